This is an optimization exercise on Yosys and OpenROAD, whose aim is small area and a short achievable clock period, not a production implementation.
Only simulation tests tie the RTL to the original design; equivalence was not proved.
The runs stand in the order in which they began. Some may have run side by side, so a run need not build on the results above it, and the first need not be the original design.
The series may have gaps, and a smaller design here may also do less where the tests do not look.
The clock port is modelled as an ideal driver; clocking choices that lean on that would not hold on a real chip.
No activity file was given, so power comes from the tool's default toggle rates.

**flow/run.sh**
```bash
#!/bin/bash
# synth_recipe.tcl (not shown) runs the flow's synth.tcl, then flattens the netlist and writes it again
# the make line also repeats each setting of config.mk as NAME=value (left out here)
make -C /OpenROAD-flow-scripts/flow DESIGN_CONFIG=/design/flow/config.mk WORK_HOME=/design/flow/orfs CLKGATE_MAP_FILE= SYNTH_SCRIPT=/design/flow/synth_recipe.tcl finish
```
**flow/config.mk**
```make
export PLATFORM = sky130hd
export DESIGN_NAME = array_mp4
export DESIGN_NICKNAME = array_mp4
export VERILOG_FILES = /design/flow/design.v
export SDC_FILE = /design/flow/constraint.sdc
export NUM_CORES = 4
export LEC_CHECK = 0
export CAP_MARGIN = 20
export CORE_MARGIN = 2
export CORE_UTILIZATION = 40
export SLEW_MARGIN = 20
```
**flow/constraint.sdc**
```tcl
create_clock -name core_clock -period 7.5 [get_ports {clk}]
set_input_delay 1.5000 -clock core_clock [delete_from_list [all_inputs] [get_ports {clk}]]
set_output_delay 1.5000 -clock core_clock [all_outputs]
set_load 0.01 [all_outputs]
```
**flow/design.v**
```verilog
package array_mp_pkg;
    localparam int DEFAULT_DATA_W = 8;
    localparam int DEFAULT_ADDR_W = 8;
    localparam int DEFAULT_CH     = 2;
    typedef enum logic [1:0] {
        ACC_IDLE,
        ACC_WRITE,
        ACC_READ,
        ACC_OOR
    } access_e;
    function automatic int idx_width(input int n);
        idx_width = (n > 1) ? $clog2(n) : 1;
    endfunction
    function automatic int wrap_inc(input int base, input int off, input int n);
        int s;
        s = base + off;
        wrap_inc = (s >= n) ? s - n : s;
    endfunction
endpackage
module rr_arbiter
#(
    parameter int N = array_mp_pkg::DEFAULT_CH
) (
    input  logic         clk,
    input  logic         rst,
    input  logic [N-1:0] req,
    output logic [N-1:0] gnt,
    output logic         any
);
    localparam int PTR_W = array_mp_pkg::idx_width(N);
    logic [PTR_W-1:0] ptr;
    logic [PTR_W-1:0] ptr_next;
    logic [PTR_W-1:0] idx;
    always_comb begin
        gnt      = '0;
        any      = 1'b0;
        ptr_next = ptr;
        idx      = '0;
        for (int k = 0; k < N; k++) begin
            idx = PTR_W'(array_mp_pkg::wrap_inc(int'(ptr), k, N));
            if (!any && req[idx]) begin
                gnt[idx] = 1'b1;
                any      = 1'b1;
                ptr_next = PTR_W'(array_mp_pkg::wrap_inc(int'(idx), 1, N));
            end
        end
    end
    always_ff @(posedge clk or posedge rst) begin
        if (rst) begin
            ptr <= '0;
        end else begin
            ptr <= ptr_next;
        end
    end
endmodule
module array_mp
#(
    parameter int DATA_W = array_mp_pkg::DEFAULT_DATA_W,
    parameter int ADDR_W = array_mp_pkg::DEFAULT_ADDR_W,
    parameter int DEPTH  = 1 << ADDR_W,
    parameter int CH     = array_mp_pkg::DEFAULT_CH
) (
    input  logic                 clk,
    input  logic                 rst,
    input  logic [CH*ADDR_W-1:0] addr,
    input  logic [CH-1:0]        we,
    input  logic [CH*DATA_W-1:0] di,
    input  logic [CH-1:0]        valid,
    output logic [CH-1:0]        ready,
    output logic [CH*DATA_W-1:0] dout
);
    localparam int IDX_W = array_mp_pkg::idx_width(CH);
    logic [DATA_W-1:0] mem [DEPTH];
    logic [CH-1:0]     eligible;
    logic [CH-1:0]     gnt;
    logic              any;
    logic [IDX_W-1:0]  sel_idx;
    logic [ADDR_W-1:0] sel_addr;
    logic              sel_we;
    logic [DATA_W-1:0] sel_di;
    array_mp_pkg::access_e           acc;
    assign eligible = valid & ~ready;
    rr_arbiter #(
        .N(CH)
    ) u_arb (
        .clk (clk),
        .rst (rst),
        .req (eligible),
        .gnt (gnt),
        .any (any)
    );
    always_comb begin
        sel_idx  = '0;
        sel_addr = '0;
        sel_we   = 1'b0;
        sel_di   = '0;
        for (int i = 0; i < CH; i++) begin
            if (gnt[i]) begin
                sel_idx  = IDX_W'(i);
                sel_addr = addr[i*ADDR_W +: ADDR_W];
                sel_we   = we[i];
                sel_di   = di[i*DATA_W +: DATA_W];
            end
        end
    end
    always_comb begin
        acc = array_mp_pkg::ACC_IDLE;
        if (any) begin
            if (int'(sel_addr) >= DEPTH) begin
                acc = array_mp_pkg::ACC_OOR;
            end else if (sel_we) begin
                acc = array_mp_pkg::ACC_WRITE;
            end else begin
                acc = array_mp_pkg::ACC_READ;
            end
        end
    end
    always_ff @(posedge clk) begin
        if (acc == array_mp_pkg::ACC_WRITE && !rst) begin
            mem[sel_addr] <= sel_di;
        end
    end
    always_ff @(posedge clk or posedge rst) begin
        if (rst) begin
            ready <= '0;
            dout  <= '0;
        end else begin
            ready <= gnt;
            case (acc)
                array_mp_pkg::ACC_WRITE: dout[int'(sel_idx)*DATA_W +: DATA_W] <= sel_di;
                array_mp_pkg::ACC_READ:  dout[int'(sel_idx)*DATA_W +: DATA_W] <= mem[sel_addr];
                array_mp_pkg::ACC_OOR:   dout[int'(sel_idx)*DATA_W +: DATA_W] <= '0;
                default:   ;
            endcase
        end
    end
endmodule
module array_mp4 (
    input  logic        clk,
    input  logic        rst,
    input  logic [31:0] addr,
    input  logic [3:0]  we,
    input  logic [31:0] di,
    input  logic [3:0]  valid,
    output logic [3:0]  ready,
    output logic [31:0] dout
);
    array_mp #(
        .DATA_W(8),
        .ADDR_W(8),
        .DEPTH (256),
        .CH    (4)
    ) u_mp (
        .clk   (clk),
        .rst   (rst),
        .addr  (addr),
        .we    (we),
        .di    (di),
        .valid (valid),
        .ready (ready),
        .dout  (dout)
    );
endmodule
```
==> results of run 1 <==
how the worst max path moves through the flow:
stage	startpoint	endpoint	slack [ns]	depth (start not counted)
3_3_place_gp	valid[2]	u_mp.dout[23]	-0.64	21
6_report	valid[0]	u_mp.dout[23]	0.31	21
2_1_floorplan	valid[1]	u_mp.dout[30]	-0.88	13
4_1_cts	valid[2]	u_mp.dout[23]	0.31	21
3_5_place_dp	valid[2]	u_mp.dout[23]	-0.58	21
5_1_grt	valid[2]	u_mp.dout[23]	0.27	21
cell families after synthesis:
| family | share of synthesized area |
|---|---|
| AND/OR/NAND/NOR | 0.116 |
| multiplexers | 0.0493 |
| flip-flops | 0.744 |
| XOR/XNOR | 0.000104 |
| buffers and inverters | 0.0228 |
| adder cells (fa/ha/maj) | 0.00194 |
| AO/OA/AOI/OAI | 0.0650 |
layer usage:
| layer | vias to the layer above | track usage | part of all wire |
|---|---|---|---|
| met4 | 14 | 0.0978 | 0.043 |
| met5 | - | 0 | 0.00035 |
| li1 | 23353 | - | - |
| met1 | 27661 | 0.353 | 0.40 |
| met2 | 3427 | 0.383 | 0.45 |
| met3 | 539 | 0.0553 | 0.11 |
cell usage in the layout (no fill, tap or decap), drive strengths merged, types with 16 or more instances in the layout:
cell type / synthesis / routed
dfrtp: 38 / 38
a22oi: 89 / 89
nor3: 26 / 26
a21oi: 151 / 151
edfxtp: 2048 / 2048
clkinv: 0 / 86
a311oi: 24 / 24
and3: 80 / 80
buf: 260 / 580
a31oi: 96 / 96
o22ai: 45 / 45
clkdlybuf4s50: 0 / 109
nand3: 424 / 424
inv: 15 / 20
mux2i: 287 / 287
a22o: 19 / 19
a32o: 18 / 18
a32oi: 82 / 82
clkbuf: 120 / 241
o21ai: 76 / 76
nand2: 1381 / 1381
nor2: 296 / 296
a221oi: 23 / 23
a21o: 21 / 21
mux4: 53 / 53
a41oi: 16 / 16
bufinv: 0 / 29
nand4: 45 / 45
worst max-delay path: stages:
cell and delay, ns:
clkdlybuf4s50_1 0.42, nor2b_1 0.22, mux4_2 0.58, and2_1 0.21
a2111oi_2 0.38, and2_1 0.34, buf_4 0.20, o2111ai_1 0.23
and2_4 0.34, buf_12 0.23, buf_4 0.23, buf_4 0.20
and3_1 0.16, a311oi_1 0.76, or4_1 0.22, nand4_1 0.11
nor4b_2 0.70, buf_4 0.23, a41oi_1 0.24, buf_4 0.26
o21ai_1 0.14
area by class of cell:
type	instances	area [um^2]
Clock buffer	241	5240
Antenna cell	2	5.00
Multi-Input combinational cell	3432	19800
Fill cell	18031	110000
Tap cell	2805	3510
Sequential cell	2086	62400
Clock inverter	129	1560
Timing Repair Buffer	689	6390
Inverter	15	56.3
registers in the layout (all words and copies together) (netlist names):
| signal | count |
|---|---|
| u_mp.mem | 2048 |
| u_mp.u_arb.ptr | 2 |
| u_mp.dout | 32 |
| u_mp.ready | 4 |
per-stage QoR:
step	area (um^2)	instances	setup TNS [ns]	hold slack, ns	worst slack (ns)
after detailed placement	92200	9027	-3.54	0.476	-0.585
after floorplan	83900	5913	-1581.93	0.523	-0.878
after CTS	99000	9397	0	0.490	0.307
final	99000	9399	0	0.482	0.307
after global placement	92200	9025	-4.14	0.470	-0.637
after global routing	99000	9397	0	0.509	0.267
==> summary.txt, run 1 <==
* CP Capture Type: flop
* Synth unique cells at 88
* Die height at 462 um
* Root Driver: clkbuf_16
* Slew margin rel. at 0.188
* Largest area contributor in the netlist: edfxtp_1
* Actual slew at the worst max-slew pin at 1.22 ns
* Skew final at 0.0675 ns
* CP max FO at 29
* Vias/cell at 5.85
* Worst R2R Start: u_mp.u_arb.ptr[0]
* Layout Nets at 6513
* Fmax at 139 MHz
* Top cell type's share of synthesized area at 0.733
* Outcome: timing/DRC/antenna clean
* Synth Instances at 5913
* First-pass GRT wire length at 387000 um
* Critical path required time at 8.27 ns
* Pin count of the biggest net entering global routing at 198
* Mean post-synth cell area at 14.2 um^2
* All-Layer GR Usage at 0.252
* Postcts setup bufs at 0
* Cell count of the worst reg-to-reg path at 21
* Layout Utilization at 0.474
* Final Max Tran Viols at 0
* CTS clk-pin slew, worst paths at 0.06 ns
* Yosys reg bits at 2086
* Ys flop type: edfxtp_1
* DIE WIDTH at 462 um
* Final HPWL DP at 176000 um
* Worst Path Arrival at 7.97 ns
* Post-CTS Hold Fix Bufs at 0
* Worst r2r dst: u_mp.dout[23]
* Minimum clock period after layout at 7.19 ns
* Final period utilization at 0.959
* DR DRC count at 0
* DR vias at 54994
* Number of flops mapped to enable cells by yosys at 2048
* HP Class: reg -> reg
* Commonest cells in the netlist: edfxtp_1, nand2_1, nand3_1
* Max Cap Viol at 0
* Final hold viol count at 0
* Clk buf depth at 3
* Top post-synthesis cells by area: edfxtp_1, nand2_1, mux2i_1, nand3_1, mux4_2
* Core area at 0.209 mm^2
* Hold Path End: u_mp.dout[11]
* Syn-to-layout area delta at 18.0%
* Unrepaired setup endpoints after global routing: no
* GRT overflow at 0
* Register area share after synthesis at 0.744
* Wire length per cell at 29.1 um
* Die area at 0.213 mm^2
* Async SR Flop Fraction at 0.0182
* CTS tree: done
* Min-Delay Startpoint: u_mp.dout[11]
* DRT iter0 DRCs at 7784
* Crit Path Category: in -> reg
* CTS Sinks at 2086
* Most common cell in the netlist: edfxtp_1
* DR pass1 iterations at 6
* Placer Congestion at 0.939
* Inserted Clock Buffers at 202
* R2R setup slack at 0.38 ns
* Cts repair resizes at 0
* Crit start category: input port
* Mapped Area at 0.0839 mm^2
* H-tree level count at 4
* Worst-Skew Late Latency at 0.88 ns
* Worst Hold Depth at 2
* # IOs at 110
* Synth warn at 2
* Routed Antenna Nets at 0
* Row count at 168
* I/O Buffers at 109
* Starting Density at 0.401
* Initial antenna violation count at 16
* Post-Route WL at 273000 um
* Number of global-route vias before repair at 51935
* Final setup fails at 0
* Layout cell share with drive strength beyond 1 at 0.150
Power of run 1 is not shown: default switching activity piles up to over one toggle a cycle in this logic, so the estimate is an artifact.
==> inputs of run 2 (changes only) <==
--- a/flow/design.v
+++ b/flow/design.v
@@ -60,3 +60,4 @@
     parameter int DEPTH  = 1 << ADDR_W,
-    parameter int CH     = array_mp_pkg::DEFAULT_CH
+    parameter int CH     = array_mp_pkg::DEFAULT_CH,
+    parameter int LO_W   = ADDR_W / 2
 ) (
@@ -71,51 +72,88 @@
 );
-    localparam int IDX_W = array_mp_pkg::idx_width(CH);
-    logic [DATA_W-1:0] mem [DEPTH];
-    logic [CH-1:0]     eligible;
-    logic [CH-1:0]     gnt;
-    logic              any;
-    logic [IDX_W-1:0]  sel_idx;
-    logic [ADDR_W-1:0] sel_addr;
+    localparam int HI_W  = ADDR_W - LO_W;
+    localparam int NGRP  = 1 << HI_W;
+    localparam int GSIZE = 1 << LO_W;
+    logic [CH-1:0]         gnt;
+    logic [CH-1:0][CH-1:0] blk;         
+    logic [CH-1:0][CH-1:0] blk_next;
+    always_comb begin
+        for (int c = 0; c < CH; c++) begin
+            gnt[c] = valid[c] & ~ready[c] & ~|(valid & blk[c]);
+        end
+    end
+    logic [CH-1:0] ptr_oh;         
+    logic [CH-1:0] ptr_oh_next;
+    always_comb begin
+        ptr_oh_next = ptr_oh;
+        for (int g = 0; g < CH; g++) begin
+            if (gnt[g]) ptr_oh_next = CH'(1) << ((g + 1) % CH);
+        end
+        for (int c = 0; c < CH; c++) begin
+            for (int k = 0; k < CH; k++) begin
+                blk_next[c][k] = 1'b0;
+                for (int q = 0; q < CH; q++) begin
+                    if (ptr_oh_next[q] && ((k - q + CH) % CH) < ((c - q + CH) % CH)) begin
+                        blk_next[c][k] = ~gnt[k];
+                    end
+                end
+            end
+        end
+    end
+    always_ff @(posedge clk or posedge rst) begin
+        if (rst) begin
+            ptr_oh <= CH'(1);
+            for (int c = 0; c < CH; c++) begin
+                for (int k = 0; k < CH; k++) begin
+                    blk[c][k] <= (k < c);
+                end
+            end
+        end else begin
+            ptr_oh <= ptr_oh_next;
+            blk    <= blk_next;
+        end
+    end
+    logic [GSIZE-1:0]  lo_oh;
+    logic [NGRP-1:0]   hi_oh;
     logic              sel_we;
     logic [DATA_W-1:0] sel_di;
-    array_mp_pkg::access_e           acc;
-    assign eligible = valid & ~ready;
-    rr_arbiter #(
-        .N(CH)
-    ) u_arb (
-        .clk (clk),
-        .rst (rst),
-        .req (eligible),
-        .gnt (gnt),
-        .any (any)
-    );
-    always_comb begin
-        sel_idx  = '0;
-        sel_addr = '0;
-        sel_we   = 1'b0;
-        sel_di   = '0;
-        for (int i = 0; i < CH; i++) begin
-            if (gnt[i]) begin
-                sel_idx  = IDX_W'(i);
-                sel_addr = addr[i*ADDR_W +: ADDR_W];
-                sel_we   = we[i];
-                sel_di   = di[i*DATA_W +: DATA_W];
-            end
-        end
-    end
-    always_comb begin
-        acc = array_mp_pkg::ACC_IDLE;
-        if (any) begin
-            if (int'(sel_addr) >= DEPTH) begin
-                acc = array_mp_pkg::ACC_OOR;
-            end else if (sel_we) begin
-                acc = array_mp_pkg::ACC_WRITE;
-            end else begin
-                acc = array_mp_pkg::ACC_READ;
-            end
-        end
-    end
+    logic              wr_en;
+    logic [NGRP-1:0]   hi_wr;
+    always_comb begin
+        lo_oh  = '0;
+        hi_oh  = '0;
+        sel_we = 1'b0;
+        sel_di = '0;
+        for (int c = 0; c < CH; c++) begin
+            for (int i = 0; i < GSIZE; i++) begin
+                lo_oh[i] = lo_oh[i] | (gnt[c] & (addr[c*ADDR_W +: LO_W] == LO_W'(i)));
+            end
+            for (int j = 0; j < NGRP; j++) begin
+                hi_oh[j] = hi_oh[j] | (gnt[c] & (addr[c*ADDR_W + LO_W +: HI_W] == HI_W'(j)));
+            end
+            sel_we = sel_we | (gnt[c] & we[c]);
+            sel_di = sel_di | (di[c*DATA_W +: DATA_W] & {DATA_W{gnt[c]}});
+        end
+    end
+    assign wr_en = sel_we & ~rst;
+    assign hi_wr = hi_oh & {NGRP{wr_en}};
+    logic [DEPTH-1:0][DATA_W-1:0] words;
     always_ff @(posedge clk) begin
-        if (acc == array_mp_pkg::ACC_WRITE && !rst) begin
-            mem[sel_addr] <= sel_di;
+        for (int j = 0; j < NGRP; j++) begin
+            for (int i = 0; i < GSIZE; i++) begin
+                if (hi_wr[j] && lo_oh[i]) begin
+                    words[j*GSIZE + i] <= sel_di;
+                end
+            end
+        end
+    end
+    logic [NGRP-1:0][DATA_W-1:0] part;
+    logic [DATA_W-1:0]           rd;
+    always_comb begin
+        rd = '0;
+        for (int j = 0; j < NGRP; j++) begin
+            part[j] = '0;
+            for (int i = 0; i < GSIZE; i++) begin
+                part[j] = part[j] | (words[j*GSIZE + i] & {DATA_W{lo_oh[i]}});
+            end
+            rd = rd | (part[j] & {DATA_W{hi_oh[j]}});
         end
@@ -128,8 +166,7 @@
             ready <= gnt;
-            case (acc)
-                array_mp_pkg::ACC_WRITE: dout[int'(sel_idx)*DATA_W +: DATA_W] <= sel_di;
-                array_mp_pkg::ACC_READ:  dout[int'(sel_idx)*DATA_W +: DATA_W] <= mem[sel_addr];
-                array_mp_pkg::ACC_OOR:   dout[int'(sel_idx)*DATA_W +: DATA_W] <= '0;
-                default:   ;
-            endcase
+            for (int c = 0; c < CH; c++) begin
+                if (gnt[c]) begin
+                    dout[c*DATA_W +: DATA_W] <= we[c] ? di[c*DATA_W +: DATA_W] : rd;
+                end
+            end
         end
--- a/flow/config.mk
+++ b/flow/config.mk
@@ -10,2 +10,4 @@
 export CORE_UTILIZATION = 40
+export SETUP_SLACK_MARGIN = 2.0
 export SLEW_MARGIN = 20
+export TNS_END_PERCENT = 0
==> run 2 against run 1 <==
Against the previous run:
- synthesized cell count decreased by 15%
- register-to-register slack improved by 2.1 ns
- fmax increased by 22%
- die area decreased by 3.0%
- largest cell class unchanged
==> summary.txt, run 2 <==
* Starting Density at 0.402 (was 0.401)
* Final setup TNS at 0 ns (unchanged)
* Row count at 165 (was 168)
* Root Driver: clkbuf_16 (unchanged)
* Placer Congestion at 0.928 (was 0.939)
* Fillcell total at 17179 (was 18031)
* DIE WIDTH at 455 um (was 462 um)
* Die height at 455 um (was 462 um)
* Commonest cells in the netlist: edfxtp_1, a22oi_1, nand2_1 (was edfxtp_1, nand2_1, nand3_1)
* Initial antenna violation count at 10 (was 16)
* Most common cell in the netlist: edfxtp_1 (unchanged)
* # IOs at 110 (unchanged)
* H-tree level count at 4 (unchanged)
* Post-Route WL at 272000 um (was 273000 um)
* DRT iter0 DRCs at 9020 (was 7784)
* Largest area contributor in the netlist: edfxtp_1 (unchanged)
* HP Class: reg -> reg (unchanged)
* Max Cap Viol at 0 (unchanged)
* Critical-path cell list: clkdlybuf4s50_1, nand2_1, nand4_1, nand4_4, buf_12, a22oi_1, nand3_1, o31ai_1, o2111ai_1, nor4_2, buf_4, o21ai_1 (was clkdlybuf4s50_1, nor2b_1, mux4_2, and2_1, a2111oi_2, and2_1, buf_4, o2111ai_1, and2_4, buf_12, buf_4, buf_4, and3_1, a311oi_1, or4_1, nand4_1, nor4b_2, buf_4, a41oi_1, buf_4, o21ai_1)
* DP Area at 0.0865 mm^2 (was 0.0922 mm^2)
* First-pass GRT wire length at 377000 um (was 387000 um)
* Final HPWL DP at 167000 um (was 176000 um)
* Ys flop type: edfxtp_1 (unchanged)
* I/O Buffers at 109 (unchanged)
* Pin count of the biggest net entering global routing at 123 (was 198)
* CP Capture Type: flop (unchanged)
* Async SR Flop Fraction at 0.0248 (was 0.0182)
* Worst Path Arrival at 6.63 ns (was 7.97 ns)
* Yosys reg bits at 2100 (was 2086)
* Layout cell share with drive strength beyond 1 at 0.122 (was 0.150)
* Crit Path Category: in -> reg (unchanged)
* Unrepaired setup endpoints after global routing: yes (was no)
* Critical path required time at 8.22 ns (was 8.27 ns)
* CP max FO at 83 (was 29)
* Post-CTS Hold Fix Bufs at 0 (unchanged)
* Layout Nets at 5333 (was 6513)
* Final hold viol count at 0 (unchanged)
* CTS tree: done (unchanged)
* Final Max Tran Viols at 0 (unchanged)
* Synth unique cells at 58 (was 88)
* Final period utilization at 0.788 (was 0.959)
* Skew final at 0.0300 ns (was 0.0675 ns)
* Inserted Clock Buffers at 205 (was 202)
* CTS Sinks at 2100 (was 2086)
* Most flop-heavy register: u_mp.words (was u_mp.mem)
* Commonest non-fill, non-tap cell in the layout: edfxtp_1 (unchanged)
* All-Layer GR Usage at 0.257 (was 0.252)
* Clk buf depth at 3 (unchanged)
* Vias/cell at 6.36 (was 5.85)
* P_sw at 8.56 mW
* Outcome: timing/DRC/antenna clean (unchanged)
* Mean post-synth cell area at 16.1 um^2 (was 14.2 um^2)
* Leakage at 30.8 nW
* Synth warn at 1 (was 2)
* CP bufs+invs at 3 (was 7)
* CTS clk-pin slew, worst paths at 0.06 ns (about the same)
* Clock share of power at 0.340
* Wire length per cell at 33.6 um (was 29.1 um)
* Number of flops mapped to enable cells by yosys at 2048 (unchanged)
* Worst-Skew Late Latency at 0.85 ns (was 0.88 ns)
* Top post-synthesis cells by area: edfxtp_1, a22oi_1, a41oi_1, dfrtp_1, nand2_1 (was edfxtp_1, nand2_1, mux2i_1, nand3_1, mux4_2)
* Most frequent cells in the layout: edfxtp_1, a22oi_1, nand2_1 (was edfxtp_1, nand2_1, buf_4)
* Setup WS pre-CTS at 0.692 ns (was -0.585 ns)
* Fmax at 169 MHz (was 139 MHz)
* Worst Hold Slack at 0.494 ns (was 0.482 ns)
* Core area at 0.202 mm^2 (was 0.209 mm^2)
* DR vias at 51597 (was 54994)
* Top cell type's share of synthesized area at 0.756 (was 0.733)
* Number of global-route vias before repair at 48450 (was 51935)
* Largest regs: u_mp.words: 2048 flops, u_mp.dout: 32 flops, u_mp.blk: 12 flops (was u_mp.mem: 2048 flops, u_mp.dout: 32 flops, u_mp.ready: 4 flops)
* Synth Instances at 5051 (was 5913)
* DR DRC count at 0 (unchanged)
* GRT overflow at 0 (unchanged)
* Actual slew at the worst max-slew pin at 1.21 ns (was 1.22 ns)
* Power Density at 321 mW/mm^2
* Reg power frac at 0.488
* Switching fraction of total power at 0.285
* Max incr delay on CP at 0.83 ns (was 0.76 ns)
* Final setup fails at 0 (unchanged)
* Minimum clock period after layout at 5.91 ns (was 7.19 ns)
* Internal at 21.5 mW
* Setup slack after layout at 1.59 ns (was 0.307 ns)
* Crit-path leading delay family: simple AND/OR/NAND/NOR gates (unchanged)
* Max FFs per register at 2048 (unchanged)
* Register area share after synthesis at 0.772 (was 0.744)
* Crit start category: input port (unchanged)
* Die area at 0.207 mm^2 (was 0.213 mm^2)
* Routed Antenna Nets at 0 (unchanged)
* Syn-to-layout area delta at 14.9% (was 18.0%)
* Finished Cell Area at 0.0935 mm^2 (was 0.0990 mm^2)
* Mapped Area at 0.0813 mm^2 (was 0.0839 mm^2)
* Max VDD drop at 0.255 mV
* Critical Path Slowest Stage Cell: a22oi_1 (was a311oi_1)
* DR pass1 iterations at 8 (was 6)
* Logic pwr share at 0.172
* Slew margin rel. at 0.190 (was 0.188)
==> run 2: cell types whose count changed after synthesis, sizes merged, moves of 86 or more <==
cell,delta
a22oi,+713
nand3,-348
mux2i,-287
a21oi,-112
a41oi,+189
nand2,-1100
inv,+205
a31oi,-95
o31ai,+86
==> run 2: cell type report <==
cell class,count,area (um^2),share of cell area
antenna,5,12.5,0.000134
clock buffer,254,5310,0.0569
clock inverter,124,1280,0.0137
inverter,220,827,0.00885
multi-input combinational,2366,16500,0.177
sequential,2100,62800,0.672
tap,2672,3340,0.0358
timing repair buffer,366,3370,0.0361
==> run 2: metal layers <==
metal | vias up | routed length [um] | GRT usage
li1 | 21131 | - | -
met1 | 26263 | 105000 | 0.350
met2 | 3592 | 119000 | 0.380
met3 | 599 | 34700 | 0.0762
met4 | 12 | 13300 | 0.119
met5 | - | 83 | 0
==> run 2: cells by family (layout without fill, tap and decap cells) <==
family / after synthesis / in the layout / synth area share
other: 0 / 5 / 0
AND/OR/NAND/NOR: 949 / 952 / 0.0610
AO/OA/AOI/OAI: 1414 / 1414 / 0.137
flip-flops: 2100 / 2100 / 0.772
buffers and inverters: 588 / 964 / 0.0293
==> run 2: final timing paths <==
path	startpoint	end	slack [ns]	cells past startpoint
max	valid[2]	u_mp.dout[29]	1.59	12
min	u_mp.dout[6]	u_mp.dout[6]	0.49	2
max reg2reg	u_mp.blk[13]	u_mp.dout[29]	2.46	11
min reg2reg	u_mp.dout[6]	u_mp.dout[6]	0.49	2
max in group asynchronous	rst	u_mp.dout[11]	5.71	2
min in group asynchronous	rst	u_mp.dout[15]	1.26	2
==> run 2: repair_timing <==
item	CTS	global route
gates cloned	2	1
setup buffers	4	26
pin swaps	3	10
resized for setup	4	27
endpoints found under the setup margin	32	1749
==> run 2: stage by stage <==
step	instances	power, mW	util
after floorplan	5051	17.6	-
after global placement	7689	19.8	0.428
after detailed placement	7691	19.9	0.428
after CTS	8075	30.0	0.461
after global routing	8102	30.8	0.462
final	8107	30.0	0.462
==> run 2: worst reg2reg max path: cells and delay by family, from the launching register on <==
kind,cells,cell delay (ns)
and+or+nand+nor,5,1.89
DFF,1,0.52
AOI/OAI and AO/OA,4,1.87
buffers and inverters,2,0.63
==> run 2: power groups by stage <==
stage	clock network, mW	registers (mW)	logic [mW]
final	10.2	14.7	5.16
after global routing	10.7	14.7	5.36
after CTS	10.3	14.6	5.05
after detailed placement	0	14.9	5.03
after global placement	0	14.9	4.93
after floorplan	0	15.4	2.18
==> inputs of run 3 (changes only) <==
--- a/flow/design.v
+++ b/flow/design.v
@@ -148,13 +148,40 @@
     end
-    logic [NGRP-1:0][DATA_W-1:0] part;
-    logic [DATA_W-1:0]           rd;
-    always_comb begin
-        rd = '0;
-        for (int j = 0; j < NGRP; j++) begin
-            part[j] = '0;
-            for (int i = 0; i < GSIZE; i++) begin
-                part[j] = part[j] | (words[j*GSIZE + i] & {DATA_W{lo_oh[i]}});
-            end
-            rd = rd | (part[j] & {DATA_W{hi_oh[j]}});
-        end
+    logic [NGRP*2*DATA_W-1:0]     l2;
+    logic [NGRP*DATA_W-1:0]       l3;
+    logic [4*DATA_W-1:0]          l4;
+    logic [2*DATA_W-1:0]          l5;
+    logic [DATA_W-1:0]            rd;
+    for (genvar b = 0; b < DATA_W; b++) begin : g_bit
+        for (genvar j = 0; j < NGRP; j++) begin : g_grp
+            for (genvar h = 0; h < 2; h++) begin : g_half
+                logic [7:0] wv;
+                for (genvar k = 0; k < 8; k++) begin : g_w
+                    assign wv[k] = words[j*GSIZE + 8*h + k][b];
+                end
+                amp_ao8 u_l12 (
+                    .w(wv),
+                    .s(lo_oh[8*h +: 8]),
+                    .y(l2[(j*2 + h)*DATA_W + b])
+                );
+            end
+            amp_o21ai u_l3 (
+                .a1(l2[(j*2 + 0)*DATA_W + b]), .a2(l2[(j*2 + 1)*DATA_W + b]),
+                .b1(hi_oh[j]),
+                .y (l3[j*DATA_W + b])
+            );
+        end
+        for (genvar g = 0; g < 4; g++) begin : g_quad
+            amp_nand4 u_l4 (
+                .a(l3[(4*g + 0)*DATA_W + b]), .b(l3[(4*g + 1)*DATA_W + b]),
+                .c(l3[(4*g + 2)*DATA_W + b]), .d(l3[(4*g + 3)*DATA_W + b]),
+                .y(l4[g*DATA_W + b])
+            );
+        end
+        for (genvar h = 0; h < 2; h++) begin : g_oct
+            amp_nor2 u_l5 (
+                .a(l4[(2*h)*DATA_W + b]), .b(l4[(2*h + 1)*DATA_W + b]),
+                .y(l5[h*DATA_W + b])
+            );
+        end
+        amp_nand2 u_l6 (.a(l5[b]), .b(l5[DATA_W + b]), .y(rd[b]));
     end
@@ -173,2 +200,21 @@
     end
+endmodule
+module amp_ao8 (input logic [7:0] w, input logic [7:0] s, output logic y);
+    logic [3:0] n;
+    for (genvar k = 0; k < 4; k++) begin : g_p
+        assign n[k] = ~((w[2*k] & s[2*k]) | (w[2*k+1] & s[2*k+1]));
+    end
+    assign y = ~&n;
+endmodule
+module amp_nand4 (input logic a, b, c, d, output logic y);
+    assign y = ~(a & b & c & d);
+endmodule
+module amp_o21ai (input logic a1, a2, b1, output logic y);
+    assign y = ~((a1 | a2) & b1);
+endmodule
+module amp_nor2 (input logic a, b, output logic y);
+    assign y = ~(a | b);
+endmodule
+module amp_nand2 (input logic a, b, output logic y);
+    assign y = ~(a & b);
 endmodule
--- a/flow/config.mk
+++ b/flow/config.mk
@@ -7,7 +7,8 @@
 export LEC_CHECK = 0
-export CAP_MARGIN = 20
+export CAP_MARGIN = 30
 export CORE_MARGIN = 2
 export CORE_UTILIZATION = 40
-export SETUP_SLACK_MARGIN = 2.0
-export SLEW_MARGIN = 20
+export SETUP_SLACK_MARGIN = 3.0
+export SLEW_MARGIN = 30
+export SYNTH_HIERARCHICAL = 1
 export TNS_END_PERCENT = 0
==> run 3 against run 2 <==
Against the previous run:
- sequential share of layout area increased by 0.56 points
- combinational power shrank 4.3%
- critical path depth increased by 5
- worst hold slack worse by 0.014 ns
- total power is 2.5% lower
- largest cell class unchanged
- largest power group unchanged
==> summary.txt, run 3 <==
* Outcome: timing/DRC/antenna clean (unchanged)
* DIE WIDTH at 447 um (was 455 um)
* Crit-path most repeated cell: nand4_1
* Max incr delay on CP at 0.50 ns (was 0.83 ns)
* DR vias at 46466 (was 51597)
* # IOs at 110 (unchanged)
* Most frequent cells in the layout: edfxtp_1, a22oi_1, nand4_1 (was edfxtp_1, a22oi_1, nand2_1)
* Mapped Area at 0.0786 mm^2 (was 0.0813 mm^2)
* Top cell type's share of synthesized area at 0.783 (was 0.756)
* Critical path required time at 8.22 ns (about the same)
* Max Cap Viol at 0 (unchanged)
* Inserted Clock Buffers at 202 (was 205)
* Crit Path Category: in -> reg (unchanged)
* Die height at 447 um (was 455 um)
* Max VDD drop at 0.291 mV (was 0.255 mV)
* Largest regs: u_mp.words: 2048 flops, u_mp.dout: 32 flops, u_mp.blk: 12 flops (unchanged)
* All-Layer GR Usage at 0.240 (was 0.257)
* Syn-to-layout area delta at 18.0% (was 14.9%)
* Worst Hold Depth at 2 (unchanged)
* Mean post-synth cell area at 18.3 um^2 (was 16.1 um^2)
* Non-Filler Instances at 7610 (was 8107)
* Power Density at 316 mW/mm^2 (was 321 mW/mm^2)
* Final hold viol count at 0 (unchanged)
* Fmax at 216 MHz (was 169 MHz)
* Async SR Flop Fraction at 0.0248 (unchanged)
* DR pass1 iterations at 5 (was 8)
* Final period utilization at 0.618 (was 0.788)
* Minimum clock period after layout at 4.63 ns (was 5.91 ns)
* Post-Route WL at 243000 um (was 272000 um)
* Number of flops mapped to enable cells by yosys at 2048 (unchanged)
* Routed Antenna Nets at 0 (unchanged)
* Initial antenna violation count at 13 (was 10)
* Vias/cell at 6.11 (was 6.36)
* GRT overflow at 0 (unchanged)
* CP max FO at 20 (was 83)
* Crit start category: input port (unchanged)
* Starting Density at 0.403 (was 0.402)
* Unrepaired setup endpoints after global routing: yes (unchanged)
* Worst-Skew Late Latency at 0.85 ns (about the same)
* Synth Instances at 4301 (was 5051)
* Register area share after synthesis at 0.799 (was 0.772)
* First-pass GRT wire length at 342000 um (was 377000 um)
* HP Class: reg -> reg (unchanged)
* CP Capture Type: flop (unchanged)
* Commonest non-fill, non-tap cell in the layout: edfxtp_1 (unchanged)
* Ys flop type: edfxtp_1 (unchanged)
* Critical Path Slowest Stage Cell: clkdlybuf4s50_1 (was a22oi_1)
* Yosys reg bits at 2100 (unchanged)
* Most flop-heavy register: u_mp.words (unchanged)
* Clk buf depth at 3 (unchanged)
* Core area at 0.195 mm^2 (was 0.202 mm^2)
* Root Driver: clkbuf_16 (unchanged)
* DR DRC count at 0 (unchanged)
* Critical-path cell list: clkdlybuf4s50_1, and2_1, nand4_1, buf_4, o32ai_4, a211oi_4, bufinv_8, buf_6, buf_4, a22oi_1, nand4_1, o21ai_2, nand4_1, nor2_4, nand2_4, mux2i_1, o21ai_0 (was clkdlybuf4s50_1, nand2_1, nand4_1, nand4_4, buf_12, a22oi_1, nand3_1, o31ai_1, o2111ai_1, nor4_2, buf_4, o21ai_1)
* Final HPWL DP at 146000 um (was 167000 um)
* Final setup fails at 0 (unchanged)
* Fillcell total at 16323 (was 17179)
* Final Max Tran Viols at 0 (unchanged)
* Slew margin rel. at 0.316 (was 0.190)
* Placed insts at 7185 (was 7691)
* Synth unique cells at 55 (was 58)
* CTS clk-pin slew, worst paths at 0.06 ns (about the same)
* CTS tree: done (unchanged)
* Top post-synthesis cells by area: edfxtp_1, a22oi_1, nand4_1, nor3_2, dfrtp_1 (was edfxtp_1, a22oi_1, a41oi_1, dfrtp_1, nand2_1)
* H-tree level count at 4 (unchanged)
* Row count at 162 (was 165)
* Pin count of the biggest net entering global routing at 160 (was 123)
* Leakage at 28.8 nW (was 30.8 nW)
* Max FFs per register at 2048 (unchanged)
* Commonest cells in the netlist: edfxtp_1, a22oi_1, nand4_1 (was edfxtp_1, a22oi_1, nand2_1)
* CTS Sinks at 2100 (unchanged)
* Synth warn at 7 (was 1)
* Actual slew at the worst max-slew pin at 1.03 ns (was 1.21 ns)
* Largest area contributor in the netlist: edfxtp_1 (unchanged)
* Layout Nets at 4876 (was 5333)
* Most common cell in the netlist: edfxtp_1 (unchanged)
* Worst Path Arrival at 5.35 ns (was 6.63 ns)
* Placer Congestion at 0.927 (was 0.928)
* I/O Buffers at 109 (unchanged)
* DRT iter0 DRCs at 5369 (was 9020)
* Layout cell share with drive strength beyond 1 at 0.188 (was 0.122)
* Wire length per cell at 31.9 um (was 33.6 um)
* Skew final at 0.0294 ns (was 0.0300 ns)
* Die area at 0.200 mm^2 (was 0.207 mm^2)
* Final setup TNS at 0 ns (unchanged)
* Cell count of the worst reg-to-reg path at 16 (was 11)
* Number of global-route vias before repair at 45276 (was 48450)
run 3: final timing paths:
path	start	to	slack (ns)
worst min register to register	u_mp.dout[4]	u_mp.dout[4]	0.48
worst max-delay path	addr[3]	u_mp.dout[20]	2.87
min in group asynchronous	rst	u_mp.blk[1]	1.08
worst min-delay path	u_mp.dout[4]	u_mp.dout[4]	0.48
worst max register to register	u_mp.blk[8]	u_mp.dout[8]	3.50
max in group asynchronous	rst	u_mp.dout[7]	5.36
run 3: report_power, final:
| part | switching (mW) | total (mW) | internal, mW |
|---|---|---|---|
| Clock | 4.33 | 9.70 | 5.38 |
| Combinational | 3.85 | 4.94 | 1.09 |
| Sequential | 0.173 | 14.6 | 14.5 |
run 3: Yosys stat by module (local to each module, per instance), excerpt:
module | flip-flops and latches | copies in the design
amp_o21ai | 0 | 128
amp_nand2 | 0 | 8
amp_ao8 | 0 | 256
amp_nand4 | 0 | 32
amp_nor2 | 0 | 16
run 3: cells by family after synthesis:
| kind of cell | share of synthesized area |
|---|---|
| flip-flops | 0.799 |
| AO/OA/AOI/OAI | 0.123 |
| AND/OR/NAND/NOR | 0.0639 |
| buffers and inverters | 0.0100 |
| multiplexers | 0.00408 |
run 3: metal layers:
metal  vias to the layer above  track usage  share of wire
li1                      19599            -              -
met1                     24071        0.306           0.37
met2                      2325        0.395           0.49
met3                       469       0.0371          0.076
met4                         2        0.134          0.060
met5                         -            0       0.000037
run 3: metrics by stage:
step                      power [mW]  instance area [um^2]  setup slack (ns)  hold slack, ns   util
after floorplan                 17.1                 78600              2.45           0.516      -
after global placement          19.3                 84800             0.821           0.463  0.435
after detailed placement        19.4                 84900             0.812           0.469  0.436
after CTS                       29.3                 92300              2.99           0.482  0.474
after global routing            30.1                 92700              2.87           0.522  0.475
final                           29.3                 92700              2.87           0.480  0.475
run 3: cell type report:
class                           count  area, um^2  share of cell area
Clock buffer                      256        5390              0.0581
Antenna cell                       11        27.5            0.000297
Inverter                           40         382             0.00412
Multi-Input combinational cell   2077       16300               0.175
Sequential cell                  2100       62800               0.678
Tap cell                         2624        3280              0.0354
Timing Repair inverter              2        17.5            0.000189
Timing Repair Buffer              379        3700              0.0399
Clock inverter                    121         842             0.00908
run 3: what timing repair did:
item	CTS	global route
hold buffers	0	0
setup buffers	18	9
gates resized for setup	187	41
cloned	7	0
endpoints found under the setup margin	2961	507
pin swaps	46	36
run 3: critical path, delay by kind of cell:
kind	cells	cell delay [ns]
AO/OA/AOI/OAI	5	0.91
buffers and inverters	5	1.33
multiplexers	1	0.18
AND/OR/NAND/NOR	6	1.36
==> inputs of run 4 (changes only) <==
--- a/flow/design.v
+++ b/flow/design.v
@@ -78,7 +78,2 @@
     logic [CH-1:0][CH-1:0] blk_next;
-    always_comb begin
-        for (int c = 0; c < CH; c++) begin
-            gnt[c] = valid[c] & ~ready[c] & ~|(valid & blk[c]);
-        end
-    end
     logic [CH-1:0] ptr_oh;         
@@ -118,29 +113,36 @@
     logic [DATA_W-1:0] sel_di;
-    logic              wr_en;
-    logic [NGRP-1:0]   hi_wr;
-    always_comb begin
-        lo_oh  = '0;
-        hi_oh  = '0;
-        sel_we = 1'b0;
-        sel_di = '0;
-        for (int c = 0; c < CH; c++) begin
-            for (int i = 0; i < GSIZE; i++) begin
-                lo_oh[i] = lo_oh[i] | (gnt[c] & (addr[c*ADDR_W +: LO_W] == LO_W'(i)));
-            end
-            for (int j = 0; j < NGRP; j++) begin
-                hi_oh[j] = hi_oh[j] | (gnt[c] & (addr[c*ADDR_W + LO_W +: HI_W] == HI_W'(j)));
-            end
-            sel_we = sel_we | (gnt[c] & we[c]);
-            sel_di = sel_di | (di[c*DATA_W +: DATA_W] & {DATA_W{gnt[c]}});
-        end
-    end
-    assign wr_en = sel_we & ~rst;
-    assign hi_wr = hi_oh & {NGRP{wr_en}};
+    logic              hit;
+    logic [ADDR_W-1:0] sel_addr;
+    logic              wb_v;
+    logic [ADDR_W-1:0] wb_addr;
+    logic [DATA_W-1:0] wb_d;
+    amp_sel #(
+        .DATA_W(DATA_W), .ADDR_W(ADDR_W), .CH(CH), .LO_W(LO_W)
+    ) u_sel (
+        .addr   (addr),
+        .we     (we),
+        .di     (di),
+        .valid  (valid),
+        .ready  (ready),
+        .blk    (blk),
+        .wb_v   (wb_v),
+        .wb_addr(wb_addr),
+        .gnt    (gnt),
+        .hit    (hit),
+        .sel_addr(sel_addr),
+        .lo_oh  (lo_oh),
+        .hi_oh  (hi_oh),
+        .sel_we (sel_we),
+        .sel_di (sel_di)
+    );
+    always_ff @(posedge clk) begin
+        wb_v    <= sel_we & ~rst;
+        wb_addr <= sel_addr;
+        wb_d    <= sel_di;
+    end
     logic [DEPTH-1:0][DATA_W-1:0] words;
     always_ff @(posedge clk) begin
-        for (int j = 0; j < NGRP; j++) begin
-            for (int i = 0; i < GSIZE; i++) begin
-                if (hi_wr[j] && lo_oh[i]) begin
-                    words[j*GSIZE + i] <= sel_di;
-                end
+        for (int w = 0; w < DEPTH; w++) begin
+            if (wb_v && wb_addr == ADDR_W'(w)) begin
+                words[w] <= wb_d;
             end
@@ -152,3 +154,2 @@
     logic [2*DATA_W-1:0]          l5;
-    logic [DATA_W-1:0]            rd;
     for (genvar b = 0; b < DATA_W; b++) begin : g_bit
@@ -185,3 +186,17 @@
         end
-        amp_nand2 u_l6 (.a(l5[b]), .b(l5[DATA_W + b]), .y(rd[b]));
+    end
+    logic [CH*DATA_W-1:0] dout_next;
+    for (genvar c = 0; c < CH; c++) begin : g_ch
+        logic xn;
+        assign xn = ~(gnt[c] & ~we[c] & ~hit);
+        for (genvar b = 0; b < DATA_W; b++) begin : g_b
+            logic yn;
+            assign yn = ~((gnt[c] & we[c] & di[c*DATA_W + b]) | (gnt[c] & ~we[c] & hit & wb_d[b])
+                        | (~gnt[c] & dout[c*DATA_W + b]));
+            amp_a32oi u_d (
+                .a1(yn), .a2(l5[b]), .a3(l5[DATA_W + b]),
+                .b1(yn), .b2(xn),
+                .y (dout_next[c*DATA_W + b])
+            );
+        end
     end
@@ -193,7 +208,3 @@
             ready <= gnt;
-            for (int c = 0; c < CH; c++) begin
-                if (gnt[c]) begin
-                    dout[c*DATA_W +: DATA_W] <= we[c] ? di[c*DATA_W +: DATA_W] : rd;
-                end
-            end
+            dout  <= dout_next;
         end
@@ -217,4 +228,53 @@
 endmodule
-module amp_nand2 (input logic a, b, output logic y);
-    assign y = ~(a & b);
+module amp_a32oi (input logic a1, a2, a3, b1, b2, output logic y);
+    assign y = ~((a1 & a2 & a3) | (b1 & b2));
+endmodule
+module amp_sel
+#(
+    parameter int DATA_W = 8,
+    parameter int ADDR_W = 8,
+    parameter int CH     = 4,
+    parameter int LO_W   = 4
+) (
+    input  logic [CH*ADDR_W-1:0]   addr,
+    input  logic [CH-1:0]          we,
+    input  logic [CH*DATA_W-1:0]   di,
+    input  logic [CH-1:0]          valid,
+    input  logic [CH-1:0]          ready,
+    input  logic [CH-1:0][CH-1:0]  blk,
+    input  logic                   wb_v,
+    input  logic [ADDR_W-1:0]      wb_addr,
+    output logic [CH-1:0]          gnt,
+    output logic                   hit,
+    output logic [ADDR_W-1:0]      sel_addr,
+    output logic [(1<<LO_W)-1:0]   lo_oh,
+    output logic [(1<<(ADDR_W-LO_W))-1:0] hi_oh,
+    output logic                   sel_we,
+    output logic [DATA_W-1:0]      sel_di
+);
+    localparam int HI_W  = ADDR_W - LO_W;
+    always_comb begin
+        for (int c = 0; c < CH; c++) begin
+            gnt[c] = valid[c] & ~ready[c] & ~|(valid & blk[c]);
+        end
+        lo_oh  = '0;
+        hi_oh  = '0;
+        sel_we   = 1'b0;
+        sel_di   = '0;
+        sel_addr = '0;
+        hit      = 1'b0;
+        for (int c = 0; c < CH; c++) begin
+            hit      = hit | (gnt[c] & (addr[c*ADDR_W +: ADDR_W] == wb_addr));
+            sel_addr = sel_addr | (addr[c*ADDR_W +: ADDR_W] & {ADDR_W{gnt[c]}});
+            for (int i = 0; i < (1 << LO_W); i++) begin
+                lo_oh[i] = lo_oh[i] | (gnt[c] & (addr[c*ADDR_W +: LO_W] == LO_W'(i)));
+            end
+            for (int j = 0; j < (1 << HI_W); j++) begin
+                hi_oh[j] = hi_oh[j] | (gnt[c] & (addr[c*ADDR_W + LO_W +: HI_W] == HI_W'(j)));
+            end
+            sel_we = sel_we | (gnt[c] & we[c]);
+            sel_di = sel_di | (di[c*DATA_W +: DATA_W] & {DATA_W{gnt[c]}});
+        end
+        hit = hit & wb_v;
+    end
 endmodule
--- a/flow/config.mk
+++ b/flow/config.mk
@@ -10,3 +10,4 @@
 export CORE_UTILIZATION = 40
-export SETUP_SLACK_MARGIN = 3.0
+export CTS_BUF_LIST = sky130_fd_sc_hd__clkbuf_8
+export SETUP_SLACK_MARGIN = 4.0
 export SLEW_MARGIN = 30
==> run 4 against run 3 <==
Against the previous run:
- global-route usage rose by 0.90 points
- clock-buffer cell count rose by 109
- non-clock buffer count increased by 47
- worst hold slack gained 0.098 ns
- register-to-register slack gained 0.24 ns
- routed wire length increased by 6.4%
- combinational power is 34% lower
- fmax increased by 19%
- worst setup slack improved by 0.75 ns
- core utilization up 0.93 points
==> summary.txt, run 4 <==
* Logic pwr share at 0.123 (was 0.169)
* DR DRC count at 0 (unchanged)
* Worst-Skew Late Latency at 1.03 ns (was 0.85 ns)
* Yosys reg bits at 2116 (was 2100)
* Final HPWL DP at 142000 um (was 146000 um)
* Commonest non-fill, non-tap cell in the layout: edfxtp_1 (unchanged)
* Met1 wire length at 99000 um (was 90400 um)
* First-pass GRT wire length at 358000 um (was 342000 um)
* Cell count of the worst reg-to-reg path at 15 (was 16)
* DR vias at 50157 (was 46466)
* Number of flops mapped to enable cells by yosys at 2048 (unchanged)
* Final setup fails at 0 (unchanged)
* Final hold viol count at 0 (unchanged)
* Worst Hold Slack at 0.578 ns (was 0.480 ns)
* Register area share after synthesis at 0.800 (was 0.799)
* Initial antenna violation count at 34 (was 13)
* CP endpoint: u_mp.dout[13] (was u_mp.dout[20])
* Max Cap Viol at 0 (unchanged)
* Ys flop type: edfxtp_1 (unchanged)
* Final setup TNS at 0 ns (unchanged)
* Async SR Flop Fraction at 0.0241 (was 0.0248)
* Most common cell in the netlist: edfxtp_1 (unchanged)
* CTS clk-pin slew, worst paths at 0.06 ns (about the same)
* Most frequent cells in the layout: edfxtp_1, a22oi_1, clkbuf_8 (was edfxtp_1, a22oi_1, nand4_1)
* Mean post-synth cell area at 17.5 um^2 (was 18.3 um^2)
* Synth unique cells at 65 (was 55)
* Minimum clock period after layout at 3.89 ns (was 4.63 ns)
* Max FFs per register at 2048 (unchanged)
* GRT overflow at 0 (unchanged)
* Row count at 162 (unchanged)
* Core area at 0.195 mm^2 (about the same)
* Layout cell share with drive strength beyond 1 at 0.215 (was 0.188)
* I/O Buffers at 109 (unchanged)
* Setup slack after layout at 3.61 ns (was 2.87 ns)
* P_sw at 7.31 mW (was 8.35 mW)
* # IOs at 110 (unchanged)
* Finished Cell Area at 0.0947 mm^2 (was 0.0927 mm^2)
* Root Driver: clkbuf_8 (was clkbuf_16)
* Critical path required time at 8.38 ns (was 8.22 ns)
* R2R setup slack at 3.74 ns (was 3.50 ns)
* Setup WS pre-CTS at 1.02 ns (was 0.812 ns)
* Final period utilization at 0.518 (was 0.618)
* Reg power frac at 0.533 (was 0.500)
* Largest area contributor in the netlist: edfxtp_1 (unchanged)
* Final Max Tran Viols at 0 (unchanged)
* Skew final at 0.0687 ns (was 0.0294 ns)
* Starting Density at 0.404 (was 0.403)
* Synth warn at 8 (was 7)
* Pin count of the biggest net entering global routing at 101 (was 160)
* DP Area at 0.0854 mm^2 (was 0.0849 mm^2)
* Internal at 19.4 mW (was 20.9 mW)
* Most flop-heavy register: u_mp.words (unchanged)
* CP max FO at 44 (was 20)
* Die area at 0.201 mm^2 (was 0.200 mm^2)
* Worst R2R Start: u_mp.blk[9] (was u_mp.blk[8])
* CTS Sinks at 2116 (was 2100)
* Actual slew at the worst max-slew pin at 1.00 ns (was 1.03 ns)
* Vias/cell at 6.21 (was 6.11)
* HP Class: reg -> reg (unchanged)
* Syn-to-layout area delta at 20.1% (was 18.0%)
* Top post-synthesis cells by area: edfxtp_1, a22oi_1, nand4_1, nor3_1, dfrtp_1 (was edfxtp_1, a22oi_1, nand4_1, nor3_2, dfrtp_1)
* All-Layer GR Usage at 0.249 (was 0.240)
* Clk buf depth at 4 (was 3)
* Worst r2r dst: u_mp.dout[13] (was u_mp.dout[8])
* DRT iter0 DRCs at 6486 (was 5369)
* Die height at 448 um (was 447 um)
* Switching fraction of total power at 0.274 (was 0.285)
* Routed Antenna Nets at 0 (unchanged)
* Post-Route WL at 259000 um (was 243000 um)
* Worst Path Arrival at 4.77 ns (was 5.35 ns)
* Crit path launch: addr[19] (was addr[3])
* Slew margin rel. at 0.329 (was 0.316)
* WL met3 at 22800 um (was 18600 um)
* Crit start category: input port (unchanged)
* Post-CTS Hold Fix Bufs at 0 (unchanged)
* Clock share of power at 0.344 (was 0.331)
* Layout Nets at 5242 (was 4876)
* Power Density at 282 mW/mm^2 (was 316 mW/mm^2)
* Top cell type's share of synthesized area at 0.780 (was 0.783)
* Placer Congestion at 0.903 (was 0.927)
* Mapped Area at 0.0789 mm^2 (was 0.0786 mm^2)
* Metal2 WL at 123000 um (was 119000 um)
* Unrepaired setup endpoints after global routing: yes (unchanged)
* Wire length per cell at 32.0 um (was 31.9 um)
* CP Capture Type: flop (unchanged)
* Max VDD drop at 0.183 mV (was 0.291 mV)
* Largest regs: u_mp.words: 2048 flops, u_mp.dout: 32 flops, u_mp.blk: 12 flops (unchanged)
* Synth Instances at 4502 (was 4301)
* Outcome: timing/DRC/antenna clean (unchanged)
* Number of global-route vias before repair at 48444 (was 45276)
* Crit Path Category: in -> reg (unchanged)
* Top Layer Used: met5 (unchanged)
* Leakage at 29.4 nW (was 28.8 nW)
* Commonest cells in the netlist: edfxtp_1, a22oi_1, nand4_1 (unchanged)
* DIE WIDTH at 448 um (was 447 um)
* CTS tree: done (unchanged)
* Inserted Clock Buffers at 354 (was 202)
* H-tree level count at 5 (was 4)
* Fmax at 257 MHz (was 216 MHz)
* DR pass1 iterations at 5 (unchanged)
-- run 4: power groups by stage --
stage	sequential [mW]	combinational [mW]	clock, mW
floorplan	14.9	1.07	0
global placement	14.5	2.71	0
detailed placement	14.5	2.87	0
CTS	14.3	3.12	9.29
global route	14.2	3.42	9.79
finish	14.2	3.28	9.19
-- run 4: kinds of logic after synthesis --
kind of cell / Yosys count / share of synthesized area
DFF: 2116 / 0.800
AOI/OAI and AO/OA: 1308 / 0.122
buffers and inverters: 146 / 0.00808
and+or+nand+nor: 899 / 0.0660
xor gates and xnor gates: 32 / 0.00355
other: 1 / 0.0000475
-- run 4: cell type report --
| class | count | area (um^2) |
|---|---|---|
| clock buffers | 365 | 5020 |
| flip-flops and latches | 2116 | 63200 |
| multi-input cells | 2257 | 17200 |
| diodes | 34 | 85.1 |
| clock inverters | 241 | 1120 |
| repair buffers | 426 | 4810 |
| fillers | 16328 | 101000 |
| well taps | 2624 | 3280 |
| inverters | 13 | 51.3 |
-- run 4: per-stage QoR --
stage | total power, mW | cells | utilization
CTS | 26.7 | 8003 | 0.481
global placement | 17.2 | 7284 | 0.433
finish | 26.7 | 8076 | 0.485
detailed placement | 17.4 | 7292 | 0.437
floorplan | 16.0 | 4505 | -
global route | 27.4 | 8074 | 0.485
-- run 4: modules after synthesis, one instance, submodules excluded, a selection --
module | cell area (um^2) | flip-flops and latches | copies in the design | cells
amp_a32oi | 8.76 | 0 | 32 | 1
amp_ao8 | 36.3 | 0 | 256 | 5
amp_nand4 | 6.26 | 0 | 32 | 1
amp_nor2 | 3.75 | 0 | 16 | 1
amp_o21ai | 5.00 | 0 | 128 | 1
-- run 4: worst min-delay path by stage --
stage,to,startpoint,cells past startpoint
after CTS,u_mp.words[1920],u_mp.wb_d[0],0
after detailed placement,u_mp.words[1928],u_mp.wb_d[0],0
final,u_mp.blk[13],u_mp.ptr_oh[0],2
after global placement,u_mp.words[1928],u_mp.wb_d[0],0
after global routing,u_mp.words[1920],u_mp.wb_d[0],0
after floorplan,u_mp.blk[13],u_mp.ptr_oh[0],2
-- run 4: layer usage --
metal,vias up,global-route usage
met5,-,0
met4,2,0.135
met3,600,0.0499
met2,2855,0.393
met1,25842,0.326
li1,20858,-
-- run 4: what timing repair did --
action / 4_1_cts / 5_1_grt
setup endpoints to repair: 234 / 93
gates resized for setup: 276 / 77
setup buffers: 71 / 29
cloned: 34 / 7
pin swaps: 99 / 66
-- run 4: critical path, cell delays in order --
cell             delay (ns)
clkdlybuf4s15_2        0.39
nand2b_2               0.29
o22ai_4                0.16
a211o_4                0.41
buf_12                 0.22
a22oi_1                0.26
nand4_1                0.18
o21ai_1                0.32
nand4_1                0.45
nor2_2                 0.34
a32oi_1                0.13
==> inputs of run 5 (changes only) <==
--- a/flow/config.mk
+++ b/flow/config.mk
@@ -9,4 +9,5 @@
 export CORE_MARGIN = 2
-export CORE_UTILIZATION = 40
-export CTS_BUF_LIST = sky130_fd_sc_hd__clkbuf_8
+export CORE_UTILIZATION = 50
+export CTS_CLUSTER_DIAMETER = 100
+export CTS_CLUSTER_SIZE = 20
 export SETUP_SLACK_MARGIN = 4.0
==> run 5 against run 4 <==
Against the previous run:
- sequential share of layout area increased by 2.6 points
- first-iteration DRC count grew 23%
- clock skew down 0.029 ns
- synthesized area unchanged
- cell area decreased by 3.7%
- critical endpoint is now u_mp.dout[29]
- via count is 0.88% lower
==> summary.txt, run 5 <==
* Outcome: timing/DRC/antenna clean (unchanged)
* Critical Path Slowest Stage Cell: nand4_1 (unchanged)
* Top Usage Layer GRT: met1 (was met2)
* Core area at 0.156 mm^2 (was 0.195 mm^2)
* Ys flop type: edfxtp_1 (unchanged)
* CP Capture Type: flop (unchanged)
* Pin count of the biggest net entering global routing at 185 (was 101)
* Max incr delay on CP at 0.35 ns (was 0.45 ns)
* Routed Antenna Nets at 0 (unchanged)
* Inserted Clock Buffers at 116 (was 354)
* Placed insts at 6732 (was 7292)
* R2R setup slack at 3.80 ns (was 3.74 ns)
* CTS clk-pin slew, worst paths at 0.09 ns (was 0.06 ns)
* Leakage at 27.3 nW (was 29.4 nW)
* Non-Filler Instances at 7032 (was 8076)
* Fmax at 244 MHz (was 257 MHz)
* Synth unique cells at 65 (unchanged)
* Finished Cell Area at 0.0912 mm^2 (was 0.0947 mm^2)
* Largest area contributor in the netlist: edfxtp_1 (unchanged)
* DRT iter0 DRCs at 7995 (was 6486)
* Starting Density at 0.504 (was 0.404)
* HP Class: reg -> reg (unchanged)
* Initial antenna violation count at 15 (was 34)
* Power Density at 265 mW/mm^2 (was 282 mW/mm^2)
* Layout cell share with drive strength beyond 1 at 0.177 (was 0.215)
* Final Power at 24.2 mW (was 26.7 mW)
* Final period utilization at 0.546 (was 0.518)
* Worst R2R Start: u_mp.blk[13] (was u_mp.blk[9])
* CP max FO at 10 (was 44)
* Layout Nets at 4991 (was 5242)
* Commonest non-fill, non-tap cell in the layout: edfxtp_1 (unchanged)
* Post-Route WL at 263000 um (was 259000 um)
* Routing usage on met1 at 0.456 (was 0.326)
* Commonest cells in the netlist: edfxtp_1, a22oi_1, nand4_1 (unchanged)
* Largest regs: u_mp.words: 2048 flops, u_mp.dout: 32 flops, u_mp.blk: 12 flops (unchanged)
* Crit-path most repeated cell: nand4_1 (unchanged)
* DR DRC count at 0 (unchanged)
* Async SR Flop Fraction at 0.0241 (unchanged)
* Setup slack after layout at 3.40 ns (was 3.61 ns)
* DR vias at 49717 (was 50157)
* Register area share after synthesis at 0.800 (unchanged)
* Syn-to-layout area delta at 15.6% (was 20.1%)
* Mapped Area at 0.0789 mm^2 (unchanged)
* Max FFs per register at 2048 (unchanged)
* Final Max Tran Viols at 0 (unchanged)
* Worst Hold Slack at 0.569 ns (was 0.578 ns)
* Skew final at 0.0399 ns (was 0.0687 ns)
* Number of global-route vias before repair at 45620 (was 48444)
* Crit Path Category: in -> reg (unchanged)
* Final hold viol count at 0 (unchanged)
* Placer Congestion at 0.879 (was 0.903)
* Most frequent cells in the layout: edfxtp_1, a22oi_1, nand4_1 (was edfxtp_1, a22oi_1, clkbuf_8)
* Final HPWL DP at 141000 um (was 142000 um)
* Max Cap Viol at 0 (unchanged)
* CTS Sinks at 2116 (unchanged)
* Vias/cell at 7.07 (was 6.21)
* Hold Path End: u_mp.blk[13] (unchanged)
* Worst Hold Depth at 2 (unchanged)
* Critical-path cell list: clkdlybuf4s15_2, nor2b_1, and4_1, a31oi_1, o211ai_1, buf_4, bufbuf_16, a22oi_1, nand4_1, o21ai_2, nand4_1, nor2_4, a32oi_1 (was clkdlybuf4s15_2, nand2b_2, o22ai_4, a211o_4, buf_12, a22oi_1, nand4_1, o21ai_1, nand4_1, nor2_2, a32oi_1)
* Number of flops mapped to enable cells by yosys at 2048 (unchanged)
* # IOs at 110 (unchanged)
* Most flop-heavy register: u_mp.words (unchanged)
* DP Area at 0.0848 mm^2 (was 0.0854 mm^2)
* Setup WS pre-CTS at 1.61 ns (was 1.02 ns)
* Final setup fails at 0 (unchanged)
* DIE WIDTH at 401 um (was 448 um)
* All-Layer GR Usage at 0.304 (was 0.249)
* Wire length per cell at 37.3 um (was 32.0 um)
* GRT met3 Usage at 0.0768 (was 0.0499)
* Worst-Skew Late Latency at 0.80 ns (was 1.03 ns)
* Mean post-synth cell area at 17.5 um^2 (unchanged)
* Worst r2r dst: u_mp.dout[29] (was u_mp.dout[13])
* Row count at 145 (was 162)
* Cell count of the worst reg-to-reg path at 13 (was 15)
* Max VDD drop at 0.236 mV (was 0.183 mV)
* Top cell type's share of synthesized area at 0.780 (unchanged)
* Layout Utilization at 0.583 (was 0.485)
* First-pass GRT wire length at 350000 um (was 358000 um)
* Crit start category: input port (unchanged)
* Actual slew at the worst max-slew pin at 1.03 ns (was 1.00 ns)
* H-tree level count at 3 (was 5)
* Min-Delay Startpoint: u_mp.ptr_oh[0] (unchanged)
* Minimum clock period after layout at 4.10 ns (was 3.89 ns)
* Die area at 0.161 mm^2 (was 0.201 mm^2)
* Final setup TNS at 0 ns (unchanged)
* Critical path required time at 8.14 ns (was 8.38 ns)
* Synth warn at 8 (unchanged)
* I/O Buffers at 109 (unchanged)
* CTS tree: done (unchanged)
* Most common cell in the netlist: edfxtp_1 (unchanged)
* Root Driver: clkbuf_16 (was clkbuf_8)
* Slew margin rel. at 0.310 (was 0.329)
* DR pass1 iterations at 6 (was 5)
* Die height at 401 um (was 448 um)
* Worst Path Arrival at 4.74 ns (was 4.77 ns)
* Clk buf depth at 3 (was 4)
* Unrepaired setup endpoints after global routing: yes (unchanged)
* Yosys reg bits at 2116 (unchanged)
* Synth Instances at 4502 (unchanged)
* Top post-synthesis cells by area: edfxtp_1, a22oi_1, nand4_1, nor3_1, dfrtp_1 (unchanged)
* GRT overflow at 0 (unchanged)
* GRT met2 Usage at 0.438 (was 0.393)
## run 5: layout make-up
class | count | area (um^2)
Sequential cell | 2116 | 63200
Inverter | 13 | 56.3
Fill cell | 11623 | 65200
Multi-Input combinational cell | 2257 | 17200
Tap cell | 2058 | 2570
Clock inverter | 9 | 145
Clock buffer | 156 | 3070
Timing Repair Buffer | 413 | 4920
Antenna cell | 10 | 25.0
## run 5: cells by family after synthesis
logic type,synth area share
compound gates,0.122
simple gates,0.0660
flops,0.800
xor+xnor,0.00355
buf+inv,0.00808
other cells,0.0000475
## run 5: modules after synthesis, one instance, submodules excluded, excerpt
module	flops+latches	copies in the design
amp_ao8	0	256
amp_nand4	0	32
amp_o21ai	0	128
amp_nor2	0	16
amp_a32oi	0	32
## run 5: worst max path at each step
stage / cells past startpoint / end / from / slack (ns)
floorplan: 10 / u_mp.dout[0] / valid[1] / -0.54
finish: 13 / u_mp.dout[29] / addr[10] / 3.40
CTS: 13 / u_mp.dout[2] / valid[3] / 3.67
detailed placement: 14 / u_mp.dout[0] / valid[3] / 1.61
global placement: 12 / u_mp.dout[6] / valid[1] / 1.50
global route: 14 / u_mp.dout[1] / addr[10] / 3.41
## run 5: worst max-delay path, delay by kind of cell
| kind | cells | cell delay (ns) |
|---|---|---|
| AOI/OAI and AO/OA | 5 | 0.98 |
| buffers and inverters | 3 | 0.80 |
| and+or+nand+nor | 5 | 1.43 |
## run 5: report_power, final
group,leakage (nW),internal (mW),total [mW],switching (mW)
Clock,1.55,2.87,6.59,3.72
Combinational,6.22,0.761,3.34,2.58
Sequential,19.6,13.9,14.2,0.339
Total,27.3,17.5,24.2,6.64
## run 5: metal layers
| layer | share of wire | vias to the layer above | routed length (um) |
|---|---|---|---|
| met5 | 0.000050 | - | 13 |
| met4 | 0.036 | 2 | 9560 |
| met3 | 0.13 | 454 | 34700 |
| met2 | 0.43 | 3451 | 113000 |
| met1 | 0.40 | 25671 | 105000 |
| li1 | - | 20139 | - |
## run 5: timing repair
action                     4_1_cts  5_1_grt
hold buffers                     0        0
resized for setup              245      128
setup buffers                   60       17
setup endpoints to repair       49       58
pin swaps                       72       67
cloned                          26       20
==> inputs of run 6 (changes only) <==
--- a/flow/design.v
+++ b/flow/design.v
@@ -259,4 +259,2 @@
         end
-        lo_oh  = '0;
-        hi_oh  = '0;
         sel_we   = 1'b0;
@@ -268,8 +266,2 @@
             sel_addr = sel_addr | (addr[c*ADDR_W +: ADDR_W] & {ADDR_W{gnt[c]}});
-            for (int i = 0; i < (1 << LO_W); i++) begin
-                lo_oh[i] = lo_oh[i] | (gnt[c] & (addr[c*ADDR_W +: LO_W] == LO_W'(i)));
-            end
-            for (int j = 0; j < (1 << HI_W); j++) begin
-                hi_oh[j] = hi_oh[j] | (gnt[c] & (addr[c*ADDR_W + LO_W +: HI_W] == HI_W'(j)));
-            end
             sel_we = sel_we | (gnt[c] & we[c]);
@@ -279,2 +271,50 @@
     end
+    logic [CH-1:0]                 nb_lo, nb_hi;
+    logic [CH-1:0][(1<<LO_W)-1:0]  dlo, tlo;
+    logic [CH-1:0][(1<<HI_W)-1:0]  dhi, thi;
+    for (genvar c = 0; c < CH; c++) begin : g_c
+        amp_a222oi u_nb_lo (
+            .a1(valid[(c+1)%CH]), .a2(blk[c][(c+1)%CH]),
+            .b1(valid[(c+2)%CH]), .b2(blk[c][(c+2)%CH]),
+            .c1(valid[(c+3)%CH]), .c2(blk[c][(c+3)%CH]),
+            .y (nb_lo[c])
+        );
+        amp_a222oi u_nb_hi (
+            .a1(valid[(c+1)%CH]), .a2(blk[c][(c+1)%CH]),
+            .b1(valid[(c+2)%CH]), .b2(blk[c][(c+2)%CH]),
+            .c1(valid[(c+3)%CH]), .c2(blk[c][(c+3)%CH]),
+            .y (nb_hi[c])
+        );
+        amp_dec #(.W(LO_W)) u_dlo (.a(addr[c*ADDR_W +: LO_W]),        .en(~ready[c]), .y(dlo[c]));
+        amp_dec #(.W(HI_W)) u_dhi (.a(addr[c*ADDR_W + LO_W +: HI_W]), .en(~ready[c]), .y(dhi[c]));
+        for (genvar i = 0; i < (1 << LO_W); i++) begin : g_lo
+            amp_nand3 u_t (.a(valid[c]), .b(nb_lo[c]), .c(dlo[c][i]), .y(tlo[c][i]));
+        end
+        for (genvar j = 0; j < (1 << HI_W); j++) begin : g_hi
+            amp_nand3 u_t (.a(valid[c]), .b(nb_hi[c]), .c(dhi[c][j]), .y(thi[c][j]));
+        end
+    end
+    for (genvar i = 0; i < (1 << LO_W); i++) begin : g_lo_or
+        amp_nand4 u_o (.a(tlo[0][i]), .b(tlo[1][i]), .c(tlo[2][i]), .d(tlo[3][i]), .y(lo_oh[i]));
+    end
+    for (genvar j = 0; j < (1 << HI_W); j++) begin : g_hi_or
+        amp_nand4 u_o (.a(thi[0][j]), .b(thi[1][j]), .c(thi[2][j]), .d(thi[3][j]), .y(hi_oh[j]));
+    end
+endmodule
+module amp_dec #(parameter int W = 4) (
+    input  logic [W-1:0]      a,
+    input  logic              en,
+    output logic [(1<<W)-1:0] y
+);
+    always_comb begin
+        for (int i = 0; i < (1 << W); i++) begin
+            y[i] = en & (a == W'(i));
+        end
+    end
+endmodule
+module amp_a222oi (input logic a1, a2, b1, b2, c1, c2, output logic y);
+    assign y = ~((a1 & a2) | (b1 & b2) | (c1 & c2));
+endmodule
+module amp_nand3 (input logic a, b, c, output logic y);
+    assign y = ~(a & b & c);
 endmodule
--- a/flow/config.mk
+++ b/flow/config.mk
@@ -9,5 +9,4 @@
 export CORE_MARGIN = 2
-export CORE_UTILIZATION = 50
-export CTS_CLUSTER_DIAMETER = 100
-export CTS_CLUSTER_SIZE = 20
+export CORE_UTILIZATION = 40
+export CTS_BUF_LIST = sky130_fd_sc_hd__clkbuf_8
 export SETUP_SLACK_MARGIN = 4.0
==> run 6 against run 5 <==
Against the previous run:
- register-to-register slack improved by 0.21 ns
- synthesized area rose by 0.73%
- core utilization fell by 11 points
- highest routed layer is now met4
- worst setup slack improved by 0.41 ns
- clock-buffer cell count rose by 200
- still clean
- via count rose by 0.95%
- routed wire length fell by 7.5%
- clock power rose by 33%
- synthesized cell count rose by 2.8%
- die area rose by 26%
- sequential power barely moved
- first-iteration DRC count fell by 21%
==> summary.txt, run 6 <==
* Outcome: timing/DRC/antenna clean (unchanged)
* Placer Congestion at 0.881 (was 0.879)
* Synth unique cells at 48 (was 65)
* H-tree level count at 5 (was 3)
* Number of flops mapped to enable cells by yosys at 2048 (unchanged)
* Max FFs per register at 2048 (unchanged)
* R2R setup slack at 4.01 ns (was 3.80 ns)
* Slew margin rel. at 0.331 (was 0.310)
* Final hold viol count at 0 (unchanged)
* Layout cell share with drive strength beyond 1 at 0.193 (was 0.177)
* Mapped Area at 0.0794 mm^2 (was 0.0789 mm^2)
* Critical Path Slowest Stage Cell: nand4_1 (unchanged)
* DR DRC count at 0 (unchanged)
* Worst Hold Depth at 2 (unchanged)
* Instance count on the critical path at 16 (was 13)
* CP max FO at 8 (was 10)
* Fmax at 271 MHz (was 244 MHz)
* XOR/XNOR Fraction of Synth Area at 0.00353 (was 0.00355)
* Setup WS pre-CTS at 1.09 ns (was 1.61 ns)
* Main combinational cell family by area after synthesis: compound AO/OA/AOI/OAI gates (unchanged)
* Max incr delay on CP at 0.47 ns (was 0.35 ns)
* Minimum clock period after layout at 3.68 ns (was 4.10 ns)
* CTS tree: done (unchanged)
* GRT overflow at 0 (unchanged)
* Synth Instances at 4630 (was 4502)
* Top post-synthesis cells by area: edfxtp_1, a22oi_1, nand4_1, nor3_1, dfrtp_1 (unchanged)
* Most flop-heavy register: u_mp.words (unchanged)
* Largest area contributor in the netlist: edfxtp_1 (unchanged)
* Root Driver: clkbuf_8 (was clkbuf_16)
* Power Density at 295 mW/mm^2 (was 265 mW/mm^2)
* Vias/cell at 6.14 (was 7.07)
* Crit Path Category: in -> reg (unchanged)
* Syn-to-layout area delta at 18.2% (was 15.6%)
* HP Class: reg -> reg (unchanged)
* Final Power at 27.7 mW (was 24.2 mW)
* Placed insts at 7503 (was 6732)
* Simple-Gate Fraction of Synth Area at 0.0769 (was 0.0660)
* Initial antenna violation count at 4 (was 15)
* Inserted Clock Buffers at 350 (was 116)
* Non-Filler Instances at 8175 (was 7032)
* Commonest non-fill, non-tap cell in the layout: edfxtp_1 (unchanged)
* CP Capture Type: flop (unchanged)
* Die area at 0.202 mm^2 (was 0.161 mm^2)
* Max VDD drop at 0.167 mV (was 0.236 mV)
* Routed Antenna Nets at 0 (unchanged)
* Max Cap Viol at 0 (unchanged)
* All-Layer GR Usage at 0.229 (was 0.304)
* Worst R2R Start: u_mp.ready[0] (was u_mp.blk[13])
* Die height at 450 um (was 401 um)
* Actual slew at the worst max-slew pin at 1.00 ns (was 1.03 ns)
* Setup slack after layout at 3.82 ns (was 3.40 ns)
* Final setup fails at 0 (unchanged)
* Register area share after synthesis at 0.795 (was 0.800)
* Top cell type's share of synthesized area at 0.774 (was 0.780)
* Skew final at 0.0958 ns (was 0.0399 ns)
* I/O Buffers at 109 (unchanged)
* DIE WIDTH at 450 um (was 401 um)
* Mux cell area share after synthesis at 0 (unchanged)
* Post-CTS Hold Fix Bufs at 0 (unchanged)
* Ys flop type: edfxtp_1 (unchanged)
* Crit start category: input port (unchanged)
* Compound-Gate Fraction of Synth Area at 0.118 (was 0.122)
* Number of global-route vias before repair at 48379 (was 45620)
* Starting Density at 0.402 (was 0.504)
* Clk buf depth at 4 (was 3)
* Layout Utilization at 0.476 (was 0.583)
* Final period utilization at 0.491 (was 0.546)
* Worst r2r dst: u_mp.dout[27] (was u_mp.dout[29])
* Fillcell total at 16733 (was 11623)
* Critical-path cell list: clkbuf_4, buf_12, a222oi_1, buf_4, buf_4, nand3_1, nand4_1, clkbuf_16, buf_4, a22oi_1, nand4_1, o21ai_1, nand4_1, nor2_4, buf_12, a32oi_1 (was clkdlybuf4s15_2, nor2b_1, and4_1, a31oi_1, o211ai_1, buf_4, bufbuf_16, a22oi_1, nand4_1, o21ai_2, nand4_1, nor2_4, a32oi_1)
* Synth warn at 9 (was 8)
* Unrepaired setup endpoints after global routing: yes (unchanged)
* Post-Route WL at 243000 um (was 263000 um)
* DRT iter0 DRCs at 6289 (was 7995)
* Mean post-synth cell area at 17.2 um^2 (was 17.5 um^2)
* Crit path launch: valid[0] (was addr[10])
* Most common cell in the netlist: edfxtp_1 (unchanged)
* CP endpoint: u_mp.dout[27] (was u_mp.dout[29])
* Worst Path Arrival at 4.62 ns (was 4.74 ns)
* Most frequent cells in the layout: edfxtp_1, a22oi_1, clkbuf_8 (was edfxtp_1, a22oi_1, nand4_1)
* CTS clk-pin slew, worst paths at 0.06 ns (was 0.09 ns)
* Wire length per cell at 29.7 um (was 37.3 um)
* Final HPWL DP at 139000 um (was 141000 um)
* CTS Sinks at 2116 (unchanged)
* Cell count of the worst reg-to-reg path at 14 (was 13)
* Crit-path leading delay family: simple AND/OR/NAND/NOR gates (unchanged)
* First-pass GRT wire length at 340000 um (was 350000 um)
* Largest regs: u_mp.words: 2048 flops, u_mp.dout: 32 flops, u_mp.blk: 12 flops (unchanged)
* Final Max Tran Viols at 0 (unchanged)
* Commonest cells in the netlist: edfxtp_1, a22oi_1, nand4_1 (unchanged)
* DR pass1 iterations at 8 (was 6)
* Critical path required time at 8.44 ns (was 8.14 ns)
* # IOs at 110 (unchanged)
* Leakage at 29.1 nW (was 27.3 nW)
* Row count at 163 (was 145)
* DR vias at 50190 (was 49717)
* Final setup TNS at 0 ns (unchanged)
* Async SR Flop Fraction at 0.0241 (unchanged)
* CP bufs+invs at 7 (was 3)
* Multi-input gate area at 0.0170 mm^2 (was 0.0172 mm^2)
* Adder-cell share of the synthesized area at 0 (unchanged)
* Pin count of the biggest net entering global routing at 225 (was 185)
* Layout Nets at 5368 (was 4991)
* Yosys reg bits at 2116 (unchanged)
* Register area at 0.0632 mm^2 (unchanged)
* Worst-Skew Late Latency at 1.07 ns (was 0.80 ns)
* Core area at 0.197 mm^2 (was 0.156 mm^2)
## run 6: power by group
part / total [mW] / switching (mW) / internal [mW]
Sequential: 14.3 / 0.346 / 14.0
Combinational: 4.54 / 3.33 / 1.21
Clock: 8.79 / 4.42 / 4.37
Total: 27.7 / 8.10 / 19.6
## run 6: cell families (layout without fill, tap and decap cells)
group                  Yosys count  count (layout)
XOR/XNOR                        32              32
other                            1              12
AO/OA/AOI/OAI                 1274            1274
buffers and inverters          124            1018
AND/OR/NAND/NOR               1083            1083
flip-flops                    2116            2116
## run 6: modules after synthesis (local to each module, per instance), excerpt
| module | copies in the design | cells inside | flops+latches |
|---|---|---|---|
| amp_nor2 | 16 | 1 | 0 |
| amp_a222oi | 8 | 1 | 0 |
| amp_nand3 | 128 | 1 | 0 |
| amp_nand4 | 64 | 1 | 0 |
| amp_ao8 | 256 | 5 | 0 |
| amp_a32oi | 32 | 1 | 0 |
| amp_o21ai | 128 | 1 | 0 |
## run 6: worst reg2reg max path: stages (launching register included)
cell and delay, ns:
dfrtp_1 0.43, inv_1 0.18, or3b_4 0.31, nor3_2 0.05, nand3_1 0.10, nand4_1 0.19
buf_6 0.21, buf_12 0.18, a22oi_1 0.25, nand4_1 0.20, o21ai_1 0.33, nand4_1 0.47
nor2_4 0.28, buf_12 0.14, a32oi_1 0.09
## run 6: worst min-delay path by stage
stage,from,end
after floorplan,u_mp.ptr_oh[0],u_mp.blk[13]
final,u_mp.ptr_oh[0],u_mp.blk[13]
after global routing,u_mp.ptr_oh[0],u_mp.blk[13]
after detailed placement,u_mp.ptr_oh[0],u_mp.blk[13]
after CTS,u_mp.ptr_oh[0],u_mp.blk[13]
after global placement,u_mp.ptr_oh[0],u_mp.blk[13]
## run 6: metal layers
metal,wire (um),up-vias,GRT usage
met3,19600,471,0.0396
met2,117000,2631,0.371
met4,10900,0,0.102
li1,-,21226,-
met5,0,-,0
met1,95400,25862,0.302
## run 6: area by class of cell
cell class / count / area share
antenna: 8 / 0.000213
clock buffer: 356 / 0.0522
clock inverter: 229 / 0.0100
inverter: 10 / 0.000400
multi-input combinational: 2393 / 0.181
sequential: 2116 / 0.673
tap: 2640 / 0.0352
timing repair buffer: 423 / 0.0480
## run 6: what timing repair did
item / 4_1_cts / 5_1_grt
setup buffers: 42 / 13
setup endpoints to repair: 71 / 67
gates resized for setup: 115 / 85
gates cloned: 11 / 9
pin swaps: 55 / 61
## run 6: through the flow
stage	area (um^2)	hold slack [ns]
2_1_floorplan	79500	0.525
3_3_place_gp	85500	0.556
3_5_place_dp	86500	0.562
4_1_cts	93300	0.572
5_1_grt	93900	0.581
6_report	93900	0.571
==> inputs of run 7 (changes only) <==
==> flow/flow/run.sh (new file) <==
#!/bin/bash
# The standard layout (standard.sh, ORFS from synthesis to finish) with three changes:
#  - port buffers are buf_4 cells (the default pick is a delay cell), and
#  - timing repair may change a cell's footprint (MATCH_CELL_FOOTPRINT=0), so
#    those port buffers and the logic can be resized freely;
#  - CTS adds no dummy load cells.
# Each tool's output goes to the ORFS logs under orfs/logs; make's own output to make.log.
set -euo pipefail
export BUFFER_PORTS_ARGS="-buffer_cell sky130_fd_sc_hd__buf_4"
export MATCH_CELL_FOOTPRINT=0
export CTS_ARGS="-sink_clustering_enable -repair_clock_nets -dont_use_dummy_load"
bash standard.sh \
  "BUFFER_PORTS_ARGS=$BUFFER_PORTS_ARGS" \
  "MATCH_CELL_FOOTPRINT=$MATCH_CELL_FOOTPRINT" \
  "CTS_ARGS=$CTS_ARGS" \
  finish > make.log 2>&1
test -f out/final.def
==> flow/standard.sh (new file) <==
#!/bin/bash
# synth_recipe.tcl (not shown) runs the flow's synth.tcl, then flattens the netlist and writes it again
# the make line also repeats each setting of config.mk as NAME=value (left out here)
make -C /OpenROAD-flow-scripts/flow DESIGN_CONFIG=/design/flow/config.mk WORK_HOME=/design/flow/orfs CLKGATE_MAP_FILE= SYNTH_SCRIPT=/design/flow/synth_recipe.tcl "${@:-finish}"
--- a/flow/config.mk
+++ b/flow/config.mk
@@ -10,3 +10,2 @@
 export CORE_UTILIZATION = 40
-export CTS_BUF_LIST = sky130_fd_sc_hd__clkbuf_8
 export SETUP_SLACK_MARGIN = 4.0
removed: flow/run.sh
==> run 7 against run 6 <==
Against the previous run:
- clock-buffer cell count fell by 150
- via count fell by 0.73%
- fmax fell by 1.9%
- non-clock buffer count is 61 lower
- synthesized cell count unchanged
- sequential power about the same
- critical path depth down 3
- clock power decreased by 0.5%
- critical path type unchanged
- critical endpoint is now u_mp.dout[11]
==> summary.txt, run 7 <==
* Outcome: timing/DRC/antenna clean (unchanged)
* Unrepaired setup endpoints after global routing: yes (unchanged)
* Internal at 19.8 mW (was 19.6 mW)
* Skew final at 0.103 ns (was 0.0958 ns)
* Logic pwr share at 0.158 (was 0.164)
* Final setup fails at 0 (unchanged)
* Post-Route WL at 253000 um (was 243000 um)
* Synth Instances at 4630 (unchanged)
* Actual slew at the worst max-slew pin at 1.06 ns (was 1.00 ns)
* Placed insts at 7454 (was 7503)
* Final period utilization at 0.500 (was 0.491)
* Adder-cell share of the synthesized area at 0 (unchanged)
* Largest area contributor in the netlist: edfxtp_1 (unchanged)
* Crit start category: input port (unchanged)
* Wire length per cell at 32.7 um (was 29.7 um)
* XOR/XNOR Fraction of Synth Area at 0.00353 (unchanged)
* DIE WIDTH at 450 um (unchanged)
* Most common cell in the netlist: edfxtp_1 (unchanged)
* Number of global-route vias before repair at 47646 (was 48379)
* Reg power frac at 0.523 (was 0.518)
* Routed Antenna Nets at 0 (unchanged)
* Crit Path Category: in -> reg (unchanged)
* Worst-Skew Late Latency at 0.85 ns (was 1.07 ns)
* Most frequent cells in the layout: edfxtp_1, a22oi_1, nand4_1 (was edfxtp_1, a22oi_1, clkbuf_8)
* Leakage at 28.0 nW (was 29.1 nW)
* Mux cell area share after synthesis at 0 (unchanged)
* Layout cell share with drive strength beyond 1 at 0.174 (was 0.193)
* CTS tree: done (unchanged)
* Minimum clock period after layout at 3.75 ns (was 3.68 ns)
* Power Density at 297 mW/mm^2 (was 295 mW/mm^2)
* Clk buf depth at 3 (was 4)
* CP Capture Type: flop (unchanged)
* H-tree level count at 4 (was 5)
* All-Layer GR Usage at 0.245 (was 0.229)
* Die area at 0.202 mm^2 (unchanged)
* Mapped Area at 0.0794 mm^2 (unchanged)
* Fillcell total at 16699 (was 16733)
* Simple-Gate Fraction of Synth Area at 0.0769 (unchanged)
* HP Class: reg -> reg (unchanged)
* Commonest non-fill, non-tap cell in the layout: edfxtp_1 (unchanged)
* Main combinational cell family by area after synthesis: compound AO/OA/AOI/OAI gates (unchanged)
* Max VDD drop at 0.250 mV (was 0.167 mV)
* Vias/cell at 6.44 (was 6.14)
* P_sw at 7.63 mW (was 8.10 mW)
* Fmax at 266 MHz (was 271 MHz)
* Largest regs: u_mp.words: 2048 flops, u_mp.dout: 32 flops, u_mp.blk: 12 flops (unchanged)
* Root Driver: clkbuf_16 (was clkbuf_8)
* Most flop-heavy register: u_mp.words (unchanged)
* Register area share after synthesis at 0.795 (unchanged)
* Non-Filler Instances at 7731 (was 8175)
* Max FFs per register at 2048 (unchanged)
* Switching fraction of total power at 0.278 (was 0.293)
* Final setup TNS at 0 ns (unchanged)
* CTS Sinks at 2116 (unchanged)
* Number of flops mapped to enable cells by yosys at 2048 (unchanged)
* Worst Path Arrival at 4.46 ns (was 4.62 ns)
* DRT iter0 DRCs at 6669 (was 6289)
* Syn-to-layout area delta at 16.5% (was 18.2%)
* Row count at 163 (unchanged)
* Synth unique cells at 48 (unchanged)
* Max Cap Viol at 0 (unchanged)
* Slew margin rel. at 0.295 (was 0.331)
* DR DRC count at 0 (unchanged)
* I/O Buffers at 109 (unchanged)
* Final Max Tran Viols at 0 (unchanged)
* First-pass GRT wire length at 357000 um (was 340000 um)
* Core area at 0.197 mm^2 (unchanged)
* Initial antenna violation count at 5 (was 4)
* Layout Nets at 5163 (was 5368)
* Top post-synthesis cells by area: edfxtp_1, a22oi_1, nand4_1, nor3_1, dfrtp_1 (unchanged)
* Clock share of power at 0.319 (was 0.318)
* Final HPWL DP at 134000 um (was 139000 um)
* Mean post-synth cell area at 17.2 um^2 (unchanged)
* GRT overflow at 0 (unchanged)
* CTS clk-pin slew, worst paths at 0.06 ns (about the same)
* Die height at 450 um (unchanged)
* CP max FO at 66 (was 8)
* Commonest cells in the netlist: edfxtp_1, a22oi_1, nand4_1 (unchanged)
* Synth warn at 9 (unchanged)
* Top cell type's share of synthesized area at 0.774 (unchanged)
* Critical path required time at 8.21 ns (was 8.44 ns)
* Starting Density at 0.402 (unchanged)
* Inserted Clock Buffers at 206 (was 350)
* # IOs at 110 (unchanged)
* Pin count of the biggest net entering global routing at 213 (was 225)
* Final hold viol count at 0 (unchanged)
* Placer Congestion at 0.863 (was 0.881)
* Async SR Flop Fraction at 0.0241 (unchanged)
* Ys flop type: edfxtp_1 (unchanged)
* Compound-Gate Fraction of Synth Area at 0.118 (unchanged)
* DR vias at 49826 (was 50190)
* Yosys reg bits at 2116 (unchanged)
* DR pass1 iterations at 8 (unchanged)
* Post-CTS Hold Fix Bufs at 0 (unchanged)
-- run 7: logic make-up (layout without fill, tap and decap cells) --
| kind of cell | Yosys count | after routing |
|---|---|---|
| other | 1 | 8 |
| AND/OR/NAND/NOR | 1083 | 1083 |
| flip-flops | 2116 | 2116 |
| AO/OA/AOI/OAI | 1274 | 1274 |
| XOR/XNOR | 32 | 32 |
| buffers and inverters | 124 | 578 |
-- run 7: per-layer routing --
metal  part of all wire  GRT usage  up-vias
li1                   -          -    20614
met1               0.39      0.328    25870
met2               0.48      0.393     2851
met3              0.089     0.0402      491
met4              0.047      0.109        0
met5                  0          0        -
-- run 7: final timing paths --
check,start,end,slack [ns],cells past startpoint
setup / recovery,valid[1],u_mp.dout[11],3.75,13
hold / removal,u_mp.ptr_oh[0],u_mp.blk[13],0.56,2
setup reg to reg,u_mp.ready[0],u_mp.dout[11],3.94,13
hold reg to reg,u_mp.ptr_oh[0],u_mp.blk[13],0.56,2
max in group asynchronous,rst,u_mp.dout[9],5.94,3
min in group asynchronous,rst,u_mp.ready[2],0.59,2
-- run 7: layout make-up --
cell class	count	area [um^2]	area share
Tap cell	2640	3300	0.0357
Antenna cell	4	10.0	0.000108
Multi-Input combinational cell	2393	16900	0.183
Inverter	10	37.5	0.000406
Timing Repair Buffer	362	3960	0.0428
Clock buffer	206	5150	0.0557
Sequential cell	2116	63200	0.683
-- run 7: power groups by stage --
stage | logic [mW] | clock network (mW) | registers [mW]
after floorplan | 1.63 | 0 | 15.0
after global placement | 3.70 | 0 | 14.7
after detailed placement | 3.88 | 0 | 14.6
after CTS | 4.22 | 8.82 | 14.4
after global routing | 4.51 | 9.23 | 14.4
final | 4.35 | 8.75 | 14.4
-- run 7: per-module statistics from Yosys, one instance, submodules excluded, a selection --
module | copies in the design | flops+latches | cell area (um^2)
amp_o21ai | 128 | 0 | 5.00
amp_a32oi | 32 | 0 | 8.76
amp_nand3 | 128 | 0 | 5.00
amp_ao8 | 256 | 0 | 36.3
amp_nor2 | 16 | 0 | 3.75
amp_a222oi | 8 | 0 | 10.0
amp_nand4 | 64 | 0 | 6.26
-- run 7: stage by stage --
step	area (um^2)	util	setup slack, ns	total power [mW]	hold slack, ns
floorplan	79500	-	1.35	16.6	0.525
global placement	84600	0.429	1.24	18.4	0.548
detailed placement	85700	0.434	1.82	18.5	0.555
CTS	92400	0.468	3.98	27.4	0.532
global route	92500	0.469	3.74	28.1	0.578
finish	92500	0.469	3.75	27.5	0.565
-- run 7: repair_timing --
action / in CTS / in global routing
setup buffers: 33 / 0
pin swaps: 41 / 1
endpoints found under the hold margin: 0 / 0
resized for setup: 178 / 4
gates cloned: 30 / 0
setup endpoints to repair: 32 / 32
-- run 7: worst max-delay path, stage by stage --
cell and delay, ns:
buf_16 0.13, a222oi_1 0.12, buf_4 0.21, nand3_1 0.11, nand4_1 0.18, buf_12 0.23
clkbuf_16 0.35, a22oi_1 0.20, nand4_1 0.12, o21ai_1 0.32, nand4_1 0.33, nor2_4 0.35
a32oi_1 0.16
==> inputs of run 8 (changes only) <==
--- a/flow/flow/run.sh
+++ b/flow/flow/run.sh
@@ -5,8 +5,14 @@
 #    those port buffers and the logic can be resized freely;
-#  - CTS adds no dummy load cells.
+#  - CTS adds no dummy load cells (CTS_CLUSTER_SIZE/DIAMETER from config.mk still apply).
 # Each tool's output goes to the ORFS logs under orfs/logs; make's own output to make.log.
 set -euo pipefail
+cfg() { sed -n "s/^export $1 *= *//p" config.mk | tail -1; }
+cts_args="-sink_clustering_enable -repair_clock_nets -dont_use_dummy_load"
+cs=$(cfg CTS_CLUSTER_SIZE); cd_=$(cfg CTS_CLUSTER_DIAMETER)
+[[ -n "$cs" ]] && cts_args="$cts_args -sink_clustering_size $cs"
+[[ -n "$cd_" ]] && cts_args="$cts_args -sink_clustering_max_diameter $cd_"
 export BUFFER_PORTS_ARGS="-buffer_cell sky130_fd_sc_hd__buf_4"
 export MATCH_CELL_FOOTPRINT=0
-export CTS_ARGS="-sink_clustering_enable -repair_clock_nets -dont_use_dummy_load"
+export CTS_ARGS="$cts_args"
+echo "CTS_ARGS=$CTS_ARGS" > run_settings.log
 bash standard.sh \
--- a/flow/config.mk
+++ b/flow/config.mk
@@ -10,3 +10,5 @@
 export CORE_UTILIZATION = 40
-export SETUP_SLACK_MARGIN = 4.0
+export CTS_CLUSTER_DIAMETER = 100
+export CTS_CLUSTER_SIZE = 20
+export SETUP_SLACK_MARGIN = 4.5
 export SLEW_MARGIN = 30
==> run 8 against run 7 <==
Against the previous run:
- via count is 2.1% higher
- largest power group unchanged
- still clean
- clock-buffer cell count is 89 lower
- highest routed layer is now met5
- largest cell class unchanged
- critical path depth is 1 higher
- flip-flop and latch count stayed put
==> summary.txt, run 8 <==
* Final HPWL DP at 134000 um (unchanged)
* Worst-Skew Late Latency at 0.83 ns (was 0.85 ns)
* Yosys reg bits at 2116 (unchanged)
* Layout cell share with drive strength beyond 1 at 0.192 (was 0.174)
* Leakage at 27.6 nW (was 28.0 nW)
* Top Usage Layer GRT: met2 (unchanged)
* Final Max Tran Viols at 0 (unchanged)
* Max FFs per register at 2048 (unchanged)
* Fmax at 266 MHz (about the same)
* Most flop-heavy register: u_mp.words (unchanged)
* Final setup fails at 0 (unchanged)
* Wire length per cell at 35.5 um (was 32.7 um)
* Final Power at 25.5 mW (was 27.5 mW)
* Die height at 450 um (unchanged)
* Vias/cell at 6.59 (was 6.44)
* Largest area contributor in the netlist: edfxtp_1 (unchanged)
* GRT met2 Usage at 0.399 (was 0.393)
* Max Cap Viol at 0 (unchanged)
* Number of global-route vias before repair at 47394 (was 47646)
* DP Area at 0.0857 mm^2 (unchanged)
* Critical path required time at 8.17 ns (was 8.21 ns)
* Top post-synthesis cells by area: edfxtp_1, a22oi_1, nand4_1, nor3_1, dfrtp_1 (unchanged)
* Mean post-synth cell area at 17.2 um^2 (unchanged)
* Final setup TNS at 0 ns (unchanged)
* Most common cell in the netlist: edfxtp_1 (unchanged)
* Commonest non-fill, non-tap cell in the layout: edfxtp_1 (unchanged)
* Post-CTS Hold Fix Bufs at 0 (unchanged)
* CP Capture Type: flop (unchanged)
* Placed insts at 7454 (unchanged)
* Syn-to-layout area delta at 16.0% (was 16.5%)
* Inserted Clock Buffers at 117 (was 206)
* Async SR Flop Fraction at 0.0241 (unchanged)
* Row count at 163 (unchanged)
* Synth unique cells at 48 (unchanged)
* Core area at 0.197 mm^2 (unchanged)
* Largest regs: u_mp.words: 2048 flops, u_mp.dout: 32 flops, u_mp.blk: 12 flops (unchanged)
* I/O Buffers at 109 (unchanged)
* Number of flops mapped to enable cells by yosys at 2048 (unchanged)
* CTS Sinks at 2116 (unchanged)
* DR vias at 50877 (was 49826)
* Routing usage on met1 at 0.341 (was 0.328)
* Actual slew at the worst max-slew pin at 1.07 ns (was 1.06 ns)
* Post-Route WL at 274000 um (was 253000 um)
* Routed Antenna Nets at 0 (unchanged)
* All-Layer GR Usage at 0.254 (was 0.245)
* Non-Filler Instances at 7721 (was 7731)
* Worst Path Arrival at 4.42 ns (was 4.46 ns)
* HP Class: reg -> reg (unchanged)
* Unrepaired setup endpoints after global routing: yes (unchanged)
* Final hold viol count at 0 (unchanged)
* Starting Density at 0.402 (unchanged)
* CP max FO at 33 (was 66)
* Max VDD drop at 0.194 mV (was 0.250 mV)
* Layout Nets at 5147 (was 5163)
* Crit Path Category: in -> reg (unchanged)
* # IOs at 110 (unchanged)
* DRT iter0 DRCs at 8094 (was 6669)
* CTS clk-pin slew, worst paths at 0.09 ns (was 0.06 ns)
* Die area at 0.202 mm^2 (unchanged)
* Mapped Area at 0.0794 mm^2 (unchanged)
* Minimum clock period after layout at 3.75 ns (about the same)
* Synth warn at 9 (unchanged)
* Most frequent cells in the layout: edfxtp_1, a22oi_1, nand4_1 (unchanged)
* Placer Congestion at 0.863 (unchanged)
* Initial antenna violation count at 17 (was 5)
* First-pass GRT wire length at 368000 um (was 357000 um)
* Root Driver: clkbuf_16 (unchanged)
* DR DRC count at 0 (unchanged)
* Worst Hold Slack at 0.563 ns (was 0.565 ns)
* Top cell type's share of synthesized area at 0.774 (unchanged)
* H-tree level count at 3 (was 4)
* DIE WIDTH at 450 um (unchanged)
* Finished Cell Area at 0.0922 mm^2 (was 0.0925 mm^2)
* Outcome: timing/DRC/antenna clean (unchanged)
* Commonest cells in the netlist: edfxtp_1, a22oi_1, nand4_1 (unchanged)
* Skew final at 0.132 ns (was 0.103 ns)
* CTS tree: done (unchanged)
* R2R setup slack at 3.95 ns (was 3.94 ns)
* Crit start category: input port (unchanged)
* Final period utilization at 0.500 (about the same)
* Pin count of the biggest net entering global routing at 213 (unchanged)
* Clk buf depth at 3 (unchanged)
* GRT overflow at 0 (unchanged)
* Power Density at 276 mW/mm^2 (was 297 mW/mm^2)
* Register area share after synthesis at 0.795 (unchanged)
* DR pass1 iterations at 7 (was 8)
* Ys flop type: edfxtp_1 (unchanged)
* GRT met3 Usage at 0.0452 (was 0.0402)
* Synth Instances at 4630 (unchanged)
* Slew margin rel. at 0.284 (was 0.295)
run 8: cell counts after synthesis:
No cell type changed its count.
run 8: kinds of logic after synthesis:
family,Yosys count,share of synthesized area
AOI/OAI and AO/OA,1274,0.118
xor gates and xnor gates,32,0.00353
buffers and inverters,124,0.00707
DFF,2116,0.795
other,1,0.0000472
and+or+nand+nor,1083,0.0769
run 8: layout make-up:
type                    instances  area (um^2)
diodes                         10         25.0
clock buffers                 117         2930
fillers                     16717       105000
inverters                      10         37.5
multi-input cells            2393        17400
flip-flops and latches       2116        63200
well taps                    2640         3300
repair buffers                435         5320
run 8: final timing paths:
check                          startpoint  cells after the start       endpoint
hold reg to reg            u_mp.ptr_oh[0]                      2   u_mp.blk[13]
max in group asynchronous             rst                      3  u_mp.dout[24]
setup / recovery                 valid[3]                     14  u_mp.dout[30]
hold / removal             u_mp.ptr_oh[0]                      2   u_mp.blk[13]
min in group asynchronous             rst                      2  u_mp.ready[1]
setup reg to reg            u_mp.ready[0]                     15   u_mp.dout[9]
run 8: power breakdown:
part	total, mW	leakage [nW]	internal (mW)	switching (mW)
sequential	14.4	19.6	14.0	0.394
clock	6.36	1.44	2.75	3.61
combinational	4.75	6.63	1.24	3.51
total	25.5	27.6	17.9	7.51
run 8: worst max-delay path, cell delays in order:
cell and delay (ns):
buf_16 0.10, a222oi_1 0.08, buf_4 0.16, buf_4 0.16
nand3_1 0.10, nand4_1 0.21, buf_4 0.23, buf_12 0.15
a22oi_2 0.17, nand4_1 0.32, o21ai_4 0.33, nand4_1 0.33
nor2_4 0.35, a32oi_1 0.15
run 8: Yosys stat by module, one instance, submodules excluded, excerpt:
module,cell area (um^2),flip-flops and latches,cells inside
amp_nand4,6.26,0,1
amp_a32oi,8.76,0,1
amp_o21ai,5.00,0,1
amp_nor2,3.75,0,1
amp_ao8,36.3,0,5
amp_a222oi,10.0,0,1
amp_nand3,5.00,0,1
run 8: per-layer routing:
metal,wire length (um),vias to the layer above,share of wire
met5,46,-,0.00017
met4,13700,6,0.050
met3,31400,562,0.11
met2,128000,3429,0.47
met1,101000,26305,0.37
li1,-,20575,-
run 8: through the flow:
stage / util / setup slack [ns]
floorplan: - / 1.35
global placement: 0.429 / 1.24
detailed placement: 0.434 / 1.82
CTS: 0.461 / 3.97
global route: 0.467 / 3.75
finish: 0.467 / 3.75
run 8: timing repair:
action / 4_1_cts / 5_1_grt
setup buffers: 48 / 17
gates resized for setup: 257 / 107
pin swaps: 73 / 65
setup endpoints to repair: 133 / 431
gates cloned: 52 / 18
==> inputs of run 9 (changes only) <==
--- a/flow/flow/run.sh
+++ b/flow/flow/run.sh
@@ -1,3 +1,3 @@
 #!/bin/bash
-# The standard layout (standard.sh, ORFS from synthesis to finish) with three changes:
+# The standard layout (standard.sh, ORFS from synthesis to finish) with these changes:
 #  - port buffers are buf_4 cells (the default pick is a delay cell), and
@@ -5,3 +5,4 @@
 #    those port buffers and the logic can be resized freely;
-#  - CTS adds no dummy load cells (CTS_CLUSTER_SIZE/DIAMETER from config.mk still apply).
+#  - CTS adds no dummy load cells (CTS_CLUSTER_SIZE/DIAMETER from config.mk still apply);
+#  - after CTS, flow/post_cts.tcl upsizes the read tree's late stages and repairs again.
 # Each tool's output goes to the ORFS logs under orfs/logs; make's own output to make.log.
@@ -16,2 +17,3 @@
 export CTS_ARGS="$cts_args"
+export POST_CTS_TCL="$PWD/flow/post_cts.tcl"
 echo "CTS_ARGS=$CTS_ARGS" > run_settings.log
@@ -21,2 +23,3 @@
   "CTS_ARGS=$CTS_ARGS" \
+  "POST_CTS_TCL=$POST_CTS_TCL" \
   finish > make.log 2>&1
==> flow/flow/post_cts.tcl (new file) <==
# After CTS and its timing repair: upsize the late stages of the read tree, whose
# nets are long, then let repair_timing settle and re-legalize the placement.
#   - a NAND4 that drives a NOR2 (4 groups of one bit) becomes nand4_4
#   - an O21AI that drives a NAND4 (one group of one bit, gated by its high select) becomes o21ai_2
proc amp_load_refs {inst} {
  set refs {}
  foreach p [get_pins -of_objects $inst -filter "direction == output"] {
    foreach lp [get_pins -of_objects [get_nets -of_objects $p] -filter "direction == input"] {
      lappend refs [get_property [get_cells -of_objects $lp] ref_name]
    }
  }
  return $refs
}
set amp_resized 0
foreach inst [get_cells *] {
  set ref [get_property $inst ref_name]
  if {[string match "sky130_fd_sc_hd__nand4_*" $ref]} {
    if {[lsearch -glob [amp_load_refs $inst] "*nor2_*"] >= 0} {
      replace_cell $inst sky130_fd_sc_hd__nand4_4
      incr amp_resized
    }
  } elseif {[string match "sky130_fd_sc_hd__o21ai_*" $ref] && $ref ne "sky130_fd_sc_hd__o21ai_4"} {
    if {[lsearch -glob [amp_load_refs $inst] "*nand4_*"] >= 0} {
      replace_cell $inst sky130_fd_sc_hd__o21ai_2
      incr amp_resized
    }
  }
}
puts "post_cts: resized $amp_resized read-tree cells"
estimate_parasitics -placement
report_worst_slack
repair_timing_helper
detailed_placement
check_placement -verbose
estimate_parasitics -placement
report_worst_slack
report_design_area
==> run 9 against run 8 <==
Against the previous run:
- largest cell class unchanged
- synthesized area is the same
- routed wire length is 2.1% higher
- critical path depth did not move
- flip-flop and latch count unchanged
- sequential share of layout area decreased by 0.86 points
- total power grew 0.84%
- still clean on timing, DRC and antenna
- register-to-register slack better by 0.21 ns
- highest routed layer unchanged
==> summary.txt, run 9 <==
* Commonest cells in the netlist: edfxtp_1, a22oi_1, nand4_1 (unchanged)
* Register area share after synthesis at 0.795 (unchanged)
* Die height at 450 um (unchanged)
* Mapped Area at 0.0794 mm^2 (unchanged)
* GRT met3 Usage at 0.0478 (was 0.0452)
* Top post-synthesis cells by area: edfxtp_1, a22oi_1, nand4_1, nor3_1, dfrtp_1 (unchanged)
* Crit Path Category: in -> reg (unchanged)
* XOR/XNOR Fraction of Synth Area at 0.00353 (unchanged)
* Leakage at 27.9 nW (was 27.6 nW)
* R2R setup slack at 4.16 ns (was 3.95 ns)
* Final period utilization at 0.478 (was 0.500)
* DR vias at 51359 (was 50877)
* Vias/cell at 6.64 (was 6.59)
* Syn-to-layout area delta at 17.5% (was 16.0%)
* Skew final at 0.125 ns (was 0.132 ns)
* Post-Route WL at 280000 um (was 274000 um)
* Wire length per cell at 36.2 um (was 35.5 um)
* Ys flop type: edfxtp_1 (unchanged)
* Multi-input gate area at 0.0182 mm^2 (was 0.0174 mm^2)
* Layout Nets at 5160 (was 5147)
* Crit-path leading delay family: simple AND/OR/NAND/NOR gates (unchanged)
* Die area at 0.202 mm^2 (unchanged)
* P_sw at 7.65 mW (was 7.51 mW)
* Power Density at 275 mW/mm^2 (was 276 mW/mm^2)
* Max Cap Viol at 0 (unchanged)
* Final Power at 25.7 mW (was 25.5 mW)
* Number of flops mapped to enable cells by yosys at 2048 (unchanged)
* CTS clk-pin slew, worst paths at 0.09 ns (about the same)
* CP max FO at 16 (was 33)
* Mean post-synth cell area at 17.2 um^2 (unchanged)
* Placer Congestion at 0.863 (unchanged)
* Worst Path Arrival at 4.26 ns (was 4.42 ns)
* DP Area at 0.0857 mm^2 (unchanged)
* CP Capture Type: flop (unchanged)
* Crit start category: input port (unchanged)
* DIE WIDTH at 450 um (unchanged)
* Initial antenna violation count at 12 (was 17)
* Minimum clock period after layout at 3.59 ns (was 3.75 ns)
* Adder-cell share of the synthesized area at 0 (unchanged)
* Synth unique cells at 48 (unchanged)
* Register area at 0.0632 mm^2 (unchanged)
* First-pass GRT wire length at 376000 um (was 368000 um)
* Final hold viol count at 0 (unchanged)
* Most flop-heavy register: u_mp.words (unchanged)
* Layout Utilization at 0.473 (was 0.467)
* Commonest non-fill, non-tap cell in the layout: edfxtp_1 (unchanged)
* Row count at 163 (unchanged)
* Actual slew at the worst max-slew pin at 1.10 ns (was 1.07 ns)
* DR DRC count at 0 (unchanged)
* Switching fraction of total power at 0.298 (was 0.295)
* Finished Cell Area at 0.0933 mm^2 (was 0.0922 mm^2)
* Fillcell total at 16575 (was 16717)
* Max FFs per register at 2048 (unchanged)
* DRT iter0 DRCs at 7814 (was 8094)
* Critical Path Slowest Stage Cell: a22oi_1 (was nor2_4)
* Clock share of power at 0.248 (was 0.250)
* CTS Sinks at 2116 (unchanged)
* HP Class: reg -> reg (unchanged)
* Crit-path most repeated cell: buf_4
* # IOs at 110 (unchanged)
* Simple-Gate Fraction of Synth Area at 0.0769 (unchanged)
* CP bufs+invs at 4 (was 5)
* Top cell type's share of synthesized area at 0.774 (unchanged)
* Final setup TNS at 0 ns (unchanged)
* Outcome: timing/DRC/antenna clean (unchanged)
* Starting Density at 0.402 (unchanged)
* Top Usage Layer GRT: met2 (unchanged)
* Pin count of the biggest net entering global routing at 213 (unchanged)
* Internal at 18.0 mW (was 17.9 mW)
* Largest regs: u_mp.words: 2048 flops, u_mp.dout: 32 flops, u_mp.blk: 12 flops (unchanged)
* Critical path required time at 8.18 ns (was 8.17 ns)
* Worst-Skew Late Latency at 0.81 ns (was 0.83 ns)
* Max VDD drop at 0.211 mV (was 0.194 mV)
* CTS tree: done (unchanged)
* Logic pwr share at 0.193 (was 0.187)
* All-Layer GR Usage at 0.260 (was 0.254)
* Compound-Gate Fraction of Synth Area at 0.118 (unchanged)
* Critical-path cell list: buf_4, nand3b_1, nor2_1, nand3_1, nand4_1, buf_4, buf_4, buf_16, a22oi_1, nand4_1, o21ai_2, nand4_4, nor2_4, a32oi_1 (was buf_16, a222oi_1, buf_4, buf_4, nand3_1, nand4_1, buf_4, buf_12, a22oi_2, nand4_1, o21ai_4, nand4_1, nor2_4, a32oi_1)
* Yosys reg bits at 2116 (unchanged)
* Synth warn at 9 (unchanged)
* Slew margin rel. at 0.267 (was 0.284)
* GRT met2 Usage at 0.410 (was 0.399)
* Routed Antenna Nets at 0 (unchanged)
* Mux cell area share after synthesis at 0 (unchanged)
* Layout cell share with drive strength beyond 1 at 0.212 (was 0.192)
* Final setup fails at 0 (unchanged)
* I/O Buffers at 109 (unchanged)
* Main combinational cell family by area after synthesis: compound AO/OA/AOI/OAI gates (unchanged)
* GRT overflow at 0 (unchanged)
* Routing usage on met1 at 0.350 (was 0.341)
* Number of global-route vias before repair at 47865 (was 47394)
* Final HPWL DP at 134000 um (unchanged)
* Largest area contributor in the netlist: edfxtp_1 (unchanged)
* Max incr delay on CP at 0.27 ns (was 0.35 ns)
* Most frequent cells in the layout: edfxtp_1, a22oi_1, nand4_1 (unchanged)
* Synth Instances at 4630 (unchanged)
* Async SR Flop Fraction at 0.0241 (unchanged)
* Core area at 0.197 mm^2 (unchanged)
* Fmax at 279 MHz (was 266 MHz)
* Unrepaired setup endpoints after global routing: yes (unchanged)
* DR pass1 iterations at 7 (unchanged)
* Final Max Tran Viols at 0 (unchanged)
* Most common cell in the netlist: edfxtp_1 (unchanged)
* Reg power frac at 0.559 (was 0.564)
## run 9: path summary, 6_finish.rpt
path / from / endpoint / depth (start not counted)
worst max-delay path: addr[26] / u_mp.dout[10] / 14
worst min-delay path: u_mp.ptr_oh[0] / u_mp.blk[13] / 2
worst max register to register: u_mp.ready[0] / u_mp.dout[30] / 13
worst min register to register: u_mp.ptr_oh[0] / u_mp.blk[13] / 2
max in group asynchronous: rst / u_mp.dout[24] / 3
min in group asynchronous: rst / u_mp.ready[1] / 2
## run 9: kinds of logic (layout without fill, tap and decap cells)
logic type             count (synthesis)  in the layout
AO/OA/AOI/OAI                       1274           1274
XOR/XNOR                              32             32
buffers and inverters                124            575
flip-flops                          2116           2116
other                                  1             12
AND/OR/NAND/NOR                     1083           1083
## run 9: cell type report
cell class                      count  share of cell area
Tap cell                         2640              0.0354
Multi-Input combinational cell   2393               0.195
Inverter                           10            0.000402
Clock buffer                      117              0.0314
Antenna cell                        8            0.000214
Sequential cell                  2116               0.677
Timing Repair Buffer              448              0.0608
## run 9: metrics by stage
stage / setup WS [ns] / cells / hold WS, ns
2_1_floorplan: 1.35 / 4633 / 0.525
3_3_place_gp: 1.24 / 7437 / 0.548
3_5_place_dp: 1.82 / 7454 / 0.555
5_1_grt: 3.98 / 7730 / 0.590
6_report: 3.91 / 7732 / 0.560
## run 9: worst reg2reg max path, stage by stage, from the launching register on
cell and delay (ns):
dfrtp_1 0.49, inv_1 0.21, or3b_4 0.31, nor2_1 0.06
nand3_2 0.08, nand4_1 0.17, buf_6 0.22, clkbuf_16 0.22
a22oi_2 0.20, nand4_1 0.31, o21ai_4 0.38, nand4_4 0.19
nor2_4 0.30, a32oi_1 0.15
## run 9: modules after synthesis, one instance, submodules excluded, a selection
module,flip-flops and latches,area (um^2),times used,cells
amp_nor2,0,3.75,16,1
amp_a222oi,0,10.0,8,1
amp_ao8,0,36.3,256,5
amp_nand3,0,5.00,128,1
amp_nand4,0,6.26,64,1
amp_a32oi,0,8.76,32,1
## run 9: metal layers
layer  routed length [um]  up-vias
met1               102000    26483
met2               130000     3644
met4                15200        2
met3                31800      620
met5                   11        -
li1                     -    20610
## run 9: power by group through the flow
stage | registers [mW] | clock network, mW | logic, mW
floorplan | 15.0 | 0 | 1.63
finish | 14.4 | 6.36 | 4.96
global placement | 14.7 | 0 | 3.70
global route | 14.4 | 6.75 | 5.08
detailed placement | 14.6 | 0 | 3.88
==> inputs of run 10 (changes only) <==
--- a/flow/design.v
+++ b/flow/design.v
@@ -153,3 +153,2 @@
     logic [4*DATA_W-1:0]          l4;
-    logic [2*DATA_W-1:0]          l5;
     for (genvar b = 0; b < DATA_W; b++) begin : g_bit
@@ -180,5 +179,15 @@
         end
+    end
+    logic [4*DATA_W-1:0]  l4_q;
+    logic [2*DATA_W-1:0]  l5;
+    logic [CH-1:0]        xqn;
+    logic [CH*DATA_W-1:0] dqn;
+    logic [CH*DATA_W-1:0] dqn_next;
+    always_ff @(posedge clk) begin
+        l4_q <= l4;
+    end
+    for (genvar b = 0; b < DATA_W; b++) begin : g_oct_b
         for (genvar h = 0; h < 2; h++) begin : g_oct
             amp_nor2 u_l5 (
-                .a(l4[(2*h)*DATA_W + b]), .b(l4[(2*h + 1)*DATA_W + b]),
+                .a(l4_q[(2*h)*DATA_W + b]), .b(l4_q[(2*h + 1)*DATA_W + b]),
                 .y(l5[h*DATA_W + b])
@@ -187,15 +196,11 @@
     end
-    logic [CH*DATA_W-1:0] dout_next;
     for (genvar c = 0; c < CH; c++) begin : g_ch
-        logic xn;
-        assign xn = ~(gnt[c] & ~we[c] & ~hit);
         for (genvar b = 0; b < DATA_W; b++) begin : g_b
-            logic yn;
-            assign yn = ~((gnt[c] & we[c] & di[c*DATA_W + b]) | (gnt[c] & ~we[c] & hit & wb_d[b])
-                        | (~gnt[c] & dout[c*DATA_W + b]));
             amp_a32oi u_d (
-                .a1(yn), .a2(l5[b]), .a3(l5[DATA_W + b]),
-                .b1(yn), .b2(xn),
-                .y (dout_next[c*DATA_W + b])
+                .a1(dqn[c*DATA_W + b]), .a2(l5[b]), .a3(l5[DATA_W + b]),
+                .b1(dqn[c*DATA_W + b]), .b2(xqn[c]),
+                .y (dout[c*DATA_W + b])
             );
+            assign dqn_next[c*DATA_W + b] = ~(gnt[c] ? (we[c] ? di[c*DATA_W + b] : (hit & wb_d[b]))
+                                                     : dout[c*DATA_W + b]);
         end
@@ -205,6 +210,10 @@
             ready <= '0;
-            dout  <= '0;
+            xqn   <= '1;
+            dqn   <= '1;
         end else begin
             ready <= gnt;
-            dout  <= dout_next;
+            for (int c = 0; c < CH; c++) begin
+                xqn[c] <= ~(gnt[c] & ~we[c] & ~hit);
+            end
+            dqn   <= dqn_next;
         end
--- a/flow/flow/run.sh
+++ b/flow/flow/run.sh
@@ -1,3 +1,3 @@
 #!/bin/bash
-# The standard layout (standard.sh, ORFS from synthesis to finish) with these changes:
+# The standard layout (standard.sh, ORFS from synthesis to finish) with three changes:
 #  - port buffers are buf_4 cells (the default pick is a delay cell), and
@@ -5,4 +5,3 @@
 #    those port buffers and the logic can be resized freely;
-#  - CTS adds no dummy load cells (CTS_CLUSTER_SIZE/DIAMETER from config.mk still apply);
-#  - after CTS, flow/post_cts.tcl upsizes the read tree's late stages and repairs again.
+#  - CTS adds no dummy load cells (CTS_CLUSTER_SIZE/DIAMETER from config.mk still apply).
 # Each tool's output goes to the ORFS logs under orfs/logs; make's own output to make.log.
@@ -17,3 +16,2 @@
 export CTS_ARGS="$cts_args"
-export POST_CTS_TCL="$PWD/flow/post_cts.tcl"
 echo "CTS_ARGS=$CTS_ARGS" > run_settings.log
@@ -23,3 +21,2 @@
   "CTS_ARGS=$CTS_ARGS" \
-  "POST_CTS_TCL=$POST_CTS_TCL" \
   finish > make.log 2>&1
removed: flow/flow/post_cts.tcl
==> run 10 against run 9 <==
Against the previous run:
- total power fell by 1.3%
- clock skew down 0.047 ns
- first-iteration DRC count decreased by 11%
- final cell count decreased by 1.0%
- core utilization is 1.8 points lower
- non-clock buffer count down 136
- sequential power hardly changed
- critical path depth down 4
- clock power about the same
- routed wire length shrank 13%
- critical path type unchanged
- largest power group unchanged
==> summary.txt, run 10 <==
* Actual slew at the worst max-slew pin at 1.04 ns (was 1.10 ns)
* Outcome: timing/DRC/antenna clean (unchanged)
* Initial antenna violation count at 23 (was 12)
* Core area at 0.199 mm^2 (was 0.197 mm^2)
* R2R setup slack at 4.32 ns (was 4.16 ns)
* Final HPWL DP at 134000 um (about the same)
* GRT overflow at 0 (unchanged)
* Inserted Clock Buffers at 118
* Placer Congestion at 0.860 (was 0.863)
* Starting Density at 0.402 (about the same)
* I/O Buffers at 109 (unchanged)
* Max incr delay on CP at 0.45 ns (was 0.27 ns)
* Crit-path leading delay family: compound AO/OA/AOI/OAI gates (was simple AND/OR/NAND/NOR gates)
* Root Driver: clkbuf_16
* Layout Nets at 5060 (was 5160)
* Pin count of the biggest net entering global routing at 207 (was 213)
* Wire length per cell at 31.7 um (was 36.2 um)
* Skew final at 0.0789 ns (was 0.125 ns)
* Unrepaired setup endpoints after global routing: yes (unchanged)
* Number of global-route vias before repair at 45781 (was 47865)
* CTS clk-pin slew, worst paths at 0.08 ns (was 0.09 ns)
* Crit Path Category: in -> reg (unchanged)
* Critical Path Slowest Stage Cell: o21ai_1 (was a22oi_1)
* Synth warn at 9 (unchanged)
* DR DRC count at 0 (unchanged)
* Slew margin rel. at 0.306 (was 0.267)
* Commonest cells in the netlist: edfxtp_1, a22oi_1, nand4_1 (unchanged)
* Largest area contributor in the netlist: edfxtp_1 (unchanged)
* Final setup TNS at 0 ns (unchanged)
* Most flop-heavy register: u_mp.words (unchanged)
* Number of flops mapped to enable cells by yosys at 2048 (unchanged)
* Worst Path Arrival at 4.23 ns (was 4.26 ns)
* Syn-to-layout area delta at 13.1% (was 17.5%)
* Final Power at 25.3 mW (was 25.7 mW)
* Worst-Skew Late Latency at 0.80 ns (was 0.81 ns)
* Mean post-synth cell area at 17.2 um^2 (about the same)
* # IOs at 110 (unchanged)
* Die height at 451 um (was 450 um)
* Final setup fails at 0 (unchanged)
* Critical-path cell list: buf_6, a222oi_1, buf_4, nand3_1, nand4_1, clkbuf_16, a22oi_1, nand4_1, o21ai_1, nand4_1 (was buf_4, nand3b_1, nor2_1, nand3_1, nand4_1, buf_4, buf_4, buf_16, a22oi_1, nand4_1, o21ai_2, nand4_4, nor2_4, a32oi_1)
* Max FFs per register at 2048 (unchanged)
* Power Density at 280 mW/mm^2 (was 275 mW/mm^2)
* CP Capture Type: flop (unchanged)
* Most common cell in the netlist: edfxtp_1 (unchanged)
* HP Class: reg -> reg (unchanged)
* Crit start category: input port (unchanged)
* Vias/cell at 6.34 (was 6.64)
* DR pass1 iterations at 7 (unchanged)
* Worst Hold Slack at 0.615 ns (was 0.560 ns)
* Final period utilization at 0.480 (was 0.478)
* CTS tree: done (unchanged)
* All-Layer GR Usage at 0.223 (was 0.260)
* Largest regs: u_mp.words: 2048 flops, u_mp.dqn: 32 flops, u_mp.l4_q: 32 flops (was u_mp.words: 2048 flops, u_mp.dout: 32 flops, u_mp.blk: 12 flops)
* CP bufs+invs at 3 (was 4)
* Routed Antenna Nets at 0 (unchanged)
* CTS Sinks at 2152 (was 2116)
* DP Area at 0.0861 mm^2 (was 0.0857 mm^2)
* Max Cap Viol at 0 (unchanged)
* Final Max Tran Viols at 0 (unchanged)
* Critical path required time at 8.13 ns (was 8.18 ns)
* Yosys reg bits at 2152 (was 2116)
* Clk buf depth at 3
* Leakage at 26.8 nW (was 27.9 nW)
* DR vias at 48501 (was 51359)
* Top post-synthesis cells by area: edfxtp_1, a22oi_1, nand4_1, nor3_1, dfstp_2 (was edfxtp_1, a22oi_1, nand4_1, nor3_1, dfrtp_1)
* Final hold viol count at 0 (unchanged)
* Ys flop type: edfxtp_1 (unchanged)
* Async SR Flop Fraction at 0.0256 (was 0.0241)
* Register area share after synthesis at 0.798 (was 0.795)
* H-tree level count at 3
* Mapped Area at 0.0801 mm^2 (was 0.0794 mm^2)
* First-pass GRT wire length at 333000 um (was 376000 um)
* Top cell type's share of synthesized area at 0.768 (was 0.774)
* Fmax at 278 MHz (was 279 MHz)
* Commonest non-fill, non-tap cell in the layout: edfxtp_1 (unchanged)
* Minimum clock period after layout at 3.60 ns (was 3.59 ns)
* Synth Instances at 4662 (was 4630)
* Synth unique cells at 47 (was 48)
* Die area at 0.204 mm^2 (was 0.202 mm^2)
* CP max FO at 128 (was 16)
* Finished Cell Area at 0.0906 mm^2 (was 0.0933 mm^2)
* Max VDD drop at 0.212 mV (was 0.211 mV)
* Row count at 164 (was 163)
* Layout cell share with drive strength beyond 1 at 0.165 (was 0.212)
* Crit-path most repeated cell: nand4_1 (was buf_4)
* Post-Route WL at 243000 um (was 280000 um)
* Most frequent cells in the layout: edfxtp_1, a22oi_1, nand4_1 (unchanged)
* DRT iter0 DRCs at 6991 (was 7814)
* DIE WIDTH at 451 um (was 450 um)
==> run 10: changes by cell type in the layout (fill, tap and decap cells not counted), sizes merged, moves of 16 or more <==
cell and change:
buf -96, nor3 +16, nor4 -17, dfrtp -32, clkbuf -39, dfstp +36
dfxtp +32
==> run 10: kinds of logic after synthesis <==
| family | Yosys count | synth area share |
|---|---|---|
| DFF | 2152 | 0.798 |
| xor gates and xnor gates | 32 | 0.00350 |
| buffers and inverters | 121 | 0.00669 |
| other | 1 | 0.0000468 |
| AOI/OAI and AO/OA | 1276 | 0.117 |
| and+or+nand+nor | 1080 | 0.0745 |
==> run 10: worst paths after layout <==
| check | from | endpoint | cells after the start |
|---|---|---|---|
| max | valid[2] | u_mp.l4_q[12] | 10 |
| min | u_mp.ptr_oh[0] | u_mp.blk[9] | 2 |
| max reg2reg | u_mp.ready[1] | u_mp.l4_q[8] | 11 |
| min reg2reg | u_mp.ptr_oh[0] | u_mp.blk[9] | 2 |
| max in group asynchronous | rst | u_mp.dqn[8] | 3 |
| min in group asynchronous | rst | u_mp.ready[3] | 2 |
==> run 10: per-module statistics from Yosys (local to each module, per instance), excerpt <==
| module | flip-flops and latches | cell area (um^2) | cells |
|---|---|---|---|
| amp_ao8 | 0 | 36.3 | 5 |
| amp_a222oi | 0 | 10.0 | 1 |
| amp_a32oi | 0 | 8.76 | 1 |
| amp_nand4 | 0 | 6.26 | 1 |
| amp_nand3 | 0 | 5.00 | 1 |
| amp_nor2 | 0 | 3.75 | 1 |
==> run 10: through the flow <==
stage,std cells,utilization,setup WS (ns)
2_1_floorplan,4665,-,1.66
3_3_place_gp,7458,0.427,2.43
3_5_place_dp,7471,0.432,2.46
4_1_cts,7607,0.450,4.06
5_1_grt,7654,0.455,4.01
6_report,7654,0.455,3.90
==> run 10: where the power goes <==
part	switching, mW	internal [mW]
Combinational	3.15	1.12
Sequential	0.437	14.3
Clock	3.61	2.78
==> run 10: worst register-to-register path, cell delays in order (launching register included) <==
cell,delay (ns)
dfrtp_1,0.43
inv_1,0.33
or3b_4,0.47
nor2_1,0.13
nand3_1,0.14
nand4_1,0.11
buf_4,0.21
clkbuf_8,0.59
a22oi_1,0.30
nand4_1,0.13
o21ai_1,0.12
nand4_1,0.15
==> run 10: what timing repair did <==
item / 4_1_cts / 5_1_grt
resized for setup: 100 / 80
pin swaps: 9 / 17
gates cloned: 4 / 9
setup endpoints to repair: 141 / 288
setup buffers: 14 / 19
hold buffers: 0 / 0
==> run 10: metal layers <==
| layer | vias to the layer above | global-route usage | share of wire |
|---|---|---|---|
| li1 | 20416 | - | - |
| met3 | 361 | 0.0308 | 0.086 |
| met5 | - | 0 | 0.000045 |
| met2 | 2535 | 0.362 | 0.47 |
| met1 | 25187 | 0.309 | 0.40 |
| met4 | 2 | 0.0792 | 0.044 |
==> run 10: final cells by class <==
type / count / area (um^2)
diodes: 14 / 35.0
clock buffers: 118 / 2950
fillers: 16948 / 109000
inverters: 9 / 33.8
multi-input cells: 2393 / 17100
flip-flops and latches: 2152 / 64000
well taps: 2656 / 3320
repair buffers: 312 / 3130
==> inputs of run 11 (changes only) <==
--- a/flow/flow/run.sh
+++ b/flow/flow/run.sh
@@ -1,3 +1,3 @@
 #!/bin/bash
-# The standard layout (standard.sh, ORFS from synthesis to finish) with three changes:
+# The standard layout (standard.sh, ORFS from synthesis to finish) with these changes:
 #  - port buffers are buf_4 cells (the default pick is a delay cell), and
@@ -5,3 +5,4 @@
 #    those port buffers and the logic can be resized freely;
-#  - CTS adds no dummy load cells (CTS_CLUSTER_SIZE/DIAMETER from config.mk still apply).
+#  - CTS adds no dummy load cells (CTS_CLUSTER_SIZE/DIAMETER from config.mk still apply);
+#  - after CTS, flow/post_cts.tcl upsizes the read tree's late stages and repairs again.
 # Each tool's output goes to the ORFS logs under orfs/logs; make's own output to make.log.
@@ -16,2 +17,3 @@
 export CTS_ARGS="$cts_args"
+export POST_CTS_TCL="$PWD/flow/post_cts.tcl"
 echo "CTS_ARGS=$CTS_ARGS" > run_settings.log
@@ -21,2 +23,3 @@
   "CTS_ARGS=$CTS_ARGS" \
+  "POST_CTS_TCL=$POST_CTS_TCL" \
   finish > make.log 2>&1
==> flow/flow/post_cts.tcl (new file) <==
# After CTS and its timing repair: upsize the late stages of the read tree, whose
# nets are long, then let repair_timing settle and re-legalize the placement.
#   - a NAND4 that drives a flip-flop (4 groups of one bit, registered) becomes nand4_2
#   - an O21AI that drives a NAND4 (one group of one bit, gated by its high select) becomes o21ai_2
proc amp_load_refs {inst} {
  set refs {}
  foreach p [get_pins -of_objects $inst -filter "direction == output"] {
    foreach lp [get_pins -of_objects [get_nets -of_objects $p] -filter "direction == input"] {
      lappend refs [get_property [get_cells -of_objects $lp] ref_name]
    }
  }
  return $refs
}
set amp_resized 0
foreach inst [get_cells *] {
  set ref [get_property $inst ref_name]
  if {[string match "sky130_fd_sc_hd__nand4_*" $ref]} {
    if {[lsearch -glob [amp_load_refs $inst] "*dfxtp_*"] >= 0} {
      replace_cell $inst sky130_fd_sc_hd__nand4_2
      incr amp_resized
    }
  } elseif {[string match "sky130_fd_sc_hd__o21ai_*" $ref] && $ref ne "sky130_fd_sc_hd__o21ai_4"} {
    if {[lsearch -glob [amp_load_refs $inst] "*nand4_*"] >= 0} {
      replace_cell $inst sky130_fd_sc_hd__o21ai_2
      incr amp_resized
    }
  }
}
puts "post_cts: resized $amp_resized read-tree cells"
estimate_parasitics -placement
report_worst_slack
repair_timing_helper
detailed_placement
check_placement -verbose
estimate_parasitics -placement
report_worst_slack
report_design_area
==> run 11 against run 10 <==
Against the previous run:
- critical path depth decreased by 7
- worst setup slack improved by 0.17 ns
- worst hold slack got worse by 0.031 ns
- total power decreased by 0.29%
- via count decreased by 0.82%
- flip-flop and latch count unchanged
- synthesized cell count unchanged
- first-iteration DRC count decreased by 11%
- clock power about the same
- cell area increased by 0.19%
- routed wire length decreased by 2.4%
- register-to-register slack improved by 0.04 ns
- critical path type is now reg -> out
==> summary.txt, run 11 <==
* Outcome: timing/DRC/antenna clean (unchanged)
* Most frequent cells in the layout: edfxtp_1, a22oi_1, nand4_1 (unchanged)
* First-pass GRT wire length at 334000 um (was 333000 um)
* CP max FO at 4 (was 128)
* DR DRC count at 0 (unchanged)
* Commonest non-fill, non-tap cell in the layout: edfxtp_1 (unchanged)
* P_sw at 7.19 mW (was 7.20 mW)
* Max incr delay on CP at 0.50 ns (was 0.45 ns)
* DR pass1 iterations at 7 (unchanged)
* DR vias at 48103 (was 48501)
* Fillcell total at 16932 (was 16948)
* Layout Nets at 5043 (was 5060)
* Register area at 0.0640 mm^2 (about the same)
* Largest regs: u_mp.words: 2048 flops, u_mp.dqn: 32 flops, u_mp.l4_q: 32 flops (unchanged)
* Worst Hold Depth at 4 (was 2)
* HP Class: reg -> reg (unchanged)
* Vias/cell at 6.30 (was 6.34)
* Critical path required time at 6.00 ns (was 8.13 ns)
* CTS clk-pin slew, worst paths at 0.09 ns (was 0.08 ns)
* Final HPWL DP at 134000 um (unchanged)
* Final hold viol count at 0 (unchanged)
* Routed Antenna Nets at 0 (unchanged)
* Placer Congestion at 0.860 (unchanged)
* Critical Path Slowest Stage Cell: dfxtp_1 (was o21ai_1)
* Wire length per cell at 31.0 um (was 31.7 um)
* GRT overflow at 0 (unchanged)
* Top cell type's share of synthesized area at 0.768 (unchanged)
* Worst-Skew Late Latency at 0.81 ns (was 0.80 ns)
* # IOs at 110 (unchanged)
* Mapped Area at 0.0801 mm^2 (unchanged)
* Crit-path leading delay family: flip-flops (was compound AO/OA/AOI/OAI gates)
* DIE WIDTH at 451 um (unchanged)
* Instance count on the critical path at 3 (was 10)
* Row count at 164 (unchanged)
* Worst Hold Slack at 0.584 ns (was 0.615 ns)
* Final setup TNS at 0 ns (unchanged)
* Final period utilization at 0.458 (was 0.480)
* CTS tree: done (unchanged)
* Actual slew at the worst max-slew pin at 1.06 ns (was 1.04 ns)
* Ys flop type: edfxtp_1 (unchanged)
* Top post-synthesis cells by area: edfxtp_1, a22oi_1, nand4_1, nor3_1, dfstp_2 (unchanged)
* Starting Density at 0.402 (unchanged)
* Skew final at 0.0781 ns (was 0.0789 ns)
* I/O Buffers at 109 (unchanged)
* CP bufs+invs at 1 (was 3)
* Switching fraction of total power at 0.284 (about the same)
* Number of flops mapped to enable cells by yosys at 2048 (unchanged)
* Crit start category: flop (was input port)
* Reg power frac at 0.580 (about the same)
* Slew margin rel. at 0.292 (was 0.306)
* Largest area contributor in the netlist: edfxtp_1 (unchanged)
* Synth unique cells at 47 (unchanged)
* Clock share of power at 0.253 (was 0.252)
* Post-Route WL at 237000 um (was 243000 um)
* Most common cell in the netlist: edfxtp_1 (unchanged)
* Async SR Flop Fraction at 0.0256 (unchanged)
* Layout cell share with drive strength beyond 1 at 0.188 (was 0.165)
* Pin count of the biggest net entering global routing at 207 (unchanged)
* Multi-input gate area at 0.0176 mm^2 (was 0.0171 mm^2)
* Number of global-route vias before repair at 46055 (was 45781)
* Unrepaired setup endpoints after global routing: yes (unchanged)
* DRT iter0 DRCs at 6219 (was 6991)
* Fmax at 291 MHz (was 278 MHz)
* Die height at 451 um (unchanged)
* Synth Instances at 4662 (unchanged)
* Max FFs per register at 2048 (unchanged)
* Leakage at 26.7 nW (was 26.8 nW)
* Synth warn at 9 (unchanged)
* Worst Path Arrival at 1.93 ns (was 4.23 ns)
* Mean post-synth cell area at 17.2 um^2 (unchanged)
* Logic pwr share at 0.167 (was 0.169)
* Minimum clock period after layout at 3.43 ns (was 3.60 ns)
* Internal at 18.1 mW (was 18.2 mW)
* Critical-path cell list: nor2_4, a32oi_2, buf_4 (was buf_6, a222oi_1, buf_4, nand3_1, nand4_1, clkbuf_16, a22oi_1, nand4_1, o21ai_1, nand4_1)
* Layout Utilization at 0.455 (about the same)
* Power Density at 279 mW/mm^2 (was 280 mW/mm^2)
* Core area at 0.199 mm^2 (unchanged)
* Max VDD drop at 0.211 mV (was 0.212 mV)
* Die area at 0.204 mm^2 (unchanged)
* CTS Sinks at 2152 (unchanged)
* Yosys reg bits at 2152 (unchanged)
* Final setup fails at 0 (unchanged)
* CP Capture Type: output port (was flop)
* Cell count of the worst reg-to-reg path at 10 (was 11)
* Syn-to-layout area delta at 13.4% (was 13.1%)
* Initial antenna violation count at 20 (was 23)
* All-Layer GR Usage at 0.224 (was 0.223)
* Commonest cells in the netlist: edfxtp_1, a22oi_1, nand4_1 (unchanged)
* Max Cap Viol at 0 (unchanged)
* Final Max Tran Viols at 0 (unchanged)
* Most flop-heavy register: u_mp.words (unchanged)
* Register area share after synthesis at 0.798 (unchanged)
* Crit Path Category: reg -> out (was in -> reg)
## run 11: cell counts after synthesis
Identical to the previous run, type by type.
## run 11: modules after synthesis (local to each module, per instance), a selection
module      cells inside  flops+latches
amp_nand3              1              0
amp_a222oi             1              0
amp_o21ai              1              0
amp_nand4              1              0
amp_ao8                5              0
amp_a32oi              1              0
amp_nor2               1              0
## run 11: logic make-up after synthesis
logic type	Yosys count	synth area share
other	1	0.0000468
flip-flops	2152	0.798
AO/OA/AOI/OAI	1276	0.117
buffers and inverters	121	0.00669
XOR/XNOR	32	0.00350
AND/OR/NAND/NOR	1080	0.0745
## run 11: path summary, 6_finish.rpt
check                                endpoint  slack [ns]             start
worst min-delay path            u_mp.l4_q[24]        0.58  u_mp.words[1672]
worst min register to register  u_mp.l4_q[24]        0.58  u_mp.words[1672]
max in group asynchronous         u_mp.dqn[8]        5.78               rst
worst max register to register  u_mp.l4_q[15]        4.36     u_mp.ready[1]
worst max-delay path                 dout[27]        4.07     u_mp.l4_q[19]
min in group asynchronous       u_mp.ready[3]        0.73               rst
## run 11: power groups by stage
stage | combinational, mW | sequential [mW] | clock [mW]
3_3_place_gp | 3.64 | 14.9 | 0
5_1_grt | 4.43 | 14.7 | 6.84
6_report | 4.21 | 14.7 | 6.39
3_5_place_dp | 3.81 | 14.9 | 0
2_1_floorplan | 1.61 | 15.3 | 0
## run 11: stage by stage
stage / instance area [um^2] / power (mW) / std cells / setup slack [ns]
6_report: 90700 / 25.3 / 7637 / 4.07
5_1_grt: 90700 / 26.0 / 7637 / 4.03
3_5_place_dp: 86100 / 18.7 / 7471 / 2.46
3_3_place_gp: 85100 / 18.5 / 7458 / 2.43
2_1_floorplan: 80100 / 16.9 / 4665 / 1.66
## run 11: layer usage
| layer | global-route usage | share of wire | vias to the layer above |
|---|---|---|---|
| li1 | - | - | 20381 |
| met3 | 0.0327 | 0.078 | 343 |
| met2 | 0.362 | 0.48 | 2222 |
| met5 | 0 | 0 | - |
| met4 | 0.0838 | 0.041 | 0 |
| met1 | 0.307 | 0.40 | 25157 |
## run 11: final cells by class
| type | instances | share of cell area |
|---|---|---|
| inverter | 9 | 0.000372 |
| timing repair buffer | 296 | 0.0317 |
| tap | 2656 | 0.0366 |
| antenna | 14 | 0.000386 |
| sequential | 2152 | 0.705 |
| multi-input combinational | 2392 | 0.193 |
| clock buffer | 118 | 0.0325 |
## run 11: worst register-to-register path, delay by kind of cell (launching register included)
kind | cells | cell delay [ns]
simple gates | 6 | 1.27
buf+inv | 2 | 0.82
flops | 1 | 0.42
compound gates | 2 | 0.58
==> inputs of run 12 (changes only) <==
--- a/flow/flow/run.sh
+++ b/flow/flow/run.sh
@@ -6,3 +6,3 @@
 #  - CTS adds no dummy load cells (CTS_CLUSTER_SIZE/DIAMETER from config.mk still apply);
-#  - after CTS, flow/post_cts.tcl upsizes the read tree's late stages and repairs again.
+#  - before the placement-stage repair_design, flow/pre_resize.tcl caps net fanout at 32.
 # Each tool's output goes to the ORFS logs under orfs/logs; make's own output to make.log.
@@ -17,3 +17,3 @@
 export CTS_ARGS="$cts_args"
-export POST_CTS_TCL="$PWD/flow/post_cts.tcl"
+export PRE_RESIZE_TCL="$PWD/flow/pre_resize.tcl"
 echo "CTS_ARGS=$CTS_ARGS" > run_settings.log
@@ -23,3 +23,3 @@
   "CTS_ARGS=$CTS_ARGS" \
-  "POST_CTS_TCL=$POST_CTS_TCL" \
+  "PRE_RESIZE_TCL=$PRE_RESIZE_TCL" \
   finish > make.log 2>&1
==> flow/flow/pre_resize.tcl (new file) <==
# Before the placement-stage repair_design: cap every net's fanout, so that the
# one-hot select nets of the read array (128 loads each, spread over the die) and
# other wide nets are driven through a buffer tree instead of one long net.
set_max_fanout 32 [current_design]
removed: flow/flow/post_cts.tcl
==> run 12 against run 11 <==
Against the previous run:
- flip-flop and latch count unchanged
- fmax down 1.7%
- worst setup slack worse by 0.058 ns
- global-route usage up 2.7 points
- synthesized area unchanged
- cell area up 2.5%
- non-clock buffer count up 199
- synthesized cell count unchanged
- die area unchanged
- critical endpoint is now u_mp.l4_q[31]
- largest cell class unchanged
- highest routed layer unchanged
==> summary.txt, run 12 <==
* Top cell type's share of synthesized area at 0.768 (unchanged)
* Yosys reg bits at 2152 (unchanged)
* Routed Antenna Nets at 0 (unchanged)
* Commonest non-fill, non-tap cell in the layout: edfxtp_1 (unchanged)
* CTS Sinks at 2152 (unchanged)
* Layout Nets at 5244 (was 5043)
* Final HPWL DP at 168000 um (was 134000 um)
* CP Capture Type: flop (was output port)
* Clock share of power at 0.250 (was 0.253)
* Fillcell total at 16738 (was 16932)
* Slew margin rel. at 0.349 (was 0.292)
* Adder-cell share of the synthesized area at 0 (unchanged)
* Clk buf depth at 3
* Mean post-synth cell area at 17.2 um^2 (unchanged)
* DR DRC count at 0 (unchanged)
* Crit-path leading delay family: buffers and inverters (was flip-flops)
* CTS clk-pin slew, worst paths at 0.09 ns (about the same)
* Worst R2R Start: u_mp.wb_d[5] (was u_mp.ready[1])
* Number of global-route vias before repair at 47694 (was 46055)
* Max Cap Viol at 0 (unchanged)
* Core area at 0.199 mm^2 (unchanged)
* Die area at 0.204 mm^2 (unchanged)
* Most frequent cells in the layout: edfxtp_1, a22oi_1, nand4_1 (unchanged)
* GRT overflow at 0 (unchanged)
* Final hold viol count at 0 (unchanged)
* Synth unique cells at 47 (unchanged)
* HP Class: reg -> reg (unchanged)
* Worst Path Arrival at 4.11 ns (was 1.93 ns)
* Final Power at 25.9 mW (was 25.3 mW)
* Critical path required time at 8.11 ns (was 6.00 ns)
* Minimum clock period after layout at 3.49 ns (was 3.43 ns)
* Final setup fails at 0 (unchanged)
* Max VDD drop at 0.198 mV (was 0.211 mV)
* Die height at 451 um (unchanged)
* Fmax at 286 MHz (was 291 MHz)
* Commonest cells in the netlist: edfxtp_1, a22oi_1, nand4_1 (unchanged)
* Crit-path most repeated cell: buf_4
* Placed insts at 7624 (was 7471)
* Min-Delay Startpoint: u_mp.words[1209] (was u_mp.words[1672])
* DR vias at 50770 (was 48103)
* Inserted Clock Buffers at 120
* Most common cell in the netlist: edfxtp_1 (unchanged)
* Final period utilization at 0.465 (was 0.458)
* Leakage at 28.0 nW (was 26.7 nW)
* DRT iter0 DRCs at 7937 (was 6219)
* Switching fraction of total power at 0.292 (was 0.284)
* Compound-Gate Fraction of Synth Area at 0.117 (unchanged)
* Worst-Skew Late Latency at 0.77 ns (was 0.81 ns)
* Main combinational cell family by area after synthesis: compound AO/OA/AOI/OAI gates (unchanged)
* Logic pwr share at 0.189 (was 0.167)
* Vias/cell at 6.48 (was 6.30)
* Register area share after synthesis at 0.798 (unchanged)
* Top post-synthesis cells by area: edfxtp_1, a22oi_1, nand4_1, nor3_1, dfstp_2 (unchanged)
* Simple-Gate Fraction of Synth Area at 0.0745 (unchanged)
* DIE WIDTH at 451 um (unchanged)
* Pin count of the biggest net entering global routing at 35 (was 207)
* Largest area contributor in the netlist: edfxtp_1 (unchanged)
* Mux cell area share after synthesis at 0 (unchanged)
* Actual slew at the worst max-slew pin at 0.976 ns (was 1.06 ns)
* R2R setup slack at 4.17 ns (was 4.36 ns)
* Starting Density at 0.402 (unchanged)
* Max FFs per register at 2048 (unchanged)
* Register area at 0.0640 mm^2 (about the same)
* Largest regs: u_mp.words: 2048 flops, u_mp.dqn: 32 flops, u_mp.l4_q: 32 flops (unchanged)
* Skew final at 0.0540 ns (was 0.0781 ns)
* First-pass GRT wire length at 367000 um (was 334000 um)
* Multi-input gate area at 0.0171 mm^2 (was 0.0176 mm^2)
* Root Driver: clkbuf_16
* Internal at 18.3 mW (was 18.1 mW)
* Async SR Flop Fraction at 0.0256 (unchanged)
* # IOs at 110 (unchanged)
* Row count at 164 (unchanged)
* Post-CTS Hold Fix Bufs at 0
* XOR/XNOR Fraction of Synth Area at 0.00350 (unchanged)
* Initial antenna violation count at 23 (was 20)
* Final setup TNS at 0 ns (unchanged)
* Max incr delay on CP at 0.35 ns (was 0.50 ns)
* Syn-to-layout area delta at 16.2% (was 13.4%)
* Synth Instances at 4662 (unchanged)
* I/O Buffers at 109 (unchanged)
* Crit path launch: valid[3] (was u_mp.l4_q[19])
* Mapped Area at 0.0801 mm^2 (unchanged)
* Critical Path Slowest Stage Cell: o21ai_1 (was dfxtp_1)
* Final Max Tran Viols at 0 (unchanged)
* Synth warn at 9 (unchanged)
* Worst Hold Slack at 0.622 ns (was 0.584 ns)
* H-tree level count at 3
* P_sw at 7.55 mW (was 7.19 mW)
* Wire length per cell at 33.9 um (was 31.0 um)
* Most flop-heavy register: u_mp.words (unchanged)
* Number of flops mapped to enable cells by yosys at 2048 (unchanged)
* Unrepaired setup endpoints after global routing: yes (unchanged)
* Placer Congestion at 0.860 (unchanged)
* Ys flop type: edfxtp_1 (unchanged)
* Power Density at 278 mW/mm^2 (was 279 mW/mm^2)
* Critical-path cell list: buf_4, buf_12, a222oi_1, buf_4, nand3_1, nand4_1, buf_12, buf_4, buf_4, a22oi_1, nand4_1, o21ai_1, nand4_1 (was nor2_4, a32oi_2, buf_4)
* Reg power frac at 0.561 (was 0.580)
* DR pass1 iterations at 8 (was 7)
* CTS tree: done (unchanged)
* Outcome: timing/DRC/antenna clean (unchanged)
* Crit start category: input port (was flop)
* CP bufs+invs at 6 (was 1)
* Layout cell share with drive strength beyond 1 at 0.198 (was 0.188)
* All-Layer GR Usage at 0.251 (was 0.224)
* Non-Filler Instances at 7840 (was 7637)
* Post-Route WL at 266000 um (was 237000 um)
* Crit Path Category: in -> reg (was reg -> out)
* CP max FO at 16 (was 4)
-- run 12: cell count changes in the layout (fill, tap and decap cells not counted), sizes merged --
cell	change
dlymetal6s2s	+1
clkbuf	+48
buf	+145
clkdlybuf4s50	+7
diode	+2
-- run 12: repair_timing --
item,in CTS,in global routing
pin swaps,28,16
resized for setup,446,75
gates cloned,24,12
setup buffers,18,21
endpoints found under the hold margin,0,0
setup endpoints to repair,911,1319
-- run 12: metrics by stage --
stage / util / area, um^2 / worst slack, ns
floorplan: - / 80100 / 1.66
global placement: 0.427 / 85100 / 2.43
detailed placement: 0.436 / 87000 / 1.63
CTS: 0.462 / 92100 / 4.09
global route: 0.467 / 93000 / 4.08
finish: 0.467 / 93000 / 4.01
-- run 12: logic make-up (layout without fill, tap and decap cells) --
kind of cell,after synthesis,count (layout)
AOI/OAI and AO/OA,1276,1276
xor gates and xnor gates,32,32
buffers and inverters,121,624
DFF,2152,2152
other,1,20
and+or+nand+nor,1080,1080
-- run 12: per-module statistics from Yosys, one instance, submodules excluded, excerpt --
module / area (um^2) / times used / cells
amp_nand4: 6.26 / 64 / 1
amp_nand3: 5.00 / 128 / 1
amp_nor2: 3.75 / 16 / 1
amp_a222oi: 10.0 / 8 / 1
amp_ao8: 36.3 / 256 / 5
amp_a32oi: 8.76 / 32 / 1
amp_o21ai: 5.00 / 128 / 1
-- run 12: final timing paths --
| path | endpoint | cells past startpoint |
|---|---|---|
| setup / recovery | u_mp.l4_q[31] | 13 |
| hold / removal | u_mp.l4_q[17] | 4 |
| setup reg to reg | u_mp.words[413] | 5 |
| hold reg to reg | u_mp.l4_q[17] | 4 |
| max in group asynchronous | u_mp.dqn[28] | 4 |
| min in group asynchronous | u_mp.blk[7] | 2 |
-- run 12: metal layers --
metal	GRT usage	wire (um)	vias up
li1	-	-	20809
met1	0.339	100000	26294
met2	0.393	123000	3171
met3	0.0413	26700	496
met4	0.130	16000	0
met5	0	0	-
-- run 12: layout make-up --
type,instances,share of cell area
Multi-Input combinational cell,2392,0.184
Clock buffer,120,0.0323
Timing Repair Buffer,495,0.0592
Sequential cell,2152,0.688
Tap cell,2656,0.0357
Inverter,9,0.000363
Antenna cell,16,0.000431
-- run 12: tightest hold or removal path, stage by stage (launching register included) --
cell      delay, ns
edfxtp_1       0.33
a22oi_1        0.06
nand4_1        0.09
o21ai_1        0.06
nand4_1        0.06
-- run 12: power groups by stage --
| stage | Sequential (mW) | Combinational [mW] | Clock [mW] |
|---|---|---|---|
| 3_3_place_gp | 14.9 | 3.64 | 0 |
| 2_1_floorplan | 15.3 | 1.61 | 0 |
| 5_1_grt | 14.5 | 5.05 | 6.91 |
| 4_1_cts | 14.5 | 4.66 | 6.52 |
| 3_5_place_dp | 14.7 | 4.37 | 0 |
| 6_report | 14.5 | 4.90 | 6.48 |
==> inputs of run 13 (changes only) <==
--- a/flow/flow/run.sh
+++ b/flow/flow/run.sh
@@ -6,3 +6,4 @@
 #  - CTS adds no dummy load cells (CTS_CLUSTER_SIZE/DIAMETER from config.mk still apply);
-#  - before the placement-stage repair_design, flow/pre_resize.tcl caps net fanout at 32.
+#  - before the placement-stage repair_design, flow/pre_resize.tcl caps net fanout at 32;
+#  - after CTS, flow/post_cts.tcl upsizes the read tree's late stages and repairs again.
 # Each tool's output goes to the ORFS logs under orfs/logs; make's own output to make.log.
@@ -18,2 +19,3 @@
 export PRE_RESIZE_TCL="$PWD/flow/pre_resize.tcl"
+export POST_CTS_TCL="$PWD/flow/post_cts.tcl"
 echo "CTS_ARGS=$CTS_ARGS" > run_settings.log
@@ -24,2 +26,3 @@
   "PRE_RESIZE_TCL=$PRE_RESIZE_TCL" \
+  "POST_CTS_TCL=$POST_CTS_TCL" \
   finish > make.log 2>&1
==> flow/flow/post_cts.tcl (new file) <==
# After CTS and its timing repair: upsize the late stages of the read tree, whose
# nets are long, then let repair_timing settle and re-legalize the placement.
#   - a NAND4 that drives a flip-flop (4 groups of one bit, registered) becomes nand4_2
#   - an O21AI that drives a NAND4 (one group of one bit, gated by its high select) becomes o21ai_2
proc amp_load_refs {inst} {
  set refs {}
  foreach p [get_pins -of_objects $inst -filter "direction == output"] {
    foreach lp [get_pins -of_objects [get_nets -of_objects $p] -filter "direction == input"] {
      lappend refs [get_property [get_cells -of_objects $lp] ref_name]
    }
  }
  return $refs
}
set amp_resized 0
foreach inst [get_cells *] {
  set ref [get_property $inst ref_name]
  if {[string match "sky130_fd_sc_hd__nand4_*" $ref]} {
    if {[lsearch -glob [amp_load_refs $inst] "*dfxtp_*"] >= 0} {
      replace_cell $inst sky130_fd_sc_hd__nand4_2
      incr amp_resized
    }
  } elseif {[string match "sky130_fd_sc_hd__o21ai_*" $ref] && $ref ne "sky130_fd_sc_hd__o21ai_4"} {
    if {[lsearch -glob [amp_load_refs $inst] "*nand4_*"] >= 0} {
      replace_cell $inst sky130_fd_sc_hd__o21ai_2
      incr amp_resized
    }
  }
}
puts "post_cts: resized $amp_resized read-tree cells"
estimate_parasitics -placement
report_worst_slack
repair_timing_helper
detailed_placement
check_placement -verbose
estimate_parasitics -placement
report_worst_slack
report_design_area
==> run 13 against run 12 <==
Against the previous run:
- combinational power hardly changed
- critical path depth rose by 1
- via count shrank 0.43%
- sequential power is essentially flat
- core utilization up 0.065 points
- total power barely moved
- critical path type unchanged
- critical endpoint is now u_mp.l4_q[21]
==> summary.txt, run 13 <==
* Worst Hold Slack at 0.625 ns (was 0.622 ns)
* Final period utilization at 0.459 (was 0.465)
* Skew final at 0.0589 ns (was 0.0540 ns)
* Commonest non-fill, non-tap cell in the layout: edfxtp_1 (unchanged)
* Layout Nets at 5227 (was 5244)
* Final Power at 25.9 mW (about the same)
* GRT overflow at 0 (unchanged)
* Routed Antenna Nets at 0 (unchanged)
* CTS clk-pin slew, worst paths at 0.09 ns (about the same)
* Worst-Skew Late Latency at 0.77 ns (about the same)
* Die height at 451 um (unchanged)
* CP max FO at 17 (was 16)
* Main combinational cell family by area after synthesis: compound AO/OA/AOI/OAI gates (unchanged)
* DIE WIDTH at 451 um (unchanged)
* Async SR Flop Fraction at 0.0256 (unchanged)
* Crit-path leading delay family: buffers and inverters (unchanged)
* Clock share of power at 0.250 (about the same)
* Largest regs: u_mp.words: 2048 flops, u_mp.dqn: 32 flops, u_mp.l4_q: 32 flops (unchanged)
* Max FFs per register at 2048 (unchanged)
* Max VDD drop at 0.199 mV (was 0.198 mV)
* XOR/XNOR Fraction of Synth Area at 0.00350 (unchanged)
* Layout Utilization at 0.467 (about the same)
* DR pass1 iterations at 7 (was 8)
* Top post-synthesis cells by area: edfxtp_1, a22oi_1, nand4_1, nor3_1, dfstp_2 (unchanged)
* Post-Route WL at 262000 um (was 266000 um)
* CP bufs+invs at 7 (was 6)
* Initial antenna violation count at 23 (unchanged)
* Most common cell in the netlist: edfxtp_1 (unchanged)
* Mux cell area share after synthesis at 0 (unchanged)
* Final setup TNS at 0 ns (unchanged)
* Outcome: timing/DRC/antenna clean (unchanged)
* Pin count of the biggest net entering global routing at 35 (unchanged)
* Mapped Area at 0.0801 mm^2 (unchanged)
* Commonest cells in the netlist: edfxtp_1, a22oi_1, nand4_1 (unchanged)
* Most frequent cells in the layout: edfxtp_1, a22oi_1, nand4_1 (unchanged)
* Crit start category: input port (unchanged)
* Max incr delay on CP at 0.35 ns (about the same)
* Slew margin rel. at 0.331 (was 0.349)
* CTS Sinks at 2152 (unchanged)
* Register area share after synthesis at 0.798 (unchanged)
* Logic pwr share at 0.190 (was 0.189)
* Adder-cell share of the synthesized area at 0 (unchanged)
* Wire length per cell at 33.5 um (was 33.9 um)
* Final Max Tran Viols at 0 (unchanged)
* Row count at 164 (unchanged)
* Final hold viol count at 0 (unchanged)
* Core area at 0.199 mm^2 (unchanged)
* Number of flops mapped to enable cells by yosys at 2048 (unchanged)
* Most flop-heavy register: u_mp.words (unchanged)
* Largest area contributor in the netlist: edfxtp_1 (unchanged)
* Die area at 0.204 mm^2 (unchanged)
* DRT iter0 DRCs at 7619 (was 7937)
* Synth unique cells at 47 (unchanged)
* DR vias at 50552 (was 50770)
* Final HPWL DP at 168000 um (unchanged)
* Max Cap Viol at 0 (unchanged)
* Critical Path Slowest Stage Cell: o21ai_4 (was o21ai_1)
* Leakage at 27.9 nW (was 28.0 nW)
* Switching fraction of total power at 0.293 (was 0.292)
* # IOs at 110 (unchanged)
* HP Class: reg -> reg (unchanged)
* Mean post-synth cell area at 17.2 um^2 (unchanged)
* Internal at 18.3 mW (about the same)
* Synth warn at 9 (unchanged)
* P_sw at 7.58 mW (was 7.55 mW)
* Top cell type's share of synthesized area at 0.768 (unchanged)
* Worst Path Arrival at 4.04 ns (was 4.11 ns)
* Simple-Gate Fraction of Synth Area at 0.0745 (unchanged)
* Reg power frac at 0.560 (was 0.561)
* Critical-path cell list: buf_8, buf_12, a222oi_1, buf_4, buf_2, nand3_1, nand4_1, buf_12, buf_16, buf_16, a22oi_2, nand4_1, o21ai_4, nand4_2 (was buf_4, buf_12, a222oi_1, buf_4, nand3_1, nand4_1, buf_12, buf_4, buf_4, a22oi_1, nand4_1, o21ai_1, nand4_1)
* DR DRC count at 0 (unchanged)
* Yosys reg bits at 2152 (unchanged)
* CTS tree: done (unchanged)
* Syn-to-layout area delta at 16.3% (was 16.2%)
* Placer Congestion at 0.860 (unchanged)
* Final setup fails at 0 (unchanged)
* Actual slew at the worst max-slew pin at 1.00 ns (was 0.976 ns)
* Starting Density at 0.402 (unchanged)
* Setup WS pre-CTS at 1.63 ns (unchanged)
* First-pass GRT wire length at 367000 um (about the same)
* Number of global-route vias before repair at 47918 (was 47694)
* CP Capture Type: flop (unchanged)
* Crit Path Category: in -> reg (unchanged)
* Unrepaired setup endpoints after global routing: yes (unchanged)
* Ys flop type: edfxtp_1 (unchanged)
* Critical path required time at 8.10 ns (was 8.11 ns)
* Setup slack after layout at 4.06 ns (was 4.01 ns)
* Power Density at 278 mW/mm^2 (about the same)
* Layout cell share with drive strength beyond 1 at 0.220 (was 0.198)
* All-Layer GR Usage at 0.251 (about the same)
* Vias/cell at 6.46 (was 6.48)
* Synth Instances at 4662 (unchanged)
* I/O Buffers at 109 (unchanged)
* Fmax at 291 MHz (was 286 MHz)
* Minimum clock period after layout at 3.44 ns (was 3.49 ns)
* Compound-Gate Fraction of Synth Area at 0.117 (unchanged)
-- run 13: Yosys stat by module (local to each module, per instance), excerpt --
module / cells / cell area, um^2
amp_a222oi: 1 / 10.0
amp_nand3: 1 / 5.00
amp_o21ai: 1 / 5.00
amp_a32oi: 1 / 8.76
amp_nand4: 1 / 6.26
amp_ao8: 5 / 36.3
-- run 13: final timing paths --
| kind | start | cells past startpoint | slack (ns) | endpoint |
|---|---|---|---|---|
| max | valid[2] | 14 | 4.06 | u_mp.l4_q[21] |
| min | u_mp.ptr_oh[0] | 2 | 0.63 | u_mp.blk[8] |
| max reg2reg | u_mp.wb_d[5] | 5 | 4.17 | u_mp.words[413] |
| min reg2reg | u_mp.ptr_oh[0] | 2 | 0.63 | u_mp.blk[8] |
| max in group asynchronous | rst | 4 | 5.24 | u_mp.dqn[26] |
| min in group asynchronous | rst | 2 | 0.73 | u_mp.blk[7] |
-- run 13: cells by family after synthesis --
family | Yosys count
flops | 2152
compound gates | 1276
simple gates | 1080
buf+inv | 121
xor+xnor | 32
other cells | 1
-- run 13: metal layers --
layer / vias up / GRT usage / wire length, um
met1: 26218 / 0.338 / 99900
met3: 459 / 0.0430 / 25400
met5: - / 0 / 0
met4: 0 / 0.136 / 15800
li1: 20781 / - / -
met2: 3094 / 0.391 / 121000
-- run 13: worst min-delay path, cell delays in order, from the launching register on --
cell	delay, ns
dfstp_2	0.42
o21bai_1	0.14
a21oi_1	0.06
-- run 13: layout make-up --
class | count | area [um^2]
fill | 16727 | 106000
timing repair buffer | 478 | 5070
inverter | 9 | 33.8
clock buffer | 120 | 3000
tap | 2656 | 3320
sequential | 2152 | 64000
antenna | 18 | 45.0
multi-input combinational | 2392 | 17700
-- run 13: per-stage QoR --
| step | instances | area (um^2) |
|---|---|---|
| after floorplan | 4665 | 80100 |
| after global placement | 7458 | 85100 |
| after detailed placement | 7624 | 87000 |
| after global routing | 7823 | 93100 |
| final | 7825 | 93100 |
-- run 13: power groups by stage --
stage	Combinational, mW	Sequential (mW)	Clock [mW]
after floorplan	1.61	15.3	0
after global placement	3.64	14.9	0
after detailed placement	4.37	14.7	0
after global routing	5.07	14.5	6.90
final	4.91	14.5	6.48
==> inputs of run 14 (changes only) <==
--- a/flow/flow/run.sh
+++ b/flow/flow/run.sh
@@ -6,3 +6,2 @@
 #  - CTS adds no dummy load cells (CTS_CLUSTER_SIZE/DIAMETER from config.mk still apply);
-#  - before the placement-stage repair_design, flow/pre_resize.tcl caps net fanout at 32;
 #  - after CTS, flow/post_cts.tcl upsizes the read tree's late stages and repairs again.
@@ -18,3 +17,2 @@
 export CTS_ARGS="$cts_args"
-export PRE_RESIZE_TCL="$PWD/flow/pre_resize.tcl"
 export POST_CTS_TCL="$PWD/flow/post_cts.tcl"
@@ -25,3 +23,2 @@
   "CTS_ARGS=$CTS_ARGS" \
-  "PRE_RESIZE_TCL=$PRE_RESIZE_TCL" \
   "POST_CTS_TCL=$POST_CTS_TCL" \
--- a/flow/config.mk
+++ b/flow/config.mk
@@ -9,3 +9,3 @@
 export CORE_MARGIN = 2
-export CORE_UTILIZATION = 40
+export CORE_UTILIZATION = 50
 export CTS_CLUSTER_DIAMETER = 100
removed: flow/flow/pre_resize.tcl
==> run 14 against run 13 <==
Against the previous run:
- die area decreased by 20%
- fmax up 2.0%
- global-route usage increased by 2.4 points
- register-to-register slack about the same
- synthesized area stayed put
- combinational power down 11%
- core utilization grew 10 points
- flip-flop and latch count unchanged
- clock power decreased by 1%
- via count shrank 3.2%
- worst hold slack got worse by 0.017 ns
- critical endpoint is now u_mp.l4_q[13]
- largest cell class unchanged
==> summary.txt, run 14 <==
* Final setup fails at 0 (unchanged)
* Slew margin rel. at 0.270 (was 0.331)
* Top post-synthesis cells by area: edfxtp_1, a22oi_1, nand4_1, nor3_1, dfstp_2 (unchanged)
* Synth warn at 9 (unchanged)
* Leakage at 27.1 nW (was 27.9 nW)
* Final setup TNS at 0 ns (unchanged)
* GRT met3 Usage at 0.0349 (was 0.0430)
* Final Max Tran Viols at 0 (unchanged)
* Number of global-route vias before repair at 45421 (was 47918)
* Crit path launch: valid[1] (was valid[2])
* Ys flop type: edfxtp_1 (unchanged)
* Wire length per cell at 34.5 um (was 33.5 um)
* Crit start category: input port (unchanged)
* Worst r2r dst: u_mp.words[163] (was u_mp.words[413])
* P_sw at 7.30 mW (was 7.58 mW)
* Cell count of the worst reg-to-reg path at 4 (was 5)
* CTS Sinks at 2152 (unchanged)
* Register area share after synthesis at 0.798 (unchanged)
* Most flop-heavy register: u_mp.words (unchanged)
* Largest regs: u_mp.words: 2048 flops, u_mp.dqn: 32 flops, u_mp.l4_q: 32 flops (unchanged)
* Final period utilization at 0.450 (was 0.459)
* Mapped Area at 0.0801 mm^2 (unchanged)
* CTS tree: done (unchanged)
* Minimum clock period after layout at 3.37 ns (was 3.44 ns)
* Switching fraction of total power at 0.287 (was 0.293)
* Fillcell total at 12041 (was 16727)
* CP Capture Type: flop (unchanged)
* Crit Path Category: in -> reg (unchanged)
* DIE WIDTH at 404 um (was 451 um)
* Internal at 18.1 mW (was 18.3 mW)
* Row count at 146 (was 164)
* Top cell type's share of synthesized area at 0.768 (unchanged)
* Most frequent cells in the layout: edfxtp_1, a22oi_1, nand4_1 (unchanged)
* Clock share of power at 0.251 (was 0.250)
* GRT overflow at 0 (unchanged)
* Starting Density at 0.504 (was 0.402)
* DRT iter0 DRCs at 7305 (was 7619)
* Max VDD drop at 0.182 mV (was 0.199 mV)
* Most common cell in the netlist: edfxtp_1 (unchanged)
* Synth Instances at 4662 (unchanged)
* DR DRC count at 0 (unchanged)
* Layout Nets at 5102 (was 5227)
* Core area at 0.159 mm^2 (was 0.199 mm^2)
* Routing usage on met1 at 0.411 (was 0.338)
* Final hold viol count at 0 (unchanged)
* CP endpoint: u_mp.l4_q[13] (was u_mp.l4_q[21])
* Die height at 404 um (was 451 um)
* All-Layer GR Usage at 0.275 (was 0.251)
* Worst Path Arrival at 4.05 ns (was 4.04 ns)
* Actual slew at the worst max-slew pin at 1.10 ns (was 1.00 ns)
* Critical path required time at 8.17 ns (was 8.10 ns)
* Worst-Skew Late Latency at 0.77 ns (about the same)
* Async SR Flop Fraction at 0.0256 (unchanged)
* GRT met2 Usage at 0.435 (was 0.391)
* Commonest cells in the netlist: edfxtp_1, a22oi_1, nand4_1 (unchanged)
* Layout cell share with drive strength beyond 1 at 0.195 (was 0.220)
* Max Cap Viol at 0 (unchanged)
* R2R setup slack at 4.18 ns (was 4.17 ns)
* Largest area contributor in the netlist: edfxtp_1 (unchanged)
* Placer Congestion at 0.915 (was 0.860)
* CTS clk-pin slew, worst paths at 0.08 ns (was 0.09 ns)
* Synth unique cells at 47 (unchanged)
* Vias/cell at 6.89 (was 6.46)
* Pin count of the biggest net entering global routing at 201 (was 35)
* Initial antenna violation count at 4 (was 23)
* First-pass GRT wire length at 327000 um (was 367000 um)
* Mean post-synth cell area at 17.2 um^2 (unchanged)
* Max FFs per register at 2048 (unchanged)
* Outcome: timing/DRC/antenna clean (unchanged)
* DR vias at 48929 (was 50552)
* Commonest non-fill, non-tap cell in the layout: edfxtp_1 (unchanged)
* Number of flops mapped to enable cells by yosys at 2048 (unchanged)
* Yosys reg bits at 2152 (unchanged)
* Top Usage Layer GRT: met2 (unchanged)
* Skew final at 0.0489 ns (was 0.0589 ns)
* Routed Antenna Nets at 0 (unchanged)
* Post-Route WL at 245000 um (was 262000 um)
* Syn-to-layout area delta at 13.2% (was 16.3%)
* Power Density at 281 mW/mm^2 (was 278 mW/mm^2)
* HP Class: reg -> reg (unchanged)
* DR pass1 iterations at 9 (was 7)
* Layout Utilization at 0.571 (was 0.467)
* Final HPWL DP at 127000 um (was 168000 um)
* Logic pwr share at 0.171 (was 0.190)
* Worst R2R Start: u_mp.wb_addr[6] (was u_mp.wb_d[5])
* Die area at 0.163 mm^2 (was 0.204 mm^2)
* Reg power frac at 0.578 (was 0.560)
* Fmax at 296 MHz (was 291 MHz)
* CP max FO at 42 (was 17)
* # IOs at 110 (unchanged)
* I/O Buffers at 109 (unchanged)
* Unrepaired setup endpoints after global routing: yes (unchanged)
-- run 14: stage by stage --
| step | area, um^2 | hold slack, ns | worst slack (ns) | cells | power (mW) |
|---|---|---|---|---|---|
| final | 90700 | 0.608 | 4.13 | 7099 | 25.5 |
| after floorplan | 80100 | 0.547 | 1.66 | 4665 | 16.9 |
| after global routing | 90700 | 0.628 | 4.10 | 7098 | 26.1 |
| after detailed placement | 85300 | 0.591 | 2.34 | 6911 | 18.7 |
| after global placement | 84600 | 0.589 | 2.40 | 6906 | 18.6 |
-- run 14: modules after synthesis (local to each module, per instance), a selection --
module      area [um^2]  flip-flops and latches
amp_a32oi          8.76                       0
amp_o21ai          5.00                       0
amp_a222oi         10.0                       0
amp_ao8            36.3                       0
amp_nor2           3.75                       0
amp_nand3          5.00                       0
amp_nand4          6.26                       0
-- run 14: area by class of cell --
class                   count  area (um^2)  area share
repair buffers            354         3620      0.0400
inverters                   9         33.8    0.000373
multi-input cells        2393        17500       0.193
well taps                2072         2590      0.0286
diodes                      1         2.50   0.0000276
clock buffers             118         2950      0.0326
flip-flops and latches   2152        64000       0.706
-- run 14: power by group through the flow --
stage	logic, mW	registers (mW)	clock network, mW
3_5_place_dp	3.73	15.0	0
6_report	4.35	14.7	6.40
2_1_floorplan	1.61	15.3	0
3_3_place_gp	3.61	14.9	0
5_1_grt	4.54	14.7	6.85
-- run 14: kinds of logic after synthesis --
| group | synth area share |
|---|---|
| simple gates | 0.0745 |
| flops | 0.798 |
| xor+xnor | 0.00350 |
| buf+inv | 0.00669 |
| other cells | 0.0000468 |
| compound gates | 0.117 |
-- run 14: worst min-delay path by stage --
stage / startpoint / endpoint / slack, ns / depth (start not counted)
floorplan: u_mp.ptr_oh[1] / u_mp.blk[9] / 0.55 / 2
global route: u_mp.ptr_oh[0] / u_mp.blk[13] / 0.63 / 2
detailed placement: u_mp.ptr_oh[2] / u_mp.blk[4] / 0.59 / 2
finish: u_mp.ptr_oh[0] / u_mp.blk[13] / 0.61 / 2
global placement: u_mp.ptr_oh[1] / u_mp.blk[2] / 0.59 / 2
-- run 14: per-layer routing --
metal	share of wire	routed length [um]	up-vias
met1	0.41	100000	25425
met5	0.000045	11	-
met2	0.47	115000	2707
li1	-	-	20477
met4	0.023	5510	2
met3	0.099	24100	318
-- run 14: critical path, stage by stage --
cell       delay [ns]
buf_16           0.15
a222oi_1         0.34
buf_4            0.18
buf_4            0.14
nand3_1          0.12
nand4_1          0.11
buf_4            0.28
buf_4            0.25
clkbuf_16        0.29
a22oi_1          0.15
nand4_1          0.25
o21ai_2          0.11
nand4_2          0.13
==> inputs of run 15 (changes only) <==
--- a/flow/config.mk
+++ b/flow/config.mk
@@ -9,3 +9,3 @@
 export CORE_MARGIN = 2
-export CORE_UTILIZATION = 50
+export CORE_UTILIZATION = 56
 export CTS_CLUSTER_DIAMETER = 100
==> run 15 against run 14 <==
Against the previous run:
- still clean on timing, DRC and antenna
- synthesized cell count unchanged
- synthesized area unchanged
- clock power decreased by 0.9%
- clock skew increased by 0.030 ns
- worst hold slack got worse by 0.011 ns
- first-iteration DRC count decreased by 1.5%
- cell area increased by 0.38%
- die area decreased by 11%
- register-to-register slack improved by 0.03 ns
- critical path depth decreased by 1
- fmax increased by 1.3%
==> summary.txt, run 15 <==
* Commonest cells in the netlist: edfxtp_1, a22oi_1, nand4_1 (unchanged)
* Routed Antenna Nets at 0 (unchanged)
* CP bufs+invs at 5 (was 6)
* Minimum clock period after layout at 3.33 ns (was 3.37 ns)
* Skew final at 0.0789 ns (was 0.0489 ns)
* Max VDD drop at 0.332 mV (was 0.182 mV)
* Commonest non-fill, non-tap cell in the layout: edfxtp_1 (unchanged)
* Layout Nets at 5153 (was 5102)
* Row count at 138 (was 146)
* Slew margin rel. at 0.312 (was 0.270)
* Number of flops mapped to enable cells by yosys at 2048 (unchanged)
* Core area at 0.142 mm^2 (was 0.159 mm^2)
* DR pass1 iterations at 10 (was 9)
* I/O Buffers at 109 (unchanged)
* Synth warn at 9 (unchanged)
* Mapped Area at 0.0801 mm^2 (unchanged)
* Number of global-route vias before repair at 46061 (was 45421)
* Final period utilization at 0.444 (was 0.450)
* DR DRC count at 0 (unchanged)
* Fmax at 300 MHz (was 296 MHz)
* Syn-to-layout area delta at 13.7% (was 13.2%)
* Register area share after synthesis at 0.798 (unchanged)
* Top cell type's share of synthesized area at 0.768 (unchanged)
* CTS clk-pin slew, worst paths at 0.09 ns (was 0.08 ns)
* Power Density at 282 mW/mm^2 (was 281 mW/mm^2)
* Initial antenna violation count at 4 (unchanged)
* CTS tree: done (unchanged)
* DRT iter0 DRCs at 7197 (was 7305)
* GRT overflow at 0 (unchanged)
* Final HPWL DP at 135000 um (was 127000 um)
* First-pass GRT wire length at 338000 um (was 327000 um)
* Vias/cell at 7.12 (was 6.89)
* CTS Sinks at 2152 (unchanged)
* Critical Path Slowest Stage Cell: a222oi_1 (unchanged)
* Register area at 0.0640 mm^2 (about the same)
* Worst-Skew Late Latency at 0.77 ns (about the same)
* Finished Cell Area at 0.0910 mm^2 (was 0.0907 mm^2)
* Crit-path most repeated cell: buf_4 (unchanged)
* Worst Path Arrival at 4.00 ns (was 4.05 ns)
* Final setup TNS at 0 ns (unchanged)
* Most common cell in the netlist: edfxtp_1 (unchanged)
* Crit start category: input port (unchanged)
* Synth unique cells at 47 (unchanged)
* Layout cell share with drive strength beyond 1 at 0.198 (was 0.195)
* Unrepaired setup endpoints after global routing: yes (unchanged)
* Wire length per cell at 35.5 um (was 34.5 um)
* Die height at 382 um (was 404 um)
* Max Cap Viol at 0 (unchanged)
* Final hold viol count at 0 (unchanged)
* Outcome: timing/DRC/antenna clean (unchanged)
* Actual slew at the worst max-slew pin at 1.03 ns (was 1.10 ns)
* Synth Instances at 4662 (unchanged)
* Mean post-synth cell area at 17.2 um^2 (unchanged)
* Most frequent cells in the layout: edfxtp_1, a22oi_1, buf_4 (was edfxtp_1, a22oi_1, nand4_1)
* Critical path required time at 8.17 ns (about the same)
* Final setup fails at 0 (unchanged)
* Async SR Flop Fraction at 0.0256 (unchanged)
* CP Capture Type: flop (unchanged)
* Largest regs: u_mp.words: 2048 flops, u_mp.dqn: 32 flops, u_mp.l4_q: 32 flops (unchanged)
* Die area at 0.146 mm^2 (was 0.163 mm^2)
* HP Class: reg -> reg (unchanged)
* DP Area at 0.0853 mm^2 (about the same)
* Multi-input gate area at 0.0175 mm^2 (about the same)
* Yosys reg bits at 2152 (unchanged)
* Max FFs per register at 2048 (unchanged)
* Placer Congestion at 0.867 (was 0.915)
* Largest area contributor in the netlist: edfxtp_1 (unchanged)
* Crit-path leading delay family: buffers and inverters (unchanged)
* Ys flop type: edfxtp_1 (unchanged)
* DR vias at 49677 (was 48929)
* Most flop-heavy register: u_mp.words (unchanged)
* Fillcell total at 10007 (was 12041)
* Final Max Tran Viols at 0 (unchanged)
* Starting Density at 0.565 (was 0.504)
* Crit Path Category: in -> reg (unchanged)
* All-Layer GR Usage at 0.320 (was 0.275)
* CP max FO at 48 (was 42)
* Top post-synthesis cells by area: edfxtp_1, a22oi_1, nand4_1, nor3_1, dfstp_2 (unchanged)
* Max incr delay on CP at 0.42 ns (was 0.34 ns)
* DIE WIDTH at 382 um (was 404 um)
* Post-Route WL at 248000 um (was 245000 um)
* Leakage at 27.4 nW (was 27.1 nW)
* Pin count of the biggest net entering global routing at 203 (was 201)
* Critical-path cell list: buf_8, a222oi_1, buf_4, nand3_1, nand4_1, buf_4, buf_4, buf_12, a22oi_1, nand4_1, o21ai_2, nand4_2 (was buf_16, a222oi_1, buf_4, buf_4, nand3_1, nand4_1, buf_4, buf_4, clkbuf_16, a22oi_1, nand4_1, o21ai_2, nand4_2)
* # IOs at 110 (unchanged)
run 15: worst paths after layout:
| check | start | endpoint | slack (ns) | depth (start not counted) |
|---|---|---|---|---|
| min in group asynchronous | rst | u_mp.ready[0] | 0.81 | 2 |
| worst max register to register | u_mp.wb_addr[3] | u_mp.words[665] | 4.21 | 5 |
| worst min-delay path | u_mp.ptr_oh[0] | u_mp.blk[13] | 0.60 | 2 |
| worst max-delay path | valid[0] | u_mp.l4_q[24] | 4.17 | 12 |
| max in group asynchronous | rst | u_mp.xqn[3] | 5.78 | 3 |
| worst min register to register | u_mp.ptr_oh[0] | u_mp.blk[13] | 0.60 | 2 |
run 15: metal layers:
| metal | GRT usage | vias up | part of all wire |
|---|---|---|---|
| met1 | 0.491 | 25827 | 0.41 |
| met5 | 0 | - | 0.000036 |
| met2 | 0.489 | 2954 | 0.46 |
| li1 | - | 20566 | - |
| met4 | 0.0778 | 2 | 0.023 |
| met3 | 0.0453 | 328 | 0.11 |
run 15: tightest hold or removal path, cell delays in order (launching register included):
cell and delay [ns]:
dfstp_2 0.42, nor2_1 0.12, a221oi_1 0.08
run 15: power by group:
part           total [mW]  internal (mW)  leakage [nW]  switching, mW
registers            14.8           14.3          19.8          0.496
clock network        6.34           2.76          1.44           3.58
logic                4.55           1.23          6.20           3.32
total                25.6           18.3          27.4           7.40
run 15: metrics by stage:
stage                     hold WS (ns)  total power, mW   util  setup WS, ns  std cells
after floorplan                  0.547             16.9      -          1.66       4665
after global routing             0.597             26.3  0.642          4.17       6967
after global placement           0.596             18.7  0.597          3.00       6768
after detailed placement         0.587             18.8  0.602          3.03       6777
final                            0.597             25.6  0.642          4.17       6973
run 15: cells by family (layout without fill, tap and decap cells):
group                     count (synthesis)  count (layout)  share of synthesized area
other                                     1              10                  0.0000468
and+or+nand+nor                        1080            1082                     0.0745
DFF                                    2152            2152                      0.798
AOI/OAI and AO/OA                      1276            1276                      0.117
buffers and inverters                   121             531                    0.00669
xor gates and xnor gates                 32              32                    0.00350
run 15: area by class of cell:
class                           count  share of cell area
Tap cell                         1890              0.0260
Inverter                            9            0.000371
Multi-Input combinational cell   2394               0.193
Sequential cell                  2152               0.703
Timing Repair Buffer              405              0.0454
Clock buffer                      117              0.0322
Antenna cell                        6            0.000165
run 15: per-module statistics from Yosys, one instance, submodules excluded, a selection:
module	cells inside	cell area [um^2]
amp_ao8	5	36.3
amp_a222oi	1	10.0
amp_a32oi	1	8.76
amp_nand4	1	6.26
amp_nand3	1	5.00
amp_o21ai	1	5.00
amp_nor2	1	3.75
==> inputs of run 16 (changes only) <==
--- a/flow/config.mk
+++ b/flow/config.mk
@@ -9,3 +9,3 @@
 export CORE_MARGIN = 2
-export CORE_UTILIZATION = 56
+export CORE_UTILIZATION = 62
 export CTS_CLUSTER_DIAMETER = 100
==> run 16 against run 15 <==
Against the previous run:
- synthesized area unchanged
- clock skew grew 0.017 ns
- total power shrank 0.61%
- core utilization rose by 6.3 points
- clock-buffer cell count is the same
==> summary.txt, run 16 <==
* Register area at 0.0640 mm^2 (about the same)
* Layout Nets at 5067 (was 5153)
* Number of flops mapped to enable cells by yosys at 2048 (unchanged)
* Final HPWL DP at 133000 um (was 135000 um)
* Final Max Tran Viols at 0 (unchanged)
* Final setup fails at 0 (unchanged)
* CTS clk-pin slew, worst paths at 0.09 ns (about the same)
* Worst Path Arrival at 3.83 ns (was 4.00 ns)
* Layout cell share with drive strength beyond 1 at 0.198 (about the same)
* Actual slew at the worst max-slew pin at 1.04 ns (was 1.03 ns)
* Async SR Flop Fraction at 0.0256 (unchanged)
* Largest regs: u_mp.words: 2048 flops, u_mp.dqn: 32 flops, u_mp.l4_q: 32 flops (unchanged)
* Synth Instances at 4662 (unchanged)
* DIE WIDTH at 363 um (was 382 um)
* Leakage at 27.1 nW (was 27.4 nW)
* Pin count of the biggest net entering global routing at 206 (was 203)
* Die height at 363 um (was 382 um)
* Setup slack after layout at 4.10 ns (was 4.17 ns)
* # IOs at 110 (unchanged)
* Met1 wire length at 91800 um (was 101000 um)
* All-Layer GR Usage at 0.340 (was 0.320)
* Most flop-heavy register: u_mp.words (unchanged)
* Max FFs per register at 2048 (unchanged)
* Final hold viol count at 0 (unchanged)
* Die area at 0.132 mm^2 (was 0.146 mm^2)
* GRT overflow at 0 (unchanged)
* I/O Buffers at 109 (unchanged)
* Mapped Area at 0.0801 mm^2 (unchanged)
* Max incr delay on CP at 1.05 ns (was 0.42 ns)
* Metal2 WL at 107000 um (was 115000 um)
* Ys flop type: edfxtp_1 (unchanged)
* Top cell type's share of synthesized area at 0.768 (unchanged)
* Final period utilization at 0.454 (was 0.444)
* Wire length per cell at 34.9 um (was 35.5 um)
* Most common cell in the netlist: edfxtp_1 (unchanged)
* Top Layer Used: met5 (unchanged)
* WL met3 at 26800 um (was 26200 um)
* Yosys reg bits at 2152 (unchanged)
* Final setup TNS at 0 ns (unchanged)
* CP Capture Type: flop (unchanged)
* Synth unique cells at 47 (unchanged)
* Synth warn at 9 (unchanged)
* Critical path required time at 7.92 ns (was 8.17 ns)
* Largest area contributor in the netlist: edfxtp_1 (unchanged)
* Mean post-synth cell area at 17.2 um^2 (unchanged)
* Commonest cells in the netlist: edfxtp_1, a22oi_1, nand4_1 (unchanged)
* Row count at 131 (was 138)
* Unrepaired setup endpoints after global routing: yes (unchanged)
* Slew margin rel. at 0.308 (was 0.312)
* Fillcell total at 8188 (was 10007)
* Worst-Skew Late Latency at 0.79 ns (was 0.77 ns)
* HP Class: reg -> reg (unchanged)
* Power Density at 283 mW/mm^2 (was 282 mW/mm^2)
* Commonest non-fill, non-tap cell in the layout: edfxtp_1 (unchanged)
* CTS Sinks at 2152 (unchanged)
* Max VDD drop at 0.364 mV (was 0.332 mV)
* Initial antenna violation count at 6 (was 4)
* Multi-input gate area at 0.0179 mm^2 (was 0.0175 mm^2)
* Most frequent cells in the layout: edfxtp_1, a22oi_1, nand4_1 (was edfxtp_1, a22oi_1, buf_4)
* Crit-path leading delay family: simple AND/OR/NAND/NOR gates (was buffers and inverters)
* Routed Antenna Nets at 0 (unchanged)
* Number of global-route vias before repair at 46343 (was 46061)
* Core area at 0.128 mm^2 (was 0.142 mm^2)
* DR vias at 49204 (was 49677)
* Starting Density at 0.626 (was 0.565)
* Skew final at 0.0962 ns (was 0.0789 ns)
* Setup WS pre-CTS at 2.70 ns (was 3.03 ns)
* Final Power at 25.5 mW (was 25.6 mW)
* DR DRC count at 0 (unchanged)
* First-pass GRT wire length at 325000 um (was 338000 um)
* Minimum clock period after layout at 3.40 ns (was 3.33 ns)
* Fmax at 294 MHz (was 300 MHz)
* Critical-path cell list: buf_4, or4b_2, nor3_2 (was buf_8, a222oi_1, buf_4, nand3_1, nand4_1, buf_4, buf_4, buf_12, a22oi_1, nand4_1, o21ai_2, nand4_2)
* Syn-to-layout area delta at 12.6% (was 13.7%)
* CP bufs+invs at 1 (was 5)
* Top post-synthesis cells by area: edfxtp_1, a22oi_1, nand4_1, nor3_1, dfstp_2 (unchanged)
* Outcome: timing/DRC/antenna clean (unchanged)
* CP max FO at 16 (was 48)
* Critical Path Slowest Stage Cell: or4b_2 (was a222oi_1)
* Max Cap Viol at 0 (unchanged)
* DR pass1 iterations at 6 (was 10)
* Post-Route WL at 232000 um (was 248000 um)
* Crit start category: flop (was input port)
* Crit Path Category: reg -> reg (was in -> reg)
* Placer Congestion at 0.926 (was 0.867)
* Vias/cell at 7.39 (was 7.12)
* DRT iter0 DRCs at 7035 (was 7197)
* Register area share after synthesis at 0.798 (unchanged)
* CTS tree: done (unchanged)
run 16: final timing paths:
kind	cells after the start	endpoint	slack (ns)	from
min in group asynchronous	2	u_mp.ready[2]	0.66	rst
worst min register to register	4	u_mp.l4_q[8]	0.57	u_mp.words[880]
worst max-delay path	3	u_mp.words[568]	4.10	u_mp.wb_addr[6]
max in group asynchronous	3	u_mp.ready[3]	5.98	rst
worst max register to register	3	u_mp.words[568]	4.10	u_mp.wb_addr[6]
worst min-delay path	4	u_mp.l4_q[8]	0.57	u_mp.words[880]
run 16: cell families (layout without fill, tap and decap cells):
group / after synthesis / count (layout) / synth area share
DFF: 2152 / 2152 / 0.798
AOI/OAI and AO/OA: 1276 / 1276 / 0.117
and+or+nand+nor: 1080 / 1081 / 0.0745
buffers and inverters: 121 / 446 / 0.00669
xor gates and xnor gates: 32 / 32 / 0.00350
other: 1 / 5 / 0.0000468
run 16: modules after synthesis (local to each module, per instance), excerpt:
module	flip-flops and latches	area, um^2	copies in the design
amp_nor2	0	3.75	16
amp_o21ai	0	5.00	128
amp_nand3	0	5.00	128
amp_a32oi	0	8.76	32
amp_nand4	0	6.26	64
amp_a222oi	0	10.0	8
amp_ao8	0	36.3	256
run 16: power breakdown:
group	switching (mW)	total [mW]	internal, mW	leakage, nW
sequential	0.422	14.7	14.3	19.8
combinational	3.33	4.50	1.17	5.87
clock	3.56	6.32	2.75	1.44
run 16: tightest hold or removal path, stage by stage (launching register included):
cell and delay [ns]:
edfxtp_1 0.33, a22oi_1 0.07, nand4_1 0.09, o21ai_2 0.07, nand4_2 0.08
run 16: layout make-up:
class,instances,share of cell area
timing repair buffer,320,0.0361
inverter,9,0.000375
multi-input combinational,2393,0.198
antenna,1,0.0000278
tap,1662,0.0231
sequential,2152,0.710
clock buffer,117,0.0325
run 16: metrics by stage:
step,hold slack [ns],cells,cell area [um^2],utilization
after global routing,0.610,6653,90200,0.705
final,0.574,6654,90200,0.705
after global placement,0.583,6475,83800,0.655
after detailed placement,0.600,6483,84800,0.663
after floorplan,0.547,4665,80100,-
run 16: routing by layer:
layer / vias to the layer above / global-route usage
met5: - / 0
met4: 14 / 0.0988
met3: 406 / 0.0689
met2: 3023 / 0.517
met1: 25336 / 0.508
li1: 20425 / -

[separate check: timing with driven ports]
Ports are ideal in the flow. The routed layouts listed here were re-timed in OpenROAD. Step 1 assumes that a clkbuf_16 drives the clock port and a buf_2 every other input. Step 2 moves the port delays by t, midway between the first and last clock arrival at a register: inputs arrive t later, outputs are due t later. That takes back most of the time a late clock gives input paths. a / b / c = no drivers / after step 1 / after step 2; a / b = the first two.
| run | t (ns) | setup slack, ns | pins driven straight from the clock port |
|---|---|---|---|
| run 1 | 0.948 | 0.307 / 0.376 / -0.572 | 1 |
| run 2 | 0.944 | 1.591 / 1.656 / 0.712 | 1 |
| run 3 | 0.920 | 2.867 / 2.936 / 2.016 | 1 |
| run 4 | 1.092 | 3.612 / 3.511 / 2.419 | 1 |
| run 5 | 0.865 | 3.403 / 3.450 / 2.585 | 1 |
| run 6 | 1.124 | 3.816 / 3.844 / 2.755 | 1 |
| run 7 | 0.895 | 3.747 / 3.657 / 2.762 | 1 |
| run 8 | 0.850 | 3.747 / 3.609 / 2.759 | 1 |
| run 9 | 0.842 | 3.913 / 3.771 / 2.929 | 1 |
| run 10 | 0.854 | 3.901 / 3.945 / 3.091 | 1 |
| run 11 | 0.861 | 4.067 / 3.979 / 3.256 | 1 |
| run 12 | 0.839 | 4.010 / 3.997 / 3.230 | 1 |
| run 13 | 0.834 | 4.058 / 3.985 / 3.257 | 1 |
| run 14 | 0.834 | 4.126 / 4.078 / 3.292 | 1 |
| run 15 | 0.811 | 4.170 / 4.110 / 3.312 | 1 |
| run 16 | 0.819 | 4.097 / 4.097 / 3.358 | 1 |
With both steps, setup timing fails in run 1, where it was met with ideal ports. The setup slack of run 4, which loses most, moves by -0.101 ns with the drivers and by -1.193 ns with both steps.
